Source: an optimization exercise on an open RTL-to-GDS flow (aim: small area, a short achievable clock period and few clock cycles per item). Production flows keep margins and buffers that such runs may drop.
Only simulation tests tie the RTL to the original design; equivalence was not proved.
Runs are listed by start time; runs that overlapped did not see each other's results, and the first one shown may already differ from the original design.
The series may have gaps, and a smaller design here may also do less where the tests do not look.
No activity file was given, so power comes from the tool's default toggle rates.

**design/flow/config.mk**
```make
export PLATFORM = sky130hd
export DESIGN_NAME = tcp_rto_estimator_core
export DESIGN_NICKNAME = tcp_rto_estimator_core
export VERILOG_FILES = /design/flow/design.v
export SDC_FILE = /design/flow/constraint.sdc
export NUM_CORES = 4
export LEC_CHECK = 0
export CAP_MARGIN = 20
export CORE_MARGIN = 2
export CORE_UTILIZATION = 40
export SLEW_MARGIN = 20
```
**design/flow/constraint.sdc**
```tcl
create_clock -name core_clock -period 16.0 [get_ports {clk}]
set_input_delay 3.2000 -clock core_clock [delete_from_list [all_inputs] [get_ports {clk}]]
set_output_delay 3.2000 -clock core_clock [all_outputs]
set_load 0.01 [all_outputs]
```
**design/flow/design.v**
```verilog
package tcprto_pkg;
  localparam int PRIM_W   = 25;
  localparam int FALL_W   = 24;
  localparam int TICK_W   = 24;
  localparam int STATE_W  = 32;
  localparam int SHIFT_W  = 3;
  localparam int IN_DATA_W  = 56;
  localparam int OUT_DATA_W = 88;
  localparam int CFG_IDX_W  = 2;
  localparam int CFG_DATA_W = 24;
  typedef enum logic [CFG_IDX_W-1:0] {
    REG_ALPHA_SHIFT = 2'd0,
    REG_BETA_SHIFT  = 2'd1,
    REG_CLOCK_GRAN  = 2'd2,
    REG_RTO_LIMIT   = 2'd3
  } cfg_reg_t;
  localparam logic [SHIFT_W-1:0] ALPHA_SHIFT_RST = 3'd3;
  localparam logic [SHIFT_W-1:0] BETA_SHIFT_RST  = 3'd2;
  localparam logic [TICK_W-1:0]  CLOCK_GRAN_RST  = 24'd1;
  localparam logic [TICK_W-1:0]  RTO_LIMIT_RST   = 24'd60;
  localparam int STATE_INIT_TICKS = 3;
endpackage
module tcp_rto_estimator_core #(
  parameter int TIME_BITS = 24,
  parameter int FRAC_BITS = 8
) (
  input  logic                                   clk,
  input  logic                                   rst_n,
  input  logic                                   in_tvalid,
  output logic                                   in_tready,
  input  logic [tcprto_pkg::IN_DATA_W-1:0]       in_tdata,
  output logic                                   out_tvalid,
  input  logic                                   out_tready,
  output logic [tcprto_pkg::OUT_DATA_W-1:0]      out_tdata,
  input  logic                                   cfg_valid,
  output logic                                   cfg_ready,
  input  logic [tcprto_pkg::CFG_IDX_W-1:0]       cfg_index,
  input  logic [tcprto_pkg::CFG_DATA_W-1:0]      cfg_data
);
  localparam int TW = tcprto_pkg::TICK_W;
  localparam int SW = tcprto_pkg::STATE_W;
  localparam int MW = (TW + FRAC_BITS > SW) ? TW + FRAC_BITS : SW + 1;
  localparam int RW = ((TW + FRAC_BITS > SW + 2) ? TW + FRAC_BITS : SW + 2) + 2;
  localparam logic [32:0]   TIME_MAX   = (33'(1) << TIME_BITS) - 33'(1);
  localparam logic [MW-1:0] SAT_M      = MW'(33'h0_FFFF_FFFF);
  localparam logic [RW-1:0] ROUND_UP   = RW'((64'(1) << FRAC_BITS) - 64'(1));
  localparam logic [SW-1:0] STATE_INIT =
    SW'(tcprto_pkg::STATE_INIT_TICKS) << FRAC_BITS;
  function automatic logic [SW-1:0] ewma(input logic [SW-1:0] cur,
                                         input logic [SW-1:0] target,
                                         input logic [tcprto_pkg::SHIFT_W-1:0] sh);
    logic [SW-1:0] diff;
    begin
      if (target >= cur) begin
        diff = (target - cur) >> sh;
        ewma = cur + diff;
      end else begin
        diff = (cur - target) >> sh;
        ewma = cur - diff;
      end
    end
  endfunction
  logic [tcprto_pkg::SHIFT_W-1:0] alpha_r;
  logic [tcprto_pkg::SHIFT_W-1:0] beta_r;
  logic [TW-1:0]                  gran_r;
  logic [TW-1:0]                  limit_r;
  assign cfg_ready = 1'b1;
  always_ff @(posedge clk) begin
    if (!rst_n) begin
      alpha_r <= tcprto_pkg::ALPHA_SHIFT_RST;
      beta_r  <= tcprto_pkg::BETA_SHIFT_RST;
      gran_r  <= tcprto_pkg::CLOCK_GRAN_RST;
      limit_r <= tcprto_pkg::RTO_LIMIT_RST;
    end else if (cfg_valid && cfg_ready) begin
      unique case (cfg_index)
        tcprto_pkg::REG_ALPHA_SHIFT: alpha_r <= cfg_data[tcprto_pkg::SHIFT_W-1:0];
        tcprto_pkg::REG_BETA_SHIFT:  beta_r  <= cfg_data[tcprto_pkg::SHIFT_W-1:0];
        tcprto_pkg::REG_CLOCK_GRAN:  gran_r  <= cfg_data[TW-1:0];
        tcprto_pkg::REG_RTO_LIMIT:   limit_r <= cfg_data[TW-1:0];
        default: ;
      endcase
    end
  end
  logic in_v_r, mid_v_r, out_v_r;
  logic out_en, mid_en, in_en;
  assign out_en    = !out_v_r || out_tready;
  assign mid_en    = !mid_v_r || out_en;
  assign in_en     = !in_v_r  || mid_en;
  assign in_tready = in_en;
  always_ff @(posedge clk) begin
    if (!rst_n) begin
      in_v_r  <= 1'b0;
      mid_v_r <= 1'b0;
      out_v_r <= 1'b0;
    end else begin
      if (in_en)  in_v_r  <= in_tvalid;
      if (mid_en) mid_v_r <= in_v_r;
      if (out_en) out_v_r <= mid_v_r;
    end
  end
  logic [tcprto_pkg::PRIM_W-1:0] prim_r;
  logic [tcprto_pkg::FALL_W-1:0] fall_r;
  always_ff @(posedge clk) begin
    if (in_en && in_tvalid) begin
      prim_r <= in_tdata[tcprto_pkg::PRIM_W-1:0];
      fall_r <= in_tdata[tcprto_pkg::PRIM_W +: tcprto_pkg::FALL_W];
    end
  end
  logic [TW-1:0] ticks_sel;
  logic [TW-1:0] ticks_c;
  logic [MW-1:0] m_wide;
  logic [SW-1:0] m_c;
  logic [SW-1:0] srtt_nxt;
  logic [SW-1:0] dev_c;
  logic [SW-1:0] rttvar_nxt;
  logic [SW-1:0] srtt_r;
  logic [SW-1:0] rttvar_r;
  always_comb begin
    ticks_sel = prim_r[tcprto_pkg::PRIM_W-1] ? fall_r : prim_r[TW-1:0];
    ticks_c   = (33'(ticks_sel) > TIME_MAX) ? TIME_MAX[TW-1:0] : ticks_sel;
    m_wide    = MW'(ticks_c) << FRAC_BITS;
    m_c       = (m_wide > SAT_M) ? '1 : m_wide[SW-1:0];
    srtt_nxt  = ewma(srtt_r, m_c, alpha_r);
    dev_c      = (srtt_nxt >= m_c) ? srtt_nxt - m_c : m_c - srtt_nxt;
    rttvar_nxt = ewma(rttvar_r, dev_c, beta_r);
  end
  always_ff @(posedge clk) begin
    if (!rst_n) begin
      srtt_r   <= STATE_INIT;
      rttvar_r <= STATE_INIT;
    end else if (mid_en && in_v_r) begin
      srtt_r   <= srtt_nxt;
      rttvar_r <= rttvar_nxt;
    end
  end
  logic [RW-1:0] gran_fx;
  logic [RW-1:0] four_var;
  logic [RW-1:0] rto_sum;
  logic [RW-1:0] rto_ticks;
  logic [TW-1:0] rto_nxt;
  logic [TW-1:0] rto_r;
  logic [SW-1:0] srtt_out_r;
  logic [SW-1:0] rttvar_out_r;
  always_comb begin
    gran_fx   = RW'(gran_r) << FRAC_BITS;
    four_var  = RW'(rttvar_r) << 2;
    rto_sum   = RW'(srtt_r) + ((gran_fx > four_var) ? gran_fx : four_var);
    rto_ticks = (rto_sum + ROUND_UP) >> FRAC_BITS;
    rto_nxt   = (rto_ticks > RW'(limit_r)) ? limit_r : rto_ticks[TW-1:0];
  end
  always_ff @(posedge clk) begin
    if (out_en && mid_v_r) begin
      rto_r        <= rto_nxt;
      srtt_out_r   <= srtt_r;
      rttvar_out_r <= rttvar_r;
    end
  end
  assign out_tvalid = out_v_r;
  assign out_tdata  = {rttvar_out_r, srtt_out_r, rto_r};
endmodule
```
**design/flow/run.sh**
```bash
#!/bin/bash
# synth_recipe.tcl (not shown) runs the flow's synth.tcl, then flattens the netlist and writes it again
# the make line also repeats each setting of config.mk as NAME=value (left out here)
make -C /OpenROAD-flow-scripts/flow DESIGN_CONFIG=/design/flow/config.mk WORK_HOME=/design/flow/orfs CLKGATE_MAP_FILE= SYNTH_SCRIPT=/design/flow/synth_recipe.tcl finish
```
==> run_results.csv, run 1 <==
group,metric,value,unit
synth,ys.warnings.count,1,
setup_path,crit_type,"register to register",
global_route,grt_max_degree,87,
drt,drt-total-wl,113,mm
die,die_area,82000,um^2
clocking,clockBufferDepth,3,
clocking,numCtsBuffers,34,
flow_run,cap_viol_max_count,0,
sta,tightest_slew,944,ps
synth,synth_cell_types,102,
setup_path,required,16490,ps
placement,dp_hpwl,89.9,mm
synth,synthesis.area,31900,um^2
die,rows,103,
drt,avgRoutedWirePerCell,20.9,um
setup_path,reg2reg_depth,70,
global_route,grtUsageMet3,0.0340,
clocking,cts_sinks,258,
cells_and_area,final_common_cell,"nand2_1",
setup_path,cp-end-kind,"register",
setup_path,timing.rr.end,"rttvar_r[31]$_SDFFE_PN0P_",
global_route,grt.busiest_layer,"met2",
hold_path,hp-class,"register to register",
die,io_pins,178,
die,fp.coreArea,79000,um^2
global_route,grt_pass1_vias,29500,
sta,relSlewSlack,0.370,
run_status,status,"timing/DRC/antenna clean",
drt,ant_nets,0,
synth,ys_seq_area_frac,0.205,
clocking,cts_tree,"built",
drt,drt-initial-drc-count,2862,
sta,tns,0,ps
setup_path,crit_top_cell,"o21ai_0",
placement,port_buffers,169,
cells_and_area,fin_cells,5420,
hold_path,hp-start,"limit_r[23]$_SDFFE_PN0P_",
setup_path,crit_fanout,12,
global_route,use_met2,0.437,
die,initial_core_util,0.404,
setup_path,critical_path.max_stage_delay,510,ps
setup_path,reg2reg_slack,850,ps
synth,synth_ff_type,"edfxtp_1",
synth,synth_edf_count,137,
global_route,antenna_found_initial,9,
setup_path,crit_path_end,"rttvar_r[31]$_SDFFE_PN0P_",
global_route,grt_pass1_wl,173,mm
global_route,track_usage,0.270,
synth,syn_avg_cell_area,7.83,um^2
synth,syn_nets,4503,
sta,period_minus_slack,15150,ps
sta,skew,35.2,ps
placement,dpl_cell_area,36200,um^2
synth,syn_inst,4070,
sta,fmax,66.0,MHz
synth,async_reset_ff_frac,0,
setup_path,worstSetupStartpoint,"prim_r[24]$_DFFE_PP_",
clocking,clk_pin_slew_worst_paths,60,ps
setup_path,critPathSlowestCell,"or4b_1",
drt,vias_per_cell,5.80,
drt,drc_errors,0,
clocking,clk_latency,570,ps
placement,gp_congestion,0.970,
die,dieWidth,286,um
sta,final-setup-viol-count,0,
global_route,globalRouteOverflowTotal,0,
drt,vias,31500,
cells_and_area,drive_gt1_frac,0.135,
setup_path,r2r_start,"prim_r[24]$_DFFE_PP_",
sta,fin_crit_sh,0.947,
sta,slew_viol_final,0,
cells_and_area,area_delta_synth_final,18.8,%
cells_and_area,stdcell_area,37900,um^2
die,die_h,286,um
clocking,h-tree-depth,2,
cells_and_area,final_cell_mix,"nand2_1, ha_1, a21oi_1",
setup_path,arrival,15640,ps
cells_and_area,final_nets,4776,
drt,dr.pass1.iters,6,
setup_path,start_kind,"register",
global_route,use_met1,0.375,
placement,placed_cells,5346,
clocking,root_buffer,"clkbuf_16",
sta,finalHoldViolCount,0,
synth,synth_seq_cells,258,
==> registers in the layout, indices dropped and copies added, names as in the netlist <==
name,flops
srtt_r,32
limit_r,24
in_v_r,1
rttvar_out_r,32
srtt_out_r,32
beta_r,3
out_v_r,1
prim_r,25
gran_r,24
rto_r,24
fall_r,24
mid_v_r,1
alpha_r,3
rttvar_r,32
==> kinds of logic (layout without fill, tap and decap cells) <==
| logic type | count (synthesis) | after routing | share of synthesized area |
|---|---|---|---|
| xor+xnor | 225 | 225 | 0.0618 |
| mux | 225 | 225 | 0.0813 |
| flops | 258 | 258 | 0.205 |
| buf+inv | 465 | 764 | 0.0565 |
| other cells | 1 | 2 | 0.000118 |
| compound gates | 1255 | 1255 | 0.263 |
| simple gates | 1295 | 1295 | 0.195 |
| fa+ha+maj | 346 | 346 | 0.137 |
==> final cells by class <==
cell class,count,area [um^2]
clock inverters,20,236
inverters,242,908
fillers,7892,41100
flip-flops and latches,258,6540
multi-input cells,3347,24000
diodes,1,2.50
well taps,1050,1310
clock buffers,42,891
repair buffers,460,3960
==> synthesized netlist by cell type (19+ instances only) <==
| cell type | instances | area (um^2) |
|---|---|---|
| a211o_1 | 19 | 166 |
| a211oi_1 | 67 | 503 |
| a21boi_0 | 78 | 586 |
| a21o_1 | 149 | 1120 |
| a21oi_1 | 308 | 1540 |
| a31oi_1 | 44 | 275 |
| and2_1 | 66 | 413 |
| and3_1 | 40 | 250 |
| buf_1 | 39 | 146 |
| clkbuf_1 | 160 | 601 |
| dfxtp_1 | 121 | 2420 |
| edfxtp_1 | 137 | 4110 |
| ha_1 | 340 | 4250 |
| inv_1 | 240 | 901 |
| mux2_2 | 62 | 698 |
| mux2i_1 | 142 | 1420 |
| mux4_2 | 21 | 473 |
| nand2_1 | 443 | 1660 |
| nand2b_1 | 41 | 257 |
| nand3_1 | 109 | 546 |
| nand4_1 | 37 | 231 |
| nor2_1 | 276 | 1040 |
| nor2b_1 | 58 | 363 |
| nor3_1 | 81 | 405 |
| o211a_1 | 19 | 190 |
| o211ai_1 | 44 | 330 |
| o21a_1 | 57 | 428 |
| o21ai_0 | 229 | 1150 |
| o21bai_1 | 34 | 255 |
| o22ai_1 | 19 | 119 |
| o31ai_1 | 21 | 158 |
| or2_2 | 26 | 163 |
| or3_1 | 31 | 194 |
| xnor2_1 | 131 | 1150 |
| xor2_1 | 94 | 823 |
==> per-layer routing <==
metal / vias to the layer above / part of all wire
li1: 15400 / -
met1: 14900 / 0.46
met2: 1015 / 0.45
met3: 154 / 0.065
met4: 2 / 0.031
met5: - / 0.00011
==> critical path: cells and delay by family, from the launching register on <==
| kind | cells | cell delay [ps] |
|---|---|---|
| AOI/OAI and AO/OA | 42 | 8430 |
| xor gates and xnor gates | 2 | 460 |
| adders and majority gates | 5 | 1580 |
| buffers and inverters | 8 | 1360 |
| DFF | 1 | 450 |
| muxes | 3 | 920 |
| and+or+nand+nor | 10 | 1870 |
==> what timing repair did <==
action / in CTS / in global routing
setup buffers: 0 / 8
hold endpoints to repair: 0 / 0
setup endpoints to repair: 0 / 15
hold buffers: 0 / 0
gates resized for setup: 0 / 106
==> how the worst min path moves through the flow <==
| stage | depth (start not counted) | end | slack, ps |
|---|---|---|---|
| 6_report | 2 | limit_r[23]$_SDFFE_PN0P_ | 470 |
| 5_1_grt | 2 | limit_r[21]$_SDFFE_PN0P_ | 500 |
| 4_1_cts | 2 | limit_r[23]$_SDFFE_PN0P_ | 470 |
| 3_5_place_dp | 2 | limit_r[23]$_SDFFE_PN0P_ | 460 |
| 3_3_place_gp | 2 | limit_r[23]$_SDFFE_PN0P_ | 450 |
| 2_1_floorplan | 0 | srtt_out_r[2]$_DFFE_PP_ | 430 |
==> stage by stage <==
| step | hold WS (ps) | utilization | setup WS, ps |
|---|---|---|---|
| 2_1_floorplan | 435 | - | 333 |
| 3_3_place_gp | 455 | 0.458 | 283 |
| 3_5_place_dp | 459 | 0.458 | 340 |
| 4_1_cts | 467 | 0.473 | 240 |
| 5_1_grt | 499 | 0.479 | -37.5 |
| 6_report | 466 | 0.479 | 854 |
Testbench counts, summed over its fixed seeds: cycles 24,024, items 24,000.
Power of run 1 is not shown: default switching activity piles up to over one toggle a cycle in this logic, so the estimate is an artifact.
==> inputs of run 2 (changes only) <==
==> design/flow/design.v (replaced) <==
package tcprto_pkg;
  localparam int PRIM_W   = 25;
  localparam int FALL_W   = 24;
  localparam int TICK_W   = 24;
  localparam int STATE_W  = 32;
  localparam int SHIFT_W  = 3;
  localparam int IN_DATA_W  = 56;
  localparam int OUT_DATA_W = 88;
  localparam int CFG_IDX_W  = 2;
  localparam int CFG_DATA_W = 24;
  typedef enum logic [CFG_IDX_W-1:0] {
    REG_ALPHA_SHIFT = 2'd0,
    REG_BETA_SHIFT  = 2'd1,
    REG_CLOCK_GRAN  = 2'd2,
    REG_RTO_LIMIT   = 2'd3
  } cfg_reg_t;
  localparam logic [SHIFT_W-1:0] ALPHA_SHIFT_RST = 3'd3;
  localparam logic [SHIFT_W-1:0] BETA_SHIFT_RST  = 3'd2;
  localparam logic [TICK_W-1:0]  CLOCK_GRAN_RST  = 24'd1;
  localparam logic [TICK_W-1:0]  RTO_LIMIT_RST   = 24'd60;
  localparam int STATE_INIT_TICKS = 3;
endpackage
module tcp_rto_estimator_core #(
  parameter int TIME_BITS = 24,
  parameter int FRAC_BITS = 8
) (
  input  logic                                   clk,
  input  logic                                   rst_n,
  input  logic                                   in_tvalid,
  output logic                                   in_tready,
  input  logic [tcprto_pkg::IN_DATA_W-1:0]       in_tdata,
  output logic                                   out_tvalid,
  input  logic                                   out_tready,
  output logic [tcprto_pkg::OUT_DATA_W-1:0]      out_tdata,
  input  logic                                   cfg_valid,
  output logic                                   cfg_ready,
  input  logic [tcprto_pkg::CFG_IDX_W-1:0]       cfg_index,
  input  logic [tcprto_pkg::CFG_DATA_W-1:0]      cfg_data
);
  localparam int TW = tcprto_pkg::TICK_W;
  localparam int SW = tcprto_pkg::STATE_W;
  localparam logic [SW-1:0] STATE_INIT =
    SW'(tcprto_pkg::STATE_INIT_TICKS) << FRAC_BITS;
  logic [tcprto_pkg::SHIFT_W-1:0] alpha_r;
  logic [tcprto_pkg::SHIFT_W-1:0] beta_r;
  logic [TW-1:0]                  gran_r;
  logic [TW-1:0]                  limit_r;
  assign cfg_ready = 1'b1;
  always_ff @(posedge clk) begin
    if (!rst_n) begin
      alpha_r <= tcprto_pkg::ALPHA_SHIFT_RST;
      beta_r  <= tcprto_pkg::BETA_SHIFT_RST;
      gran_r  <= tcprto_pkg::CLOCK_GRAN_RST;
      limit_r <= tcprto_pkg::RTO_LIMIT_RST;
    end else if (cfg_valid) begin
      case (cfg_index)
        tcprto_pkg::REG_ALPHA_SHIFT: alpha_r <= cfg_data[tcprto_pkg::SHIFT_W-1:0];
        tcprto_pkg::REG_BETA_SHIFT:  beta_r  <= cfg_data[tcprto_pkg::SHIFT_W-1:0];
        tcprto_pkg::REG_CLOCK_GRAN:  gran_r  <= cfg_data[TW-1:0];
        default:                     limit_r <= cfg_data[TW-1:0];
      endcase
    end
  end
  logic v0_r, v1_r, v2_r, v3_r, skid_v_r, rdy_r;
  logic adv, in_fire;
  assign adv       = !v3_r || out_tready;
  assign in_fire   = in_tvalid && rdy_r;
  assign in_tready = rdy_r;
  always_ff @(posedge clk) begin
    if (!rst_n) begin
      v0_r     <= 1'b0;
      v1_r     <= 1'b0;
      v2_r     <= 1'b0;
      v3_r     <= 1'b0;
      skid_v_r <= 1'b0;
      rdy_r    <= 1'b1;
    end else if (adv) begin
      v0_r     <= skid_v_r || in_fire;
      v1_r     <= v0_r;
      v2_r     <= v1_r;
      v3_r     <= v2_r;
      skid_v_r <= 1'b0;
      rdy_r    <= 1'b1;
    end else if (in_fire) begin
      skid_v_r <= 1'b1;
      rdy_r    <= 1'b0;
    end
  end
  logic [TW-1:0] ticks_in;
  logic [TW-1:0] t0_r;
  logic [TW-1:0] skid_r;
  assign ticks_in = in_tdata[tcprto_pkg::PRIM_W-1] ?
                    in_tdata[tcprto_pkg::PRIM_W +: tcprto_pkg::FALL_W] :
                    in_tdata[TW-1:0];
  always_ff @(posedge clk) begin
    if (adv) t0_r <= skid_v_r ? skid_r : ticks_in;
    if (!skid_v_r) skid_r <= ticks_in;
  end
  logic [SW-1:0] srtt_r;
  logic [SW-1:0] dev_r;
  logic [SW-1:0] m1, ms1, xs1, xlow_mask;
  logic          ge1, c1;
  logic [SW-1:0] s1_s, s1_c, s1_cc, srtt_nxt;
  logic [SW-1:0] u1, u2, u3, d_s, d_c, dev_nxt;
  always_comb begin
    m1        = {t0_r, 8'd0};
    ms1       = m1 >> alpha_r;
    xs1       = srtt_r >> alpha_r;
    xlow_mask = ~({SW{1'b1}} << alpha_r);
    ge1       = m1 >= srtt_r;
    c1        = ge1 && ((srtt_r & xlow_mask) != '0);
    s1_s      = srtt_r ^ ~xs1 ^ ms1;
    s1_c      = (srtt_r & ~xs1) | (srtt_r & ms1) | (~xs1 & ms1);
    s1_cc     = {s1_c[SW-2:0], ~c1};
    srtt_nxt  = s1_s + s1_cc;
    u1        = s1_s  ^ {SW{ge1}};
    u2        = s1_cc ^ {SW{ge1}};
    u3        = m1    ^ {SW{!ge1}};
    d_s       = u1 ^ u2 ^ u3;
    d_c       = (u1 & u2) | (u1 & u3) | (u2 & u3);
    dev_nxt   = d_s + {d_c[SW-2:0], 1'b1} + SW'(ge1);
  end
  always_ff @(posedge clk) begin
    if (!rst_n) begin
      srtt_r <= STATE_INIT;
    end else if (adv && v0_r) begin
      srtt_r <= srtt_nxt;
    end
  end
  always_ff @(posedge clk) begin
    if (adv && v0_r) dev_r <= dev_nxt;
  end
  logic [SW-1:0] rttvar_r;
  logic [SW-1:0] srtt2_r;
  logic [SW-1:0] vs2, ds2, low_mask2, dl2, vl2;
  logic          ge2, lt2, gt2;
  logic [SW-1:0] s2_s, s2_c, rttvar_nxt;
  always_comb begin
    vs2        = rttvar_r >> beta_r;
    ds2        = dev_r >> beta_r;
    low_mask2  = ~({SW{1'b1}} << beta_r);
    dl2        = dev_r & low_mask2;
    vl2        = rttvar_r & low_mask2;
    ge2        = dev_r >= rttvar_r;
    lt2        = dl2[6:0] < vl2[6:0];
    gt2        = dl2[6:0] > vl2[6:0];
    s2_s       = rttvar_r ^ ~vs2 ^ ds2;
    s2_c       = (rttvar_r & ~vs2) | (rttvar_r & ds2) | (~vs2 & ds2);
    rttvar_nxt = s2_s + {s2_c[SW-2:0], !(ge2 && lt2)} + SW'(!ge2 && gt2);
  end
  always_ff @(posedge clk) begin
    if (!rst_n) begin
      rttvar_r <= STATE_INIT;
    end else if (adv && v1_r) begin
      rttvar_r <= rttvar_nxt;
    end
  end
  always_ff @(posedge clk) begin
    if (adv && v1_r) srtt2_r <= srtt_r;
  end
  logic          sel_g;
  logic [26:0]   rto_a;
  logic [26:0]   rto_b;
  logic [26:0]   rto_sel;
  logic [TW-1:0] rto_nxt;
  logic [TW-1:0] rto_r;
  logic [SW-1:0] srtt_out_r;
  logic [SW-1:0] rttvar_out_r;
  always_comb begin
    sel_g   = 26'(gran_r) > rttvar_r[SW-1:6];
    rto_a   = 27'((35'(srtt2_r) + {1'b0, rttvar_r, 2'b00} + 35'd255) >> 8);
    rto_b   = 27'(srtt2_r[SW-1:8]) + 27'(gran_r) + 27'(srtt2_r[7:0] != 8'd0);
    rto_sel = sel_g ? rto_b : rto_a;
    rto_nxt = (rto_sel > 27'(limit_r)) ? limit_r : rto_sel[TW-1:0];
  end
  always_ff @(posedge clk) begin
    if (adv && v2_r) begin
      rto_r        <= rto_nxt;
      srtt_out_r   <= srtt2_r;
      rttvar_out_r <= rttvar_r;
    end
  end
  assign out_tvalid = v3_r;
  assign out_tdata  = {rttvar_out_r, srtt_out_r, rto_r};
endmodule
==> run_results.csv, run 2 <==
group,metric,value,unit
cells_and_area,fillCellCount,6718,
sta,relSlewSlack,0.273,
global_route,grtUsageMet3,0.0258,
clocking,clk_latency,580,ps
clocking,root_buffer,"clkbuf_16",
setup_path,cp-end-kind,"register",
synth,syn_avg_cell_area,8.93,um^2
sta,finalHoldViolCount,0,
drt,dr.pass1.iters,7,
cells_and_area,drive_gt1_frac,0.0653,
synth,synth_top_area_frac,0.190,
sta,skew,37.3,ps
die,io_pins,178,
die,initial_core_util,0.404,
clocking,cts_sinks,324,
sta,tightest_slew,1090,ps
synth,synth_edf_count,176,
sta,slew_viol_final,0,
drt,vias_per_cell,5.50,
synth,yosysTopAreaCell,"edfxtp_1",
clocking,clk_pin_slew_worst_paths,60,ps
synth,synth_seq_cells,324,
clocking,holdBufCountCts,0,
placement,dp_hpwl,63.5,mm
global_route,grt_pass1_wl,128,mm
drt,drt-total-wl,82.2,mm
run_status,status,"timing/DRC/antenna clean",
synth,yosysMostFrequentCell,"nand2_1",
setup_path,critical_path.max_stage_delay,520,ps
global_route,grt.busiest_layer,"met2",
synth,ys_seq_area_frac,0.297,
synth,async_reset_ff_frac,0,
clocking,h-tree-depth,2,
sta,rsz0062_at_grt,"false",
cells_and_area,diodes,0,
setup_path,critPathSlowestCell,"or4_1",
synth,synth.area.top_cells,"edfxtp_1, ha_1, dfxtp_1",
drt,ant_nets,0,
global_route,use_met1,0.305,
setup_path,start_kind,"register",
clocking,numCtsBuffers,41,
synth,syn_inst,3111,
clocking,post-cts-setup-buffers,0,
global_route,track_usage,0.230,
synth,synth_cell_types,98,
synth,synthesis.area,27800,um^2
flow_run,cap_viol_max_count,0,
sta,tns,0,ps
synth,synthTopCellsByCount,"nand2_1, ha_1, a21oi_1",
die,die_area,71600,um^2
die,die_h,268,um
global_route,grt_max_degree,82,
setup_path,path_cells,"or4_1, nor2_1, fa_1, fa_1, nor2b_4, o31ai_4, a211oi_2, o21ai_2, a31oi_2, a31oi_2, xnor2_1, nor2_1, a311oi_2, ha_1, nand4_1, nor4_1, nand3_1, o21ai_0, nor2_1, a221oi_4, buf_4, mux2_2",
placement,gp_congestion,0.946,
global_route,grt_pass1_vias,21900,
drt,drt-initial-drc-count,1885,
cells_and_area,final-seq-area,8260,um^2
drt,vias,22900,
setup_path,crit_type,"register to register",
cells_and_area,area_delta_synth_final,13.9,%
clocking,cts.repair.resized,0,
setup_path,reg2reg_slack,9440,ps
die,fp.coreArea,68700,um^2
setup_path,arrival,6880,ps
synth,syn_nets,3551,
cells_and_area,fin_cells,4162,
cells_and_area,multiInputGateArea,18100,um^2
sta,period_minus_slack,6560,ps
clocking,cts_tree,"built",
placement,dpl_cell_area,30200,um^2
global_route,use_met2,0.388,
drt,drc_errors,0,
synth,synth_ff_type,"edfxtp_1",
clocking,clockBufferDepth,3,
synth,ys.warnings.count,1,
cells_and_area,final_common_cell,"nand2_1",
placement,placed_cells,4086,
setup_path,crit_fanout,31,
setup_path,crit_top_cell,"nor2_1",
sta,whs,455,ps
global_route,antenna_found_initial,1,
global_route,globalRouteOverflowTotal,0,
cells_and_area,final_cell_mix,"nand2_1, ha_1, a21oi_1",
sta,fin_crit_sh,0.410,
sta,final-setup-viol-count,0,
die,rows,96,
cells_and_area,stdcell_area,31700,um^2
hold_path,hp-class,"register to register",
sta,fmax,152,MHz
drt,avgRoutedWirePerCell,19.7,um
cells_and_area,final_nets,3638,
die,dieWidth,268,um
placement,port_buffers,169,
setup_path,required,16320,ps
## run 2: cell count changes in the layout (fill, tap and decap cells not counted), moves of 39 or more
cell | before | now
and2_1 | 64 | 20
nand3_1 | 109 | 59
a21boi_0 | 75 | 2
o21ai_0 | 217 | 163
buf_4 | 285 | 26
nor2_1 | 276 | 203
ha_1 | 327 | 287
mux2_2 | 60 | 16
edfxtp_1 | 137 | 176
fa_1 | 5 | 66
nand2_1 | 442 | 383
## run 2: worst paths after layout
path / startpoint / endpoint / depth (start not counted)
worst max register to register: srtt2_r[1]$_DFFE_PP_ / rto_r[17]$_DFFE_PP_ / 22
worst min-delay path: limit_r[1]$_SDFFE_PN0P_ / limit_r[1]$_SDFFE_PN0P_ / 2
worst max-delay path: srtt2_r[1]$_DFFE_PP_ / rto_r[17]$_DFFE_PP_ / 22
worst min register to register: limit_r[1]$_SDFFE_PN0P_ / limit_r[1]$_SDFFE_PN0P_ / 2
## run 2: worst max-delay path, delay by kind of cell (launching register included)
family	cells	cell delay [ps]
adder cells (fa/ha/maj)	3	840
flip-flops	1	440
buffers and inverters	1	390
multiplexers	1	390
XOR/XNOR	1	150
AO/OA/AOI/OAI	8	2090
AND/OR/NAND/NOR	8	2010
## run 2: per-layer routing
metal,part of all wire,vias up,wire (um)
met5,0,-,0
met4,0.035,0,2880
met3,0.049,158,3990
met1,0.44,10800,36500
met2,0.47,638,38800
li1,-,11300,-
## run 2: final cells by class
type                            count  share of cell area
Multi-Input combinational cell   2406               0.571
Clock inverter                     27             0.00960
Inverter                          230              0.0273
Timing Repair Buffer              195              0.0596
Sequential cell                   324               0.261
Clock buffer                       49              0.0350
Tap cell                          931              0.0368
## run 2: cell families after synthesis
| family | share of synthesized area |
|---|---|
| AOI/OAI and AO/OA | 0.180 |
| xor gates and xnor gates | 0.0589 |
| adders and majority gates | 0.180 |
| buffers and inverters | 0.0541 |
| DFF | 0.297 |
| muxes | 0.0840 |
| other | 0.000135 |
| and+or+nand+nor | 0.146 |
## run 2: through the flow
stage	setup slack (ps)	utilization
4_1_cts	9470	0.461
2_1_floorplan	9540	-
3_3_place_gp	9480	0.440
6_report	9440	0.461
5_1_grt	9110	0.461
3_5_place_dp	9470	0.440
Testbench counts for the RTL of run 2, summed over its fixed seeds: cycles 24,032, items 24,000.
Power of run 2 is not shown: the default activity estimate is doubtful for this run.
==> inputs of run 3 (changes only) <==
==> design/flow/flow/run.sh (new file) <==
#!/bin/bash
# standard layout, with the resizer aiming for setup slack well above zero
bash standard.sh SETUP_SLACK_MARGIN=11.5 finish > standard_flow.log 2>&1
==> design/flow/standard.sh (new file) <==
#!/bin/bash
# synth_recipe.tcl (not shown) runs the flow's synth.tcl, then flattens the netlist and writes it again
# the make line also repeats each setting of config.mk as NAME=value (left out here)
make -C /OpenROAD-flow-scripts/flow DESIGN_CONFIG=/design/flow/config.mk WORK_HOME=/design/flow/orfs CLKGATE_MAP_FILE= SYNTH_SCRIPT=/design/flow/synth_recipe.tcl "${@:-finish}"
removed: design/flow/run.sh
==> run_results.csv, run 3 <==
group,metric,value,unit
synth,syn_avg_cell_area,8.93,um^2
synth,yosysMostFrequentCell,"nand2_1",
drt,vias,24600,
clocking,h-tree-depth,2,
die,die_h,268,um
synth,synthTopCellsByCount,"nand2_1, ha_1, a21oi_1",
sta,tns,0,ps
drt,drt-total-wl,94.1,mm
synth,syn_inst,3111,
drt,ant_nets,0,
sta,fmax,188,MHz
cells_and_area,drive_gt1_frac,0.216,
flow_run,cap_viol_max_count,0,
placement,dp_hpwl,64.8,mm
hold_path,hp-class,"register to register",
setup_path,cp-end-kind,"register",
clocking,holdBufCountCts,0,
sta,tightest_slew,808,ps
global_route,track_usage,0.256,
synth,yosysTopAreaCell,"edfxtp_1",
die,io_pins,178,
clocking,root_buffer,"clkbuf_16",
sta,relSlewSlack,0.456,
clocking,cts_tree,"built",
synth,syn_nets,3551,
synth,synthesis.area,27800,um^2
setup_path,critPathSlowestCell,"or4_4",
sta,rsz0062_at_grt,"true",
global_route,grt_pass1_vias,23500,
clocking,clk_pin_slew_worst_paths,70,ps
die,rows,96,
drt,dr.pass1.iters,6,
sta,slew_viol_final,0,
setup_path,crit_type,"register to register",
drt,drc_errors,0,
global_route,grt_max_degree,101,
setup_path,crit_fanout,8,
sta,fin_crit_sh,0.333,
setup_path,required,16410,ps
cells_and_area,final_nets,3828,
synth,synth_top_area_frac,0.190,
synth,synth_seq_cells,324,
cells_and_area,final_common_cell,"nand2_1",
synth,synth.area.top_cells,"edfxtp_1, ha_1, dfxtp_1",
run_status,status,"timing/DRC/antenna clean",
die,die_area,71600,um^2
global_route,antenna_found_initial,2,
cells_and_area,area_delta_synth_final,28.2,%
setup_path,arrival,5730,ps
die,dieWidth,268,um
clocking,numCtsBuffers,39,
synth,synth_edf_count,176,
die,initial_core_util,0.404,
placement,gp_congestion,0.954,
global_route,grt_pass1_wl,140,mm
drt,vias_per_cell,5.65,
sta,period_minus_slack,5330,ps
clocking,clockBufferDepth,3,
synth,async_reset_ff_frac,0,
die,fp.coreArea,68700,um^2
clocking,clk_latency,570,ps
setup_path,start_kind,"register",
drt,drt-initial-drc-count,2209,
placement,port_buffers,169,
sta,skew,21.9,ps
synth,synth_cell_types,98,
synth,synth_ff_type,"edfxtp_1",
sta,finalHoldViolCount,0,
synth,ys_seq_area_frac,0.297,
setup_path,critical_path.max_stage_delay,570,ps
cells_and_area,diodes,0,
global_route,globalRouteOverflowTotal,0,
cells_and_area,final_cell_mix,"nand2_1, ha_1, a21oi_1",
sta,final-setup-viol-count,0,
drt,avgRoutedWirePerCell,21.6,um
cells_and_area,fillCellCount,6285,
clocking,cts_sinks,324,
synth,ys.warnings.count,1,
## run 3: cell types whose count changed in the layout (fill, tap and decap cells not counted), sizes merged, moves of 3 or more
cell / before / now
inv: 234 / 231
dlygate4sd2: 0 / 82
clkdlybuf4s50: 169 / 78
buf: 26 / 210
clkdlybuf4s15: 0 / 5
nand2: 383 / 387
## run 3: what timing repair did
item,4_1_cts,5_1_grt
pin swaps,138,132
setup buffers,95,82
cloned,21,1
gates resized for setup,434,200
endpoints found under the setup margin,390,196
## run 3: final timing paths
| kind | from | endpoint | slack [ps] | cells past startpoint |
|---|---|---|---|---|
| worst max-delay path | srtt2_r[0]$_DFFE_PP_ | rto_r[10]$_DFFE_PP_ | 10670 | 26 |
| worst min-delay path | limit_r[8]$_SDFFE_PN0P_ | limit_r[8]$_SDFFE_PN0P_ | 450 | 2 |
| worst max register to register | srtt2_r[0]$_DFFE_PP_ | rto_r[10]$_DFFE_PP_ | 10670 | 26 |
| worst min register to register | limit_r[8]$_SDFFE_PN0P_ | limit_r[8]$_SDFFE_PN0P_ | 450 | 2 |
## run 3: kinds of logic after synthesis
kind of cell               synth area share
DFF                                   0.297
AOI/OAI and AO/OA                     0.180
adders and majority gates             0.180
xor gates and xnor gates             0.0589
and+or+nand+nor                       0.146
other                              0.000135
muxes                                0.0840
buffers and inverters                0.0541
## run 3: metal layers
metal / part of all wire / up-vias / track usage / wire [um]
met4: 0.049 / 0 / 0.109 / 4650
li1: - / 11700 / - / -
met3: 0.063 / 225 / 0.0331 / 5930
met2: 0.47 / 867 / 0.434 / 44700
met5: 0 / - / 0 / 0
met1: 0.41 / 11800 / 0.326 / 38900
## run 3: stage by stage
step | area [um^2] | util | instances | worst slack, ps | hold WS (ps)
2_1_floorplan | 28200 | - | 3111 | 10890 | 406
3_3_place_gp | 30400 | 0.442 | 4079 | 9550 | 444
3_5_place_dp | 30400 | 0.442 | 4079 | 9550 | 448
4_1_cts | 34100 | 0.497 | 4266 | 10580 | 456
5_1_grt | 35600 | 0.518 | 4349 | 10480 | 482
6_report | 35600 | 0.518 | 4349 | 10670 | 454
## run 3: cell type report
cell class                 instances  area [um^2]  area share
multi-input combinational       2412        20000       0.562
sequential                       324         8310       0.233
timing repair buffer             378         3830       0.107
tap                              931         1160      0.0327
clock buffer                      50         1080      0.0303
inverter                         230          932      0.0262
clock inverter                    21          249     0.00699
timing repair inverter             3         48.8     0.00137
## run 3: critical path: cells and delay by family, from the launching register on
family	cells	cell delay (ps)
and+or+nand+nor	11	2070
AOI/OAI and AO/OA	7	1150
adders and majority gates	3	830
buffers and inverters	5	720
DFF	1	400
Power of run 3 is left out: the tool's default activity adds up to more than one toggle a clock period on the data nets, which glitch-free logic cannot reach.
==> inputs of run 4 (changes only) <==
--- a/design/flow/design.v
+++ b/design/flow/design.v
@@ -41,6 +41,27 @@
   localparam int SW = tcprto_pkg::STATE_W;
   localparam logic [SW-1:0] STATE_INIT =
     SW'(tcprto_pkg::STATE_INIT_TICKS) << FRAC_BITS;
+  function automatic logic [35:0] add36(input logic [35:0] a,
+                                        input logic [35:0] b,
+                                        input logic        ci);
+    logic [35:0] p, g, pp, gg;
+    begin
+      p  = a ^ b;
+      g  = a & b;
+      gg = g;
+      pp = p;
+      gg[0] = g[0] | (p[0] & ci);
+      for (int l = 0; l < 6; l++) begin
+        for (int i = 0; i < 36; i++) begin
+          if (((i >> l) & 1) == 1) begin
+            gg[i] = gg[i] | (pp[i] & gg[((i >> l) << l) - 1]);
+            pp[i] = pp[i] & pp[((i >> l) << l) - 1];
+          end
+        end
+      end
+      add36 = p ^ {gg[34:0], ci};
+    end
+  endfunction
   logic [tcprto_pkg::SHIFT_W-1:0] alpha_r;
   logic [tcprto_pkg::SHIFT_W-1:0] beta_r;
   logic [TW-1:0]                  gran_r;
@@ -112,13 +133,13 @@
     s1_s      = srtt_r ^ ~xs1 ^ ms1;
     s1_c      = (srtt_r & ~xs1) | (srtt_r & ms1) | (~xs1 & ms1);
     s1_cc     = {s1_c[SW-2:0], ~c1};
-    srtt_nxt  = s1_s + s1_cc;
+    srtt_nxt  = SW'(add36(36'(s1_s), 36'(s1_cc), 1'b0));
     u1        = s1_s  ^ {SW{ge1}};
     u2        = s1_cc ^ {SW{ge1}};
     u3        = m1    ^ {SW{!ge1}};
     d_s       = u1 ^ u2 ^ u3;
     d_c       = (u1 & u2) | (u1 & u3) | (u2 & u3);
-    dev_nxt   = d_s + {d_c[SW-2:0], 1'b1} + SW'(ge1);
+    dev_nxt   = SW'(add36(36'(d_s), 36'({d_c[SW-2:0], 1'b1}), ge1));
   end
   always_ff @(posedge clk) begin
     if (!rst_n) begin
@@ -146,7 +167,7 @@
     gt2        = dl2[6:0] > vl2[6:0];
     s2_s       = rttvar_r ^ ~vs2 ^ ds2;
     s2_c       = (rttvar_r & ~vs2) | (rttvar_r & ds2) | (~vs2 & ds2);
-    rttvar_nxt = s2_s + {s2_c[SW-2:0], !(ge2 && lt2)} + SW'(!ge2 && gt2);
+    rttvar_nxt = SW'(add36(36'(s2_s), 36'({s2_c[SW-2:0], !(ge2 && lt2)}), !ge2 && gt2));
   end
   always_ff @(posedge clk) begin
     if (!rst_n) begin
@@ -159,19 +180,23 @@
     if (adv && v1_r) srtt2_r <= srtt_r;
   end
   logic          sel_g;
-  logic [26:0]   rto_a;
-  logic [26:0]   rto_b;
-  logic [26:0]   rto_sel;
+  logic [35:0]   w3, a_s, a_c, a_sum, lim3, g_s, g_c;
+  logic          gt3;
   logic [TW-1:0] rto_nxt;
   logic [TW-1:0] rto_r;
   logic [SW-1:0] srtt_out_r;
   logic [SW-1:0] rttvar_out_r;
   always_comb begin
-    sel_g   = 26'(gran_r) > rttvar_r[SW-1:6];
-    rto_a   = 27'((35'(srtt2_r) + {1'b0, rttvar_r, 2'b00} + 35'd255) >> 8);
-    rto_b   = 27'(srtt2_r[SW-1:8]) + 27'(gran_r) + 27'(srtt2_r[7:0] != 8'd0);
-    rto_sel = sel_g ? rto_b : rto_a;
-    rto_nxt = (rto_sel > 27'(limit_r)) ? limit_r : rto_sel[TW-1:0];
+    sel_g = {2'b00, gran_r} > rttvar_r[SW-1:6];
+    w3    = sel_g ? {4'd0, gran_r, 8'd0} : {2'b00, rttvar_r, 2'b00};
+    a_s   = {4'd0, srtt2_r} ^ w3 ^ 36'd255;
+    a_c   = ({4'd0, srtt2_r} & w3) | ({4'd0, srtt2_r} & 36'd255) | (w3 & 36'd255);
+    a_sum = add36(a_s, {a_c[34:0], 1'b0}, 1'b0);
+    lim3  = {4'hf, ~limit_r, 8'hff};
+    g_s   = {4'd0, srtt2_r} ^ w3 ^ lim3;
+    g_c   = ({4'd0, srtt2_r} & w3) | ({4'd0, srtt2_r} & lim3) | (w3 & lim3);
+    gt3   = 37'(g_s) + 37'({g_c, 1'b0}) >= 37'h10_0000_0000;
+    rto_nxt = gt3 ? limit_r : a_sum[31:8];
   end
   always_ff @(posedge clk) begin
     if (adv && v2_r) begin
==> run_results.csv, run 4 <==
group,metric,value,unit
cells_and_area,drive_gt1_frac,0.226,
drt,ant_nets,0,
clocking,root_buffer,"clkbuf_16",
synth,synth_cell_types,75,
sta,skew,30.6,ps
die,die_area,68200,um^2
die,initial_core_util,0.403,
setup_path,critical_path.max_stage_delay,430,ps
synth,syn_avg_cell_area,9.62,um^2
cells_and_area,area_delta_synth_final,30.3,%
drt,dr.pass1.iters,5,
die,io_pins,178,
synth,synth.area.top_cells,"edfxtp_1, ha_1, dfxtp_1",
clocking,clk_pin_slew_worst_paths,70,ps
synth,synth_ff_type,"edfxtp_1",
drt,vias_per_cell,5.57,
sta,fmax,186,MHz
drt,vias,21900,
sta,tightest_slew,738,ps
die,die_h,261,um
sta,finalHoldViolCount,0,
synth,synth_edf_count,176,
setup_path,crit_fanout,6,
global_route,grt_pass1_vias,22100,
setup_path,arrival,5810,ps
drt,drc_errors,0,
die,dieWidth,261,um
setup_path,start_kind,"register",
clocking,clk_latency,590,ps
sta,fin_crit_sh,0.335,
die,fp.coreArea,65600,um^2
synth,syn_nets,3224,
cells_and_area,final_cell_mix,"nand2_1, ha_1, inv_1",
placement,dp_hpwl,60.6,mm
synth,ys_seq_area_frac,0.312,
global_route,grtUsageMet3,0.0344,
cells_and_area,fin_util,0.525,
drt,avgRoutedWirePerCell,22.3,um
global_route,globalRouteOverflowTotal,0,
synth,yosysTopAreaCell,"edfxtp_1",
sta,relSlewSlack,0.508,
global_route,grt.busiest_layer,"met2",
global_route,use_met2,0.441,
clocking,h-tree-depth,2,
setup_path,required,16450,ps
cells_and_area,fin_cells,3926,
synth,synth_top_area_frac,0.200,
sta,slew_viol_final,0,
sta,period_minus_slack,5360,ps
setup_path,crit_top_cell,"buf_6",
placement,placed_cells,3683,
synth,syn_inst,2747,
die,rows,94,
global_route,use_met1,0.314,
sta,tns,0,ps
sta,rsz0062_at_grt,"true",
global_route,antenna_found_initial,0,
synth,synthesis.area,26400,um^2
placement,gp_congestion,0.927,
cells_and_area,final_nets,3508,
synth,ys.warnings.count,1,
run_status,status,"timing/DRC/antenna clean",
cells_and_area,diodes,0,
flow_run,cap_viol_max_count,0,
setup_path,crit_type,"register to register",
setup_path,critPathSlowestCell,"edfxtp_1",
clocking,cts_tree,"built",
clocking,cts_sinks,324,
sta,final-setup-viol-count,0,
drt,drt-initial-drc-count,1475,
synth,synthTopCellsByCount,"nand2_1, ha_1, inv_1",
clocking,numCtsBuffers,39,
global_route,grt_max_degree,71,
drt,drt-total-wl,87.6,mm
cells_and_area,final_common_cell,"nand2_1",
hold_path,hp-class,"register to register",
global_route,grt_pass1_wl,131,mm
global_route,track_usage,0.253,
clocking,clockBufferDepth,3,
synth,yosysMostFrequentCell,"nand2_1",
placement,port_buffers,169,
synth,async_reset_ff_frac,0,
setup_path,cp-end-kind,"register",
synth,synth_seq_cells,324,
-- run 4: cell count changes after synthesis, sizes merged, moves of 18 or more --
cell   previous run  this run
nand2           383       331
a21o            113        66
nor2            204       125
fa               66       126
buf              54        30
mux2             18        60
mux2i           120       168
o21ai           173       153
a21oi           277       211
xnor2           119       101
ha              287       264
-- run 4: what timing repair did --
action	CTS	global route
endpoints found under the setup margin	364	197
hold buffers	0	0
pin swaps	163	136
gates resized for setup	410	199
gates cloned	21	3
setup buffers	107	40
-- run 4: per-stage QoR --
| stage | area [um^2] | hold slack (ps) | setup WS [ps] |
|---|---|---|---|
| final | 34500 | 459 | 10640 |
| after global routing | 34500 | 470 | 10480 |
| after global placement | 29200 | 444 | 8990 |
| after CTS | 33100 | 460 | 10610 |
| after floorplan | 26900 | 406 | 11220 |
| after detailed placement | 29200 | 452 | 8830 |
-- run 4: path summary, 6_finish.rpt --
path,slack [ps],endpoint,cells past startpoint,from
worst min-delay path,460,srtt_out_r[4]$_DFFE_PP_,0,srtt2_r[4]$_DFFE_PP_
worst max register to register,10640,srtt_r[15]$_SDFFE_PN0P_,30,t0_r[2]$_DFFE_PN_
worst min register to register,460,srtt_out_r[4]$_DFFE_PP_,0,srtt2_r[4]$_DFFE_PP_
worst max-delay path,10640,srtt_r[15]$_SDFFE_PN0P_,30,t0_r[2]$_DFFE_PN_
-- run 4: logic make-up (layout without fill, tap and decap cells) --
kind of cell    after synthesis  after routing  share of synthesized area
simple gates                665            666                      0.113
compound gates              583            584                      0.136
fa+ha+maj                   390            390                      0.220
buf+inv                     370            683                     0.0533
flops                       324            324                      0.312
mux                         256            256                      0.113
xor+xnor                    158            158                     0.0523
other cells                   1              1                   0.000142
-- run 4: cell type report --
| class | count | area (um^2) |
|---|---|---|
| flip-flops and latches | 324 | 8350 |
| repair inverters | 3 | 53.8 |
| clock buffers | 46 | 1040 |
| multi-input cells | 2055 | 18700 |
| inverters | 248 | 1020 |
| clock inverters | 26 | 327 |
| well taps | 864 | 1080 |
| fillers | 5820 | 31200 |
| repair buffers | 360 | 3880 |
-- run 4: metal layers --
metal | share of wire | wire [um]
met5 | 0 | 0
met4 | 0.047 | 4120
met3 | 0.054 | 4700
met2 | 0.49 | 43100
met1 | 0.41 | 35700
-- run 4: critical path, delay by kind of cell, from the launching register on --
family,cells,cell delay (ps)
buffers and inverters,10,1120
AO/OA/AOI/OAI,12,2070
adder cells (fa/ha/maj),3,840
AND/OR/NAND/NOR,5,740
flip-flops,1,430
Testbench counts for the RTL of run 4, summed over its fixed seeds: cycles 24,032, items 24,000.
Power of run 4 is left out for the same reason.
==> inputs of run 5 (changes only) <==
==> design/flow/flow/run.sh (replaced) <==
#!/bin/bash
# standard layout, with the resizer aiming for setup slack well above zero
bash standard.sh SETUP_SLACK_MARGIN=12.5 finish > standard_flow.log 2>&1
==> run_results.csv, run 5 <==
group,metric,value,unit
global_route,globalRouteOverflowTotal,0,
setup_path,reg2reg_depth,26,
cells_and_area,area_delta_synth_final,39.8,%
synth,syn_nets,3224,
setup_path,reg2reg_slack,10630,ps
clocking,cts_tree,"built",
sta,finalHoldViolCount,0,
die,fp.coreArea,65600,um^2
die,dieWidth,261,um
sta,fmax,186,MHz
global_route,antenna_found_initial,3,
synth,synth_top_area_frac,0.200,
synth,ys.warnings.count,1,
sta,tns,0,ps
global_route,grt_pass1_wl,139,mm
flow_run,cap_viol_max_count,0,
drt,drt-total-wl,98.5,mm
synth,synth_ff_type,"edfxtp_1",
drt,dr.pass1.iters,6,
clocking,h-tree-depth,2,
die,die_area,68200,um^2
sta,tightest_slew,754,ps
cells_and_area,final_common_cell,"nand2_1",
setup_path,crit_fanout,8,
sta,rsz0062_at_grt,"true",
hold_path,hp-start,"skid_r[4]$_DFF_P_",
synth,ys_seq_area_frac,0.312,
die,rows,94,
global_route,grt_max_degree,64,
setup_path,arrival,5710,ps
hold_path,hp-class,"register to register",
cells_and_area,fillCellCount,5414,
cells_and_area,multiInputGateArea,19200,um^2
sta,whs,454,ps
global_route,track_usage,0.270,
placement,dp_hpwl,59.9,mm
sta,period_minus_slack,5370,ps
drt,vias_per_cell,5.74,
clocking,clk_pin_slew_worst_paths,60,ps
drt,drt-initial-drc-count,1720,
cells_and_area,fin_cells,4061,
sta,slew_viol_final,0,
clocking,clockBufferDepth,3,
clocking,clk_latency,600,ps
sta,relSlewSlack,0.497,
cells_and_area,final_cell_mix,"nand2_1, ha_1, inv_1",
drt,ant_nets,0,
drt,avgRoutedWirePerCell,24.3,um
drt,drc_errors,0,
placement,port_buffers,169,
sta,fin_crit_sh,0.336,
drt,vias,23300,
synth,synthTopCellsByCount,"nand2_1, ha_1, inv_1",
die,die_h,261,um
die,io_pins,178,
synth,synth_edf_count,176,
hold_path,hold_path_depth,2,
cells_and_area,final_nets,3641,
hold_path,min_to,"skid_r[4]$_DFF_P_",
clocking,root_buffer,"clkbuf_16",
setup_path,cp-end-kind,"register",
die,initial_core_util,0.403,
setup_path,required,16340,ps
synth,synth_seq_cells,324,
cells_and_area,drive_gt1_frac,0.317,
setup_path,start_kind,"register",
cells_and_area,final-seq-area,8370,um^2
setup_path,r2r_start,"rttvar_r[8]$_SDFFE_PN1P_",
synth,yosysMostFrequentCell,"nand2_1",
synth,syn_inst,2747,
placement,placed_cells,3680,
synth,synth.area.top_cells,"edfxtp_1, ha_1, dfxtp_1",
setup_path,timing.rr.end,"rto_r[22]$_DFFE_PP_",
synth,async_reset_ff_frac,0,
clocking,numCtsBuffers,41,
sta,skew,42.0,ps
sta,final-setup-viol-count,0,
setup_path,crit_type,"register to register",
synth,synth_cell_types,75,
placement,gp_congestion,0.946,
synth,synthesis.area,26400,um^2
clocking,cts_sinks,324,
global_route,grt_pass1_vias,23000,
synth,yosysTopAreaCell,"edfxtp_1",
synth,syn_avg_cell_area,9.62,um^2
run_status,status,"timing/DRC/antenna clean",
-- run 5: cell counts after synthesis --
Identical to the previous run, type by type.
-- run 5: final cells by class --
| class | instances | area share |
|---|---|---|
| clock inverter | 26 | 0.00880 |
| sequential | 324 | 0.227 |
| clock buffer | 48 | 0.0307 |
| timing repair inverter | 18 | 0.0104 |
| inverter | 248 | 0.0282 |
| tap | 864 | 0.0293 |
| multi-input combinational | 2061 | 0.519 |
| timing repair buffer | 470 | 0.147 |
| antenna | 2 | 0.000135 |
-- run 5: kinds of logic (layout without fill, tap and decap cells) --
| logic type | Yosys count | count (layout) | synth area share |
|---|---|---|---|
| buf+inv | 370 | 810 | 0.0533 |
| xor+xnor | 158 | 158 | 0.0523 |
| simple gates | 665 | 673 | 0.113 |
| fa+ha+maj | 390 | 390 | 0.220 |
| compound gates | 583 | 583 | 0.136 |
| other cells | 1 | 3 | 0.000142 |
| mux | 256 | 256 | 0.113 |
| flops | 324 | 324 | 0.312 |
-- run 5: timing repair --
| item | in CTS | in global routing |
|---|---|---|
| gates cloned | 48 | 19 |
| resized for setup | 863 | 295 |
| pin swaps | 198 | 168 |
| hold buffers | 0 | 0 |
| setup buffers | 164 | 74 |
| endpoints found under the setup margin | 494 | 446 |
-- run 5: critical path, stage by stage (launching register included) --
cell        delay (ps)
dfxtp_4            380
clkinvlp_4         120
ha_4               170
a21o_1             180
a21oi_2            140
o221ai_1           120
a21oi_1            250
o21ai_2            120
a21oi_1            170
o22ai_1            100
o21ai_2            170
buf_6              160
buf_16             120
mux2_4             330
fa_1               550
ha_4               220
a21o_1             150
a21o_1             210
a221oi_4           370
nand2_2            120
o21ai_4            200
nor4_4              80
o21ai_4            180
buf_6              160
buf_12             150
o21ai_2             70
o21a_1             130
-- run 5: how the worst max path moves through the flow --
stage | from | to | slack (ps) | cells after the start
after floorplan | out_tready | srtt_r[23]$_SDFFE_PN0P_ | 11230 | 7
after global placement | out_tready | srtt_r[23]$_SDFFE_PN0P_ | 9250 | 8
after detailed placement | t0_r[1]$_DFFE_PN_ | dev_r[31]$_DFFE_PP_ | 9200 | 23
after CTS | t0_r[2]$_DFFE_PN_ | dev_r[31]$_DFFE_PP_ | 10720 | 23
after global routing | rttvar_r[8]$_SDFFE_PN1P_ | rto_r[22]$_DFFE_PP_ | 10460 | 27
final | rttvar_r[8]$_SDFFE_PN1P_ | rto_r[22]$_DFFE_PP_ | 10630 | 26
-- run 5: per-stage QoR --
| step | util | worst slack (ps) | area (um^2) |
|---|---|---|---|
| detailed placement | 0.447 | 9200 | 29300 |
| global placement | 0.447 | 9250 | 29300 |
| finish | 0.563 | 10630 | 37000 |
| CTS | 0.527 | 10720 | 34600 |
| global route | 0.563 | 10460 | 36900 |
| floorplan | - | 11230 | 27300 |
-- run 5: routing by layer --
metal	vias to the layer above	track usage	share of wire
li1	10600	-	-
met1	11400	0.333	0.39
met2	1047	0.464	0.47
met3	309	0.0393	0.074
met4	2	0.130	0.065
met5	-	0	0.00015
Power of run 5 is left out for the same reason.
==> inputs of run 6 (changes only) <==
--- a/design/flow/design.v
+++ b/design/flow/design.v
@@ -62,6 +62,25 @@
       add36 = p ^ {gg[34:0], ci};
     end
   endfunction
+  function automatic logic [61:0] cadd31(input logic [30:0] a,
+                                         input logic [30:0] b);
+    logic [30:0] p, g, pp, gg;
+    begin
+      p  = a ^ b;
+      g  = a & b;
+      gg = g;
+      pp = p;
+      for (int l = 0; l < 5; l++) begin
+        for (int i = 0; i < 31; i++) begin
+          if (((i >> l) & 1) == 1) begin
+            gg[i] = gg[i] | (pp[i] & gg[((i >> l) << l) - 1]);
+            pp[i] = pp[i] & pp[((i >> l) << l) - 1];
+          end
+        end
+      end
+      cadd31 = {p ^ {gg[29:0] | pp[29:0], 1'b1}, p ^ {gg[29:0], 1'b0}};
+    end
+  endfunction
   logic [tcprto_pkg::SHIFT_W-1:0] alpha_r;
   logic [tcprto_pkg::SHIFT_W-1:0] beta_r;
   logic [TW-1:0]                  gran_r;
@@ -120,26 +139,33 @@
   logic [SW-1:0] srtt_r;
   logic [SW-1:0] dev_r;
   logic [SW-1:0] m1, ms1, xs1, xlow_mask;
-  logic          ge1, c1;
-  logic [SW-1:0] s1_s, s1_c, s1_cc, srtt_nxt;
-  logic [SW-1:0] u1, u2, u3, d_s, d_c, dev_nxt;
+  logic          ge1, nz1;
+  logic [SW-1:0] s1_s, s1_c, s1_cc, d_s, d_c;
+  logic [61:0]   w1, u1;
+  logic [SW-1:0] srtt_nxt, dev_nxt;
   always_comb begin
     m1        = {t0_r, 8'd0};
     ms1       = m1 >> alpha_r;
     xs1       = srtt_r >> alpha_r;
     xlow_mask = ~({SW{1'b1}} << alpha_r);
     ge1       = m1 >= srtt_r;
-    c1        = ge1 && ((srtt_r & xlow_mask) != '0);
+    nz1       = (srtt_r & xlow_mask) != '0;
     s1_s      = srtt_r ^ ~xs1 ^ ms1;
     s1_c      = (srtt_r & ~xs1) | (srtt_r & ms1) | (~xs1 & ms1);
-    s1_cc     = {s1_c[SW-2:0], ~c1};
-    srtt_nxt  = SW'(add36(36'(s1_s), 36'(s1_cc), 1'b0));
-    u1        = s1_s  ^ {SW{ge1}};
-    u2        = s1_cc ^ {SW{ge1}};
-    u3        = m1    ^ {SW{!ge1}};
-    d_s       = u1 ^ u2 ^ u3;
-    d_c       = (u1 & u2) | (u1 & u3) | (u2 & u3);
-    dev_nxt   = SW'(add36(36'(d_s), 36'({d_c[SW-2:0], 1'b1}), ge1));
+    s1_cc     = {s1_c[SW-2:0], 1'b0};
+    w1        = cadd31(s1_s[SW-1:1], s1_c[SW-2:0]);
+    srtt_nxt[SW-1:1] = (!(ge1 && nz1) && s1_s[0]) ? w1[61:31] : w1[30:0];
+    srtt_nxt[0]      = s1_s[0] ^ !(ge1 && nz1);
+    d_s       = m1 ^ ~s1_s ^ ~s1_cc;
+    d_c       = (m1 & ~s1_s) | (m1 & ~s1_cc) | (~s1_s & ~s1_cc);
+    u1        = cadd31(d_s[SW-1:1], d_c[SW-2:0]);
+    if (ge1) begin
+      dev_nxt[SW-1:1] = (nz1 || d_s[0]) ? u1[61:31] : u1[30:0];
+      dev_nxt[0]      = d_s[0] ^ !nz1;
+    end else begin
+      dev_nxt[SW-1:1] = ~u1[30:0];
+      dev_nxt[0]      = ~d_s[0];
+    end
   end
   always_ff @(posedge clk) begin
     if (!rst_n) begin
@@ -156,6 +182,8 @@
   logic [SW-1:0] vs2, ds2, low_mask2, dl2, vl2;
   logic          ge2, lt2, gt2;
   logic [SW-1:0] s2_s, s2_c, rttvar_nxt;
+  logic [61:0]   w2;
+  logic          up2;
   always_comb begin
     vs2        = rttvar_r >> beta_r;
     ds2        = dev_r >> beta_r;
@@ -167,7 +195,10 @@
     gt2        = dl2[6:0] > vl2[6:0];
     s2_s       = rttvar_r ^ ~vs2 ^ ds2;
     s2_c       = (rttvar_r & ~vs2) | (rttvar_r & ds2) | (~vs2 & ds2);
-    rttvar_nxt = SW'(add36(36'(s2_s), 36'({s2_c[SW-2:0], !(ge2 && lt2)}), !ge2 && gt2));
+    w2         = cadd31(s2_s[SW-1:1], s2_c[SW-2:0]);
+    up2        = ge2 ? (!lt2 && s2_s[0]) : (gt2 || s2_s[0]);
+    rttvar_nxt[SW-1:1] = up2 ? w2[61:31] : w2[30:0];
+    rttvar_nxt[0]      = s2_s[0] ^ !(ge2 ? lt2 : gt2);
   end
   always_ff @(posedge clk) begin
     if (!rst_n) begin
@@ -179,8 +210,8 @@
   always_ff @(posedge clk) begin
     if (adv && v1_r) srtt2_r <= srtt_r;
   end
-  logic          sel_g;
-  logic [35:0]   w3, a_s, a_c, a_sum, lim3, g_s, g_c;
+  logic          sel_g, nz3;
+  logic [35:0]   fv3, w3, a_s, a_c, a_sum, b_sum, lim3, g_s, g_c;
   logic          gt3;
   logic [TW-1:0] rto_nxt;
   logic [TW-1:0] rto_r;
@@ -188,15 +219,20 @@
   logic [SW-1:0] rttvar_out_r;
   always_comb begin
     sel_g = {2'b00, gran_r} > rttvar_r[SW-1:6];
-    w3    = sel_g ? {4'd0, gran_r, 8'd0} : {2'b00, rttvar_r, 2'b00};
-    a_s   = {4'd0, srtt2_r} ^ w3 ^ 36'd255;
-    a_c   = ({4'd0, srtt2_r} & w3) | ({4'd0, srtt2_r} & 36'd255) | (w3 & 36'd255);
+    fv3   = {2'b00, rttvar_r, 2'b00};
+    a_s   = {4'd0, srtt2_r} ^ fv3 ^ 36'd255;
+    a_c   = ({4'd0, srtt2_r} & fv3) | ({4'd0, srtt2_r} & 36'd255) | (fv3 & 36'd255);
     a_sum = add36(a_s, {a_c[34:0], 1'b0}, 1'b0);
+    nz3   = srtt2_r[7:0] != 8'd0;
+    b_sum = add36({12'd0, srtt2_r[SW-1:8]}, {12'd0, gran_r}, nz3);
+    w3    = sel_g ? {4'd0, gran_r, 8'd0} : fv3;
     lim3  = {4'hf, ~limit_r, 8'hff};
     g_s   = {4'd0, srtt2_r} ^ w3 ^ lim3;
     g_c   = ({4'd0, srtt2_r} & w3) | ({4'd0, srtt2_r} & lim3) | (w3 & lim3);
     gt3   = 37'(g_s) + 37'({g_c, 1'b0}) >= 37'h10_0000_0000;
-    rto_nxt = gt3 ? limit_r : a_sum[31:8];
+    if (gt3)        rto_nxt = limit_r;
+    else if (sel_g) rto_nxt = b_sum[TW-1:0];
+    else            rto_nxt = a_sum[31:8];
   end
   always_ff @(posedge clk) begin
     if (adv && v2_r) begin
==> design/flow/flow/run.sh (replaced) <==
#!/bin/bash
# standard layout, with the resizer aiming for setup slack well above zero
bash standard.sh SETUP_SLACK_MARGIN=11.5 finish > standard_flow.log 2>&1
==> run_results.csv, run 6 <==
group,metric,value,unit
drt,top_layer,"met5",
setup_path,crit_type,"register to register",
sta,final-setup-viol-count,0,
die,fp.coreArea,68700,um^2
cells_and_area,fin_util,0.537,
cells_and_area,final_nets,3831,
synth,synthSimpleGateAreaFrac,0.123,
sta,rsz0062_at_grt,"true",
synth,synth_cell_types,84,
setup_path,cp-end-kind,"register",
drt,drt-total-wl,102,mm
cells_and_area,diodes,0,
drt,avgRoutedWirePerCell,23.9,um
synth,synth_xor_area_frac,0.0384,
sta,tns,0,ps
clocking,h-tree-depth,2,
setup_path,reg2reg_slack,10540,ps
synth,synth_ff_type,"edfxtp_1",
drt,wl_met1,40.2,mm
synth,synth_seq_cells,324,
setup_path,start_kind,"register",
global_route,track_usage,0.274,
setup_path,reg2reg_depth,28,
synth,synthTopCellsByCount,"nand2_1, ha_1, inv_1",
global_route,grt_pass1_vias,24300,
setup_path,crit_fanout,7,
drt,dr_wl_met2,47.5,mm
drt,vias_per_cell,5.73,
setup_path,critical_path.max_stage_delay,530,ps
clocking,numCtsBuffers,40,
synth,ys_seq_area_frac,0.297,
placement,port_buffers,169,
clocking,clk_latency,590,ps
sta,fmax,183,MHz
placement,dp_hpwl,66.6,mm
drt,met3WireLength,6.48,mm
sta,whs,462,ps
synth,synthesis.area,27800,um^2
sta,period_minus_slack,5460,ps
die,io_pins,178,
placement,placed_cells,3943,
clocking,cts_tree,"built",
clocking,clk_pin_slew_worst_paths,60,ps
cells_and_area,drive_gt1_frac,0.240,
setup_path,critPathSlowestCell,"fa_1",
setup_path,crit_path_end,"rto_r[2]$_DFFE_PP_",
synth,async_reset_ff_frac,0,
clocking,clockBufferDepth,3,
synth,synth_mux_area_frac,0.106,
synth,syn_avg_cell_area,9.48,um^2
clocking,holdBufCountCts,0,
drt,vias,24500,
run_status,status,"timing/DRC/antenna clean",
setup_path,worstSetupStartpoint,"rttvar_r[9]$_SDFFE_PN1P_",
synth,synth_compound_area_frac,0.157,
synth,ys.warnings.count,1,
setup_path,r2r_start,"rttvar_r[9]$_SDFFE_PN1P_",
setup_path,required,16320,ps
synth,synth_fa_ha_area_frac,0.226,
sta,slew_viol_final,0,
synth,yosysTopAreaCell,"edfxtp_1",
drt,ant_nets,0,
die,initial_core_util,0.404,
placement,gp_congestion,0.941,
flow_run,cap_viol_max_count,0,
synth,syn_inst,2931,
drt,drt-initial-drc-count,2072,
setup_path,crit_top_cell,"a21oi_2",
cells_and_area,final_common_cell,"nand2_1",
die,rows,96,
cells_and_area,fin_cells,4277,
global_route,grt_pass1_wl,148,mm
drt,drc_errors,0,
global_route,grt_max_degree,78,
synth,synth_top_area_frac,0.190,
synth,synth_edf_count,176,
clocking,root_buffer,"clkbuf_16",
sta,tightest_slew,876,ps
sta,skew,30.1,ps
global_route,globalRouteOverflowTotal,0,
sta,fin_crit_sh,0.341,
setup_path,arrival,5780,ps
cells_and_area,area_delta_synth_final,32.8,%
global_route,antenna_found_initial,1,
synth,yosysMostFrequentCell,"nand2_1",
sta,relSlewSlack,0.410,
sta,finalHoldViolCount,0,
die,dieWidth,268,um
clocking,cts_sinks,324,
synth,synth_comb_area_leader,"adder cells",
cells_and_area,final_cell_mix,"nand2_1, ha_1, inv_1",
drt,dr.pass1.iters,7,
synth,synth.area.top_cells,"edfxtp_1, ha_1, dfxtp_1",
die,die_h,268,um
hold_path,hp-class,"register to register",
synth,syn_nets,3448,
setup_path,timing.rr.end,"rto_r[2]$_DFFE_PP_",
die,die_area,71600,um^2
==> run 6: cell count changes after synthesis, sizes merged, moves of 14 or more <==
cell and delta:
o21ai +57, a21boi +52, ha +45, a21oi -40
xnor2 -28, and2 +26, mux2 -22, o21a -16
a21o +14, nand2b +14
==> run 6: area by class of cell <==
| type | count | area [um^2] |
|---|---|---|
| flip-flops and latches | 324 | 8330 |
| repair buffers | 453 | 4750 |
| well taps | 931 | 1160 |
| repair inverters | 4 | 47.5 |
| fillers | 6004 | 31800 |
| multi-input cells | 2230 | 20200 |
| inverters | 261 | 1090 |
| clock inverters | 23 | 213 |
| clock buffers | 51 | 1140 |
==> run 6: routing by layer <==
metal  vias to the layer above  global-route usage
li1                      11200                   -
met1                     11900               0.332
met2                      1045               0.464
met3                       366              0.0351
met4                         2               0.167
met5                         -                   0
==> run 6: metrics by stage <==
step / setup WS (ps) / instance area (um^2)
finish: 10540 / 36900
CTS: 10480 / 35000
detailed placement: 9070 / 30700
global route: 10340 / 36900
global placement: 9100 / 30700
floorplan: 10820 / 28400
==> run 6: repair_timing <==
item	4_1_cts	5_1_grt
endpoints found under the setup margin	384	195
cloned	25	6
setup buffers	141	88
pin swaps	106	127
resized for setup	407	244
==> run 6: cell families after synthesis <==
kind of cell             after synthesis
AO/OA/AOI/OAI                        686
XOR/XNOR                             122
adder cells (fa/ha/maj)              430
buffers and inverters                385
flip-flops                           324
multiplexers                         241
other                                  1
AND/OR/NAND/NOR                      742
==> run 6: worst min path at each step <==
stage	start	endpoint	slack, ps	depth (start not counted)
after floorplan	rttvar_r[30]$_SDFFE_PN0P_	rttvar_out_r[30]$_DFFE_PP_	410	0
after global placement	skid_r[13]$_DFF_P_	skid_r[13]$_DFF_P_	450	2
after detailed placement	skid_r[12]$_DFF_P_	skid_r[12]$_DFF_P_	460	2
after CTS	limit_r[6]$_SDFFE_PN0P_	limit_r[6]$_SDFFE_PN0P_	470	2
after global routing	limit_r[6]$_SDFFE_PN0P_	limit_r[6]$_SDFFE_PN0P_	490	2
final	skid_r[21]$_DFF_P_	skid_r[21]$_DFF_P_	460	2
==> run 6: worst max-delay path, delay by kind of cell (launching register included) <==
family | cells | cell delay, ps
flip-flops | 1 | 400
adder cells (fa/ha/maj) | 3 | 960
buffers and inverters | 4 | 510
AO/OA/AOI/OAI | 18 | 3110
AND/OR/NAND/NOR | 3 | 220
Testbench counts for the RTL of run 6, summed over its fixed seeds: cycles 24,032, items 24,000.
Power of run 6 is not shown: the default activity estimate is doubtful for this run.
==> inputs of run 7 (changes only) <==
==> design/flow/design.v: back to that of run 4 <==
--- a/design/flow/config.mk
+++ b/design/flow/config.mk
@@ -7,5 +7,5 @@
 export LEC_CHECK = 0
 export CAP_MARGIN = 20
 export CORE_MARGIN = 2
-export CORE_UTILIZATION = 40
+export CORE_UTILIZATION = 65
 export SLEW_MARGIN = 20
==> run_results.csv, run 7 <==
group,metric,value,unit
cells_and_area,final-seq-area,8350,um^2
die,die_area,42300,um^2
clocking,h-tree-depth,2,
synth,synth.area.top_cells,"edfxtp_1, ha_1, dfxtp_1",
sta,period_minus_slack,5900,ps
clocking,numCtsBuffers,38,
run_status,status,"timing/DRC/antenna clean",
setup_path,arrival,6210,ps
clocking,cts_tree,"built",
placement,dp_hpwl,58.4,mm
synth,synthTopCellsByCount,"nand2_1, ha_1, inv_1",
cells_and_area,final_nets,3517,
die,dieWidth,206,um
synth,synth_ff_type,"edfxtp_1",
drt,avgRoutedWirePerCell,26.8,um
cells_and_area,fin_util,0.843,
cells_and_area,multiInputGateArea,18400,um^2
sta,worst_slack,10100,ps
setup_path,crit_fanout,7,
synth,syn_avg_cell_area,9.62,um^2
sta,rsz0062_at_grt,"true",
placement,port_buffers,169,
drt,dr.pass1.iters,6,
clocking,root_buffer,"clkbuf_16",
cells_and_area,final_cell_mix,"nand2_1, ha_1, inv_1",
sta,relSlewSlack,0.334,
sta,fmax,169,MHz
synth,ys.warnings.count,1,
synth,synth_edf_count,176,
die,rows,73,
drt,vias,24200,
synth,syn_inst,2747,
sta,finalHoldViolCount,0,
placement,placed_cells,3339,
synth,yosysMostFrequentCell,"nand2_1",
cells_and_area,fin_cells,3595,
die,fp.coreArea,39900,um^2
sta,tns,0,ps
drt,ant_nets,0,
sta,skew,29.8,ps
sta,slew_viol_final,0,
synth,synth_seq_cells,324,
sta,final-setup-viol-count,0,
cells_and_area,area_delta_synth_final,27.3,%
drt,drt-initial-drc-count,2893,
cells_and_area,drive_gt1_frac,0.214,
die,initial_core_util,0.662,
flow_run,cap_viol_max_count,0,
clocking,clk_pin_slew_worst_paths,60,ps
synth,synth_top_area_frac,0.200,
setup_path,start_kind,"register",
synth,syn_nets,3224,
synth,async_reset_ff_frac,0,
global_route,grt_max_degree,59,
setup_path,crit_type,"register to register",
synth,synth_cell_types,75,
global_route,grt_pass1_vias,23300,
setup_path,cp-end-kind,"register",
placement,gp_congestion,0.976,
hold_path,hp-class,"register to register",
global_route,grt_pass1_wl,132,mm
drt,vias_per_cell,6.73,
clocking,clk_latency,580,ps
drt,drt-total-wl,96.2,mm
global_route,globalRouteOverflowTotal,0,
sta,fin_crit_sh,0.369,
clocking,clockBufferDepth,3,
die,die_h,206,um
drt,drc_errors,0,
cells_and_area,fillCellCount,2192,
global_route,track_usage,0.416,
synth,synthesis.area,26400,um^2
clocking,cts_sinks,324,
die,io_pins,178,
synth,yosysTopAreaCell,"edfxtp_1",
synth,ys_seq_area_frac,0.312,
cells_and_area,final_common_cell,"nand2_1",
sta,tightest_slew,993,ps
setup_path,required,16310,ps
placement,post-place-ws,9290,ps
global_route,antenna_found_initial,2,
## run 7: per-stage QoR
| step | instance area [um^2] | hold slack, ps |
|---|---|---|
| 2_1_floorplan | 26900 | 406 |
| 3_3_place_gp | 28800 | 437 |
| 3_5_place_dp | 28800 | 439 |
| 4_1_cts | 32400 | 453 |
| 5_1_grt | 33700 | 476 |
| 6_report | 33700 | 462 |
## run 7: kinds of logic (layout without fill, tap and decap cells)
group	count (synthesis)	after routing	synth area share
other cells	1	2	0.000142
compound gates	583	586	0.136
xor+xnor	158	158	0.0523
simple gates	665	667	0.113
buf+inv	370	687	0.0533
flops	324	324	0.312
fa+ha+maj	390	390	0.220
mux	256	256	0.113
## run 7: area by class of cell
cell class / count / share of cell area
Sequential cell: 324 / 0.248
Antenna cell: 1 / 0.0000743
Timing Repair inverter: 2 / 0.000632
Timing Repair Buffer: 368 / 0.114
Clock inverter: 20 / 0.00836
Clock buffer: 49 / 0.0319
Multi-Input combinational cell: 2058 / 0.547
Tap cell: 525 / 0.0195
Inverter: 248 / 0.0303
## run 7: final timing paths
kind                                      startpoint                 endpoint  slack, ps  cells past startpoint
worst min register to register  srtt2_r[2]$_DFFE_PP_  srtt_out_r[2]$_DFFE_PP_        460                      0
worst min-delay path            srtt2_r[2]$_DFFE_PP_  srtt_out_r[2]$_DFFE_PP_        460                      0
worst max register to register     t0_r[2]$_DFFE_PN_      dev_r[31]$_DFFE_PP_      10100                     24
worst max-delay path               t0_r[2]$_DFFE_PN_      dev_r[31]$_DFFE_PP_      10100                     24
## run 7: critical path, stage by stage, from the launching register on
cell and delay [ps]:
edfxtp_1 520, ha_4 300, buf_4 140, a2111oi_4 350, a21oi_2 110, o21ai_2 170
a21oi_4 120, nor2_4 150, o21ai_4 80, buf_12 150, buf_4 140, buf_12 120
buf_16 140, xor2_4 150, fa_1 550, inv_2 70, ha_4 280, nand4_1 250
o32ai_4 600, a2111oi_4 200, o21a_1 270, o21ai_4 230, a211o_1 240, a311o_1 200
o311ai_2 100
## run 7: per-layer routing
metal / global-route usage / vias to the layer above / routed length, um
met2: 0.676 / 1726 / 44200
met3: 0.0838 / 594 / 10100
met5: 0 / - / 13
met1: 0.489 / 11500 / 32800
li1: - / 10300 / -
met4: 0.309 / 2 / 9100
## run 7: repair_timing
action / in CTS / in global routing
pin swaps: 126 / 133
setup endpoints to repair: 413 / 171
gates cloned: 19 / 3
hold buffers: 0 / 0
resized for setup: 361 / 162
setup buffers: 107 / 57
Testbench counts for the RTL of run 7, summed over its fixed seeds: cycles 24,032, items 24,000.
Power of run 7 is left out: the tool's default activity adds up to more than one toggle a clock period on the data nets, which glitch-free logic cannot reach.
==> inputs of run 8 (changes only) <==
--- a/design/flow/design.v
+++ b/design/flow/design.v
@@ -62,6 +62,25 @@
       add36 = p ^ {gg[34:0], ci};
     end
   endfunction
+  function automatic logic [61:0] cadd31(input logic [30:0] a,
+                                         input logic [30:0] b);
+    logic [30:0] p, g, pp, gg;
+    begin
+      p  = a ^ b;
+      g  = a & b;
+      gg = g;
+      pp = p;
+      for (int l = 0; l < 5; l++) begin
+        for (int i = 0; i < 31; i++) begin
+          if (((i >> l) & 1) == 1) begin
+            gg[i] = gg[i] | (pp[i] & gg[((i >> l) << l) - 1]);
+            pp[i] = pp[i] & pp[((i >> l) << l) - 1];
+          end
+        end
+      end
+      cadd31 = {p ^ {gg[29:0] | pp[29:0], 1'b1}, p ^ {gg[29:0], 1'b0}};
+    end
+  endfunction
   logic [tcprto_pkg::SHIFT_W-1:0] alpha_r;
   logic [tcprto_pkg::SHIFT_W-1:0] beta_r;
   logic [TW-1:0]                  gran_r;
@@ -120,26 +139,33 @@
   logic [SW-1:0] srtt_r;
   logic [SW-1:0] dev_r;
   logic [SW-1:0] m1, ms1, xs1, xlow_mask;
-  logic          ge1, c1;
-  logic [SW-1:0] s1_s, s1_c, s1_cc, srtt_nxt;
-  logic [SW-1:0] u1, u2, u3, d_s, d_c, dev_nxt;
+  logic          ge1, nz1;
+  logic [SW-1:0] s1_s, s1_c, s1_cc, d_s, d_c;
+  logic [61:0]   w1, u1;
+  logic [SW-1:0] srtt_nxt, dev_nxt;
   always_comb begin
     m1        = {t0_r, 8'd0};
     ms1       = m1 >> alpha_r;
     xs1       = srtt_r >> alpha_r;
     xlow_mask = ~({SW{1'b1}} << alpha_r);
     ge1       = m1 >= srtt_r;
-    c1        = ge1 && ((srtt_r & xlow_mask) != '0);
+    nz1       = (srtt_r & xlow_mask) != '0;
     s1_s      = srtt_r ^ ~xs1 ^ ms1;
     s1_c      = (srtt_r & ~xs1) | (srtt_r & ms1) | (~xs1 & ms1);
-    s1_cc     = {s1_c[SW-2:0], ~c1};
-    srtt_nxt  = SW'(add36(36'(s1_s), 36'(s1_cc), 1'b0));
-    u1        = s1_s  ^ {SW{ge1}};
-    u2        = s1_cc ^ {SW{ge1}};
-    u3        = m1    ^ {SW{!ge1}};
-    d_s       = u1 ^ u2 ^ u3;
-    d_c       = (u1 & u2) | (u1 & u3) | (u2 & u3);
-    dev_nxt   = SW'(add36(36'(d_s), 36'({d_c[SW-2:0], 1'b1}), ge1));
+    s1_cc     = {s1_c[SW-2:0], 1'b0};
+    w1        = cadd31(s1_s[SW-1:1], s1_c[SW-2:0]);
+    srtt_nxt[SW-1:1] = (!(ge1 && nz1) && s1_s[0]) ? w1[61:31] : w1[30:0];
+    srtt_nxt[0]      = s1_s[0] ^ !(ge1 && nz1);
+    d_s       = m1 ^ ~s1_s ^ ~s1_cc;
+    d_c       = (m1 & ~s1_s) | (m1 & ~s1_cc) | (~s1_s & ~s1_cc);
+    u1        = cadd31(d_s[SW-1:1], d_c[SW-2:0]);
+    if (ge1) begin
+      dev_nxt[SW-1:1] = (nz1 || d_s[0]) ? u1[61:31] : u1[30:0];
+      dev_nxt[0]      = d_s[0] ^ !nz1;
+    end else begin
+      dev_nxt[SW-1:1] = ~u1[30:0];
+      dev_nxt[0]      = ~d_s[0];
+    end
   end
   always_ff @(posedge clk) begin
     if (!rst_n) begin
@@ -156,6 +182,8 @@
   logic [SW-1:0] vs2, ds2, low_mask2, dl2, vl2;
   logic          ge2, lt2, gt2;
   logic [SW-1:0] s2_s, s2_c, rttvar_nxt;
+  logic [61:0]   w2;
+  logic          up2;
   always_comb begin
     vs2        = rttvar_r >> beta_r;
     ds2        = dev_r >> beta_r;
@@ -167,7 +195,10 @@
     gt2        = dl2[6:0] > vl2[6:0];
     s2_s       = rttvar_r ^ ~vs2 ^ ds2;
     s2_c       = (rttvar_r & ~vs2) | (rttvar_r & ds2) | (~vs2 & ds2);
-    rttvar_nxt = SW'(add36(36'(s2_s), 36'({s2_c[SW-2:0], !(ge2 && lt2)}), !ge2 && gt2));
+    w2         = cadd31(s2_s[SW-1:1], s2_c[SW-2:0]);
+    up2        = ge2 ? (!lt2 && s2_s[0]) : (gt2 || s2_s[0]);
+    rttvar_nxt[SW-1:1] = up2 ? w2[61:31] : w2[30:0];
+    rttvar_nxt[0]      = s2_s[0] ^ !(ge2 ? lt2 : gt2);
   end
   always_ff @(posedge clk) begin
     if (!rst_n) begin
@@ -179,24 +210,32 @@
   always_ff @(posedge clk) begin
     if (adv && v1_r) srtt2_r <= srtt_r;
   end
-  logic          sel_g;
-  logic [35:0]   w3, a_s, a_c, a_sum, lim3, g_s, g_c;
-  logic          gt3;
+  logic          sel_g, nz3, gt_a, gt_b;
+  logic [35:0]   fv3, a_s, a_c, a_sum, b_sum, lim_a, ga_s, ga_c;
+  logic [25:0]   hb3, lim_b, gb_s, gb_c;
   logic [TW-1:0] rto_nxt;
   logic [TW-1:0] rto_r;
   logic [SW-1:0] srtt_out_r;
   logic [SW-1:0] rttvar_out_r;
   always_comb begin
     sel_g = {2'b00, gran_r} > rttvar_r[SW-1:6];
-    w3    = sel_g ? {4'd0, gran_r, 8'd0} : {2'b00, rttvar_r, 2'b00};
-    a_s   = {4'd0, srtt2_r} ^ w3 ^ 36'd255;
-    a_c   = ({4'd0, srtt2_r} & w3) | ({4'd0, srtt2_r} & 36'd255) | (w3 & 36'd255);
+    fv3   = {2'b00, rttvar_r, 2'b00};
+    a_s   = {4'd0, srtt2_r} ^ fv3 ^ 36'd255;
+    a_c   = ({4'd0, srtt2_r} & fv3) | ({4'd0, srtt2_r} & 36'd255) | (fv3 & 36'd255);
     a_sum = add36(a_s, {a_c[34:0], 1'b0}, 1'b0);
-    lim3  = {4'hf, ~limit_r, 8'hff};
-    g_s   = {4'd0, srtt2_r} ^ w3 ^ lim3;
-    g_c   = ({4'd0, srtt2_r} & w3) | ({4'd0, srtt2_r} & lim3) | (w3 & lim3);
-    gt3   = 37'(g_s) + 37'({g_c, 1'b0}) >= 37'h10_0000_0000;
-    rto_nxt = gt3 ? limit_r : a_sum[31:8];
+    lim_a = {4'hf, ~limit_r, 8'hff};
+    ga_s  = {4'd0, srtt2_r} ^ fv3 ^ lim_a;
+    ga_c  = ({4'd0, srtt2_r} & fv3) | ({4'd0, srtt2_r} & lim_a) | (fv3 & lim_a);
+    gt_a  = 37'(ga_s) + 37'({ga_c, 1'b0}) >= 37'h10_0000_0000;
+    nz3   = srtt2_r[7:0] != 8'd0;
+    hb3   = {2'b00, srtt2_r[SW-1:8]};
+    b_sum = add36({10'd0, hb3}, {12'd0, gran_r}, nz3);
+    lim_b = {2'b00, ~limit_r};
+    gb_s  = hb3 ^ {2'b00, gran_r} ^ lim_b;
+    gb_c  = (hb3 & {2'b00, gran_r}) | (hb3 & lim_b) | ({2'b00, gran_r} & lim_b);
+    gt_b  = 27'(gb_s) + 27'({gb_c, 1'b0}) + 27'(nz3) >= 27'h100_0000;
+    if (sel_g) rto_nxt = gt_b ? limit_r : b_sum[TW-1:0];
+    else       rto_nxt = gt_a ? limit_r : a_sum[31:8];
   end
   always_ff @(posedge clk) begin
     if (adv && v2_r) begin
--- a/design/flow/config.mk
+++ b/design/flow/config.mk
@@ -7,5 +7,5 @@
 export LEC_CHECK = 0
 export CAP_MARGIN = 20
 export CORE_MARGIN = 2
-export CORE_UTILIZATION = 65
+export CORE_UTILIZATION = 40
 export SLEW_MARGIN = 20
==> run_results.csv, run 8 <==
group,metric,value,unit
synth,synth_edf_count,176,
synth,async_reset_ff_frac,0,
setup_path,cp-end-kind,"register",
synth,syn_nets,3756,
drt,dr.pass1.iters,7,
global_route,track_usage,0.254,
global_route,grt_pass1_wl,145,mm
die,io_pins,178,
sta,fin_crit_sh,0.300,
clocking,root_buffer,"clkbuf_16",
global_route,grt_max_degree,68,
clocking,clk_latency,590,ps
sta,period_minus_slack,4810,ps
die,fp.coreArea,72700,um^2
sta,relSlewSlack,0.489,
synth,synth_seq_cells,324,
clocking,holdBufCountCts,0,
die,die_area,75300,um^2
sta,rsz0062_at_grt,"true",
die,dieWidth,274,um
sta,slew_viol_final,0,
die,die_h,274,um
placement,port_buffers,169,
drt,drt-initial-drc-count,1933,
synth,synth_cell_types,91,
cells_and_area,final_nets,4081,
clocking,numCtsBuffers,40,
global_route,grt_pass1_vias,23800,
setup_path,start_kind,"register",
synth,synthesis.area,29200,um^2
sta,fmax,208,MHz
setup_path,required,16310,ps
synth,synth.area.top_cells,"edfxtp_1, ha_1, dfxtp_1",
setup_path,reg2reg_depth,23,
synth,syn_avg_cell_area,9.17,um^2
drt,vias,25100,
drt,drc_errors,0,
drt,vias_per_cell,5.56,
synth,ys.warnings.count,1,
synth,yosysMostFrequentCell,"inv_1",
synth,yosysTopAreaCell,"edfxtp_1",
setup_path,crit_fanout,6,
run_status,status,"timing/DRC/antenna clean",
cells_and_area,final_cell_mix,"inv_1, nand2_1, ha_1",
clocking,h-tree-depth,2,
setup_path,arrival,5120,ps
clocking,cts_tree,"built",
setup_path,crit_type,"register to register",
synth,synth_top_area_frac,0.181,
cells_and_area,area_delta_synth_final,27.1,%
hold_path,hold_path_depth,0,
die,initial_core_util,0.402,
clocking,cts_sinks,324,
die,rows,99,
clocking,clk_pin_slew_worst_paths,60,ps
sta,skew,29.1,ps
synth,synthTopCellsByCount,"inv_1, nand2_1, ha_1",
cells_and_area,drive_gt1_frac,0.191,
flow_run,cap_viol_max_count,0,
sta,tightest_slew,759,ps
drt,avgRoutedWirePerCell,22.0,um
drt,drt-total-wl,99.2,mm
sta,tns,0,ps
synth,synth_ff_type,"edfxtp_1",
placement,gp_congestion,0.932,
placement,dp_hpwl,69.5,mm
global_route,globalRouteOverflowTotal,0,
synth,ys_seq_area_frac,0.282,
global_route,antenna_found_initial,1,
sta,final-setup-viol-count,0,
drt,ant_nets,0,
cells_and_area,diodes,0,
hold_path,hp-class,"register to register",
synth,syn_inst,3190,
cells_and_area,final_common_cell,"inv_1",
clocking,clockBufferDepth,3,
sta,finalHoldViolCount,0,
[run 8: cell count changes after synthesis, moves of 17 or more]
cell / previous run / this run
a21boi_0: 4 / 54
a21o_1: 66 / 83
a21oi_1: 210 / 173
and2_1: 7 / 37
fa_1: 126 / 146
ha_1: 264 / 333
inv_1: 245 / 417
mux2_2: 60 / 12
nand2_1: 331 / 381
o21ai_0: 146 / 214
xnor2_1: 101 / 69
[run 8: timing repair]
action / 4_1_cts / 5_1_grt
hold endpoints to repair: 0 / 0
gates cloned: 16 / 7
pin swaps: 57 / 127
setup buffers: 90 / 89
resized for setup: 344 / 266
setup endpoints to repair: 381 / 87
[run 8: final cells by class]
class	instances	area (um^2)
fill	6574	35500
multi-input combinational	2332	20600
sequential	324	8300
timing repair buffer	397	4090
inverter	418	1650
tap	959	1200
clock buffer	53	1080
clock inverter	21	198
timing repair inverter	2	12.5
[run 8: worst paths after layout]
path | start | end | slack (ps)
max | alpha_r[1]$_SDFFE_PN1P_ | dev_r[30]$_DFFE_PP_ | 11190
min | srtt_r[9]$_SDFFE_PN1P_ | srtt2_r[9]$_DFFE_PP_ | 460
max reg2reg | alpha_r[1]$_SDFFE_PN1P_ | dev_r[30]$_DFFE_PP_ | 11190
min reg2reg | srtt_r[9]$_SDFFE_PN1P_ | srtt2_r[9]$_DFFE_PP_ | 460
[run 8: per-layer routing]
metal	track usage	routed length (um)	vias up
met5	0	0	-
met2	0.430	46600	990
met1	0.323	40600	12100
met4	0.108	4820	0
li1	-	-	11800
met3	0.0367	7220	213
[run 8: through the flow]
| stage | instances | setup WS [ps] | cell area (um^2) | hold WS, ps | utilization |
|---|---|---|---|---|---|
| global route | 4506 | 11050 | 37200 | 477 | 0.511 |
| CTS | 4410 | 11290 | 35200 | 467 | 0.485 |
| detailed placement | 4230 | 8770 | 32000 | 457 | 0.441 |
| finish | 4506 | 11190 | 37200 | 464 | 0.511 |
| global placement | 4230 | 8790 | 32000 | 448 | 0.441 |
| floorplan | 3190 | 10870 | 29400 | 431 | - |
[run 8: cell families after synthesis]
kind of cell	Yosys count	synth area share
flip-flops	324	0.282
AND/OR/NAND/NOR	772	0.121
buffers and inverters	535	0.0691
adder cells (fa/ha/maj)	479	0.242
multiplexers	214	0.0845
other	1	0.000128
AO/OA/AOI/OAI	736	0.162
XOR/XNOR	129	0.0386
[run 8: critical path, stage by stage (launching register included)]
cell,delay (ps)
dfxtp_4,350
buf_12,150
buf_12,130
buf_16,140
nand2_4,70
o21ai_4,60
mux2i_2,240
o21a_1,170
fa_1,460
fa_1,550
inv_2,50
ha_4,230
a21oi_4,170
o21bai_1,130
a21o_1,220
a2111oi_4,360
nor2_2,100
buf_4,150
buf_6,110
nor3_4,120
a21oi_2,100
o21ai_1,160
o2bb2ai_1,170
xnor2_1,130
Testbench counts for the RTL of run 8, summed over its fixed seeds: cycles 24,032, items 24,000.
Power of run 8 is not shown: the default activity estimate is doubtful for this run.
==> inputs of run 9 (changes only) <==
==> design/flow/design.v: back to that of run 4 <==
==> design/flow/flow/run.sh (replaced) <==
#!/bin/bash
# standard layout, with the resizer aiming for setup slack well above zero
bash standard.sh SETUP_SLACK_MARGIN=10.5 finish > standard_flow.log 2>&1
==> run_results.csv, run 9 <==
group,metric,value,unit
run_status,status,"timing/DRC/antenna clean",
sta,relSlewSlack,0.342,
hold_path,hp-start,"limit_r[16]$_SDFFE_PN0P_",
synth,synthSimpleGateAreaFrac,0.113,
clocking,cts_tree,"built",
drt,drc_errors,0,
sta,tightest_slew,984,ps
cells_and_area,final_cell_mix,"nand2_1, ha_1, inv_1",
synth,synth_edf_count,176,
synth,yosysTopAreaCell,"edfxtp_1",
synth,synth_fa_ha_area_frac,0.220,
sta,period_minus_slack,5370,ps
setup_path,r2r_start,"t0_r[9]$_DFFE_PN_",
synth,synth_seq_cells,324,
global_route,grt_max_degree,71,
synth,ys_seq_area_frac,0.312,
sta,fin_crit_sh,0.336,
drt,dr.pass1.iters,5,
die,die_area,68200,um^2
setup_path,critPathSlowestCell,"fa_1",
clocking,clk_latency,580,ps
setup_path,start_kind,"register",
global_route,grt_pass1_vias,21100,
cells_and_area,final_nets,3414,
setup_path,critical_path.max_stage_delay,570,ps
synth,syn_avg_cell_area,9.62,um^2
synth,synth.area.top_cells,"edfxtp_1, ha_1, dfxtp_1",
synth,ys.warnings.count,1,
cells_and_area,area_delta_synth_final,20.4,%
setup_path,arrival,5680,ps
hold_path,hp-class,"register to register",
cells_and_area,fin_util,0.485,
synth,synth_mux_area_frac,0.113,
clocking,root_buffer,"clkbuf_16",
drt,drt-total-wl,82.4,mm
drt,ant_nets,0,
synth,yosysMostFrequentCell,"nand2_1",
global_route,track_usage,0.238,
drt,vias_per_cell,5.53,
setup_path,worstSetupStartpoint,"t0_r[9]$_DFFE_PN_",
global_route,antenna_found_initial,0,
sta,final-setup-viol-count,0,
global_route,globalRouteOverflowTotal,0,
setup_path,path_cells,"ha_1, and3_1, a221oi_2, o211ai_1, o21ai_0, nand2_1, nor2_4, o21ai_4, buf_12, buf_16, xor2_4, fa_1, inv_2, ha_4, a21o_1, a21oi_2, o32ai_4, a2111oi_4, o21a_1, o21ai_4, a211o_1, a31oi_2, xnor2_1",
drt,drt-initial-drc-count,1364,
sta,rsz0062_at_grt,"true",
sta,fmax,186,MHz
synth,synth_cell_types,75,
cells_and_area,drive_gt1_frac,0.128,
placement,port_buffers,169,
synth,syn_inst,2747,
clocking,clockBufferDepth,3,
synth,synthesis.area,26400,um^2
setup_path,required,16310,ps
die,initial_core_util,0.403,
setup_path,crit_buf_inv,3,
clocking,numCtsBuffers,39,
clocking,clk_pin_slew_worst_paths,60,ps
sta,whs,454,ps
sta,skew,14.7,ps
sta,finalHoldViolCount,0,
die,die_h,261,um
clocking,cts_sinks,324,
flow_run,cap_viol_max_count,0,
die,fp.coreArea,65600,um^2
cells_and_area,final_common_cell,"nand2_1",
setup_path,crit_type,"register to register",
synth,async_reset_ff_frac,0,
drt,vias,21200,
die,io_pins,178,
die,rows,94,
sta,slew_viol_final,0,
synth,syn_nets,3224,
placement,dp_hpwl,60.6,mm
sta,tns,0,ps
synth,synth_compound_area_frac,0.136,
global_route,grt_pass1_wl,124,mm
synth,synth_top_area_frac,0.200,
die,dieWidth,261,um
placement,gp_congestion,0.966,
setup_path,crit_family,"compound AO/OA/AOI/OAI gates",
drt,avgRoutedWirePerCell,21.5,um
setup_path,crit_fanout,5,
synth,synthTopCellsByCount,"nand2_1, ha_1, inv_1",
setup_path,cp-end-kind,"register",
clocking,h-tree-depth,2,
cells_and_area,diodes,0,
synth,synth_xor_area_frac,0.0523,
synth,synth_comb_area_leader,"adder cells",
setup_path,crit_top_cell,"o21ai_4",
synth,synth_ff_type,"edfxtp_1",
-- run 9: worst register-to-register path: stages, from the launching register on --
cell	delay, ps
edfxtp_1	500
ha_1	330
and3_1	170
a221oi_2	220
o211ai_1	130
o21ai_0	140
nand2_1	220
nor2_4	160
o21ai_4	80
buf_12	160
buf_16	150
xor2_4	150
fa_1	570
inv_2	70
ha_4	250
a21o_1	170
a21oi_2	180
o32ai_4	130
a2111oi_4	340
o21a_1	260
o21ai_4	90
a211o_1	340
a31oi_2	200
xnor2_1	110
-- run 9: cells by family after synthesis --
group | Yosys count
AO/OA/AOI/OAI | 583
other | 1
XOR/XNOR | 158
multiplexers | 256
AND/OR/NAND/NOR | 665
flip-flops | 324
adder cells (fa/ha/maj) | 390
buffers and inverters | 370
-- run 9: per-stage QoR --
step	cells	cell area, um^2	setup slack [ps]
detailed placement	3688	29000	8580
floorplan	2747	26400	10470
finish	3832	31800	10630
CTS	3801	31100	10470
global route	3832	31800	10430
global placement	3687	29000	8740
-- run 9: layout make-up --
type / instances / area (um^2)
Clock inverter: 25 / 196
Tap cell: 864 / 1080
Timing Repair Buffer: 264 / 2820
Clock buffer: 47 / 1060
Sequential cell: 324 / 8330
Multi-Input combinational cell: 2059 / 17400
Timing Repair inverter: 1 / 5.00
Inverter: 248 / 947
Fill cell: 6054 / 33800
-- run 9: layer usage --
layer / GRT usage / vias up / wire [um]
li1: - / 10100 / -
met1: 0.305 / 10300 / 34400
met2: 0.416 / 668 / 40400
met3: 0.0290 / 150 / 4390
met4: 0.0819 / 0 / 3170
met5: 0 / - / 0
-- run 9: worst paths after layout --
path,endpoint,slack (ps),cells past startpoint
hold / removal,limit_r[16]$_SDFFE_PN0P_,450,2
setup / recovery,dev_r[30]$_DFFE_PP_,10630,23
setup reg to reg,dev_r[30]$_DFFE_PP_,10630,23
hold reg to reg,limit_r[16]$_SDFFE_PN0P_,450,2
-- run 9: what timing repair did --
action	in CTS	in global routing
cloned	13	4
pin swaps	24	38
setup buffers	28	27
hold buffers	0	0
gates resized for setup	105	89
endpoints found under the setup margin	242	54
Testbench counts for the RTL of run 9, summed over its fixed seeds: cycles 24,032, items 24,000.
Power of run 9 is not shown: the default activity estimate is doubtful for this run.
==> inputs of run 10 (changes only) <==
==> design/flow/design.v: back to that of run 8 <==
==> design/flow/flow/run.sh (replaced) <==
#!/bin/bash
# standard layout, with the resizer aiming for setup slack well above zero
bash standard.sh SETUP_SLACK_MARGIN=11.0 finish > standard_flow.log 2>&1
==> run_results.csv, run 10 <==
group,metric,value,unit
cells_and_area,fin_cells,4373,
drt,avgRoutedWirePerCell,21.2,um
setup_path,cp-end-kind,"register",
placement,gp_congestion,0.957,
synth,syn_nets,3756,
synth,synth_ff_type,"edfxtp_1",
synth,syn_avg_cell_area,9.17,um^2
clocking,cts_sinks,324,
synth,synth_top_area_frac,0.181,
setup_path,reg2reg_depth,20,
clocking,numCtsBuffers,39,
setup_path,crit_type,"register to register",
setup_path,reg2reg_slack,11110,ps
placement,port_buffers,169,
clocking,h-tree-depth,2,
cells_and_area,drive_gt1_frac,0.110,
cells_and_area,final_cell_mix,"inv_1, nand2_1, ha_1",
sta,tns,0,ps
die,io_pins,178,
setup_path,crit_fanout,14,
die,rows,99,
setup_path,crit_path_end,"dev_r[27]$_DFFE_PP_",
placement,dpl_cell_area,32000,um^2
sta,final-setup-viol-count,0,
sta,period_minus_slack,4890,ps
drt,vias,23900,
sta,rsz0062_at_grt,"true",
cells_and_area,stdcell_area,35000,um^2
drt,dr.pass1.iters,6,
placement,dp_hpwl,69.1,mm
synth,ys.warnings.count,1,
global_route,grt_pass1_wl,139,mm
cells_and_area,final_common_cell,"inv_1",
setup_path,required,16280,ps
cells_and_area,fillCellCount,6891,
setup_path,r2r_start,"alpha_r[1]$_SDFFE_PN1P_",
clocking,cts_tree,"built",
setup_path,timing.rr.end,"dev_r[27]$_DFFE_PP_",
sta,slew_viol_final,0,
global_route,antenna_found_initial,2,
synth,syn_inst,3190,
synth,synthTopCellsByCount,"inv_1, nand2_1, ha_1",
sta,relSlewSlack,0.283,
synth,yosysMostFrequentCell,"inv_1",
global_route,grt_max_degree,77,
clocking,root_buffer,"clkbuf_16",
sta,tightest_slew,1070,ps
synth,async_reset_ff_frac,0,
setup_path,arrival,5170,ps
flow_run,cap_viol_max_count,0,
run_status,status,"timing/DRC/antenna clean",
synth,synthesis.area,29200,um^2
cells_and_area,diodes,0,
drt,ant_nets,0,
die,die_area,75300,um^2
hold_path,hp-class,"register to register",
synth,ys_seq_area_frac,0.282,
drt,drt-total-wl,92.7,mm
die,die_h,274,um
global_route,grt_pass1_vias,23400,
clocking,clk_pin_slew_worst_paths,60,ps
sta,finalHoldViolCount,0,
synth,yosysTopAreaCell,"edfxtp_1",
setup_path,worstSetupStartpoint,"alpha_r[1]$_SDFFE_PN1P_",
cells_and_area,final_nets,3949,
die,initial_core_util,0.402,
sta,skew,63.3,ps
drt,drt-initial-drc-count,1699,
sta,fmax,204,MHz
synth,synth_seq_cells,324,
setup_path,start_kind,"register",
die,fp.coreArea,72700,um^2
drt,drc_errors,0,
synth,synth.area.top_cells,"edfxtp_1, ha_1, dfxtp_1",
placement,placed_cells,4231,
synth,synth_edf_count,176,
drt,vias_per_cell,5.47,
global_route,globalRouteOverflowTotal,0,
sta,fin_crit_sh,0.306,
clocking,clockBufferDepth,3,
clocking,clk_latency,600,ps
synth,synth_cell_types,91,
cells_and_area,area_delta_synth_final,19.7,%
die,dieWidth,274,um
global_route,track_usage,0.244,
run 10: cell count changes after synthesis, sizes merged, moves of 17 or more:
cell,change
a21oi,-35
o21ai,+66
and2,+31
nand2,+51
xnor2,-32
a21boi,+50
mux2,-48
a21o,+17
ha,+69
inv,+173
fa,+20
run 10: per-stage QoR:
step,utilization,worst slack (ps),hold slack (ps)
after floorplan,-,10870,431
after global placement,0.440,9580,446
after detailed placement,0.440,9570,455
after CTS,0.468,10750,471
after global routing,0.481,10930,486
final,0.481,11110,463
run 10: worst max-delay path: stages (launching register included):
cell,delay (ps)
dfxtp_4,350
buf_12,150
buf_12,140
buf_16,150
nand2_1,70
o21ai_1,70
mux2i_1,280
mux2i_1,160
fa_2,590
fa_1,470
ha_1,240
a21oi_4,180
o21bai_1,80
a21o_1,190
a2111oi_4,370
nor2_2,110
a21oi_2,190
a21boi_2,100
o2111a_1,270
nor4b_2,260
o311ai_1,150
run 10: logic make-up (layout without fill, tap and decap cells):
family | after synthesis | count (layout) | synth area share
other | 1 | 1 | 0.000128
buffers and inverters | 535 | 758 | 0.0691
and+or+nand+nor | 772 | 773 | 0.121
adders and majority gates | 479 | 479 | 0.242
DFF | 324 | 324 | 0.282
xor gates and xnor gates | 129 | 129 | 0.0386
AOI/OAI and AO/OA | 736 | 736 | 0.162
muxes | 214 | 214 | 0.0845
run 10: how the worst min path moves through the flow:
stage | start | end | slack, ps | cells after the start
final | skid_r[18]$_DFF_P_ | skid_r[18]$_DFF_P_ | 460 | 2
after global routing | srtt_r[9]$_SDFFE_PN1P_ | srtt2_r[9]$_DFFE_PP_ | 490 | 0
after CTS | skid_r[10]$_DFF_P_ | skid_r[10]$_DFF_P_ | 470 | 2
after detailed placement | skid_r[10]$_DFF_P_ | skid_r[10]$_DFF_P_ | 460 | 2
after global placement | skid_r[10]$_DFF_P_ | skid_r[10]$_DFF_P_ | 450 | 2
after floorplan | skid_r[0]$_DFF_P_ | skid_r[0]$_DFF_P_ | 430 | 2
run 10: per-layer routing:
| metal | share of wire | global-route usage | vias to the layer above | routed length, um |
|---|---|---|---|---|
| li1 | - | - | 11500 | - |
| met1 | 0.42 | 0.313 | 11400 | 39000 |
| met2 | 0.46 | 0.406 | 813 | 43100 |
| met3 | 0.070 | 0.0379 | 165 | 6500 |
| met4 | 0.045 | 0.104 | 0 | 4170 |
| met5 | 0 | 0 | - | 0 |
run 10: area by class of cell:
class | instances | area, um^2 | area share
timing repair inverter | 1 | 7.51 | 0.000214
inverter | 418 | 1600 | 0.0456
multi-input combinational | 2332 | 19700 | 0.563
tap | 959 | 1200 | 0.0343
clock inverter | 19 | 210 | 0.00600
sequential | 324 | 8270 | 0.236
timing repair buffer | 267 | 2900 | 0.0827
clock buffer | 53 | 1120 | 0.0320
run 10: timing repair:
item                                    in CTS  in global routing
setup buffers                               24                 31
endpoints found under the setup margin     215                 44
resized for setup                           98                132
endpoints found under the hold margin        0                  0
pin swaps                                   15                 36
hold buffers                                 0                  0
cloned                                       6                  9
Testbench counts for the RTL of run 10, summed over its fixed seeds: cycles 24,032, items 24,000.
Power of run 10 is not shown: the default activity estimate is doubtful for this run.
==> inputs of run 11 (changes only) <==
--- a/design/flow/design.v
+++ b/design/flow/design.v
@@ -101,7 +101,7 @@
       endcase
     end
   end
-  logic v0_r, v1_r, v2_r, v3_r, skid_v_r, rdy_r;
+  logic v0_r, v1_r, vb_r, v2_r, v3_r, skid_v_r, rdy_r;
   logic adv, in_fire;
   assign adv       = !v3_r || out_tready;
   assign in_fire   = in_tvalid && rdy_r;
@@ -110,6 +110,7 @@
     if (!rst_n) begin
       v0_r     <= 1'b0;
       v1_r     <= 1'b0;
+      vb_r     <= 1'b0;
       v2_r     <= 1'b0;
       v3_r     <= 1'b0;
       skid_v_r <= 1'b0;
@@ -117,7 +118,8 @@
     end else if (adv) begin
       v0_r     <= skid_v_r || in_fire;
       v1_r     <= v0_r;
-      v2_r     <= v1_r;
+      vb_r     <= v1_r;
+      v2_r     <= vb_r;
       v3_r     <= v2_r;
       skid_v_r <= 1'b0;
       rdy_r    <= 1'b1;
@@ -137,12 +139,13 @@
     if (!skid_v_r) skid_r <= ticks_in;
   end
   logic [SW-1:0] srtt_r;
-  logic [SW-1:0] dev_r;
+  logic [TW-1:0] t1_r;
+  logic          ge1_r;
   logic [SW-1:0] m1, ms1, xs1, xlow_mask;
   logic          ge1, nz1;
-  logic [SW-1:0] s1_s, s1_c, s1_cc, d_s, d_c;
-  logic [61:0]   w1, u1;
-  logic [SW-1:0] srtt_nxt, dev_nxt;
+  logic [SW-1:0] s1_s, s1_c;
+  logic [61:0]   w1;
+  logic [SW-1:0] srtt_nxt;
   always_comb begin
     m1        = {t0_r, 8'd0};
     ms1       = m1 >> alpha_r;
@@ -152,20 +155,9 @@
     nz1       = (srtt_r & xlow_mask) != '0;
     s1_s      = srtt_r ^ ~xs1 ^ ms1;
     s1_c      = (srtt_r & ~xs1) | (srtt_r & ms1) | (~xs1 & ms1);
-    s1_cc     = {s1_c[SW-2:0], 1'b0};
     w1        = cadd31(s1_s[SW-1:1], s1_c[SW-2:0]);
     srtt_nxt[SW-1:1] = (!(ge1 && nz1) && s1_s[0]) ? w1[61:31] : w1[30:0];
     srtt_nxt[0]      = s1_s[0] ^ !(ge1 && nz1);
-    d_s       = m1 ^ ~s1_s ^ ~s1_cc;
-    d_c       = (m1 & ~s1_s) | (m1 & ~s1_cc) | (~s1_s & ~s1_cc);
-    u1        = cadd31(d_s[SW-1:1], d_c[SW-2:0]);
-    if (ge1) begin
-      dev_nxt[SW-1:1] = (nz1 || d_s[0]) ? u1[61:31] : u1[30:0];
-      dev_nxt[0]      = d_s[0] ^ !nz1;
-    end else begin
-      dev_nxt[SW-1:1] = ~u1[30:0];
-      dev_nxt[0]      = ~d_s[0];
-    end
   end
   always_ff @(posedge clk) begin
     if (!rst_n) begin
@@ -175,7 +167,23 @@
     end
   end
   always_ff @(posedge clk) begin
-    if (adv && v0_r) dev_r <= dev_nxt;
+    if (adv && v0_r) begin
+      t1_r  <= t0_r;
+      ge1_r <= ge1;
+    end
+  end
+  logic [SW-1:0] dev_r;
+  logic [SW-1:0] srttb_r;
+  logic [SW-1:0] dev_nxt;
+  always_comb begin
+    dev_nxt = SW'(add36({4'd0, srtt_r ^ {SW{ge1_r}}},
+                        {4'd0, {t1_r, 8'd0} ^ {SW{!ge1_r}}}, 1'b1));
+  end
+  always_ff @(posedge clk) begin
+    if (adv && v1_r) begin
+      dev_r   <= dev_nxt;
+      srttb_r <= srtt_r;
+    end
   end
   logic [SW-1:0] rttvar_r;
   logic [SW-1:0] srtt2_r;
@@ -203,12 +211,12 @@
   always_ff @(posedge clk) begin
     if (!rst_n) begin
       rttvar_r <= STATE_INIT;
-    end else if (adv && v1_r) begin
+    end else if (adv && vb_r) begin
       rttvar_r <= rttvar_nxt;
     end
   end
   always_ff @(posedge clk) begin
-    if (adv && v1_r) srtt2_r <= srtt_r;
+    if (adv && vb_r) srtt2_r <= srttb_r;
   end
   logic          sel_g, nz3, gt_a, gt_b;
   logic [35:0]   fv3, a_s, a_c, a_sum, b_sum, lim_a, ga_s, ga_c;
==> design/flow/flow/run.sh (replaced) <==
#!/bin/bash
# standard layout, with the resizer aiming for setup slack well above zero
bash standard.sh SETUP_SLACK_MARGIN=11.2 finish > standard_flow.log 2>&1
==> run_results.csv, run 11 <==
group,metric,value,unit
run_status,status,"timing/DRC/antenna clean",
hold_path,hp-class,"register to register",
global_route,track_usage,0.217,
synth,syn_nets,3586,
clocking,cts_tree,"built",
die,rows,100,
synth,ys_seq_area_frac,0.335,
synth,yosysMostFrequentCell,"inv_1",
sta,fmax,209,MHz
cells_and_area,final-seq-area,10000,um^2
sta,tightest_slew,878,ps
drt,vias,22900,
clocking,cts_sinks,382,
global_route,globalRouteOverflowTotal,0,
pwr,leakagePower,15.5,nW
drt,dr_wl_met2,40.0,mm
global_route,antenna_found_initial,1,
pwr,irDropWorstVdd,0.0791,mV
drt,avgRoutedWirePerCell,20.1,um
setup_path,critical_path.max_stage_delay,570,ps
placement,dp_hpwl,62.9,mm
setup_path,required,12800,ps
clocking,h-tree-depth,2,
synth,synthesis.area,29800,um^2
synth,synth_compound_area_frac,0.144,
setup_path,path_cells,"clkdlybuf4s50_1",
die,dieWidth,277,um
drt,dr.pass1.iters,7,
flow_run,cap_viol_max_count,0,
clocking,clk_latency,590,ps
die,initial_core_util,0.402,
cells_and_area,final_common_cell,"inv_1",
drt,drt-initial-drc-count,1728,
sta,final-setup-viol-count,0,
drt,wl_met1,38.0,mm
sta,whs,414,ps
synth,syn_inst,3066,
drt,ant_nets,0,
cells_and_area,drive_gt1_frac,0.0986,
clocking,clk_pin_slew_worst_paths,60,ps
drt,vias_per_cell,5.37,
cells_and_area,final_cell_mix,"inv_1, nand2_1, ha_1",
synth,synth_edf_count,233,
sta,period_minus_slack,4780,ps
synth,ys.warnings.count,1,
drt,drt-total-wl,85.6,mm
synth,synthTopCellsByCount,"inv_1, nand2_1, ha_1",
cells_and_area,stdcell_area,35200,um^2
cells_and_area,area_delta_synth_final,18.1,%
synth,syn_avg_cell_area,9.71,um^2
synth,synthSimpleGateAreaFrac,0.110,
synth,synth_xor_area_frac,0.0479,
global_route,grt_pass1_wl,129,mm
setup_path,crit_fanout,1,
setup_path,crit_family,"buffers and inverters",
synth,synth_seq_cells,382,
setup_path,critPathSlowestCell,"clkdlybuf4s50_1",
synth,async_reset_ff_frac,0,
sta,relSlewSlack,0.414,
pwr,powerDensity,142,nW/um^2
die,fp.coreArea,74100,um^2
placement,gp_congestion,0.920,
global_route,grt_max_degree,74,
sta,fin_crit_sh,0.298,
synth,synth.area.top_cells,"edfxtp_1, ha_1, dfxtp_1",
synth,synth_comb_area_leader,"adder cells",
synth,synth_ff_type,"edfxtp_1",
drt,met3WireLength,4.40,mm
placement,port_buffers,169,
global_route,grt_pass1_vias,22000,
drt,top_layer,"met4",
sta,slew_viol_final,0,
placement,dpl_cell_area,32500,um^2
sta,tns,0,ps
synth,synth_cell_types,81,
setup_path,arrival,1580,ps
setup_path,cp-end-kind,"output port",
cells_and_area,multiInputGateArea,18300,um^2
sta,finalHoldViolCount,0,
drt,drc_errors,0,
setup_path,crit_buf_inv,1,
cells_and_area,diodes,0,
clocking,numCtsBuffers,45,
synth,synth_top_area_frac,0.235,
die,die_h,277,um
cells_and_area,fillCellCount,7036,
die,die_area,76600,um^2
die,io_pins,178,
sta,rsz0062_at_grt,"true",
sta,skew,13.1,ps
clocking,root_buffer,"clkbuf_16",
setup_path,crit_type,"register to output port",
synth,synth_mux_area_frac,0.0877,
synth,yosysTopAreaCell,"edfxtp_1",
cells_and_area,final_nets,3780,
clocking,holdBufCountCts,0,
setup_path,start_kind,"register",
synth,synth_fa_ha_area_frac,0.212,
clocking,clockBufferDepth,3,
## run 11: final timing paths
| kind | start | end | slack (ps) | cells after the start |
|---|---|---|---|---|
| setup / recovery | srtt_out_r[8]$_DFFE_PP_ | out_tdata[32] | 11220 | 1 |
| hold / removal | srttb_r[4]$_DFFE_PP_ | srtt2_r[4]$_DFFE_PP_ | 410 | 0 |
| setup reg to reg | beta_r[0]$_SDFFE_PN0P_ | rttvar_r[30]$_SDFFE_PN0P_ | 11310 | 17 |
| hold reg to reg | srttb_r[4]$_DFFE_PP_ | srtt2_r[4]$_DFFE_PP_ | 410 | 0 |
## run 11: cell families (layout without fill, tap and decap cells)
group	after synthesis	count (layout)
compound gates	659	659
other cells	1	1
flops	382	382
xor+xnor	163	163
buf+inv	499	728
fa+ha+maj	433	433
simple gates	712	713
mux	217	217
## run 11: layout make-up
class / instances / share of cell area
inverter: 383 / 0.0428
sequential: 382 / 0.285
multi-input combinational: 2186 / 0.519
clock buffer: 56 / 0.0347
timing repair inverter: 1 / 0.000142
timing repair buffer: 261 / 0.0765
tap: 969 / 0.0345
clock inverter: 27 / 0.00744
## run 11: through the flow
| step | cells | total power, mW | setup slack [ps] | util |
|---|---|---|---|---|
| detailed placement | 4120 | 3.80 | 9480 | 0.439 |
| floorplan | 3066 | 3.19 | 11230 | - |
| CTS | 4218 | 4.92 | 11200 | 0.465 |
| global route | 4265 | 5.37 | 11180 | 0.475 |
| global placement | 4120 | 3.78 | 9520 | 0.439 |
| finish | 4265 | 4.99 | 11220 | 0.475 |
## run 11: timing repair
item	in CTS	in global routing
pin swaps	7	18
setup buffers	11	41
resized for setup	68	76
endpoints found under the setup margin	275	157
gates cloned	4	6
## run 11: layer usage
| metal | GRT usage | up-vias |
|---|---|---|
| met5 | 0 | - |
| met4 | 0.0821 | 0 |
| met3 | 0.0249 | 147 |
| met2 | 0.361 | 686 |
| met1 | 0.291 | 10900 |
| li1 | - | 11200 |
## run 11: where the power goes
part | internal, mW | leakage, nW | switching, mW | total, mW
Clock | 0.597 | 0.720 | 0.443 | 1.04
Sequential | 1.20 | 3.40 | 0.164 | 1.36
Combinational | 1.16 | 11.4 | 1.42 | 2.58
Testbench counts for the RTL of run 11, summed over its fixed seeds: cycles 24,040, items 24,000.
==> inputs of run 12 (changes only) <==
==> design/flow/flow/run.sh (replaced) <==
#!/bin/bash
# standard layout; the resizer aims for setup slack well above zero, and the
# port buffers are the smallest plain buffer
bash standard.sh SETUP_SLACK_MARGIN=11.2 BUFFER_PORTS_ARGS="-buffer_cell sky130_fd_sc_hd__buf_1" finish > standard_flow.log 2>&1
==> run_results.csv, run 12 <==
group,metric,value,unit
pwr,irDropWorstVdd,0.106,mV
drt,drt-total-wl,86.3,mm
flow_run,cap_viol_max_count,0,
cells_and_area,drive_gt1_frac,0.109,
clocking,holdBufCountCts,0,
sta,skew,41.9,ps
pwr,power,5.07,mW
synth,ys_seq_area_frac,0.335,
clocking,root_buffer,"clkbuf_16",
setup_path,arrival,5140,ps
die,die_area,76600,um^2
placement,placed_cells,4116,
sta,whs,417,ps
run_status,status,"timing/DRC/antenna clean",
cells_and_area,fillCellCount,7087,
die,fp.coreArea,74100,um^2
cells_and_area,final_common_cell,"inv_1",
drt,ant_nets,0,
drt,drt-initial-drc-count,1561,
clocking,clk_latency,610,ps
drt,vias,23100,
synth,synth_ff_type,"edfxtp_1",
cells_and_area,final_nets,3785,
synth,async_reset_ff_frac,0,
drt,vias_per_cell,5.41,
sta,tns,0,ps
sta,final-setup-viol-count,0,
sta,finalHoldViolCount,0,
drt,drc_errors,0,
sta,slew_viol_final,0,
pwr,leakagePower,15.1,nW
global_route,track_usage,0.221,
die,initial_core_util,0.402,
synth,yosysMostFrequentCell,"inv_1",
clocking,numCtsBuffers,46,
setup_path,required,16460,ps
synth,yosysTopAreaCell,"edfxtp_1",
sta,fin_crit_sh,0.292,
synth,synth_edf_count,233,
cells_and_area,area_delta_synth_final,15.0,%
sta,tightest_slew,856,ps
cells_and_area,multiInputGateArea,18200,um^2
synth,synthesis.area,29800,um^2
die,rows,100,
global_route,use_met1,0.295,
global_route,grt.busiest_layer,"met2",
placement,gp_congestion,0.925,
placement,dp_hpwl,63.5,mm
clocking,h-tree-depth,2,
global_route,antenna_found_initial,0,
pwr,powerDensity,148,nW/um^2
clocking,clk_pin_slew_worst_paths,60,ps
drt,avgRoutedWirePerCell,20.2,um
clocking,clockBufferDepth,3,
global_route,grt_max_degree,67,
setup_path,crit_fanout,6,
synth,syn_inst,3066,
synth,syn_nets,3586,
cells_and_area,diodes,0,
global_route,grt_pass1_vias,22300,
synth,synthTopCellsByCount,"inv_1, nand2_1, ha_1",
clocking,cts_sinks,382,
sta,period_minus_slack,4680,ps
synth,syn_avg_cell_area,9.71,um^2
cells_and_area,fin_cells,4271,
global_route,globalRouteOverflowTotal,0,
synth,synth.area.top_cells,"edfxtp_1, ha_1, dfxtp_1",
setup_path,start_kind,"register",
sta,rsz0062_at_grt,"true",
setup_path,cp-end-kind,"register",
global_route,use_met2,0.367,
drt,dr.pass1.iters,6,
hold_path,hp-class,"register to register",
die,die_h,277,um
synth,synth_top_area_frac,0.235,
global_route,grtUsageMet3,0.0307,
sta,fmax,214,MHz
die,dieWidth,277,um
synth,ys.warnings.count,1,
setup_path,crit_type,"register to register",
global_route,grt_pass1_wl,131,mm
sta,relSlewSlack,0.429,
synth,synth_cell_types,81,
cells_and_area,final-seq-area,10000,um^2
placement,port_buffers,169,
cells_and_area,final_cell_mix,"inv_1, nand2_1, ha_1",
synth,synth_seq_cells,382,
die,io_pins,178,
clocking,cts_tree,"built",
-- run 12: metrics by stage --
stage               cell area (um^2)  setup slack, ps  utilization
finish                         34300            11320        0.462
global route                   34300            11120        0.462
CTS                            33600            11160        0.454
detailed placement             31400             9870        0.425
global placement               31400             9940        0.424
floorplan                      29800            11230            -
-- run 12: timing repair --
action	4_1_cts	5_1_grt
pin swaps	8	16
gates resized for setup	65	92
setup endpoints to repair	184	40
setup buffers	23	39
cloned	5	3
-- run 12: where the power goes --
group | total (mW) | internal, mW | leakage [nW] | switching (mW)
logic | 2.58 | 1.15 | 10.9 | 1.43
clock network | 1.12 | 0.671 | 0.799 | 0.450
registers | 1.37 | 1.20 | 3.41 | 0.169
-- run 12: cell families (layout without fill, tap and decap cells) --
kind of cell	Yosys count	in the layout	synth area share
buffers and inverters	499	735	0.0632
DFF	382	382	0.335
adders and majority gates	433	433	0.212
other	1	1	0.000126
xor gates and xnor gates	163	163	0.0479
AOI/OAI and AO/OA	659	659	0.144
and+or+nand+nor	712	712	0.110
muxes	217	217	0.0877
-- run 12: cell type report --
type | count | area share
timing repair buffer | 266 | 0.0473
tap | 969 | 0.0354
sequential | 382 | 0.293
multi-input combinational | 2185 | 0.532
inverter | 383 | 0.0439
clock inverter | 25 | 0.00858
clock buffer | 60 | 0.0388
timing repair inverter | 1 | 0.000146
-- run 12: layer usage --
metal	routed length (um)	vias up
li1	-	11200
met1	37600	11000
met2	40300	805
met3	5100	155
met4	3260	0
met5	0	-
-- run 12: final timing paths --
check	depth (start not counted)	end	start	slack, ps
setup reg to reg	17	rttvar_r[30]$_SDFFE_PN0P_	beta_r[0]$_SDFFE_PN0P_	11320
setup / recovery	17	rttvar_r[30]$_SDFFE_PN0P_	beta_r[0]$_SDFFE_PN0P_	11320
hold reg to reg	0	srtt2_r[7]$_DFFE_PP_	srttb_r[7]$_DFFE_PP_	420
hold / removal	0	srtt2_r[7]$_DFFE_PP_	srttb_r[7]$_DFFE_PP_	420
-- run 12: worst max-delay path, cell delays in order, from the launching register on --
cell       delay [ps]
dfxtp_4           390
buf_12            130
mux4_2            510
and2_1            190
a31oi_2           190
fa_1              440
inv_1             110
ha_4              230
a21oi_2           170
o21ai_2           100
a221o_1           330
a221o_1           410
o2bb2ai_2         150
a31o_1            220
o41a_4            390
a311oi_2          310
xor2_1            180
o21ai_1            80
==> inputs of run 13 (changes only) <==
==> design/flow/flow/run.sh (replaced) <==
#!/bin/bash
# standard layout; the resizer aims for setup slack well above zero, and the
# port buffers are the smallest plain buffer
bash standard.sh SETUP_SLACK_MARGIN=11.4 BUFFER_PORTS_ARGS="-buffer_cell sky130_fd_sc_hd__buf_1" finish > standard_flow.log 2>&1
==> run_results.csv, run 13 <==
group,metric,value,unit
synth,ys.warnings.count,1,
cells_and_area,fillCellCount,7108,
placement,gp_congestion,0.941,
die,initial_core_util,0.402,
synth,synth.area.top_cells,"edfxtp_1, ha_1, dfxtp_1",
cells_and_area,multiInputGateArea,18400,um^2
clocking,clk_latency,620,ps
synth,synth_seq_cells,382,
synth,synthTopCellsByCount,"inv_1, nand2_1, ha_1",
cells_and_area,drive_gt1_frac,0.112,
placement,post-place-ws,10080,ps
setup_path,cp-end-kind,"register",
clocking,cts_tree,"built",
global_route,globalRouteOverflowTotal,0,
sta,worst_slack,11290,ps
setup_path,required,16470,ps
synth,yosysMostFrequentCell,"inv_1",
cells_and_area,final_common_cell,"inv_1",
drt,drc_errors,0,
cells_and_area,stdcell_area,34400,um^2
clocking,clockBufferDepth,3,
synth,async_reset_ff_frac,0,
sta,slew_viol_final,0,
clocking,cts_sinks,382,
run_status,status,"timing/DRC/antenna clean",
sta,final-setup-viol-count,0,
hold_path,hp-class,"register to register",
global_route,grt_pass1_wl,132,mm
drt,avgRoutedWirePerCell,20.3,um
drt,vias,22900,
die,dieWidth,277,um
pwr,powerDensity,151,nW/um^2
setup_path,crit_fanout,7,
die,die_h,277,um
drt,dr.pass1.iters,5,
synth,ys_seq_area_frac,0.335,
synth,synth_edf_count,233,
die,die_area,76600,um^2
clocking,root_buffer,"clkbuf_16",
setup_path,crit_type,"register to register",
die,io_pins,178,
sta,finalHoldViolCount,0,
synth,syn_avg_cell_area,9.71,um^2
placement,port_buffers,169,
cells_and_area,final-seq-area,10000,um^2
global_route,antenna_found_initial,0,
placement,dp_hpwl,63.6,mm
synth,synthesis.area,29800,um^2
clocking,numCtsBuffers,46,
drt,drt-initial-drc-count,1637,
flow_run,cap_viol_max_count,0,
synth,synth_cell_types,81,
clocking,clk_pin_slew_worst_paths,70,ps
synth,synth_top_area_frac,0.235,
synth,syn_inst,3066,
cells_and_area,diodes,0,
global_route,grt_max_degree,66,
sta,period_minus_slack,4710,ps
sta,tightest_slew,849,ps
cells_and_area,final_cell_mix,"inv_1, nand2_1, ha_1",
sta,rsz0062_at_grt,"true",
cells_and_area,final_nets,3786,
sta,skew,35.7,ps
drt,ant_nets,0,
sta,fmax,212,MHz
sta,tns,0,ps
die,fp.coreArea,74100,um^2
cells_and_area,area_delta_synth_final,15.6,%
sta,relSlewSlack,0.434,
placement,dpl_cell_area,31400,um^2
synth,yosysTopAreaCell,"edfxtp_1",
setup_path,arrival,5180,ps
setup_path,start_kind,"register",
die,rows,100,
global_route,track_usage,0.223,
sta,fin_crit_sh,0.294,
sta,whs,411,ps
drt,drt-total-wl,86.7,mm
synth,syn_nets,3586,
synth,synth_ff_type,"edfxtp_1",
global_route,grt_pass1_vias,22200,
clocking,holdBufCountCts,0,
drt,vias_per_cell,5.35,
pwr,irDropWorstVdd,0.0783,mV
clocking,h-tree-depth,2,
pwr,leakagePower,15.1,nW
## run 13: cell counts after synthesis
No cell type changed its count.
## run 13: worst max-delay path: stages (launching register included)
cell and delay (ps):
dfxtp_4 360, buf_12 150, buf_8 140, mux4_2 540
mux2i_2 210, fa_1 450, inv_1 70, ha_1 260
and3_4 170, and2_0 160, a221o_1 330, a221o_1 440
o2bb2ai_2 150, a31o_1 240, o41a_4 400, a311oi_2 230
xor2_1 180, o21ai_1 90
## run 13: worst paths after layout
path | startpoint | depth (start not counted) | slack, ps | end
min reg2reg | srttb_r[4]$_DFFE_PP_ | 0 | 410 | srtt2_r[4]$_DFFE_PP_
max reg2reg | beta_r[0]$_SDFFE_PN0P_ | 17 | 11290 | rttvar_r[30]$_SDFFE_PN0P_
min | srttb_r[4]$_DFFE_PP_ | 0 | 410 | srtt2_r[4]$_DFFE_PP_
max | beta_r[0]$_SDFFE_PN0P_ | 17 | 11290 | rttvar_r[30]$_SDFFE_PN0P_
## run 13: metal layers
metal,vias to the layer above,share of wire,routed length (um),track usage
li1,11200,-,-,-
met1,10900,0.43,37600,0.291
met2,676,0.47,41000,0.374
met3,160,0.056,4830,0.0355
met4,0,0.038,3300,0.0844
met5,-,0,0,0
## run 13: metrics by stage
step           instances  total power [mW]   util
4_1_cts             4246              5.03  0.458
2_1_floorplan       3066              3.20      -
6_report            4273              5.20  0.465
5_1_grt             4273              5.59  0.465
3_5_place_dp        4113              3.79  0.425
3_3_place_gp        4113              3.77  0.425
## run 13: final cells by class
class / count / area share
inverter: 383 / 0.0443
clock buffer: 58 / 0.0365
multi-input combinational: 2185 / 0.534
timing repair buffer: 267 / 0.0492
sequential: 382 / 0.292
timing repair inverter: 1 / 0.000145
tap: 969 / 0.0352
clock inverter: 28 / 0.00927
## run 13: repair_timing
| action | CTS | global route |
|---|---|---|
| pin swaps | 24 | 45 |
| gates cloned | 7 | 0 |
| setup endpoints to repair | 184 | 43 |
| setup buffers | 40 | 27 |
| resized for setup | 105 | 85 |
## run 13: cell families after synthesis
family,Yosys count,share of synthesized area
other cells,1,0.000126
fa+ha+maj,433,0.212
mux,217,0.0877
xor+xnor,163,0.0479
simple gates,712,0.110
buf+inv,499,0.0632
flops,382,0.335
compound gates,659,0.144
## run 13: power breakdown
| part | internal (mW) | total [mW] | switching [mW] |
|---|---|---|---|
| combinational | 1.25 | 2.73 | 1.48 |
| clock | 0.645 | 1.09 | 0.449 |
| sequential | 1.20 | 1.37 | 0.170 |
==> inputs of run 14 (changes only) <==
--- a/design/flow/design.v
+++ b/design/flow/design.v
@@ -218,9 +218,9 @@
   always_ff @(posedge clk) begin
     if (adv && vb_r) srtt2_r <= srttb_r;
   end
-  logic          sel_g, nz3, gt_a, gt_b;
-  logic [35:0]   fv3, a_s, a_c, a_sum, b_sum, lim_a, ga_s, ga_c;
-  logic [25:0]   hb3, lim_b, gb_s, gb_c;
+  logic          sel_g, nz3;
+  logic [35:0]   fv3, a_s, a_c, a_sum, b_sum;
+  logic [26:0]   r3;
   logic [TW-1:0] rto_nxt;
   logic [TW-1:0] rto_r;
   logic [SW-1:0] srtt_out_r;
@@ -231,19 +231,10 @@
     a_s   = {4'd0, srtt2_r} ^ fv3 ^ 36'd255;
     a_c   = ({4'd0, srtt2_r} & fv3) | ({4'd0, srtt2_r} & 36'd255) | (fv3 & 36'd255);
     a_sum = add36(a_s, {a_c[34:0], 1'b0}, 1'b0);
-    lim_a = {4'hf, ~limit_r, 8'hff};
-    ga_s  = {4'd0, srtt2_r} ^ fv3 ^ lim_a;
-    ga_c  = ({4'd0, srtt2_r} & fv3) | ({4'd0, srtt2_r} & lim_a) | (fv3 & lim_a);
-    gt_a  = 37'(ga_s) + 37'({ga_c, 1'b0}) >= 37'h10_0000_0000;
     nz3   = srtt2_r[7:0] != 8'd0;
-    hb3   = {2'b00, srtt2_r[SW-1:8]};
-    b_sum = add36({10'd0, hb3}, {12'd0, gran_r}, nz3);
-    lim_b = {2'b00, ~limit_r};
-    gb_s  = hb3 ^ {2'b00, gran_r} ^ lim_b;
-    gb_c  = (hb3 & {2'b00, gran_r}) | (hb3 & lim_b) | ({2'b00, gran_r} & lim_b);
-    gt_b  = 27'(gb_s) + 27'({gb_c, 1'b0}) + 27'(nz3) >= 27'h100_0000;
-    if (sel_g) rto_nxt = gt_b ? limit_r : b_sum[TW-1:0];
-    else       rto_nxt = gt_a ? limit_r : a_sum[31:8];
+    b_sum = add36({12'd0, srtt2_r[SW-1:8]}, {12'd0, gran_r}, nz3);
+    r3    = sel_g ? b_sum[26:0] : a_sum[34:8];
+    rto_nxt = (r3 > {3'd0, limit_r}) ? limit_r : r3[TW-1:0];
   end
   always_ff @(posedge clk) begin
     if (adv && v2_r) begin
==> design/flow/flow/run.sh (replaced) <==
#!/bin/bash
# standard layout; the resizer aims for setup slack well above zero, and the
# port buffers are the smallest plain buffer
bash standard.sh SETUP_SLACK_MARGIN=11.2 BUFFER_PORTS_ARGS="-buffer_cell sky130_fd_sc_hd__buf_1" finish > standard_flow.log 2>&1
==> run_results.csv, run 14 <==
group,metric,value,unit
drt,avgRoutedWirePerCell,20.8,um
synth,synthSimpleGateAreaFrac,0.122,
placement,dp_hpwl,59.8,mm
setup_path,cp-end-kind,"register",
sta,slew_viol_final,0,
setup_path,reg2reg_slack,10200,ps
global_route,grt_max_degree,86,
synth,synth_xor_area_frac,0.0466,
synth,synth_mux_area_frac,0.102,
drt,drt-initial-drc-count,1702,
synth,synth_cell_types,78,
die,rows,96,
synth,synth_fa_ha_area_frac,0.181,
drt,vias,22100,
sta,relSlewSlack,0.358,
hold_path,hold_path_depth,0,
pwr,intPower,2.95,mW
sta,finalHoldViolCount,0,
clocking,cts_tree,"built",
synth,syn_nets,3300,
hold_path,hp-start,"srttb_r[8]$_DFFE_PP_",
synth,synth_top_area_frac,0.253,
synth,synth.area.top_cells,"edfxtp_1, ha_1, dfxtp_1",
clocking,root_buffer,"clkbuf_16",
flow_run,cap_viol_max_count,0,
clocking,clockBufferDepth,3,
synth,synthTopCellsByCount,"nand2_1, ha_1, a21oi_1",
pwr,power,4.97,mW
sta,final-setup-viol-count,0,
synth,synth_ff_type,"edfxtp_1",
run_status,status,"timing/DRC/antenna clean",
clocking,cts_sinks,382,
cells_and_area,final_nets,3473,
drt,dr.pass1.iters,5,
global_route,track_usage,0.224,
synth,synth_comb_area_leader,"adder cells",
sta,fin_crit_sh,0.363,
global_route,grt_pass1_wl,124,mm
synth,synth_compound_area_frac,0.139,
cells_and_area,area_delta_synth_final,15.2,%
drt,drc_errors,0,
placement,port_buffers,169,
die,die_area,71200,um^2
synth,async_reset_ff_frac,0,
pwr,switchingPower,2.02,mW
clocking,clk_latency,600,ps
placement,gp_congestion,0.921,
sta,skew,26.5,ps
pwr,powerDensity,156,nW/um^2
cells_and_area,drive_gt1_frac,0.115,
synth,ys_seq_area_frac,0.361,
clocking,holdBufCountCts,0,
synth,synth_edf_count,233,
synth,ys.warnings.count,1,
drt,drt-total-wl,82.1,mm
setup_path,crit_top_cell,"a21o_1",
clocking,h-tree-depth,2,
sta,tns,0,ps
setup_path,crit_buf_inv,1,
sta,rsz0062_at_grt,"true",
synth,syn_avg_cell_area,9.67,um^2
global_route,grt_pass1_vias,21800,
pwr,power_frac_comb,0.525,
hold_path,hp-class,"register to register",
die,die_h,267,um
setup_path,start_kind,"register",
cells_and_area,diodes,0,
synth,synthesis.area,27600,um^2
die,initial_core_util,0.403,
synth,yosysTopAreaCell,"edfxtp_1",
synth,yosysMostFrequentCell,"nand2_1",
clocking,numCtsBuffers,44,
drt,ant_nets,0,
setup_path,timing.rr.end,"rto_r[4]$_DFFE_PP_",
sta,fmax,172,MHz
pwr,leakagePower,13.5,nW
pwr,power_frac_seq,0.272,
setup_path,arrival,6140,ps
pwr,sw_frac_of_total,0.406,
sta,period_minus_slack,5800,ps
setup_path,crit_fanout,11,
global_route,globalRouteOverflowTotal,0,
setup_path,reg2reg_depth,20,
setup_path,path_cells,"inv_1, ha_1, a21o_1, a21oi_1, a2bb2oi_1, a2111oi_2, o21ai_1, or2_4, o21ai_0, ha_1, a21o_1, a21o_1, a211o_1, a21o_1, a21o_1, a221oi_2, o21ai_1, a211o_4, nand2_8, mux2_2",
setup_path,r2r_start,"rttvar_r[25]$_SDFFE_PN0P_",
pwr,irDropWorstVdd,0.0898,mV
sta,tightest_slew,961,ps
hold_path,min_to,"srtt2_r[8]$_DFFE_PP_",
setup_path,critPathSlowestCell,"a2111oi_2",
setup_path,required,16340,ps
cells_and_area,final_cell_mix,"nand2_1, ha_1, a21oi_1",
synth,synth_seq_cells,382,
pwr,clkPwrFrac,0.203,
die,io_pins,178,
global_route,antenna_found_initial,1,
die,fp.coreArea,68500,um^2
setup_path,crit_family,"compound AO/OA/AOI/OAI gates",
clocking,clk_pin_slew_worst_paths,60,ps
synth,syn_inst,2856,
die,dieWidth,267,um
setup_path,crit_type,"register to register",
drt,vias_per_cell,5.61,
setup_path,critical_path.max_stage_delay,500,ps
cells_and_area,final_common_cell,"nand2_1",
## run 14: per-stage QoR
| step | hold slack (ps) | setup slack (ps) | utilization | area (um^2) | std cells |
|---|---|---|---|---|---|
| 5_1_grt | 428 | 9970 | 0.465 | 31800 | 3947 |
| 3_5_place_dp | 405 | 9650 | 0.425 | 29100 | 3806 |
| 2_1_floorplan | 400 | 10780 | - | 27700 | 2856 |
| 6_report | 418 | 10200 | 0.465 | 31800 | 3947 |
| 3_3_place_gp | 406 | 9660 | 0.425 | 29100 | 3806 |
| 4_1_cts | 417 | 10230 | 0.456 | 31200 | 3917 |
## run 14: area by class of cell
| cell class | count | area [um^2] |
|---|---|---|
| Clock buffer | 61 | 1210 |
| Clock inverter | 21 | 230 |
| Fill cell | 6404 | 36700 |
| Inverter | 220 | 858 |
| Multi-Input combinational cell | 2136 | 16800 |
| Sequential cell | 382 | 10000 |
| Tap cell | 882 | 1100 |
| Timing Repair Buffer | 245 | 1530 |
## run 14: layer usage
| metal | part of all wire | track usage |
|---|---|---|
| met3 | 0.057 | 0.0301 |
| met2 | 0.47 | 0.374 |
| met1 | 0.43 | 0.294 |
| met4 | 0.039 | 0.0897 |
| met5 | 0.00015 | 0 |
## run 14: power by group through the flow
stage | registers, mW | clock network, mW | logic, mW
finish | 1.35 | 1.01 | 2.61
global route | 1.36 | 1.07 | 2.91
CTS | 1.35 | 1.03 | 2.47
detailed placement | 1.37 | 0 | 2.30
global placement | 1.37 | 0 | 2.24
floorplan | 1.28 | 0 | 1.87
## run 14: worst max path at each step
stage / start / endpoint / cells after the start
after floorplan: srtt2_r[1]$_DFFE_PP_ / rto_r[10]$_DFFE_PP_ / 23
after global placement: rttvar_r[25]$_SDFFE_PN0P_ / rto_r[4]$_DFFE_PP_ / 22
after detailed placement: rttvar_r[25]$_SDFFE_PN0P_ / rto_r[2]$_DFFE_PP_ / 22
after CTS: srtt2_r[1]$_DFFE_PP_ / rto_r[4]$_DFFE_PP_ / 22
after global routing: srtt2_r[0]$_DFFE_PP_ / rto_r[4]$_DFFE_PP_ / 23
final: rttvar_r[25]$_SDFFE_PN0P_ / rto_r[4]$_DFFE_PP_ / 20
## run 14: cell families after synthesis
logic type	Yosys count
compound gates	635
xor+xnor	147
fa+ha+maj	357
buf+inv	342
flops	382
mux	248
other cells	1
simple gates	744
## run 14: timing repair
| item | in CTS | in global routing |
|---|---|---|
| pin swaps | 10 | 33 |
| endpoints found under the setup margin | 90 | 53 |
| resized for setup | 98 | 73 |
| setup buffers | 22 | 26 |
| gates cloned | 7 | 4 |
Testbench counts for the RTL of run 14, summed over its fixed seeds: cycles 24,040, items 24,000.
==> inputs of run 15 (changes only) <==
--- a/design/flow/design.v
+++ b/design/flow/design.v
@@ -218,9 +218,9 @@
   always_ff @(posedge clk) begin
     if (adv && vb_r) srtt2_r <= srttb_r;
   end
-  logic          sel_g, nz3;
-  logic [35:0]   fv3, a_s, a_c, a_sum, b_sum;
-  logic [26:0]   r3;
+  logic          sel_g, nz3, gt_a, gt_b;
+  logic [35:0]   fv3, a_s, a_c, a_sum, b_sum, lim_a, ga_s, ga_c;
+  logic [25:0]   hb3, lim_b, gb_s, gb_c;
   logic [TW-1:0] rto_nxt;
   logic [TW-1:0] rto_r;
   logic [SW-1:0] srtt_out_r;
@@ -231,10 +231,19 @@
     a_s   = {4'd0, srtt2_r} ^ fv3 ^ 36'd255;
     a_c   = ({4'd0, srtt2_r} & fv3) | ({4'd0, srtt2_r} & 36'd255) | (fv3 & 36'd255);
     a_sum = add36(a_s, {a_c[34:0], 1'b0}, 1'b0);
+    lim_a = {4'hf, ~limit_r, 8'hff};
+    ga_s  = {4'd0, srtt2_r} ^ fv3 ^ lim_a;
+    ga_c  = ({4'd0, srtt2_r} & fv3) | ({4'd0, srtt2_r} & lim_a) | (fv3 & lim_a);
+    gt_a  = 37'(ga_s) + 37'({ga_c, 1'b0}) >= 37'h10_0000_0000;
     nz3   = srtt2_r[7:0] != 8'd0;
-    b_sum = add36({12'd0, srtt2_r[SW-1:8]}, {12'd0, gran_r}, nz3);
-    r3    = sel_g ? b_sum[26:0] : a_sum[34:8];
-    rto_nxt = (r3 > {3'd0, limit_r}) ? limit_r : r3[TW-1:0];
+    hb3   = {2'b00, srtt2_r[SW-1:8]};
+    b_sum = add36({10'd0, hb3}, {12'd0, gran_r}, nz3);
+    lim_b = {2'b00, ~limit_r};
+    gb_s  = hb3 ^ {2'b00, gran_r} ^ lim_b;
+    gb_c  = (hb3 & {2'b00, gran_r}) | (hb3 & lim_b) | ({2'b00, gran_r} & lim_b);
+    gt_b  = 27'(gb_s) + 27'({gb_c, 1'b0}) + 27'(nz3) >= 27'h100_0000;
+    if (sel_g) rto_nxt = gt_b ? limit_r : b_sum[TW-1:0];
+    else       rto_nxt = gt_a ? limit_r : a_sum[31:8];
   end
   always_ff @(posedge clk) begin
     if (adv && v2_r) begin
--- a/design/flow/config.mk
+++ b/design/flow/config.mk
@@ -8,4 +8,5 @@
 export CAP_MARGIN = 20
 export CORE_MARGIN = 2
 export CORE_UTILIZATION = 40
+export CTS_BUF_LIST = sky130_fd_sc_hd__clkbuf_4 sky130_fd_sc_hd__clkbuf_8
 export SLEW_MARGIN = 20
==> run_results.csv, run 15 <==
group,metric,value,unit
pwr,switchingPower,2.04,mW
hold_path,hp-start,"srttb_r[15]$_DFFE_PP_",
die,fp.coreArea,74100,um^2
hold_path,hp-class,"register to register",
cells_and_area,drive_gt1_frac,0.112,
sta,tightest_slew,862,ps
synth,synth_fa_ha_area_frac,0.212,
run_status,status,"timing/DRC/antenna clean",
synth,synthesis.area,29800,um^2
drt,dr.pass1.iters,6,
synth,yosysMostFrequentCell,"inv_1",
sta,final-setup-viol-count,0,
pwr,power_frac_comb,0.513,
setup_path,timing.rr.end,"rttvar_r[30]$_SDFFE_PN0P_",
die,die_area,76600,um^2
clocking,cts_tree,"built",
die,dieWidth,277,um
synth,synth_compound_area_frac,0.144,
cells_and_area,area_delta_synth_final,14.5,%
synth,synth_comb_area_leader,"adder cells",
synth,yosysTopAreaCell,"edfxtp_1",
global_route,grt_max_degree,67,
setup_path,required,16570,ps
synth,synth_mux_area_frac,0.0877,
setup_path,r2r_start,"beta_r[0]$_SDFFE_PN0P_",
drt,vias_per_cell,5.35,
synth,synthSimpleGateAreaFrac,0.110,
synth,ys.warnings.count,1,
setup_path,crit_type,"register to register",
setup_path,cp-end-kind,"register",
clocking,clk_latency,690,ps
cells_and_area,final_nets,3803,
die,initial_core_util,0.402,
sta,whs,413,ps
sta,fmax,211,MHz
placement,gp_congestion,0.925,
pwr,irDropWorstVdd,0.0660,mV
setup_path,worstSetupStartpoint,"beta_r[0]$_SDFFE_PN0P_",
pwr,powerDensity,146,nW/um^2
sta,tns,0,ps
setup_path,crit_path_end,"rttvar_r[30]$_SDFFE_PN0P_",
sta,slew_viol_final,0,
pwr,sw_frac_of_total,0.410,
sta,rsz0062_at_grt,"true",
pwr,clkPwrFrac,0.212,
clocking,clockBufferDepth,3,
setup_path,reg2reg_slack,11260,ps
placement,dp_hpwl,63.5,mm
global_route,globalRouteOverflowTotal,0,
setup_path,reg2reg_depth,18,
synth,synth.area.top_cells,"edfxtp_1, ha_1, dfxtp_1",
drt,ant_nets,0,
cells_and_area,final_cell_mix,"inv_1, nand2_1, ha_1",
synth,synth_edf_count,233,
clocking,cts_sinks,382,
die,rows,100,
global_route,track_usage,0.222,
drt,drt-initial-drc-count,1581,
setup_path,arrival,5320,ps
placement,placed_cells,4116,
pwr,leakagePower,15.1,nW
drt,drt-total-wl,86.3,mm
pwr,power_frac_seq,0.274,
synth,syn_nets,3586,
synth,synth_seq_cells,382,
hold_path,hold_path_depth,0,
flow_run,cap_viol_max_count,0,
cells_and_area,fin_cells,4313,
clocking,root_buffer,"clkbuf_8",
cells_and_area,final_common_cell,"inv_1",
global_route,grt_pass1_vias,22400,
sta,finalHoldViolCount,0,
placement,port_buffers,169,
drt,vias,23100,
drt,drc_errors,0,
synth,ys_seq_area_frac,0.335,
clocking,h-tree-depth,3,
sta,relSlewSlack,0.425,
synth,synth_cell_types,81,
synth,synth_xor_area_frac,0.0479,
die,io_pins,178,
sta,fin_crit_sh,0.297,
synth,synth_ff_type,"edfxtp_1",
global_route,antenna_found_initial,3,
sta,period_minus_slack,4740,ps
setup_path,start_kind,"register",
synth,synthTopCellsByCount,"inv_1, nand2_1, ha_1",
die,die_h,277,um
synth,async_reset_ff_frac,0,
clocking,numCtsBuffers,72,
synth,syn_avg_cell_area,9.71,um^2
synth,synth_top_area_frac,0.235,
drt,avgRoutedWirePerCell,20.0,um
synth,syn_inst,3066,
pwr,intPower,2.95,mW
sta,skew,28.7,ps
clocking,holdBufCountCts,0,
global_route,grt_pass1_wl,131,mm
clocking,clk_pin_slew_worst_paths,60,ps
setup_path,crit_fanout,5,
cells_and_area,fillCellCount,7159,
run 15: cell count changes after synthesis, moves of 32 or more:
cell,delta
a21boi_0,+58
a21oi_1,-110
and2_1,+32
fa_1,+48
inv_1,+160
run 15: power by group through the flow:
stage / Clock (mW) / Sequential [mW] / Combinational, mW
finish: 1.06 / 1.37 / 2.56
global route: 1.12 / 1.38 / 2.87
CTS: 1.08 / 1.37 / 2.46
detailed placement: 0 / 1.38 / 2.40
global placement: 0 / 1.38 / 2.38
floorplan: 0 / 1.29 / 1.91
run 15: kinds of logic after synthesis:
| kind of cell | after synthesis |
|---|---|
| mux | 217 |
| compound gates | 659 |
| simple gates | 712 |
| buf+inv | 499 |
| fa+ha+maj | 433 |
| other cells | 1 |
| xor+xnor | 163 |
| flops | 382 |
run 15: how the worst min path moves through the flow:
stage                            endpoint  slack (ps)
finish              srtt2_r[15]$_DFFE_PP_         410
global route        srtt2_r[20]$_DFFE_PP_         420
CTS                 srtt2_r[12]$_DFFE_PP_         410
detailed placement  srtt2_r[13]$_DFFE_PP_         400
global placement    srtt2_r[23]$_DFFE_PP_         400
floorplan            srtt2_r[0]$_DFFE_PP_         400
run 15: metrics by stage:
step	worst slack (ps)	power (mW)	util	cell area (um^2)
finish	11260	4.99	0.460	34100
global route	11090	5.37	0.460	34100
CTS	10940	4.91	0.453	33500
detailed placement	9870	3.79	0.425	31400
global placement	9940	3.76	0.424	31400
floorplan	11230	3.19	-	29800
run 15: area by class of cell:
| class | count | area (um^2) | area share |
|---|---|---|---|
| Timing Repair inverter | 1 | 5.00 | 0.000147 |
| Tap cell | 969 | 1210 | 0.0356 |
| Clock inverter | 33 | 334 | 0.00980 |
| Antenna cell | 1 | 2.50 | 0.0000734 |
| Sequential cell | 382 | 10000 | 0.294 |
| Timing Repair Buffer | 258 | 1570 | 0.0461 |
| Clock buffer | 101 | 1250 | 0.0367 |
| Inverter | 383 | 1500 | 0.0441 |
| Multi-Input combinational cell | 2185 | 18200 | 0.533 |
run 15: repair_timing:
action                     in CTS  in global routing
gates resized for setup        66                 61
setup endpoints to repair     183                 76
setup buffers                  16                 39
cloned                          5                  2
pin swaps                       1                 18
run 15: critical path: stages (launching register included):
cell and delay, ps:
dfxtp_4 390, buf_12 140, buf_4 150, buf_4 120
mux4_2 560, mux2i_2 200, fa_1 430, inv_1 80
ha_1 290, nand3_1 210, nor2_1 100, and3_1 220
a221o_1 420, o2bb2ai_1 150, a31o_1 230, o41a_4 400
a311oi_2 290, xor2_1 180, o21ai_1 70
run 15: routing by layer:
layer	vias up	wire (um)	global-route usage
li1	11200	-	-
met1	10900	37500	0.292
met2	747	40000	0.364
met3	182	5170	0.0362
met4	4	3530	0.0917
met5	-	34	0
Testbench counts for the RTL of run 15, summed over its fixed seeds: cycles 24,040, items 24,000.
==> inputs of run 16 (changes only) <==
--- a/design/flow/design.v
+++ b/design/flow/design.v
@@ -85,17 +85,27 @@
   logic [tcprto_pkg::SHIFT_W-1:0] beta_r;
   logic [TW-1:0]                  gran_r;
   logic [TW-1:0]                  limit_r;
+  logic [tcprto_pkg::SHIFT_W-1:0] alpha_n_r;
+  logic [tcprto_pkg::SHIFT_W-1:0] beta_n_r;
   assign cfg_ready = 1'b1;
   always_ff @(posedge clk) begin
     if (!rst_n) begin
       alpha_r <= tcprto_pkg::ALPHA_SHIFT_RST;
       beta_r  <= tcprto_pkg::BETA_SHIFT_RST;
+      alpha_n_r <= ~tcprto_pkg::ALPHA_SHIFT_RST;
+      beta_n_r  <= ~tcprto_pkg::BETA_SHIFT_RST;
       gran_r  <= tcprto_pkg::CLOCK_GRAN_RST;
       limit_r <= tcprto_pkg::RTO_LIMIT_RST;
     end else if (cfg_valid) begin
       case (cfg_index)
-        tcprto_pkg::REG_ALPHA_SHIFT: alpha_r <= cfg_data[tcprto_pkg::SHIFT_W-1:0];
-        tcprto_pkg::REG_BETA_SHIFT:  beta_r  <= cfg_data[tcprto_pkg::SHIFT_W-1:0];
+        tcprto_pkg::REG_ALPHA_SHIFT: begin
+          alpha_r   <= cfg_data[tcprto_pkg::SHIFT_W-1:0];
+          alpha_n_r <= ~cfg_data[tcprto_pkg::SHIFT_W-1:0];
+        end
+        tcprto_pkg::REG_BETA_SHIFT: begin
+          beta_r    <= cfg_data[tcprto_pkg::SHIFT_W-1:0];
+          beta_n_r  <= ~cfg_data[tcprto_pkg::SHIFT_W-1:0];
+        end
         tcprto_pkg::REG_CLOCK_GRAN:  gran_r  <= cfg_data[TW-1:0];
         default:                     limit_r <= cfg_data[TW-1:0];
       endcase
@@ -148,7 +158,7 @@
   logic [SW-1:0] srtt_nxt;
   always_comb begin
     m1        = {t0_r, 8'd0};
-    ms1       = m1 >> alpha_r;
+    ms1       = m1 >> ~alpha_n_r;
     xs1       = srtt_r >> alpha_r;
     xlow_mask = ~({SW{1'b1}} << alpha_r);
     ge1       = m1 >= srtt_r;
@@ -194,7 +204,7 @@
   logic          up2;
   always_comb begin
     vs2        = rttvar_r >> beta_r;
-    ds2        = dev_r >> beta_r;
+    ds2        = dev_r >> ~beta_n_r;
     low_mask2  = ~({SW{1'b1}} << beta_r);
     dl2        = dev_r & low_mask2;
     vl2        = rttvar_r & low_mask2;
--- a/design/flow/config.mk
+++ b/design/flow/config.mk
@@ -8,5 +8,4 @@
 export CAP_MARGIN = 20
 export CORE_MARGIN = 2
 export CORE_UTILIZATION = 40
-export CTS_BUF_LIST = sky130_fd_sc_hd__clkbuf_4 sky130_fd_sc_hd__clkbuf_8
 export SLEW_MARGIN = 20
==> run_results.csv, run 16 <==
group,metric,value,unit
cells_and_area,fillCellCount,7148,
sta,tns,0,ps
synth,synth_cell_types,83,
pwr,leakagePower,14.5,nW
drt,ant_nets,0,
drt,avgRoutedWirePerCell,19.1,um
drt,drt-total-wl,80.2,mm
sta,tightest_slew,888,ps
clocking,clk_latency,580,ps
clocking,holdBufCountCts,0,
run_status,status,"timing/DRC/antenna clean",
sta,final-setup-viol-count,0,
die,dieWidth,277,um
synth,async_reset_ff_frac,0,
cells_and_area,drive_gt1_frac,0.0787,
global_route,grt.busiest_layer,"met2",
pwr,power,4.90,mW
synth,synth_edf_count,233,
synth,synth_seq_cells,388,
clocking,clockBufferDepth,3,
cells_and_area,final-seq-area,10100,um^2
sta,skew,21.0,ps
die,die_area,76800,um^2
global_route,track_usage,0.205,
setup_path,cp-end-kind,"register",
global_route,use_met2,0.357,
synth,ys_seq_area_frac,0.339,
pwr,powerDensity,147,nW/um^2
synth,synthesis.area,29800,um^2
synth,syn_nets,3582,
placement,dp_hpwl,62.2,mm
synth,synth_ff_type,"edfxtp_1",
hold_path,hold_path_depth,0,
die,initial_core_util,0.403,
placement,gp_congestion,0.912,
global_route,grt_pass1_wl,123,mm
drt,drt-initial-drc-count,1441,
die,rows,100,
synth,synth_comb_area_leader,"adder cells",
sta,fin_crit_sh,0.295,
synth,synth_top_area_frac,0.235,
cells_and_area,multiInputGateArea,18100,um^2
flow_run,cap_viol_max_count,0,
clocking,clk_pin_slew_worst_paths,60,ps
cells_and_area,area_delta_synth_final,12.2,%
synth,synth.area.top_cells,"edfxtp_1, ha_1, dfxtp_1",
drt,vias_per_cell,5.25,
global_route,grtUsageMet3,0.0261,
global_route,use_met1,0.264,
sta,slew_viol_final,0,
clocking,cts_sinks,388,
sta,period_minus_slack,4720,ps
cells_and_area,final_nets,3724,
die,fp.coreArea,74100,um^2
clocking,h-tree-depth,2,
cells_and_area,final_common_cell,"inv_1",
global_route,globalRouteOverflowTotal,0,
clocking,cts_tree,"built",
sta,rsz0062_at_grt,"true",
synth,synth_compound_area_frac,0.141,
clocking,root_buffer,"clkbuf_16",
pwr,irDropWorstVdd,0.0970,mV
drt,dr.pass1.iters,5,
placement,port_buffers,169,
drt,vias,22100,
synth,synth_mux_area_frac,0.0855,
synth,syn_inst,3062,
global_route,grt_pass1_vias,21300,
synth,ys.warnings.count,1,
die,io_pins,178,
sta,finalHoldViolCount,0,
setup_path,required,16480,ps
clocking,numCtsBuffers,45,
sta,relSlewSlack,0.407,
setup_path,start_kind,"register",
cells_and_area,diodes,0,
sta,fmax,212,MHz
die,die_h,277,um
cells_and_area,final_cell_mix,"inv_1, nand2_1, ha_1",
global_route,grt_max_degree,72,
setup_path,crit_fanout,3,
synth,synthSimpleGateAreaFrac,0.113,
synth,yosysTopAreaCell,"edfxtp_1",
global_route,antenna_found_initial,0,
setup_path,arrival,5200,ps
hold_path,hp-class,"register to register",
synth,yosysMostFrequentCell,"inv_1",
drt,drc_errors,0,
setup_path,reg2reg_depth,25,
synth,syn_avg_cell_area,9.74,um^2
synth,synth_fa_ha_area_frac,0.212,
setup_path,crit_type,"register to register",
synth,synth_xor_area_frac,0.0482,
synth,synthTopCellsByCount,"inv_1, nand2_1, ha_1",
-- run 16: worst paths after layout --
path	startpoint	end	slack, ps
max	t0_r[0]$_DFFE_PN_	srtt_r[29]$_SDFFE_PN0P_	11280
max reg2reg	t0_r[0]$_DFFE_PN_	srtt_r[29]$_SDFFE_PN0P_	11280
min reg2reg	srttb_r[21]$_DFFE_PP_	srtt2_r[21]$_DFFE_PP_	420
min	srttb_r[21]$_DFFE_PP_	srtt2_r[21]$_DFFE_PP_	420
-- run 16: final cells by class --
| class | instances | share of cell area |
|---|---|---|
| Timing Repair Buffer | 216 | 0.0327 |
| Inverter | 367 | 0.0415 |
| Clock buffer | 59 | 0.0383 |
| Tap cell | 969 | 0.0362 |
| Timing Repair inverter | 1 | 0.000150 |
| Sequential cell | 388 | 0.303 |
| Clock inverter | 25 | 0.00643 |
| Multi-Input combinational cell | 2185 | 0.542 |
-- run 16: where the power goes --
part	leakage [nW]	switching, mW	internal (mW)
sequential	3.45	0.163	1.21
clock	0.734	0.435	0.603
combinational	10.4	1.37	1.12
-- run 16: logic make-up after synthesis --
group / after synthesis
multiplexers: 212
adder cells (fa/ha/maj): 433
AND/OR/NAND/NOR: 724
buffers and inverters: 489
other: 1
AO/OA/AOI/OAI: 651
flip-flops: 388
XOR/XNOR: 164
-- run 16: stage by stage --
stage / instance area (um^2) / utilization / cells / hold slack (ps) / worst slack (ps)
finish: 33500 / 0.452 / 4210 / 416 / 11280
global route: 33500 / 0.452 / 4210 / 419 / 11020
CTS: 33200 / 0.448 / 4198 / 417 / 11200
detailed placement: 31400 / 0.424 / 4103 / 405 / 10000
global placement: 31400 / 0.424 / 4103 / 403 / 10040
floorplan: 29900 / - / 3062 / 400 / 11210
-- run 16: critical path, cell delays in order, from the launching register on --
cell and delay, ps:
edfxtp_1 520, ha_1 330, a41o_1 210, a21o_1 170, a21o_1 160, a21oi_2 140, nor2b_1 60, o21ai_1 130
nand2b_1 90, a21oi_2 160, nor2_1 60, o32a_1 440, nand2_2 120, ha_4 130, a21o_1 100, a21o_1 170
a31oi_4 120, o21ai_2 160, buf_6 140, a41o_4 220, a211oi_4 60, or3_4 380, nor2b_4 150, xor2_1 150
o21ai_1 70, and2_1 170
-- run 16: metal layers --
| layer | up-vias | share of wire |
|---|---|---|
| met5 | - | 0 |
| met1 | 10500 | 0.44 |
| met4 | 0 | 0.034 |
| met3 | 141 | 0.041 |
| met2 | 497 | 0.49 |
| li1 | 11000 | - |
-- run 16: timing repair --
item,4_1_cts,5_1_grt
cloned,1,2
setup endpoints to repair,192,54
setup buffers,10,10
pin swaps,12,19
gates resized for setup,46,55
Testbench counts for the RTL of run 16, summed over its fixed seeds: cycles 24,040, items 24,000.
==> inputs of run 17 (changes only) <==
--- a/design/flow/design.v
+++ b/design/flow/design.v
@@ -85,27 +85,17 @@
   logic [tcprto_pkg::SHIFT_W-1:0] beta_r;
   logic [TW-1:0]                  gran_r;
   logic [TW-1:0]                  limit_r;
-  logic [tcprto_pkg::SHIFT_W-1:0] alpha_n_r;
-  logic [tcprto_pkg::SHIFT_W-1:0] beta_n_r;
   assign cfg_ready = 1'b1;
   always_ff @(posedge clk) begin
     if (!rst_n) begin
       alpha_r <= tcprto_pkg::ALPHA_SHIFT_RST;
       beta_r  <= tcprto_pkg::BETA_SHIFT_RST;
-      alpha_n_r <= ~tcprto_pkg::ALPHA_SHIFT_RST;
-      beta_n_r  <= ~tcprto_pkg::BETA_SHIFT_RST;
       gran_r  <= tcprto_pkg::CLOCK_GRAN_RST;
       limit_r <= tcprto_pkg::RTO_LIMIT_RST;
     end else if (cfg_valid) begin
       case (cfg_index)
-        tcprto_pkg::REG_ALPHA_SHIFT: begin
-          alpha_r   <= cfg_data[tcprto_pkg::SHIFT_W-1:0];
-          alpha_n_r <= ~cfg_data[tcprto_pkg::SHIFT_W-1:0];
-        end
-        tcprto_pkg::REG_BETA_SHIFT: begin
-          beta_r    <= cfg_data[tcprto_pkg::SHIFT_W-1:0];
-          beta_n_r  <= ~cfg_data[tcprto_pkg::SHIFT_W-1:0];
-        end
+        tcprto_pkg::REG_ALPHA_SHIFT: alpha_r <= cfg_data[tcprto_pkg::SHIFT_W-1:0];
+        tcprto_pkg::REG_BETA_SHIFT:  beta_r  <= cfg_data[tcprto_pkg::SHIFT_W-1:0];
         tcprto_pkg::REG_CLOCK_GRAN:  gran_r  <= cfg_data[TW-1:0];
         default:                     limit_r <= cfg_data[TW-1:0];
       endcase
@@ -158,7 +148,7 @@
   logic [SW-1:0] srtt_nxt;
   always_comb begin
     m1        = {t0_r, 8'd0};
-    ms1       = m1 >> ~alpha_n_r;
+    ms1       = m1 >> alpha_r;
     xs1       = srtt_r >> alpha_r;
     xlow_mask = ~({SW{1'b1}} << alpha_r);
     ge1       = m1 >= srtt_r;
@@ -204,7 +194,7 @@
   logic          up2;
   always_comb begin
     vs2        = rttvar_r >> beta_r;
-    ds2        = dev_r >> ~beta_n_r;
+    ds2        = dev_r >> beta_r;
     low_mask2  = ~({SW{1'b1}} << beta_r);
     dl2        = dev_r & low_mask2;
     vl2        = rttvar_r & low_mask2;
==> design/flow/flow/run.sh (replaced) <==
#!/bin/bash
# standard layout; the resizer aims for setup slack well above zero, and the
# port buffers are the smallest plain buffer
bash standard.sh SETUP_SLACK_MARGIN=11.5 BUFFER_PORTS_ARGS="-buffer_cell sky130_fd_sc_hd__buf_1" finish > standard_flow.log 2>&1
--- a/design/flow/config.mk
+++ b/design/flow/config.mk
@@ -5,6 +5,7 @@
 export SDC_FILE = /design/flow/constraint.sdc
 export NUM_CORES = 4
 export LEC_CHECK = 0
+export ABC_AREA = 1
 export CAP_MARGIN = 20
 export CORE_MARGIN = 2
 export CORE_UTILIZATION = 40
==> run_results.csv, run 17 <==
group,metric,value,unit
synth,yosysTopAreaCell,"edfxtp_1",
drt,wl_met1,42.2,mm
setup_path,arrival,1310,ps
setup_path,critPathSlowestCell,"edfxtp_1",
drt,drt-total-wl,95.8,mm
flow_run,cap_viol_max_count,0,
synth,ys_seq_area_frac,0.312,
cells_and_area,final_common_cell,"nand2_1",
setup_path,crit_family,"flip-flops",
setup_path,timing.rr.end,"rto_r[2]$_DFFE_PP_",
sta,worst_slack,11490,ps
drt,vias_per_cell,5.16,
sta,slew_viol_final,0,
pwr,irDropWorstVdd,0.0847,mV
run_status,status,"timing/DRC/antenna clean",
die,die_h,287,um
synth,async_reset_ff_frac,0,
die,initial_core_util,0.404,
hold_path,hp-class,"register to register",
setup_path,crit_buf_inv,1,
pwr,powerDensity,117,nW/um^2
cells_and_area,stdcell_area,35600,um^2
drt,drc_errors,0,
cells_and_area,final_cell_mix,"nand2_1, inv_1, o21ai_0",
drt,top_layer,"met5",
synth,synth_edf_count,233,
setup_path,reg2reg_depth,16,
die,rows,103,
hold_path,hp-start,"srttb_r[16]$_DFFE_PP_",
drt,dr.pass1.iters,6,
drt,met3WireLength,5.06,mm
sta,whs,398,ps
clocking,root_buffer,"clkbuf_16",
setup_path,reg2reg_slack,11700,ps
clocking,cts_sinks,382,
die,dieWidth,287,um
die,die_area,82300,um^2
synth,ys.warnings.count,1,
clocking,numCtsBuffers,47,
placement,dp_hpwl,73.4,mm
clocking,clk_pin_slew_worst_paths,70,ps
global_route,antenna_found_initial,3,
die,io_pins,178,
drt,ant_nets,0,
setup_path,start_kind,"register",
setup_path,path_cells,"buf_6",
synth,synth_cell_types,55,
synth,syn_nets,4747,
sta,relSlewSlack,0.223,
drt,drt-initial-drc-count,1853,
setup_path,cp-end-kind,"output port",
die,fp.coreArea,79100,um^2
global_route,grt_max_degree,92,
setup_path,critical_path.max_stage_delay,520,ps
synth,syn_avg_cell_area,7.57,um^2
cells_and_area,area_delta_synth_final,11.3,%
clocking,h-tree-depth,2,
clocking,clk_latency,620,ps
placement,post-place-ws,10730,ps
sta,fmax,222,MHz
cells_and_area,drive_gt1_frac,0.0469,
synth,synth_seq_cells,382,
synth,synthTopCellsByCount,"nand2_1, inv_1, o21ai_0",
synth,yosysMostFrequentCell,"nand2_1",
global_route,grt_pass1_wl,149,mm
sta,skew,37.8,ps
clocking,clockBufferDepth,3,
drt,dr_wl_met2,44.6,mm
synth,synthesis.area,32000,um^2
hold_path,min_to,"srtt2_r[16]$_DFFE_PP_",
cells_and_area,fin_util,0.450,
setup_path,crit_type,"register to output port",
cells_and_area,final_nets,4870,
setup_path,crit_fanout,1,
cells_and_area,diodes,0,
drt,avgRoutedWirePerCell,17.6,um
synth,synth_top_area_frac,0.219,
synth,synth_ff_type,"edfxtp_1",
placement,gp_congestion,0.933,
hold_path,hold_path_depth,0,
sta,tightest_slew,1160,ps
clocking,holdBufCountCts,0,
sta,rsz0062_at_grt,"true",
synth,syn_inst,4227,
global_route,grt_pass1_vias,26500,
global_route,globalRouteOverflowTotal,0,
clocking,cts_tree,"built",
global_route,track_usage,0.233,
pwr,leakagePower,16.7,nW
synth,synth.area.top_cells,"edfxtp_1, ha_1, nand2_1",
sta,fin_crit_sh,0.282,
sta,period_minus_slack,4510,ps
setup_path,required,12800,ps
placement,dpl_cell_area,33600,um^2
sta,finalHoldViolCount,0,
placement,port_buffers,169,
setup_path,r2r_start,"srtt2_r[31]$_DFFE_PP_",
sta,tns,0,ps
drt,vias,28100,
sta,final-setup-viol-count,0,
==> run 17: cells by family after synthesis <==
group,Yosys count,synth area share
buf+inv,859,0.102
xor+xnor,100,0.0274
flops,382,0.312
mux,48,0.0150
simple gates,1536,0.199
compound gates,868,0.147
other cells,1,0.000117
fa+ha+maj,433,0.197
==> run 17: timing repair <==
action / CTS / global route
setup buffers: 2 / 15
gates resized for setup: 28 / 44
cloned: 3 / 1
setup endpoints to repair: 112 / 65
==> run 17: worst max path at each step <==
stage                     slack (ps)               startpoint                  to  cells after the start
after floorplan                11030               out_tready  rto_r[0]$_DFFE_PP_                      2
after global placement         10740                    rst_n   v2_r$_SDFFE_PN0N_                      6
after detailed placement       10730                    rst_n   v1_r$_SDFFE_PN0N_                      6
after CTS                      11470  srtt_out_r[5]$_DFFE_PP_       out_tdata[29]                      1
after global routing           11480  srtt_out_r[5]$_DFFE_PP_       out_tdata[29]                      1
final                          11490  srtt_out_r[7]$_DFFE_PP_       out_tdata[31]                      1
==> run 17: power by group <==
part / internal [mW] / switching [mW] / total (mW)
clock network: 0.620 / 0.462 / 1.08
logic: 0.675 / 1.20 / 1.88
registers: 1.14 / 0.0810 / 1.22
==> run 17: cell type report <==
cell class                 count  area [um^2]
fill                        8112        43500
timing repair inverter         4         27.5
multi-input combinational   2986        18900
clock buffer                  68         1370
sequential                   382         9990
timing repair buffer         217         1140
tap                         1050         1310
inverter                     712         2710
clock inverter                20          213
==> run 17: per-stage QoR <==
stage               instances  power (mW)
floorplan                4227        2.65
global placement         5329        3.04
detailed placement       5329        3.07
CTS                      5422        4.17
global route             5439        4.53
finish                   5439        4.18
==> run 17: layer usage <==
metal | vias to the layer above | global-route usage
li1 | 14100 | -
met1 | 13000 | 0.308
met2 | 822 | 0.392
met3 | 173 | 0.0248
met4 | 6 | 0.0872
met5 | - | 0
Testbench counts for the RTL of run 17, summed over its fixed seeds: cycles 24,040, items 24,000.
==> inputs of run 18 (changes only) <==
--- a/design/flow/design.v
+++ b/design/flow/design.v
@@ -218,9 +218,9 @@
   always_ff @(posedge clk) begin
     if (adv && vb_r) srtt2_r <= srttb_r;
   end
-  logic          sel_g, nz3, gt_a, gt_b;
-  logic [35:0]   fv3, a_s, a_c, a_sum, b_sum, lim_a, ga_s, ga_c;
-  logic [25:0]   hb3, lim_b, gb_s, gb_c;
+  logic          sel_g, nz3;
+  logic [35:0]   fv3, a_s, a_c, a_sum, b_sum;
+  logic [26:0]   r3;
   logic [TW-1:0] rto_nxt;
   logic [TW-1:0] rto_r;
   logic [SW-1:0] srtt_out_r;
@@ -231,19 +231,10 @@
     a_s   = {4'd0, srtt2_r} ^ fv3 ^ 36'd255;
     a_c   = ({4'd0, srtt2_r} & fv3) | ({4'd0, srtt2_r} & 36'd255) | (fv3 & 36'd255);
     a_sum = add36(a_s, {a_c[34:0], 1'b0}, 1'b0);
-    lim_a = {4'hf, ~limit_r, 8'hff};
-    ga_s  = {4'd0, srtt2_r} ^ fv3 ^ lim_a;
-    ga_c  = ({4'd0, srtt2_r} & fv3) | ({4'd0, srtt2_r} & lim_a) | (fv3 & lim_a);
-    gt_a  = 37'(ga_s) + 37'({ga_c, 1'b0}) >= 37'h10_0000_0000;
     nz3   = srtt2_r[7:0] != 8'd0;
-    hb3   = {2'b00, srtt2_r[SW-1:8]};
-    b_sum = add36({10'd0, hb3}, {12'd0, gran_r}, nz3);
-    lim_b = {2'b00, ~limit_r};
-    gb_s  = hb3 ^ {2'b00, gran_r} ^ lim_b;
-    gb_c  = (hb3 & {2'b00, gran_r}) | (hb3 & lim_b) | ({2'b00, gran_r} & lim_b);
-    gt_b  = 27'(gb_s) + 27'({gb_c, 1'b0}) + 27'(nz3) >= 27'h100_0000;
-    if (sel_g) rto_nxt = gt_b ? limit_r : b_sum[TW-1:0];
-    else       rto_nxt = gt_a ? limit_r : a_sum[31:8];
+    b_sum = add36({12'd0, srtt2_r[SW-1:8]}, {12'd0, gran_r}, nz3);
+    r3    = sel_g ? b_sum[26:0] : a_sum[34:8];
+    rto_nxt = (r3 > {3'd0, limit_r}) ? limit_r : r3[TW-1:0];
   end
   always_ff @(posedge clk) begin
     if (adv && v2_r) begin
==> run_results.csv, run 18 <==
group,metric,value,unit
sta,period_minus_slack,4480,ps
clocking,h-tree-depth,2,
synth,synth_cell_types,61,
cells_and_area,final_common_cell,"nand2_1",
placement,dp_hpwl,66.3,mm
sta,final-setup-viol-count,0,
synth,async_reset_ff_frac,0,
setup_path,arrival,1280,ps
die,io_pins,178,
synth,syn_avg_cell_area,7.51,um^2
cells_and_area,fin_util,0.461,
sta,fmax,223,MHz
clocking,root_buffer,"clkbuf_16",
synth,synth_top_area_frac,0.234,
pwr,powerDensity,126,nW/um^2
sta,tns,0,ps
global_route,grt_pass1_vias,25100,
clocking,numCtsBuffers,47,
cells_and_area,area_delta_synth_final,14.4,%
setup_path,crit_family,"flip-flops",
drt,ant_nets,0,
cells_and_area,final_nets,4584,
drt,drc_errors,0,
drt,drt-total-wl,90.2,mm
synth,synth_edf_count,233,
sta,relSlewSlack,0.318,
setup_path,critical_path.max_stage_delay,490,ps
pwr,leakagePower,15.6,nW
hold_path,hp-class,"register to register",
sta,slew_viol_final,0,
die,rows,100,
cells_and_area,final_cell_mix,"nand2_1, inv_1, o21ai_0",
clocking,cts_tree,"built",
synth,synth.area.top_cells,"edfxtp_1, nand2_1, ha_1",
sta,finalHoldViolCount,0,
synth,synth_ff_type,"edfxtp_1",
global_route,globalRouteOverflowTotal,0,
setup_path,path_cells,"buf_6",
sta,fin_crit_sh,0.280,
clocking,holdBufCountCts,0,
sta,skew,42.8,ps
global_route,grt_max_degree,69,
run_status,status,"timing/DRC/antenna clean",
global_route,antenna_found_initial,0,
placement,port_buffers,169,
cells_and_area,diodes,0,
clocking,clockBufferDepth,3,
sta,tightest_slew,1020,ps
synth,syn_inst,3980,
setup_path,start_kind,"register",
sta,worst_slack,11520,ps
pwr,irDropWorstVdd,0.0834,mV
die,die_area,76900,um^2
synth,synthTopCellsByCount,"nand2_1, inv_1, o21ai_0",
synth,ys_seq_area_frac,0.334,
clocking,clk_latency,620,ps
drt,drt-initial-drc-count,1902,
cells_and_area,drive_gt1_frac,0.0799,
setup_path,crit_type,"register to output port",
synth,ys.warnings.count,1,
die,fp.coreArea,74200,um^2
clocking,clk_pin_slew_worst_paths,60,ps
setup_path,critPathSlowestCell,"edfxtp_1",
drt,avgRoutedWirePerCell,17.5,um
synth,synth_seq_cells,382,
setup_path,crit_fanout,1,
flow_run,cap_viol_max_count,0,
sta,rsz0062_at_grt,"true",
die,die_h,277,um
die,dieWidth,277,um
setup_path,required,12800,ps
synth,synthesis.area,29900,um^2
synth,yosysTopAreaCell,"edfxtp_1",
drt,dr.pass1.iters,7,
placement,gp_congestion,0.904,
synth,yosysMostFrequentCell,"nand2_1",
synth,syn_nets,4424,
setup_path,crit_buf_inv,1,
die,initial_core_util,0.403,
global_route,grt_pass1_wl,138,mm
setup_path,cp-end-kind,"output port",
global_route,track_usage,0.226,
drt,vias,27000,
drt,vias_per_cell,5.25,
placement,post-place-ws,9940,ps
clocking,cts_sinks,382,
## run 18: cell families (layout without fill, tap and decap cells)
kind of cell	Yosys count	after routing	share of synthesized area
muxes	37	37	0.0124
DFF	382	382	0.334
and+or+nand+nor	1680	1684	0.233
buffers and inverters	658	853	0.0858
adders and majority gates	357	357	0.168
other	1	1	0.000125
xor gates and xnor gates	89	89	0.0261
AOI/OAI and AO/OA	776	776	0.141
## run 18: final timing paths
kind / startpoint / endpoint / slack (ps) / cells after the start
worst max register to register: srtt2_r[7]$_DFFE_PP_ / rto_r[9]$_DFFE_PP_ / 11580 / 26
worst min register to register: srttb_r[11]$_DFFE_PP_ / srtt2_r[11]$_DFFE_PP_ / 420 / 0
worst min-delay path: srttb_r[11]$_DFFE_PP_ / srtt2_r[11]$_DFFE_PP_ / 420 / 0
worst max-delay path: srtt_out_r[2]$_DFFE_PP_ / out_tdata[26] / 11520 / 1
## run 18: area by class of cell
cell class / count / area (um^2)
clock inverters: 27 / 358
flip-flops and latches: 382 / 10000
clock buffers: 61 / 1270
repair inverters: 3 / 22.5
repair buffers: 246 / 1400
fillers: 7460 / 40000
well taps: 969 / 1210
inverters: 516 / 1970
multi-input cells: 2944 / 17900
## run 18: where the power goes
part           switching (mW)  leakage (nW)  internal, mW
Clock                   0.445         0.798         0.678
Combinational            1.26          11.3         0.711
Sequential             0.0792          3.42          1.13
## run 18: metrics by stage
step           cell area (um^2)  hold WS [ps]  std cells  power, mW
6_report                  34200           416       5148       4.31
5_1_grt                   34200           428       5148       4.66
2_1_floorplan             29900           400       3980       2.66
3_5_place_dp              31300           405       5001       3.06
3_3_place_gp              31300           402       5001       3.03
4_1_cts                   33400           416       5108       4.22
## run 18: routing by layer
layer  vias up  track usage  share of wire
met4         0       0.0679          0.028
met3       129       0.0216          0.051
met2       781        0.391           0.48
li1      13500            -              -
met5         -            0              0
met1     12600        0.298           0.44
## run 18: what timing repair did
action / 4_1_cts / 5_1_grt
pin swaps: 9 / 35
endpoints found under the setup margin: 173 / 155
setup buffers: 16 / 34
cloned: 3 / 6
gates resized for setup: 71 / 121
Testbench counts for the RTL of run 18, summed over its fixed seeds: cycles 24,040, items 24,000.
==> inputs of run 19 (changes only) <==
==> design/flow/design.v: back to that of run 4 <==
==> run_results.csv, run 19 <==
group,metric,value,unit
cells_and_area,area_delta_synth_final,15.8,%
global_route,grt_max_degree,73,
cells_and_area,final_nets,4417,
die,io_pins,178,
drt,avgRoutedWirePerCell,18.1,um
synth,syn_nets,4245,
cells_and_area,final_common_cell,"nand2_1",
sta,final-setup-viol-count,0,
synth,synth_top_area_frac,0.189,
drt,wl_met1,38.6,mm
setup_path,cp-end-kind,"register",
global_route,track_usage,0.241,
clocking,root_buffer,"clkbuf_16",
cells_and_area,fillCellCount,6978,
setup_path,required,16300,ps
sta,tns,0,ps
synth,syn_inst,3768,
sta,slew_viol_final,0,
synth,synth_seq_cells,324,
placement,port_buffers,169,
die,die_h,269,um
clocking,cts_tree,"built",
die,die_area,72100,um^2
global_route,antenna_found_initial,1,
synth,yosysTopAreaCell,"edfxtp_1",
synth,synth.area.top_cells,"edfxtp_1, nand2_1, ha_1",
placement,dp_hpwl,65.6,mm
synth,ys_seq_area_frac,0.295,
flow_run,cap_viol_max_count,0,
die,fp.coreArea,68900,um^2
hold_path,hp-class,"register to register",
sta,tightest_slew,781,ps
sta,fmax,226,MHz
drt,drc_errors,0,
drt,top_layer,"met5",
clocking,h-tree-depth,2,
run_status,status,"timing/DRC/antenna clean",
clocking,clk_latency,590,ps
synth,ys.warnings.count,1,
sta,period_minus_slack,4430,ps
drt,drt-initial-drc-count,2129,
sta,relSlewSlack,0.479,
drt,vias,25300,
die,rows,96,
setup_path,crit_fanout,26,
clocking,clockBufferDepth,3,
drt,dr.pass1.iters,7,
clocking,clk_pin_slew_worst_paths,60,ps
global_route,globalRouteOverflowTotal,0,
placement,gp_congestion,0.936,
global_route,grt_pass1_wl,134,mm
drt,drt-total-wl,88.5,mm
sta,skew,39.6,ps
global_route,grt_pass1_vias,23500,
cells_and_area,final_cell_mix,"nand2_1, inv_1, o21ai_0",
synth,synthesis.area,28000,um^2
clocking,cts_sinks,324,
die,dieWidth,269,um
clocking,numCtsBuffers,40,
synth,synth_cell_types,49,
sta,whs,448,ps
setup_path,arrival,4720,ps
synth,yosysMostFrequentCell,"nand2_1",
sta,fin_crit_sh,0.277,
synth,synthTopCellsByCount,"nand2_1, inv_1, o21ai_0",
setup_path,reg2reg_slack,11570,ps
setup_path,start_kind,"register",
synth,syn_avg_cell_area,7.43,um^2
sta,finalHoldViolCount,0,
drt,vias_per_cell,5.16,
setup_path,crit_type,"register to register",
drt,dr_wl_met2,41.3,mm
synth,async_reset_ff_frac,0,
synth,synth_edf_count,176,
sta,rsz0062_at_grt,"true",
cells_and_area,drive_gt1_frac,0.0851,
drt,met3WireLength,5.83,mm
drt,ant_nets,0,
die,initial_core_util,0.406,
synth,synth_ff_type,"edfxtp_1",
[run 19: cell families after synthesis]
logic type,share of synthesized area
AO/OA/AOI/OAI,0.127
XOR/XNOR,0.0407
adder cells (fa/ha/maj),0.208
buffers and inverters,0.0969
flip-flops,0.295
multiplexers,0.0157
other,0.000134
AND/OR/NAND/NOR,0.217
[run 19: final cells by class]
type / instances / area (um^2) / area share
flip-flops and latches: 324 / 8350 / 0.257
clock buffers: 54 / 1150 / 0.0356
repair inverters: 1 / 5.00 / 0.000154
inverters: 558 / 2150 / 0.0663
clock inverters: 19 / 213 / 0.00656
well taps: 931 / 1160 / 0.0359
diodes: 1 / 2.50 / 0.0000772
multi-input cells: 2756 / 17600 / 0.543
repair buffers: 259 / 1790 / 0.0552
[run 19: timing repair]
action | CTS | global route
endpoints found under the hold margin | 0 | 0
pin swaps | 9 | 26
gates cloned | 9 | 10
hold buffers | 0 | 0
setup endpoints to repair | 171 | 147
resized for setup | 116 | 181
setup buffers | 18 | 33
[run 19: layer usage]
metal / track usage / vias to the layer above
li1: - / 12600
met1: 0.323 / 11800
met2: 0.404 / 842
met3: 0.0316 / 137
met4: 0.0767 / 2
met5: 0 / -
[run 19: path summary, 6_finish.rpt]
kind	startpoint	to	depth (start not counted)
worst max-delay path	alpha_r[1]$_SDFFE_PN1P_	dev_r[31]$_DFFE_PP_	23
worst min-delay path	srtt_r[27]$_SDFFE_PN0P_	srtt2_r[27]$_DFFE_PP_	0
worst max register to register	alpha_r[1]$_SDFFE_PN1P_	dev_r[31]$_DFFE_PP_	23
worst min register to register	srtt_r[27]$_SDFFE_PN0P_	srtt2_r[27]$_DFFE_PP_	0
[run 19: metrics by stage]
stage | utilization | std cells | setup slack, ps | cell area (um^2)
CTS | 0.456 | 4859 | 11410 | 31500
global placement | 0.427 | 4759 | 9890 | 29400
global route | 0.470 | 4902 | 11410 | 32400
floorplan | - | 3768 | 11040 | 28000
detailed placement | 0.427 | 4759 | 9860 | 29400
finish | 0.470 | 4903 | 11570 | 32400
[run 19: critical path: stages, from the launching register on]
cell and delay, ps:
dfxtp_4 390, buf_12 170, inv_12 140, buf_16 180
mux2i_1 240, nand2_1 110, o21ai_1 140, fa_1 490
xnor2_1 180, fa_1 610, inv_1 70, ha_1 340
nand2_1 70, nand2_1 70, nand3_1 90, nand2_2 100
nand2_1 90, nand2_2 130, nand2_1 100, nand2_1 60
a21oi_2 190, inv_1 60, nand2_1 60, nand2_1 70
Testbench counts for the RTL of run 19, summed over its fixed seeds: cycles 24,032, items 24,000.
Power of run 19 is not shown: the default activity estimate is doubtful for this run.
==> inputs of run 20 (changes only) <==
--- a/design/flow/design.v
+++ b/design/flow/design.v
@@ -62,27 +62,56 @@
       add36 = p ^ {gg[34:0], ci};
     end
   endfunction
+  function automatic logic [61:0] cadd31(input logic [30:0] a,
+                                         input logic [30:0] b);
+    logic [30:0] p, g, pp, gg;
+    begin
+      p  = a ^ b;
+      g  = a & b;
+      gg = g;
+      pp = p;
+      for (int l = 0; l < 5; l++) begin
+        for (int i = 0; i < 31; i++) begin
+          if (((i >> l) & 1) == 1) begin
+            gg[i] = gg[i] | (pp[i] & gg[((i >> l) << l) - 1]);
+            pp[i] = pp[i] & pp[((i >> l) << l) - 1];
+          end
+        end
+      end
+      cadd31 = {p ^ {gg[29:0] | pp[29:0], 1'b1}, p ^ {gg[29:0], 1'b0}};
+    end
+  endfunction
   logic [tcprto_pkg::SHIFT_W-1:0] alpha_r;
   logic [tcprto_pkg::SHIFT_W-1:0] beta_r;
   logic [TW-1:0]                  gran_r;
   logic [TW-1:0]                  limit_r;
+  logic [tcprto_pkg::SHIFT_W-1:0] alpha_n_r;
+  logic [tcprto_pkg::SHIFT_W-1:0] beta_n_r;
   assign cfg_ready = 1'b1;
   always_ff @(posedge clk) begin
     if (!rst_n) begin
       alpha_r <= tcprto_pkg::ALPHA_SHIFT_RST;
       beta_r  <= tcprto_pkg::BETA_SHIFT_RST;
+      alpha_n_r <= ~tcprto_pkg::ALPHA_SHIFT_RST;
+      beta_n_r  <= ~tcprto_pkg::BETA_SHIFT_RST;
       gran_r  <= tcprto_pkg::CLOCK_GRAN_RST;
       limit_r <= tcprto_pkg::RTO_LIMIT_RST;
     end else if (cfg_valid) begin
       case (cfg_index)
-        tcprto_pkg::REG_ALPHA_SHIFT: alpha_r <= cfg_data[tcprto_pkg::SHIFT_W-1:0];
-        tcprto_pkg::REG_BETA_SHIFT:  beta_r  <= cfg_data[tcprto_pkg::SHIFT_W-1:0];
+        tcprto_pkg::REG_ALPHA_SHIFT: begin
+          alpha_r   <= cfg_data[tcprto_pkg::SHIFT_W-1:0];
+          alpha_n_r <= ~cfg_data[tcprto_pkg::SHIFT_W-1:0];
+        end
+        tcprto_pkg::REG_BETA_SHIFT: begin
+          beta_r    <= cfg_data[tcprto_pkg::SHIFT_W-1:0];
+          beta_n_r  <= ~cfg_data[tcprto_pkg::SHIFT_W-1:0];
+        end
         tcprto_pkg::REG_CLOCK_GRAN:  gran_r  <= cfg_data[TW-1:0];
         default:                     limit_r <= cfg_data[TW-1:0];
       endcase
     end
   end
-  logic v0_r, v1_r, v2_r, v3_r, skid_v_r, rdy_r;
+  logic v0_r, v1_r, vb_r, v2_r, v3_r, skid_v_r, rdy_r;
   logic adv, in_fire;
   assign adv       = !v3_r || out_tready;
   assign in_fire   = in_tvalid && rdy_r;
@@ -91,6 +120,7 @@
     if (!rst_n) begin
       v0_r     <= 1'b0;
       v1_r     <= 1'b0;
+      vb_r     <= 1'b0;
       v2_r     <= 1'b0;
       v3_r     <= 1'b0;
       skid_v_r <= 1'b0;
@@ -98,7 +128,8 @@
     end else if (adv) begin
       v0_r     <= skid_v_r || in_fire;
       v1_r     <= v0_r;
-      v2_r     <= v1_r;
+      vb_r     <= v1_r;
+      v2_r     <= vb_r;
       v3_r     <= v2_r;
       skid_v_r <= 1'b0;
       rdy_r    <= 1'b1;
@@ -118,28 +149,25 @@
     if (!skid_v_r) skid_r <= ticks_in;
   end
   logic [SW-1:0] srtt_r;
-  logic [SW-1:0] dev_r;
+  logic [TW-1:0] t1_r;
+  logic          ge1_r;
   logic [SW-1:0] m1, ms1, xs1, xlow_mask;
-  logic          ge1, c1;
-  logic [SW-1:0] s1_s, s1_c, s1_cc, srtt_nxt;
-  logic [SW-1:0] u1, u2, u3, d_s, d_c, dev_nxt;
+  logic          ge1, nz1;
+  logic [SW-1:0] s1_s, s1_c;
+  logic [61:0]   w1;
+  logic [SW-1:0] srtt_nxt;
   always_comb begin
     m1        = {t0_r, 8'd0};
-    ms1       = m1 >> alpha_r;
+    ms1       = m1 >> ~alpha_n_r;
     xs1       = srtt_r >> alpha_r;
     xlow_mask = ~({SW{1'b1}} << alpha_r);
     ge1       = m1 >= srtt_r;
-    c1        = ge1 && ((srtt_r & xlow_mask) != '0);
+    nz1       = (srtt_r & xlow_mask) != '0;
     s1_s      = srtt_r ^ ~xs1 ^ ms1;
     s1_c      = (srtt_r & ~xs1) | (srtt_r & ms1) | (~xs1 & ms1);
-    s1_cc     = {s1_c[SW-2:0], ~c1};
-    srtt_nxt  = SW'(add36(36'(s1_s), 36'(s1_cc), 1'b0));
-    u1        = s1_s  ^ {SW{ge1}};
-    u2        = s1_cc ^ {SW{ge1}};
-    u3        = m1    ^ {SW{!ge1}};
-    d_s       = u1 ^ u2 ^ u3;
-    d_c       = (u1 & u2) | (u1 & u3) | (u2 & u3);
-    dev_nxt   = SW'(add36(36'(d_s), 36'({d_c[SW-2:0], 1'b1}), ge1));
+    w1        = cadd31(s1_s[SW-1:1], s1_c[SW-2:0]);
+    srtt_nxt[SW-1:1] = (!(ge1 && nz1) && s1_s[0]) ? w1[61:31] : w1[30:0];
+    srtt_nxt[0]      = s1_s[0] ^ !(ge1 && nz1);
   end
   always_ff @(posedge clk) begin
     if (!rst_n) begin
@@ -149,16 +177,34 @@
     end
   end
   always_ff @(posedge clk) begin
-    if (adv && v0_r) dev_r <= dev_nxt;
+    if (adv && v0_r) begin
+      t1_r  <= t0_r;
+      ge1_r <= ge1;
+    end
+  end
+  logic [SW-1:0] dev_r;
+  logic [SW-1:0] srttb_r;
+  logic [SW-1:0] dev_nxt;
+  always_comb begin
+    dev_nxt = SW'(add36({4'd0, srtt_r ^ {SW{ge1_r}}},
+                        {4'd0, {t1_r, 8'd0} ^ {SW{!ge1_r}}}, 1'b1));
+  end
+  always_ff @(posedge clk) begin
+    if (adv && v1_r) begin
+      dev_r   <= dev_nxt;
+      srttb_r <= srtt_r;
+    end
   end
   logic [SW-1:0] rttvar_r;
   logic [SW-1:0] srtt2_r;
   logic [SW-1:0] vs2, ds2, low_mask2, dl2, vl2;
   logic          ge2, lt2, gt2;
   logic [SW-1:0] s2_s, s2_c, rttvar_nxt;
+  logic [61:0]   w2;
+  logic          up2;
   always_comb begin
     vs2        = rttvar_r >> beta_r;
-    ds2        = dev_r >> beta_r;
+    ds2        = dev_r >> ~beta_n_r;
     low_mask2  = ~({SW{1'b1}} << beta_r);
     dl2        = dev_r & low_mask2;
     vl2        = rttvar_r & low_mask2;
@@ -167,36 +213,38 @@
     gt2        = dl2[6:0] > vl2[6:0];
     s2_s       = rttvar_r ^ ~vs2 ^ ds2;
     s2_c       = (rttvar_r & ~vs2) | (rttvar_r & ds2) | (~vs2 & ds2);
-    rttvar_nxt = SW'(add36(36'(s2_s), 36'({s2_c[SW-2:0], !(ge2 && lt2)}), !ge2 && gt2));
+    w2         = cadd31(s2_s[SW-1:1], s2_c[SW-2:0]);
+    up2        = ge2 ? (!lt2 && s2_s[0]) : (gt2 || s2_s[0]);
+    rttvar_nxt[SW-1:1] = up2 ? w2[61:31] : w2[30:0];
+    rttvar_nxt[0]      = s2_s[0] ^ !(ge2 ? lt2 : gt2);
   end
   always_ff @(posedge clk) begin
     if (!rst_n) begin
       rttvar_r <= STATE_INIT;
-    end else if (adv && v1_r) begin
+    end else if (adv && vb_r) begin
       rttvar_r <= rttvar_nxt;
     end
   end
   always_ff @(posedge clk) begin
-    if (adv && v1_r) srtt2_r <= srtt_r;
-  end
-  logic          sel_g;
-  logic [35:0]   w3, a_s, a_c, a_sum, lim3, g_s, g_c;
-  logic          gt3;
+    if (adv && vb_r) srtt2_r <= srttb_r;
+  end
+  logic          sel_g, nz3;
+  logic [35:0]   fv3, a_s, a_c, a_sum, b_sum;
+  logic [26:0]   r3;
   logic [TW-1:0] rto_nxt;
   logic [TW-1:0] rto_r;
   logic [SW-1:0] srtt_out_r;
   logic [SW-1:0] rttvar_out_r;
   always_comb begin
     sel_g = {2'b00, gran_r} > rttvar_r[SW-1:6];
-    w3    = sel_g ? {4'd0, gran_r, 8'd0} : {2'b00, rttvar_r, 2'b00};
-    a_s   = {4'd0, srtt2_r} ^ w3 ^ 36'd255;
-    a_c   = ({4'd0, srtt2_r} & w3) | ({4'd0, srtt2_r} & 36'd255) | (w3 & 36'd255);
+    fv3   = {2'b00, rttvar_r, 2'b00};
+    a_s   = {4'd0, srtt2_r} ^ fv3 ^ 36'd255;
+    a_c   = ({4'd0, srtt2_r} & fv3) | ({4'd0, srtt2_r} & 36'd255) | (fv3 & 36'd255);
     a_sum = add36(a_s, {a_c[34:0], 1'b0}, 1'b0);
-    lim3  = {4'hf, ~limit_r, 8'hff};
-    g_s   = {4'd0, srtt2_r} ^ w3 ^ lim3;
-    g_c   = ({4'd0, srtt2_r} & w3) | ({4'd0, srtt2_r} & lim3) | (w3 & lim3);
-    gt3   = 37'(g_s) + 37'({g_c, 1'b0}) >= 37'h10_0000_0000;
-    rto_nxt = gt3 ? limit_r : a_sum[31:8];
+    nz3   = srtt2_r[7:0] != 8'd0;
+    b_sum = add36({12'd0, srtt2_r[SW-1:8]}, {12'd0, gran_r}, nz3);
+    r3    = sel_g ? b_sum[26:0] : a_sum[34:8];
+    rto_nxt = (r3 > {3'd0, limit_r}) ? limit_r : r3[TW-1:0];
   end
   always_ff @(posedge clk) begin
     if (adv && v2_r) begin
==> run_results.csv, run 20 <==
group,metric,value,unit
synth,synthTopCellsByCount,"nand2_1, inv_1, o21ai_0",
sta,worst_slack,11440,ps
clocking,numCtsBuffers,46,
sta,skew,33.4,ps
sta,whs,395,ps
global_route,antenna_found_initial,0,
cells_and_area,fin_util,0.459,
cells_and_area,final_cell_mix,"nand2_1, inv_1, o21ai_0",
setup_path,critical_path.max_stage_delay,500,ps
sta,final-setup-viol-count,0,
synth,synth_edf_count,233,
drt,vias_per_cell,5.20,
setup_path,start_kind,"register",
drt,vias,27000,
cells_and_area,fin_cells,5195,
setup_path,crit_top_cell,"nand2_1",
global_route,grt_pass1_wl,139,mm
die,dieWidth,279,um
clocking,clk_pin_slew_worst_paths,60,ps
synth,ys.warnings.count,1,
drt,drc_errors,0,
synth,syn_nets,4477,
synth,synth.area.top_cells,"edfxtp_1, nand2_1, ha_1",
die,die_h,279,um
hold_path,hp-class,"register to register",
setup_path,cp-end-kind,"register",
cells_and_area,final_common_cell,"nand2_1",
sta,tightest_slew,1040,ps
sta,finalHoldViolCount,0,
die,die_area,77900,um^2
cells_and_area,fillCellCount,7592,
setup_path,crit_buf_inv,4,
placement,dpl_cell_area,31800,um^2
clocking,cts_tree,"built",
clocking,clockBufferDepth,3,
synth,async_reset_ff_frac,0,
synth,synth_ff_type,"edfxtp_1",
clocking,holdBufCountCts,0,
sta,rsz0062_at_grt,"true",
cells_and_area,stdcell_area,34300,um^2
synth,synth_top_area_frac,0.231,
synth,yosysTopAreaCell,"edfxtp_1",
placement,gp_congestion,0.943,
cells_and_area,diodes,0,
clocking,root_buffer,"clkbuf_16",
setup_path,critPathSlowestCell,"edfxtp_1",
global_route,track_usage,0.226,
clocking,cts_sinks,388,
cells_and_area,area_delta_synth_final,13.3,%
flow_run,cap_viol_max_count,0,
drt,drt-initial-drc-count,2031,
drt,ant_nets,0,
die,io_pins,178,
sta,tns,0,ps
setup_path,path_cells,"buf_4, ha_1, a21oi_1, o21ai_1, a21oi_2, nand2_8, fa_2, xnor2_2, o21ai_2, ha_1, nand2_2, inv_2, o21ai_2, nand2_1, a31oi_1, nand2_1, nand2_1, a21oi_2, o21bai_2, buf_6, clkbuf_16, nand3_1, nand2_1",
synth,synth_seq_cells,388,
drt,drt-total-wl,89.5,mm
cells_and_area,final_nets,4632,
cells_and_area,drive_gt1_frac,0.0741,
pwr,powerDensity,125,nW/um^2
setup_path,crit_family,"compound AO/OA/AOI/OAI gates",
pwr,power,4.29,mW
drt,dr.pass1.iters,6,
pwr,irDropWorstVdd,0.0810,mV
clocking,h-tree-depth,2,
setup_path,crit_fanout,6,
setup_path,crit_type,"register to register",
die,fp.coreArea,74700,um^2
sta,fmax,219,MHz
die,rows,100,
synth,synthesis.area,30300,um^2
pwr,leakagePower,15.7,nW
synth,ys_seq_area_frac,0.334,
synth,syn_avg_cell_area,7.51,um^2
drt,avgRoutedWirePerCell,17.2,um
synth,syn_inst,4033,
placement,post-place-ws,10660,ps
sta,fin_crit_sh,0.285,
setup_path,arrival,5010,ps
die,initial_core_util,0.405,
sta,slew_viol_final,0,
placement,placed_cells,5060,
global_route,globalRouteOverflowTotal,0,
placement,port_buffers,169,
synth,yosysMostFrequentCell,"nand2_1",
sta,relSlewSlack,0.308,
run_status,status,"timing/DRC/antenna clean",
setup_path,required,16450,ps
sta,period_minus_slack,4560,ps
global_route,grt_pass1_vias,25600,
synth,synth_cell_types,56,
clocking,clk_latency,620,ps
global_route,grt_max_degree,66,
placement,dp_hpwl,68.0,mm
[run 20: layer usage]
layer  vias to the layer above  GRT usage  routed length [um]
li1                      13700          -                   -
met1                     12400      0.293               39000
met5                         -          0                   0
met3                       157     0.0238                4810
met2                       766      0.387               41900
met4                         0     0.0881                3780
[run 20: logic make-up (layout without fill, tap and decap cells)]
group,after synthesis,count (layout),synth area share
and+or+nand+nor,1686,1689,0.231
AOI/OAI and AO/OA,798,798,0.145
buffers and inverters,676,866,0.0869
DFF,388,388,0.334
adders and majority gates,357,357,0.165
xor gates and xnor gates,96,96,0.0278
muxes,31,31,0.0103
other,1,1,0.000124
[run 20: path summary, 6_finish.rpt]
| path | from | cells past startpoint | slack, ps | to |
|---|---|---|---|---|
| worst max-delay path | srtt2_r[17]$_DFFE_PP_ | 23 | 11440 | rto_r[1]$_DFFE_PP_ |
| worst min-delay path | srttb_r[16]$_DFFE_PP_ | 0 | 390 | srtt2_r[16]$_DFFE_PP_ |
| worst min register to register | srttb_r[16]$_DFFE_PP_ | 0 | 390 | srtt2_r[16]$_DFFE_PP_ |
| worst max register to register | srtt2_r[17]$_DFFE_PP_ | 23 | 11440 | rto_r[1]$_DFFE_PP_ |
[run 20: area by class of cell]
type / instances / area [um^2] / share of cell area
clock buffers: 61 / 1300 / 0.0379
clock inverters: 25 / 354 / 0.0103
inverters: 533 / 2040 / 0.0595
multi-input cells: 2972 / 17900 / 0.522
flip-flops and latches: 388 / 10100 / 0.296
well taps: 969 / 1210 / 0.0353
repair buffers: 243 / 1320 / 0.0384
repair inverters: 4 / 30.0 / 0.000875
[run 20: what timing repair did]
action / in CTS / in global routing
setup endpoints to repair: 110 / 124
gates cloned: 4 / 6
pin swaps: 12 / 28
setup buffers: 20 / 19
gates resized for setup: 69 / 77
[run 20: worst register-to-register path, cell delays in order, from the launching register on]
cell and delay (ps):
edfxtp_1 500, buf_4 210, ha_1 330, a21oi_1 260, o21ai_1 230, a21oi_2 320, nand2_8 80, fa_2 400
xnor2_2 140, o21ai_2 210, ha_1 290, nand2_2 100, inv_2 50, o21ai_2 40, nand2_1 60, a31oi_1 180
nand2_1 80, nand2_1 110, a21oi_2 70, o21bai_2 180, buf_6 220, clkbuf_16 180, nand3_1 60, nand2_1 120
[run 20: power by group]
| group | leakage [nW] | switching, mW | total (mW) | internal [mW] |
|---|---|---|---|---|
| combinational | 11.5 | 1.22 | 1.91 | 0.695 |
| clock | 0.804 | 0.454 | 1.14 | 0.690 |
| sequential | 3.47 | 0.0813 | 1.23 | 1.15 |
Testbench counts for the RTL of run 20, summed over its fixed seeds: cycles 24,040, items 24,000.
==> inputs of run 21 (changes only) <==
--- a/design/flow/design.v
+++ b/design/flow/design.v
@@ -62,25 +62,6 @@
       add36 = p ^ {gg[34:0], ci};
     end
   endfunction
-  function automatic logic [61:0] cadd31(input logic [30:0] a,
-                                         input logic [30:0] b);
-    logic [30:0] p, g, pp, gg;
-    begin
-      p  = a ^ b;
-      g  = a & b;
-      gg = g;
-      pp = p;
-      for (int l = 0; l < 5; l++) begin
-        for (int i = 0; i < 31; i++) begin
-          if (((i >> l) & 1) == 1) begin
-            gg[i] = gg[i] | (pp[i] & gg[((i >> l) << l) - 1]);
-            pp[i] = pp[i] & pp[((i >> l) << l) - 1];
-          end
-        end
-      end
-      cadd31 = {p ^ {gg[29:0] | pp[29:0], 1'b1}, p ^ {gg[29:0], 1'b0}};
-    end
-  endfunction
   logic [tcprto_pkg::SHIFT_W-1:0] alpha_r;
   logic [tcprto_pkg::SHIFT_W-1:0] beta_r;
   logic [TW-1:0]                  gran_r;
@@ -111,7 +92,7 @@
       endcase
     end
   end
-  logic v0_r, v1_r, vb_r, v2_r, v3_r, skid_v_r, rdy_r;
+  logic v0_r, v1_r, v2_r, v3_r, skid_v_r, rdy_r;
   logic adv, in_fire;
   assign adv       = !v3_r || out_tready;
   assign in_fire   = in_tvalid && rdy_r;
@@ -120,7 +101,6 @@
     if (!rst_n) begin
       v0_r     <= 1'b0;
       v1_r     <= 1'b0;
-      vb_r     <= 1'b0;
       v2_r     <= 1'b0;
       v3_r     <= 1'b0;
       skid_v_r <= 1'b0;
@@ -128,8 +108,7 @@
     end else if (adv) begin
       v0_r     <= skid_v_r || in_fire;
       v1_r     <= v0_r;
-      vb_r     <= v1_r;
-      v2_r     <= vb_r;
+      v2_r     <= v1_r;
       v3_r     <= v2_r;
       skid_v_r <= 1'b0;
       rdy_r    <= 1'b1;
@@ -149,25 +128,28 @@
     if (!skid_v_r) skid_r <= ticks_in;
   end
   logic [SW-1:0] srtt_r;
-  logic [TW-1:0] t1_r;
-  logic          ge1_r;
+  logic [SW-1:0] dev_r;
   logic [SW-1:0] m1, ms1, xs1, xlow_mask;
-  logic          ge1, nz1;
-  logic [SW-1:0] s1_s, s1_c;
-  logic [61:0]   w1;
-  logic [SW-1:0] srtt_nxt;
+  logic          ge1, c1;
+  logic [SW-1:0] s1_s, s1_c, s1_cc, srtt_nxt;
+  logic [SW-1:0] u1, u2, u3, d_s, d_c, dev_nxt;
   always_comb begin
     m1        = {t0_r, 8'd0};
     ms1       = m1 >> ~alpha_n_r;
     xs1       = srtt_r >> alpha_r;
     xlow_mask = ~({SW{1'b1}} << alpha_r);
     ge1       = m1 >= srtt_r;
-    nz1       = (srtt_r & xlow_mask) != '0;
+    c1        = ge1 && ((srtt_r & xlow_mask) != '0);
     s1_s      = srtt_r ^ ~xs1 ^ ms1;
     s1_c      = (srtt_r & ~xs1) | (srtt_r & ms1) | (~xs1 & ms1);
-    w1        = cadd31(s1_s[SW-1:1], s1_c[SW-2:0]);
-    srtt_nxt[SW-1:1] = (!(ge1 && nz1) && s1_s[0]) ? w1[61:31] : w1[30:0];
-    srtt_nxt[0]      = s1_s[0] ^ !(ge1 && nz1);
+    s1_cc     = {s1_c[SW-2:0], ~c1};
+    srtt_nxt  = SW'(add36(36'(s1_s), 36'(s1_cc), 1'b0));
+    u1        = s1_s  ^ {SW{ge1}};
+    u2        = s1_cc ^ {SW{ge1}};
+    u3        = m1    ^ {SW{!ge1}};
+    d_s       = u1 ^ u2 ^ u3;
+    d_c       = (u1 & u2) | (u1 & u3) | (u2 & u3);
+    dev_nxt   = SW'(add36(36'(d_s), 36'({d_c[SW-2:0], 1'b1}), ge1));
   end
   always_ff @(posedge clk) begin
     if (!rst_n) begin
@@ -177,31 +159,13 @@
     end
   end
   always_ff @(posedge clk) begin
-    if (adv && v0_r) begin
-      t1_r  <= t0_r;
-      ge1_r <= ge1;
-    end
-  end
-  logic [SW-1:0] dev_r;
-  logic [SW-1:0] srttb_r;
-  logic [SW-1:0] dev_nxt;
-  always_comb begin
-    dev_nxt = SW'(add36({4'd0, srtt_r ^ {SW{ge1_r}}},
-                        {4'd0, {t1_r, 8'd0} ^ {SW{!ge1_r}}}, 1'b1));
-  end
-  always_ff @(posedge clk) begin
-    if (adv && v1_r) begin
-      dev_r   <= dev_nxt;
-      srttb_r <= srtt_r;
-    end
+    if (adv && v0_r) dev_r <= dev_nxt;
   end
   logic [SW-1:0] rttvar_r;
   logic [SW-1:0] srtt2_r;
   logic [SW-1:0] vs2, ds2, low_mask2, dl2, vl2;
   logic          ge2, lt2, gt2;
   logic [SW-1:0] s2_s, s2_c, rttvar_nxt;
-  logic [61:0]   w2;
-  logic          up2;
   always_comb begin
     vs2        = rttvar_r >> beta_r;
     ds2        = dev_r >> ~beta_n_r;
@@ -213,38 +177,36 @@
     gt2        = dl2[6:0] > vl2[6:0];
     s2_s       = rttvar_r ^ ~vs2 ^ ds2;
     s2_c       = (rttvar_r & ~vs2) | (rttvar_r & ds2) | (~vs2 & ds2);
-    w2         = cadd31(s2_s[SW-1:1], s2_c[SW-2:0]);
-    up2        = ge2 ? (!lt2 && s2_s[0]) : (gt2 || s2_s[0]);
-    rttvar_nxt[SW-1:1] = up2 ? w2[61:31] : w2[30:0];
-    rttvar_nxt[0]      = s2_s[0] ^ !(ge2 ? lt2 : gt2);
+    rttvar_nxt = SW'(add36(36'(s2_s), 36'({s2_c[SW-2:0], !(ge2 && lt2)}), !ge2 && gt2));
   end
   always_ff @(posedge clk) begin
     if (!rst_n) begin
       rttvar_r <= STATE_INIT;
-    end else if (adv && vb_r) begin
+    end else if (adv && v1_r) begin
       rttvar_r <= rttvar_nxt;
     end
   end
   always_ff @(posedge clk) begin
-    if (adv && vb_r) srtt2_r <= srttb_r;
-  end
-  logic          sel_g, nz3;
-  logic [35:0]   fv3, a_s, a_c, a_sum, b_sum;
-  logic [26:0]   r3;
+    if (adv && v1_r) srtt2_r <= srtt_r;
+  end
+  logic          sel_g;
+  logic [35:0]   w3, a_s, a_c, a_sum, lim3, g_s, g_c;
+  logic          gt3;
   logic [TW-1:0] rto_nxt;
   logic [TW-1:0] rto_r;
   logic [SW-1:0] srtt_out_r;
   logic [SW-1:0] rttvar_out_r;
   always_comb begin
     sel_g = {2'b00, gran_r} > rttvar_r[SW-1:6];
-    fv3   = {2'b00, rttvar_r, 2'b00};
-    a_s   = {4'd0, srtt2_r} ^ fv3 ^ 36'd255;
-    a_c   = ({4'd0, srtt2_r} & fv3) | ({4'd0, srtt2_r} & 36'd255) | (fv3 & 36'd255);
+    w3    = sel_g ? {4'd0, gran_r, 8'd0} : {2'b00, rttvar_r, 2'b00};
+    a_s   = {4'd0, srtt2_r} ^ w3 ^ 36'd255;
+    a_c   = ({4'd0, srtt2_r} & w3) | ({4'd0, srtt2_r} & 36'd255) | (w3 & 36'd255);
     a_sum = add36(a_s, {a_c[34:0], 1'b0}, 1'b0);
-    nz3   = srtt2_r[7:0] != 8'd0;
-    b_sum = add36({12'd0, srtt2_r[SW-1:8]}, {12'd0, gran_r}, nz3);
-    r3    = sel_g ? b_sum[26:0] : a_sum[34:8];
-    rto_nxt = (r3 > {3'd0, limit_r}) ? limit_r : r3[TW-1:0];
+    lim3  = {4'hf, ~limit_r, 8'hff};
+    g_s   = {4'd0, srtt2_r} ^ w3 ^ lim3;
+    g_c   = ({4'd0, srtt2_r} & w3) | ({4'd0, srtt2_r} & lim3) | (w3 & lim3);
+    gt3   = 37'(g_s) + 37'({g_c, 1'b0}) >= 37'h10_0000_0000;
+    rto_nxt = gt3 ? limit_r : a_sum[31:8];
   end
   always_ff @(posedge clk) begin
     if (adv && v2_r) begin
==> run_results.csv, run 21 <==
group,metric,value,unit
run_status,status,"timing/DRC/antenna clean",
synth,async_reset_ff_frac,0,
cells_and_area,area_delta_synth_final,19.9,%
flow_run,cap_viol_max_count,0,
drt,drt-initial-drc-count,2467,
global_route,use_met2,0.396,
setup_path,required,16310,ps
sta,fin_crit_sh,0.285,
sta,skew,43.6,ps
sta,period_minus_slack,4560,ps
sta,slew_viol_final,0,
global_route,grt_pass1_wl,138,mm
synth,synth_top_area_frac,0.186,
global_route,antenna_found_initial,0,
sta,tns,0,ps
setup_path,critical_path.max_stage_delay,630,ps
die,die_area,73000,um^2
sta,tightest_slew,1090,ps
drt,drt-total-wl,91.0,mm
global_route,grtUsageMet3,0.0372,
die,dieWidth,270,um
setup_path,r2r_start,"alpha_n_r[0]$_SDFFE_PN0P_",
cells_and_area,final_nets,4569,
clocking,clk_pin_slew_worst_paths,60,ps
clocking,clk_latency,600,ps
die,die_h,270,um
setup_path,start_kind,"register",
setup_path,cp-end-kind,"register",
cells_and_area,fillCellCount,6998,
hold_path,hp-start,"srtt2_r[6]$_DFFE_PP_",
synth,synth.area.top_cells,"edfxtp_1, nand2_1, ha_1",
sta,whs,444,ps
setup_path,arrival,4870,ps
synth,synthesis.area,28300,um^2
synth,ys.warnings.count,1,
clocking,cts_sinks,330,
sta,relSlewSlack,0.267,
global_route,grt_max_degree,75,
setup_path,crit_fanout,6,
cells_and_area,fin_util,0.485,
hold_path,hold_path_depth,0,
cells_and_area,drive_gt1_frac,0.113,
die,rows,97,
synth,synth_seq_cells,330,
setup_path,reg2reg_depth,20,
synth,syn_nets,4334,
setup_path,reg2reg_slack,11440,ps
synth,synth_ff_type,"edfxtp_1",
synth,syn_avg_cell_area,7.35,um^2
setup_path,path_cells,"buf_12, clkinvlp_4, buf_6, nand2_2, o21ai_2, o21ai_2, nand2_1, o21ai_2, fa_1, xor2_2, fa_2, inv_2, ha_4, nand2_4, nor4_2, nand2_1, nand2_4, inv_4, fa_2, inv_2",
clocking,clockBufferDepth,3,
global_route,use_met1,0.322,
global_route,track_usage,0.240,
pwr,powerDensity,210,nW/um^2
cells_and_area,stdcell_area,34000,um^2
drt,vias_per_cell,5.18,
setup_path,critPathSlowestCell,"fa_2",
setup_path,crit_type,"register to register",
pwr,irDropWorstVdd,0.199,mV
die,fp.coreArea,70000,um^2
synth,syn_inst,3857,
synth,synth_cell_types,48,
global_route,grt_pass1_vias,24400,
setup_path,crit_top_cell,"o21ai_2",
placement,dpl_cell_area,29800,um^2
placement,port_buffers,169,
global_route,globalRouteOverflowTotal,0,
drt,dr.pass1.iters,6,
die,initial_core_util,0.405,
die,io_pins,178,
synth,synth_edf_count,176,
hold_path,min_to,"srtt_out_r[6]$_DFFE_PP_",
drt,avgRoutedWirePerCell,18.0,um
sta,final-setup-viol-count,0,
synth,ys_seq_area_frac,0.295,
drt,drc_errors,0,
pwr,leakagePower,16.1,nW
hold_path,hp-class,"register to register",
sta,finalHoldViolCount,0,
cells_and_area,final_common_cell,"nand2_1",
placement,gp_congestion,0.944,
clocking,root_buffer,"clkbuf_16",
setup_path,timing.rr.end,"dev_r[16]$_DFFE_PP_",
global_route,grt.busiest_layer,"met2",
synth,yosysTopAreaCell,"edfxtp_1",
clocking,cts_tree,"built",
clocking,numCtsBuffers,40,
synth,synthTopCellsByCount,"nand2_1, inv_1, o21ai_0",
synth,yosysMostFrequentCell,"nand2_1",
cells_and_area,final_cell_mix,"nand2_1, inv_1, o21ai_0",
sta,fmax,219,MHz
drt,vias,26200,
sta,rsz0062_at_grt,"true",
drt,ant_nets,0,
clocking,h-tree-depth,2,
placement,dp_hpwl,67.3,mm
run 21: cell count changes after synthesis, moves of 21 or more:
cell      previous run  this run
nor2_1             268       201
nand2_1           1057      1116
edfxtp_1           233       176
fa_1                72       126
nand3_1            244       203
inv_1              522       562
xor2_1              50        80
ha_1               285       264
run 21: worst max path at each step:
stage	from	end	slack, ps	depth (start not counted)
2_1_floorplan	out_tready	rto_r[0]$_DFFE_PP_	11040	2
3_3_place_gp	rttvar_r[15]$_SDFFE_PN0P_	rto_r[10]$_DFFE_PP_	9500	22
3_5_place_dp	rttvar_r[15]$_SDFFE_PN0P_	rto_r[19]$_DFFE_PP_	9500	22
4_1_cts	t0_r[23]$_DFFE_PN_	dev_r[31]$_DFFE_PP_	11470	23
5_1_grt	alpha_n_r[0]$_SDFFE_PN0P_	dev_r[16]$_DFFE_PP_	11320	20
6_report	alpha_n_r[0]$_SDFFE_PN0P_	dev_r[16]$_DFFE_PP_	11440	20
run 21: timing repair:
| action | in CTS | in global routing |
|---|---|---|
| gates cloned | 11 | 9 |
| resized for setup | 190 | 214 |
| pin swaps | 21 | 43 |
| hold endpoints to repair | 0 | 0 |
| endpoints found under the setup margin | 137 | 161 |
| setup buffers | 44 | 70 |
| hold buffers | 0 | 0 |
run 21: cells by family (layout without fill, tap and decap cells):
kind of cell,Yosys count,after routing,share of synthesized area
other,1,2,0.000132
adders and majority gates,390,390,0.206
DFF,330,330,0.295
and+or+nand+nor,1574,1581,0.222
xor gates and xnor gates,120,120,0.0371
buffers and inverters,707,966,0.0974
muxes,35,35,0.0124
AOI/OAI and AO/OA,700,700,0.130
run 21: metal layers:
metal,routed length (um),vias up
met3,6480,173
li1,-,12900
met4,3250,0
met2,41600,870
met1,39700,12200
met5,0,-
run 21: layout make-up:
cell class	count	area, um^2	share of cell area
multi-input combinational	2827	18200	0.535
sequential	330	8500	0.250
timing repair buffer	322	2330	0.0685
inverter	569	2240	0.0659
tap	940	1180	0.0346
clock buffer	48	1050	0.0310
clock inverter	25	492	0.0145
timing repair inverter	2	12.5	0.000368
antenna	1	2.50	0.0000737
run 21: where the power goes:
part / switching [mW] / total, mW / internal [mW] / leakage, nW
clock network: 0.402 / 1.07 / 0.671 / 0.735
registers: 0.126 / 1.25 / 1.13 / 2.96
logic: 2.83 / 4.81 / 1.99 / 12.4
total: 3.35 / 7.14 / 3.78 / 16.1
run 21: critical path, delay by kind of cell, from the launching register on:
family,cells,cell delay (ps)
compound gates,3,320
xor+xnor,1,180
fa+ha+maj,4,1990
buf+inv,6,620
flops,1,410
simple gates,6,760
run 21: metrics by stage:
step	power, mW	worst slack, ps	instances
5_1_grt	7.80	11320	5063
2_1_floorplan	4.21	11040	3857
4_1_cts	6.49	11470	4984
3_3_place_gp	5.10	9500	4856
6_report	7.14	11440	5064
3_5_place_dp	5.14	9500	4856
Testbench counts for the RTL of run 21, summed over its fixed seeds: cycles 24,032, items 24,000.
==> inputs of run 22 (changes only) <==
--- a/design/flow/design.v
+++ b/design/flow/design.v
@@ -66,27 +66,17 @@
   logic [tcprto_pkg::SHIFT_W-1:0] beta_r;
   logic [TW-1:0]                  gran_r;
   logic [TW-1:0]                  limit_r;
-  logic [tcprto_pkg::SHIFT_W-1:0] alpha_n_r;
-  logic [tcprto_pkg::SHIFT_W-1:0] beta_n_r;
   assign cfg_ready = 1'b1;
   always_ff @(posedge clk) begin
     if (!rst_n) begin
       alpha_r <= tcprto_pkg::ALPHA_SHIFT_RST;
       beta_r  <= tcprto_pkg::BETA_SHIFT_RST;
-      alpha_n_r <= ~tcprto_pkg::ALPHA_SHIFT_RST;
-      beta_n_r  <= ~tcprto_pkg::BETA_SHIFT_RST;
       gran_r  <= tcprto_pkg::CLOCK_GRAN_RST;
       limit_r <= tcprto_pkg::RTO_LIMIT_RST;
     end else if (cfg_valid) begin
       case (cfg_index)
-        tcprto_pkg::REG_ALPHA_SHIFT: begin
-          alpha_r   <= cfg_data[tcprto_pkg::SHIFT_W-1:0];
-          alpha_n_r <= ~cfg_data[tcprto_pkg::SHIFT_W-1:0];
-        end
-        tcprto_pkg::REG_BETA_SHIFT: begin
-          beta_r    <= cfg_data[tcprto_pkg::SHIFT_W-1:0];
-          beta_n_r  <= ~cfg_data[tcprto_pkg::SHIFT_W-1:0];
-        end
+        tcprto_pkg::REG_ALPHA_SHIFT: alpha_r <= cfg_data[tcprto_pkg::SHIFT_W-1:0];
+        tcprto_pkg::REG_BETA_SHIFT:  beta_r  <= cfg_data[tcprto_pkg::SHIFT_W-1:0];
         tcprto_pkg::REG_CLOCK_GRAN:  gran_r  <= cfg_data[TW-1:0];
         default:                     limit_r <= cfg_data[TW-1:0];
       endcase
@@ -135,7 +125,7 @@
   logic [SW-1:0] u1, u2, u3, d_s, d_c, dev_nxt;
   always_comb begin
     m1        = {t0_r, 8'd0};
-    ms1       = m1 >> ~alpha_n_r;
+    ms1       = m1 >> alpha_r;
     xs1       = srtt_r >> alpha_r;
     xlow_mask = ~({SW{1'b1}} << alpha_r);
     ge1       = m1 >= srtt_r;
@@ -168,7 +158,7 @@
   logic [SW-1:0] s2_s, s2_c, rttvar_nxt;
   always_comb begin
     vs2        = rttvar_r >> beta_r;
-    ds2        = dev_r >> ~beta_n_r;
+    ds2        = dev_r >> beta_r;
     low_mask2  = ~({SW{1'b1}} << beta_r);
     dl2        = dev_r & low_mask2;
     vl2        = rttvar_r & low_mask2;
@@ -209,7 +199,11 @@
     rto_nxt = gt3 ? limit_r : a_sum[31:8];
   end
   always_ff @(posedge clk) begin
-    if (adv && v2_r) begin
+    if (!rst_n) begin
+      rto_r        <= '0;
+      srtt_out_r   <= '0;
+      rttvar_out_r <= '0;
+    end else if (adv && v2_r) begin
       rto_r        <= rto_nxt;
       srtt_out_r   <= srtt2_r;
       rttvar_out_r <= rttvar_r;
==> run_results.csv, run 22 <==
group,metric,value,unit
clocking,clk_latency,590,ps
setup_path,critPathSlowestCell,"clkinvlp_2",
cells_and_area,diodes,0,
synth,ys_seq_area_frac,0.262,
synth,synthTopCellsByCount,"nand2_1, inv_1, o21ai_0",
setup_path,crit_fanout,11,
die,initial_core_util,0.402,
sta,tightest_slew,840,ps
synth,synth_edf_count,88,
global_route,antenna_found_initial,0,
cells_and_area,final_cell_mix,"nand2_1, inv_1, o21ai_0",
clocking,holdBufCountCts,0,
synth,async_reset_ff_frac,0,
sta,fmax,220,MHz
placement,placed_cells,4778,
cells_and_area,final_nets,4480,
drt,avgRoutedWirePerCell,18.9,um
die,dieWidth,269,um
global_route,grt_pass1_vias,24400,
setup_path,crit_buf_inv,3,
sta,finalHoldViolCount,0,
drt,vias,26400,
placement,dp_hpwl,66.2,mm
clocking,cts_tree,"built",
sta,rsz0062_at_grt,"true",
setup_path,crit_type,"input port to register",
die,fp.coreArea,69800,um^2
synth,syn_nets,4288,
synth,synth_ff_type,"dfxtp_1",
clocking,cts_sinks,324,
synth,synth_seq_cells,324,
clocking,numCtsBuffers,39,
sta,fin_crit_sh,0.284,
pwr,powerDensity,205,nW/um^2
placement,post-place-ws,9750,ps
setup_path,crit_family,"buffers and inverters",
clocking,clk_pin_slew_worst_paths,60,ps
drt,dr.pass1.iters,6,
sta,skew,52.8,ps
synth,syn_inst,3811,
drt,drc_errors,0,
sta,tns,0,ps
cells_and_area,area_delta_synth_final,19.6,%
setup_path,critical_path.max_stage_delay,580,ps
die,die_area,72300,um^2
clocking,clockBufferDepth,3,
synth,syn_avg_cell_area,7.37,um^2
drt,ant_nets,0,
global_route,grt_max_degree,105,
global_route,globalRouteOverflowTotal,0,
cells_and_area,final_common_cell,"nand2_1",
synth,synth_cell_types,59,
pwr,leakagePower,15.4,nW
clocking,h-tree-depth,2,
synth,synth_top_area_frac,0.168,
die,io_pins,178,
sta,whs,447,ps
sta,final-setup-viol-count,0,
setup_path,required,16480,ps
placement,port_buffers,169,
synth,yosysTopAreaCell,"dfxtp_1",
run_status,status,"timing/DRC/antenna clean",
sta,worst_slack,11460,ps
cells_and_area,drive_gt1_frac,0.126,
drt,vias_per_cell,5.31,
cells_and_area,fin_cells,4974,
global_route,track_usage,0.249,
sta,period_minus_slack,4540,ps
pwr,irDropWorstVdd,0.156,mV
setup_path,arrival,5020,ps
clocking,root_buffer,"clkbuf_16",
setup_path,cp-end-kind,"register",
placement,gp_congestion,0.913,
synth,synth.area.top_cells,"dfxtp_1, ha_1, nand2_1",
cells_and_area,fin_util,0.481,
flow_run,cap_viol_max_count,0,
drt,drt-total-wl,93.8,mm
sta,slew_viol_final,0,
setup_path,path_cells,"buf_1, inv_1, nor3_4, clkinvlp_2, o21ai_0, a21oi_1",
synth,yosysMostFrequentCell,"nand2_1",
global_route,grt_pass1_wl,138,mm
hold_path,hp-class,"register to register",
setup_path,start_kind,"input port",
sta,relSlewSlack,0.436,
die,die_h,269,um
synth,ys.warnings.count,1,
drt,drt-initial-drc-count,2546,
synth,synthesis.area,28100,um^2
die,rows,97,
==> run 22: cell count changes in the layout (fill, tap and decap cells not counted), sizes merged, moves of 12 or more <==
cell,delta
a21oi,+93
buf,-33
clkbuf,+12
dfxtp,+82
edfxtp,-88
inv,-39
nand2,-253
nand3,+13
nand4,+13
nor2,-15
o211ai,+12
o21ai,+70
==> run 22: layout make-up <==
cell class              count  area [um^2]
fillers                  6967        36200
multi-input cells        2807        19100
flip-flops and latches    324         7480
repair buffers            299         2360
inverters                 529         2100
well taps                 940         1180
clock buffers              53         1100
clock inverters            19          231
repair inverters            3         20.0
==> run 22: cells by family after synthesis <==
| group | after synthesis | synth area share |
|---|---|---|
| flip-flops | 324 | 0.262 |
| buffers and inverters | 692 | 0.0979 |
| XOR/XNOR | 133 | 0.0468 |
| adder cells (fa/ha/maj) | 390 | 0.208 |
| multiplexers | 44 | 0.0157 |
| AO/OA/AOI/OAI | 889 | 0.168 |
| other | 1 | 0.000134 |
| AND/OR/NAND/NOR | 1338 | 0.201 |
==> run 22: path summary, 6_finish.rpt <==
path | startpoint | to | cells after the start | slack, ps
min | srtt_r[1]$_SDFFE_PN0P_ | srtt2_r[1]$_DFFE_PP_ | 0 | 450
max | cfg_valid | limit_r[12]$_SDFFE_PN0P_ | 6 | 11460
min reg2reg | srtt_r[1]$_SDFFE_PN0P_ | srtt2_r[1]$_DFFE_PP_ | 0 | 450
max reg2reg | t0_r[11]$_DFFE_PN_ | dev_r[16]$_DFFE_PP_ | 20 | 11590
==> run 22: worst reg2reg max path, stage by stage, from the launching register on <==
cell and delay, ps:
edfxtp_1 470, ha_4 290, a21oi_2 140, o21ai_2 70, nand2_1 60, o211ai_1 220, a21oi_4 330, nand2_8 80
buf_12 150, buf_16 150, xor2_1 160, fa_1 600, inv_1 90, ha_4 300, nand2_1 70, o21ai_2 130
a21oi_2 60, nand2_4 110, inv_2 50, fa_2 610, inv_2 40
==> run 22: repair_timing <==
item / 4_1_cts / 5_1_grt
gates resized for setup: 186 / 208
gates cloned: 17 / 17
endpoints found under the setup margin: 167 / 144
setup buffers: 26 / 63
pin swaps: 15 / 72
==> run 22: per-stage QoR <==
stage | instance area (um^2) | power, mW
after floorplan | 28100 | 4.23
after global placement | 29300 | 5.18
after detailed placement | 29300 | 5.22
after CTS | 31800 | 6.41
after global routing | 33600 | 7.50
final | 33600 | 6.89
==> run 22: report_power, final <==
part / internal (mW) / switching, mW
Combinational: 1.89 / 2.82
Sequential: 1.09 / 0.149
Clock: 0.552 / 0.389
Total: 3.53 / 3.35
==> run 22: routing by layer <==
metal,track usage,vias to the layer above,share of wire
met3,0.0353,201,0.072
met5,0,-,0
met2,0.414,953,0.46
li1,-,12900,-
met4,0.0917,0,0.040
met1,0.328,12300,0.43
Testbench counts for the RTL of run 22, summed over its fixed seeds: cycles 24,032, items 24,000.
==> inputs of run 23 (changes only) <==
--- a/design/flow/design.v
+++ b/design/flow/design.v
@@ -199,11 +199,7 @@
     rto_nxt = gt3 ? limit_r : a_sum[31:8];
   end
   always_ff @(posedge clk) begin
-    if (!rst_n) begin
-      rto_r        <= '0;
-      srtt_out_r   <= '0;
-      rttvar_out_r <= '0;
-    end else if (adv && v2_r) begin
+    if (adv && v2_r) begin
       rto_r        <= rto_nxt;
       srtt_out_r   <= srtt2_r;
       rttvar_out_r <= rttvar_r;
--- a/design/flow/config.mk
+++ b/design/flow/config.mk
@@ -9,4 +9,5 @@
 export CAP_MARGIN = 20
 export CORE_MARGIN = 2
 export CORE_UTILIZATION = 40
+export PLACE_DENSITY = 0.72
 export SLEW_MARGIN = 20
==> run_results.csv, run 23 <==
group,metric,value,unit
synth,ys_seq_area_frac,0.295,
synth,syn_nets,4245,
clocking,numCtsBuffers,40,
drt,drc_errors,0,
sta,fmax,225,MHz
setup_path,required,16350,ps
placement,dpl_cell_area,29400,um^2
placement,gp_congestion,0.959,
drt,top_layer,"met5",
drt,drt-total-wl,89.8,mm
sta,tightest_slew,998,ps
cells_and_area,final_common_cell,"nand2_1",
drt,wl_met1,35.1,mm
synth,syn_inst,3768,
global_route,grt_max_degree,102,
sta,whs,430,ps
sta,fin_crit_sh,0.278,
synth,synthesis.area,28000,um^2
drt,vias,26400,
synth,yosysTopAreaCell,"edfxtp_1",
clocking,holdBufCountCts,0,
drt,dr.pass1.iters,7,
cells_and_area,final_nets,4456,
synth,synth.area.top_cells,"edfxtp_1, nand2_1, ha_1",
cells_and_area,fin_util,0.478,
synth,yosysMostFrequentCell,"nand2_1",
cells_and_area,final_cell_mix,"nand2_1, inv_1, o21ai_0",
setup_path,crit_fanout,18,
run_status,status,"timing/DRC/antenna clean",
clocking,cts_sinks,324,
die,io_pins,178,
global_route,grt_pass1_wl,133,mm
die,die_h,269,um
clocking,h-tree-depth,2,
global_route,globalRouteOverflowTotal,0,
synth,synth_cell_types,49,
die,dieWidth,269,um
clocking,clockBufferDepth,3,
sta,final-setup-viol-count,0,
clocking,clk_pin_slew_worst_paths,70,ps
global_route,grt_pass1_vias,24500,
sta,relSlewSlack,0.334,
die,fp.coreArea,68900,um^2
synth,synthTopCellsByCount,"nand2_1, inv_1, o21ai_0",
global_route,antenna_found_initial,4,
die,die_area,72100,um^2
synth,synth_edf_count,176,
synth,synth_seq_cells,324,
sta,rsz0062_at_grt,"true",
die,rows,96,
placement,dp_hpwl,63.7,mm
drt,ant_nets,0,
drt,dr_wl_met2,40.8,mm
synth,async_reset_ff_frac,0,
setup_path,cp-end-kind,"register",
hold_path,hp-class,"register to register",
drt,met3WireLength,8.37,mm
sta,period_minus_slack,4440,ps
setup_path,arrival,4790,ps
synth,synth_ff_type,"edfxtp_1",
clocking,cts_tree,"built",
cells_and_area,fillCellCount,6601,
cells_and_area,area_delta_synth_final,17.8,%
clocking,clk_latency,600,ps
clocking,root_buffer,"clkbuf_16",
sta,finalHoldViolCount,0,
flow_run,cap_viol_max_count,0,
cells_and_area,drive_gt1_frac,0.103,
drt,avgRoutedWirePerCell,18.2,um
synth,ys.warnings.count,1,
setup_path,crit_type,"register to register",
cells_and_area,stdcell_area,33000,um^2
synth,syn_avg_cell_area,7.43,um^2
sta,tns,0,ps
sta,skew,53.4,ps
setup_path,start_kind,"register",
sta,slew_viol_final,0,
global_route,track_usage,0.237,
drt,vias_per_cell,5.33,
synth,synth_top_area_frac,0.189,
drt,drt-initial-drc-count,2703,
placement,port_buffers,169,
die,initial_core_util,0.406,
run 23: changes by cell type after synthesis, moves of 29 or more:
| cell | delta |
|---|---|
| edfxtp_1 | +88 |
| dfxtp_1 | -88 |
| o21ai_0 | -64 |
| nand2_1 | +195 |
| clkbuf_1 | -29 |
| a21oi_1 | -93 |
| inv_1 | +33 |
run 23: final cells by class:
type / count / area (um^2) / share of cell area
flip-flops and latches: 324 / 8350 / 0.253
diodes: 1 / 2.50 / 0.0000759
repair buffers: 294 / 2110 / 0.0639
repair inverters: 4 / 30.0 / 0.000911
clock buffers: 46 / 1060 / 0.0322
well taps: 931 / 1160 / 0.0353
multi-input cells: 2757 / 17800 / 0.540
clock inverters: 28 / 283 / 0.00857
inverters: 558 / 2160 / 0.0656
run 23: kinds of logic after synthesis:
logic type,Yosys count,share of synthesized area
buf+inv,694,0.0969
compound gates,673,0.127
fa+ha+maj,390,0.208
other cells,1,0.000134
xor+xnor,130,0.0407
mux,44,0.0157
flops,324,0.295
simple gates,1512,0.217
run 23: worst paths after layout:
path / startpoint / endpoint / slack (ps) / cells after the start
hold / removal: srtt_r[1]$_SDFFE_PN0P_ / srtt2_r[1]$_DFFE_PP_ / 430 / 0
hold reg to reg: srtt_r[1]$_SDFFE_PN0P_ / srtt2_r[1]$_DFFE_PP_ / 430 / 0
setup reg to reg: alpha_r[0]$_SDFFE_PN1P_ / dev_r[16]$_DFFE_PP_ / 11560 / 22
setup / recovery: alpha_r[0]$_SDFFE_PN1P_ / dev_r[16]$_DFFE_PP_ / 11560 / 22
run 23: critical path, cell delays in order (launching register included):
cell and delay, ps:
dfxtp_4 420, buf_12 160, clkinv_8 100, nand2_1 80, nand2_1 70, nor2_1 50
a31oi_2 250, nand2_1 120, o21ai_2 100, fa_2 500, xnor2_2 160, fa_1 570
inv_2 60, ha_1 270, nand2_1 60, inv_1 90, nand2_2 90, nor3_4 180
nand2_2 110, nand2_4 140, inv_1 70, fa_1 480, inv_1 40
run 23: what timing repair did:
action / CTS / global route
gates cloned: 16 / 9
resized for setup: 131 / 227
setup endpoints to repair: 200 / 160
pin swaps: 18 / 45
setup buffers: 29 / 58
endpoints found under the hold margin: 0 / 0
run 23: layer usage:
metal  vias to the layer above  global-route usage
met5                         -                   0
met3                       326              0.0445
met1                     12200               0.298
met2                      1238               0.389
li1                      12600                   -
met4                         4               0.116
run 23: metrics by stage:
step           instances  setup slack [ps]
2_1_floorplan       3768             11040
3_3_place_gp        4756             10040
3_5_place_dp        4756              9950
4_1_cts             4875             11460
5_1_grt             4942             11400
6_report            4943             11560
Testbench counts for the RTL of run 23, summed over its fixed seeds: cycles 24,032, items 24,000.
Power of run 23 is not shown: the default activity estimate is doubtful for this run.
==> inputs of run 24 (changes only) <==
--- a/design/flow/config.mk
+++ b/design/flow/config.mk
@@ -8,6 +8,5 @@
 export ABC_AREA = 1
 export CAP_MARGIN = 20
 export CORE_MARGIN = 2
-export CORE_UTILIZATION = 40
-export PLACE_DENSITY = 0.72
+export CORE_UTILIZATION = 50
 export SLEW_MARGIN = 20
==> run_results.csv, run 24 <==
group,metric,value,unit
drt,drt-initial-drc-count,2194,
synth,ys_seq_area_frac,0.295,
sta,tns,0,ps
synth,syn_inst,3768,
sta,final-setup-viol-count,0,
placement,port_buffers,169,
global_route,grt_pass1_wl,131,mm
drt,ant_nets,0,
drt,vias,25500,
die,fp.coreArea,55200,um^2
die,rows,86,
setup_path,cp-end-kind,"register",
global_route,use_met1,0.392,
flow_run,cap_viol_max_count,0,
setup_path,crit_type,"register to register",
synth,async_reset_ff_frac,0,
clocking,clk_latency,590,ps
sta,rsz0062_at_grt,"true",
global_route,use_met2,0.502,
cells_and_area,fillCellCount,5242,
drt,vias_per_cell,5.36,
die,die_h,241,um
sta,fin_crit_sh,0.275,
placement,dp_hpwl,64.6,mm
drt,avgRoutedWirePerCell,18.6,um
global_route,grt_pass1_vias,23300,
synth,yosysTopAreaCell,"edfxtp_1",
synth,synth_ff_type,"edfxtp_1",
cells_and_area,drive_gt1_frac,0.0970,
sta,fmax,227,MHz
cells_and_area,final_cell_mix,"nand2_1, inv_1, o21ai_0",
synth,synthTopCellsByCount,"nand2_1, inv_1, o21ai_0",
sta,skew,27.2,ps
synth,synth.area.top_cells,"edfxtp_1, nand2_1, ha_1",
cells_and_area,area_delta_synth_final,16.1,%
drt,drc_errors,0,
drt,drt-total-wl,88.6,mm
drt,dr.pass1.iters,6,
clocking,root_buffer,"clkbuf_16",
setup_path,reg2reg_slack,11600,ps
global_route,grt_max_degree,63,
synth,synthesis.area,28000,um^2
run_status,status,"timing/DRC/antenna clean",
hold_path,hp-class,"register to register",
synth,syn_nets,4245,
synth,ys.warnings.count,1,
sta,tightest_slew,980,ps
setup_path,start_kind,"register",
die,die_area,57900,um^2
sta,finalHoldViolCount,0,
clocking,clockBufferDepth,3,
cells_and_area,final_common_cell,"nand2_1",
synth,synth_edf_count,176,
setup_path,arrival,4780,ps
synth,synth_cell_types,49,
die,initial_core_util,0.507,
global_route,globalRouteOverflowTotal,0,
setup_path,required,16380,ps
synth,synth_seq_cells,324,
clocking,numCtsBuffers,40,
placement,placed_cells,4574,
synth,syn_avg_cell_area,7.43,um^2
synth,yosysMostFrequentCell,"nand2_1",
global_route,track_usage,0.293,
sta,worst_slack,11600,ps
clocking,cts_tree,"built",
setup_path,crit_fanout,27,
global_route,grt.busiest_layer,"met2",
clocking,cts_sinks,324,
clocking,holdBufCountCts,0,
clocking,clk_pin_slew_worst_paths,60,ps
placement,post-place-ws,9940,ps
global_route,grtUsageMet3,0.0303,
sta,slew_viol_final,0,
sta,period_minus_slack,4400,ps
clocking,h-tree-depth,2,
global_route,antenna_found_initial,2,
die,io_pins,178,
sta,relSlewSlack,0.346,
synth,synth_top_area_frac,0.189,
cells_and_area,fin_cells,4750,
cells_and_area,final_nets,4444,
placement,gp_congestion,0.949,
die,dieWidth,241,um
run 24: cell counts after synthesis:
No cell type changed its count.
run 24: cells by family after synthesis:
family,after synthesis,synth area share
flops,324,0.295
fa+ha+maj,390,0.208
other cells,1,0.000134
mux,44,0.0157
buf+inv,694,0.0969
simple gates,1512,0.217
compound gates,673,0.127
xor+xnor,130,0.0407
run 24: critical path: stages, from the launching register on:
cell      delay (ps)
edfxtp_1         530
ha_4             330
nand2_1           60
nor2_2           180
nand4_1          230
nor2_4           220
nand2_4           90
nand2_8          100
buf_12           120
buf_16           210
xor2_1           120
fa_1             580
inv_1             70
ha_1             360
nand2_1          130
nor2_1           160
nand2_1          150
inv_2            150
nand3_1           90
nand2_1           80
xor2_1           230
run 24: routing by layer:
metal	share of wire	wire [um]	up-vias
met1	0.43	37800	11900
met3	0.063	5540	190
met5	0	0	-
met4	0.043	3820	0
met2	0.47	41400	821
li1	-	-	12600
run 24: cell type report:
class / count / area, um^2 / area share
sequential: 324 / 8370 / 0.258
multi-input combinational: 2755 / 17700 / 0.543
clock inverter: 21 / 262 / 0.00804
inverter: 558 / 2150 / 0.0662
tap: 748 / 936 / 0.0288
antenna: 4 / 10.0 / 0.000308
timing repair buffer: 284 / 2030 / 0.0624
timing repair inverter: 4 / 30.0 / 0.000924
clock buffer: 52 / 1070 / 0.0328
run 24: final timing paths:
kind,start,to,depth (start not counted)
setup / recovery,t0_r[21]$_DFFE_PN_,dev_r[25]$_DFFE_PP_,20
hold reg to reg,srtt_r[1]$_SDFFE_PN0P_,srtt2_r[1]$_DFFE_PP_,0
setup reg to reg,t0_r[21]$_DFFE_PN_,dev_r[25]$_DFFE_PP_,20
hold / removal,srtt_r[1]$_SDFFE_PN0P_,srtt2_r[1]$_DFFE_PP_,0
run 24: what timing repair did:
item / 4_1_cts / 5_1_grt
hold endpoints to repair: 0 / 0
setup buffers: 15 / 57
setup endpoints to repair: 182 / 93
pin swaps: 8 / 46
gates cloned: 8 / 19
gates resized for setup: 119 / 215
run 24: metrics by stage:
| stage | hold slack (ps) | utilization | instance area (um^2) |
|---|---|---|---|
| finish | 439 | 0.589 | 32500 |
| global placement | 421 | 0.529 | 29200 |
| global route | 451 | 0.589 | 32500 |
| CTS | 438 | 0.563 | 31100 |
| floorplan | 408 | - | 28000 |
| detailed placement | 423 | 0.529 | 29200 |
Power of run 24 is not shown: the default activity estimate is doubtful for this run.
==> inputs of run 25 (changes only) <==
--- a/design/flow/design.v
+++ b/design/flow/design.v
@@ -62,6 +62,25 @@
       add36 = p ^ {gg[34:0], ci};
     end
   endfunction
+  function automatic logic [65:0] cadd33(input logic [32:0] a,
+                                         input logic [32:0] b);
+    logic [32:0] p, g, pp, gg;
+    begin
+      p  = a ^ b;
+      g  = a & b;
+      gg = g;
+      pp = p;
+      for (int l = 0; l < 6; l++) begin
+        for (int i = 0; i < 33; i++) begin
+          if (((i >> l) & 1) == 1) begin
+            gg[i] = gg[i] | (pp[i] & gg[((i >> l) << l) - 1]);
+            pp[i] = pp[i] & pp[((i >> l) << l) - 1];
+          end
+        end
+      end
+      cadd33 = {p ^ {gg[31:0] | pp[31:0], 1'b1}, p ^ {gg[31:0], 1'b0}};
+    end
+  endfunction
   logic [tcprto_pkg::SHIFT_W-1:0] alpha_r;
   logic [tcprto_pkg::SHIFT_W-1:0] beta_r;
   logic [TW-1:0]                  gran_r;
@@ -153,21 +172,15 @@
   end
   logic [SW-1:0] rttvar_r;
   logic [SW-1:0] srtt2_r;
-  logic [SW-1:0] vs2, ds2, low_mask2, dl2, vl2;
-  logic          ge2, lt2, gt2;
-  logic [SW-1:0] s2_s, s2_c, rttvar_nxt;
+  logic [SW-1:0] ae2, h2, rttvar_nxt;
+  logic [65:0]   e2;
+  logic          ge2;
   always_comb begin
-    vs2        = rttvar_r >> beta_r;
-    ds2        = dev_r >> beta_r;
-    low_mask2  = ~({SW{1'b1}} << beta_r);
-    dl2        = dev_r & low_mask2;
-    vl2        = rttvar_r & low_mask2;
-    ge2        = dev_r >= rttvar_r;
-    lt2        = dl2[6:0] < vl2[6:0];
-    gt2        = dl2[6:0] > vl2[6:0];
-    s2_s       = rttvar_r ^ ~vs2 ^ ds2;
-    s2_c       = (rttvar_r & ~vs2) | (rttvar_r & ds2) | (~vs2 & ds2);
-    rttvar_nxt = SW'(add36(36'(s2_s), 36'({s2_c[SW-2:0], !(ge2 && lt2)}), !ge2 && gt2));
+    e2         = cadd33({1'b0, dev_r}, {1'b1, ~rttvar_r});
+    ge2        = !e2[65];
+    ae2        = ge2 ? e2[64:33] : ~e2[31:0];
+    h2         = ae2 >> beta_r;
+    rttvar_nxt = SW'(add36({4'd0, rttvar_r}, {4'd0, h2 ^ {SW{!ge2}}}, !ge2));
   end
   always_ff @(posedge clk) begin
     if (!rst_n) begin
==> run_results.csv, run 25 <==
group,metric,value,unit
run_status,status,"timing/DRC/antenna clean",
synth,synthTopCellsByCount,"nand2_1, inv_1, a21oi_1",
sta,tns,0,ps
die,die_area,55200,um^2
placement,gp_congestion,0.949,
die,io_pins,178,
setup_path,critical_path.max_stage_delay,410,ps
setup_path,worstSetupStartpoint,"rttvar_r[24]$_SDFFE_PN0P_",
die,dieWidth,235,um
cells_and_area,final_cell_mix,"nand2_1, inv_1, nand3_1",
global_route,grt_pass1_wl,138,mm
setup_path,required,16470,ps
cells_and_area,fin_cells,4532,
placement,placed_cells,4180,
sta,rsz0062_at_grt,"true",
synth,ys.warnings.count,1,
global_route,antenna_found_initial,6,
sta,finalHoldViolCount,0,
sta,period_minus_slack,5030,ps
die,die_h,235,um
drt,drt-initial-drc-count,2056,
clocking,cts_tree,"built",
cells_and_area,area_delta_synth_final,33.4,%
global_route,globalRouteOverflowTotal,0,
setup_path,critPathSlowestCell,"dfxtp_4",
placement,dp_hpwl,62.7,mm
synth,synth_edf_count,176,
drt,avgRoutedWirePerCell,21.0,um
synth,syn_avg_cell_area,7.77,um^2
clocking,clk_pin_slew_worst_paths,60,ps
setup_path,crit_top_cell,"nand2_1",
global_route,track_usage,0.319,
synth,async_reset_ff_frac,0,
flow_run,cap_viol_max_count,0,
drt,drt-total-wl,95.1,mm
drt,vias_per_cell,5.76,
synth,synth_cell_types,54,
synth,yosysMostFrequentCell,"nand2_1",
clocking,clockBufferDepth,3,
global_route,grt_pass1_vias,25100,
drt,dr.pass1.iters,7,
cells_and_area,final_common_cell,"nand2_1",
die,initial_core_util,0.506,
drt,vias,26100,
sta,slew_viol_final,0,
synth,yosysTopAreaCell,"edfxtp_1",
drt,ant_nets,0,
cells_and_area,stdcell_area,35600,um^2
global_route,grt_max_degree,69,
clocking,root_buffer,"clkbuf_16",
sta,fmax,199,MHz
synth,synth.area.top_cells,"edfxtp_1, ha_1, dfxtp_1",
setup_path,r2r_start,"rttvar_r[24]$_SDFFE_PN0P_",
clocking,numCtsBuffers,39,
setup_path,crit_fanout,4,
sta,relSlewSlack,0.294,
cells_and_area,drive_gt1_frac,0.253,
placement,port_buffers,169,
sta,skew,31.6,ps
sta,final-setup-viol-count,0,
setup_path,arrival,5500,ps
synth,synth_seq_cells,324,
clocking,cts_sinks,324,
cells_and_area,final_nets,4255,
sta,tightest_slew,1050,ps
synth,ys_seq_area_frac,0.309,
sta,whs,452,ps
synth,syn_inst,3432,
die,fp.coreArea,52700,um^2
setup_path,start_kind,"register",
synth,synthesis.area,26700,um^2
synth,syn_nets,3876,
drt,drc_errors,0,
placement,dpl_cell_area,27900,um^2
setup_path,crit_type,"register to register",
hold_path,hp-class,"register to register",
clocking,clk_latency,590,ps
clocking,h-tree-depth,2,
die,rows,84,
synth,synth_top_area_frac,0.198,
clocking,holdBufCountCts,0,
synth,synth_ff_type,"edfxtp_1",
hold_path,hp-start,"srtt2_r[7]$_DFFE_PP_",
setup_path,cp-end-kind,"register",
sta,fin_crit_sh,0.314,
## run 25: final timing paths
| check | end | slack (ps) | depth (start not counted) |
|---|---|---|---|
| setup / recovery | rttvar_r[23]$_SDFFE_PN0P_ | 10970 | 39 |
| hold / removal | srtt_out_r[7]$_DFFE_PP_ | 450 | 0 |
| setup reg to reg | rttvar_r[23]$_SDFFE_PN0P_ | 10970 | 39 |
| hold reg to reg | srtt_out_r[7]$_DFFE_PP_ | 450 | 0 |
## run 25: cell families after synthesis
group | count (synthesis) | share of synthesized area
and+or+nand+nor | 1225 | 0.194
AOI/OAI and AO/OA | 676 | 0.134
buffers and inverters | 616 | 0.0889
adders and majority gates | 357 | 0.195
DFF | 324 | 0.309
xor gates and xnor gates | 206 | 0.0677
muxes | 27 | 0.0101
other | 1 | 0.000141
## run 25: repair_timing
action,4_1_cts,5_1_grt
cloned,24,7
setup endpoints to repair,185,159
pin swaps,126,161
setup buffers,152,91
resized for setup,531,400
## run 25: worst max-delay path: cells and delay by family (launching register included)
family	cells	cell delay, ps
and+or+nand+nor	17	1570
buffers and inverters	10	1140
adders and majority gates	2	540
xor gates and xnor gates	1	170
DFF	1	410
AOI/OAI and AO/OA	9	1090
## run 25: layer usage
layer / global-route usage / vias up / wire length [um]
met3: 0.0542 / 379 / 6920
met1: 0.379 / 12500 / 36200
met2: 0.547 / 1135 / 45200
met4: 0.177 / 6 / 6730
li1: - / 12100 / -
met5: 0 / - / 39
## run 25: cell type report
cell class | instances | area (um^2)
repair inverters | 2 | 12.5
well taps | 688 | 861
inverters | 484 | 1880
diodes | 2 | 5.00
fillers | 4185 | 17100
repair buffers | 461 | 3840
multi-input cells | 2499 | 19300
clock buffers | 55 | 1110
flip-flops and latches | 324 | 8380
clock inverters | 17 | 180
## run 25: per-stage QoR
stage          setup WS (ps)   util
2_1_floorplan          11040      -
3_3_place_gp            9530  0.529
3_5_place_dp            9490  0.529
4_1_cts                11070  0.626
5_1_grt                10770  0.675
6_report               10970  0.675
Testbench counts for the RTL of run 25, summed over its fixed seeds: cycles 24,032, items 24,000.
Power of run 25 is not shown: the default activity estimate is doubtful for this run.

separate check: timing with driven ports:
Ports are ideal in the flow. The routed layouts listed here were re-timed in OpenROAD. Step 1 (the two cells are an assumption about what drives the block):
set clk [get_ports {clk}]
set_driving_cell -lib_cell sky130_fd_sc_hd__clkbuf_16 $clk
set_driving_cell -lib_cell sky130_fd_sc_hd__buf_2 [delete_from_list [all_inputs] $clk]
Step 2 times the ports against the registers' clock, not the clock port: input delays grow and output delays shrink by t, the midpoint of the rising clock arrivals with the driver on. a / b / c = no drivers / after step 1 / after step 2; a / b = the first two.
| run | shift t [ns] | setup slack, ns | worst data-port slew with drivers (ns) | pins driven straight from the clock port |
|---|---|---|---|---|
| run 1 | 0.621 | 0.854 / 0.854 / 0.854 | 0.05 | 1 |
| run 2 | 0.624 | 9.439 / 9.439 / 9.439 | 0.06 | 1 |
| run 3 | 0.622 | 10.674 / 10.674 / 10.674 | 0.05 | 1 |
| run 4 | 0.639 | 10.636 / 10.636 / 10.636 | 0.05 | 1 |
| run 5 | 0.639 | 10.630 / 10.630 / 10.630 | 0.13 | 1 |
| run 6 | 0.636 | 10.543 / 10.543 / 10.543 | 0.05 | 1 |
| run 7 | 0.633 | 10.097 / 10.097 / 10.097 | 0.06 | 1 |
| run 8 | 0.636 | 11.193 / 11.193 / 10.922 | 0.04 | 1 |
| run 9 | 0.633 | 10.631 / 10.631 / 10.071 | 0.05 | 1 |
| run 10 | 0.630 | 11.108 / 11.108 / 10.536 | 0.05 | 1 |
| run 11 | 0.642 | 11.225 / 11.165 / 10.680 | 0.06 | 1 |
| run 12 | 0.646 | 11.320 / 11.320 / 10.783 | 0.07 | 1 |
| run 13 | 0.659 | 11.289 / 11.289 / 10.984 | 0.08 | 1 |
| run 14 | 0.644 | 10.199 / 10.199 / 10.199 | 0.05 | 1 |
| run 15 | 0.738 | 11.255 / 11.255 / 10.602 | 0.07 | 1 |
| run 16 | 0.639 | 11.282 / 11.282 / 10.720 | 0.04 | 1 |
| run 17 | 0.663 | 11.490 / 11.428 / 11.014 | 0.11 | 1 |
| run 18 | 0.657 | 11.522 / 11.461 / 10.958 | 0.04 | 1 |
| run 19 | 0.634 | 11.572 / 11.572 / 11.033 | 0.04 | 1 |
| run 20 | 0.663 | 11.439 / 11.439 / 10.991 | 0.05 | 1 |
| run 21 | 0.643 | 11.443 / 11.443 / 11.047 | 0.10 | 1 |
| run 22 | 0.628 | 11.460 / 11.471 / 10.843 | 0.11 | 1 |
| run 23 | 0.640 | 11.559 / 11.499 / 11.030 | 0.08 | 1 |
| run 24 | 0.631 | 11.604 / 11.557 / 11.048 | 0.04 | 1 |
| run 25 | 0.635 | 10.971 / 10.971 / 10.955 | 0.11 | 1 |
After both steps every run listed still meets setup and hold. For run 15, which loses most, drivers alone change the setup slack by 0.000 ns; drivers and shift together by -0.653 ns.
